What follows belongs to an exercise in optimizing a design on an open flow for small area and a short achievable clock period; a production flow would make more cautious choices. Where RTL was checked, it was by simulation tests only, not by an equivalence proof against the original. The runs stand in the order in which they began. Some may have run side by side, so a run need not build on the results above it, and the first need not be the original design. Some runs may be left out. An edit can pass the tests and still lose a function that they never use. Only the layout flow was run in runs 3 to 7; the RTL was not checked for function there. Power is estimated from default activity; no workload was simulated.

$ cat config.mk
export PLATFORM = sky130hd
export DESIGN_NAME = relu_pool2x2
export DESIGN_NICKNAME = relu_pool2x2
export VERILOG_FILES = /design/flow/design.v
export SDC_FILE = /design/flow/constraint.sdc
export NUM_CORES = 4
export LEC_CHECK = 0
export CAP_MARGIN = 20
export CORE_MARGIN = 2
export CORE_UTILIZATION = 40
export SLEW_MARGIN = 20
$ cat constraint.sdc
create_clock -name core_clock -period 11.0 [get_ports {clk}]
set_input_delay 2.2000 -clock core_clock [delete_from_list [all_inputs] [get_ports {clk}]]
set_output_delay 2.2000 -clock core_clock [all_outputs]
set_load 0.01 [all_outputs]
$ cat design.v
module relu_pool2x2 #(
    parameter int DATA_W = 32,
    parameter int MAX_W  = 64,
    parameter int CNT_W  = 10
) (
    input  logic              clk,
    input  logic              rst,
    input  logic              clear,
    input  logic [CNT_W-1:0]  map_w,
    input  logic [CNT_W-1:0]  map_h,
    input  logic              conv_ack,
    input  logic [DATA_W-1:0] conv_r,
    input  logic [DATA_W-1:0] conv_g,
    input  logic [DATA_W-1:0] conv_b,
    output logic [DATA_W-1:0] pool_out,
    output logic              pool_valid,
    output logic              frame_done,
    output logic              cfg_err
);
    localparam int BUF_D = MAX_W / 2;
    localparam int IDX_W = (BUF_D > 1) ? $clog2(BUF_D) : 1;
    typedef enum logic {
        S_EVEN = 1'b0,
        S_ODD  = 1'b1
    } state_t;
    state_t state;
    state_t state_next;
    logic [CNT_W-1:0]  w_q;
    logic [CNT_W-1:0]  h_q;
    logic [CNT_W-1:0]  col;
    logic [CNT_W-1:0]  row;
    logic [DATA_W-1:0] pair;
    logic [DATA_W-1:0] line_buf [BUF_D];
    logic              byp;
    logic              accept;
    logic              take;
    logic              col_odd;
    logic              col_last;
    logic              row_last;
    logic [IDX_W-1:0]  buf_idx;
    logic              cfg_bad;
    logic signed [DATA_W+1:0] sum;
    logic [DATA_W-1:0] relu;
    logic [DATA_W-1:0] pm;
    logic [DATA_W-1:0] line_val;
    logic [DATA_W-1:0] win_max;
    logic              buf_we;
    logic              pool_fire;
    logic              frame_fire;
    assign byp = 1'b0;
    assign accept   = conv_ack & ~clear & ~cfg_err;
    assign take     = accept & ~byp;
    assign col_odd  = col[0];
    assign col_last = (col == w_q - CNT_W'(1));
    assign row_last = (row == h_q - CNT_W'(1));
    assign buf_idx  = IDX_W'(col >> 1);
    assign cfg_bad  = map_w[0] | map_h[0]
                    | (map_w < CNT_W'(2)) | (map_h < CNT_W'(2))
                    | (map_w > CNT_W'(MAX_W));
    assign sum = $signed({{2{conv_r[DATA_W-1]}}, conv_r})
               + $signed({{2{conv_g[DATA_W-1]}}, conv_g})
               + $signed({{2{conv_b[DATA_W-1]}}, conv_b});
    localparam logic signed [DATA_W+1:0] SAT = {3'b000, {(DATA_W-1){1'b1}}};
    always_comb begin
        if (sum[DATA_W+1]) begin
            relu = '0;
        end else if (sum > SAT) begin
            relu = {1'b0, {(DATA_W-1){1'b1}}};
        end else begin
            relu = sum[DATA_W-1:0];
        end
    end
    assign pm       = (relu > pair) ? relu : pair;
    assign line_val = line_buf[buf_idx];
    assign win_max  = (pm > line_val) ? pm : line_val;
    always_ff @(posedge clk or posedge rst) begin
        if (rst) begin
            state <= S_EVEN;
        end else if (clear) begin
            state <= S_EVEN;
        end else begin
            state <= state_next;
        end
    end
    always_comb begin
        state_next = state;
        buf_we     = 1'b0;
        pool_fire  = 1'b0;
        frame_fire = 1'b0;
        if (take) begin
            case (state)
                S_EVEN: begin
                    if (col_odd) begin
                        buf_we = 1'b1;
                    end
                    if (col_last) begin
                        state_next = S_ODD;
                    end
                end
                S_ODD: begin
                    if (col_odd) begin
                        pool_fire  = 1'b1;
                        frame_fire = col_last & row_last;
                    end
                    if (col_last) begin
                        state_next = S_EVEN;
                    end
                end
                default: state_next = S_EVEN;
            endcase
        end
    end
    always_ff @(posedge clk or posedge rst) begin
        if (rst) begin
            w_q     <= '0;
            h_q     <= '0;
            cfg_err <= 1'b1;
        end else if (clear) begin
            w_q     <= map_w;
            h_q     <= map_h;
            cfg_err <= cfg_bad;
        end
    end
    always_ff @(posedge clk or posedge rst) begin
        if (rst) begin
            col <= '0;
            row <= '0;
        end else if (clear) begin
            col <= '0;
            row <= '0;
        end else if (take) begin
            if (col_last) begin
                col <= '0;
                row <= row_last ? '0 : row + CNT_W'(1);
            end else begin
                col <= col + CNT_W'(1);
            end
        end
    end
    always_ff @(posedge clk or posedge rst) begin
        if (rst) begin
            pair <= '0;
        end else if (clear) begin
            pair <= '0;
        end else if (take && !col_odd) begin
            pair <= relu;
        end
    end
    always_ff @(posedge clk) begin
        if (buf_we) begin
            line_buf[buf_idx] <= pm;
        end
    end
    always_ff @(posedge clk or posedge rst) begin
        if (rst) begin
            pool_out   <= '0;
            pool_valid <= 1'b0;
            frame_done <= 1'b0;
        end else begin
            pool_valid <= 1'b0;
            frame_done <= 1'b0;
            if (accept && byp) begin
                pool_out   <= relu;
                pool_valid <= 1'b1;
            end else if (pool_fire) begin
                pool_out   <= win_max;
                pool_valid <= 1'b1;
                frame_done <= frame_fire;
            end
        end
    end
endmodule
$ cat run.sh
#!/bin/bash
# synth_recipe.tcl (not shown) runs the flow's synth.tcl, then flattens the netlist and writes it again
# the make line also repeats each setting of config.mk as NAME=value (left out here)
make -C /OpenROAD-flow-scripts/flow DESIGN_CONFIG=/design/flow/config.mk WORK_HOME=/design/flow/orfs CLKGATE_MAP_FILE= SYNTH_SCRIPT=/design/flow/synth_recipe.tcl finish
==> results of run 1 <==
## per-layer routing
metal | vias up | wire length [um]
li1 | 11680 | -
met1 | 14740 | 54790
met2 | 1282 | 64070
met3 | 143 | 11420
met4 | 0 | 2545
met5 | - | 0
## flip-flops by register name (all words and copies together), names as in the netlist
register,flops
h_q,10
state,1
cfg_err,1
frame_done,1
pool_out,32
pair,32
w_q,10
row,10
line_buf,1024
pool_valid,1
col,10
## cell usage in the layout (no fill, tap or decap), drive strengths merged, types with 21 or more instances in the layout
cell / n
nand2: 130
inv: 59
ha: 100
nor3: 21
a22o: 38
a221oi: 30
nor2: 200
clkinv: 52
o21ai: 123
a22oi: 71
buf: 117
a311oi: 27
edfxtp: 1024
clkbuf: 138
xnor2: 37
o22ai: 31
clkdlybuf4s50: 154
and3: 42
nand3: 24
dfrtp: 107
fa: 33
mux4: 256
a21oi: 57
## worst max-delay path, delay by kind of cell
kind	cells	cell delay, ns
AOI/OAI and AO/OA	11	2.25
adders and majority gates	5	1.73
buffers and inverters	7	1.39
and+or+nand+nor	13	3.31
## power by group
group | leakage (nW) | switching [mW] | internal (mW)
Sequential | 10.8 | 0.0126 | 5.16
Combinational | 5.74 | 1.03 | 0.437
Clock | 1.71 | 1.63 | 2.06
Total | 18.2 | 2.68 | 7.66
## metrics by stage
| stage | utilization [%] | worst slack, ns |
|---|---|---|
| 6_report | 46.83 | 0.6607 |
| 5_1_grt | 46.83 | 0.1374 |
| 4_1_cts | 46.82 | 0.6075 |
| 3_5_place_dp | 43.86 | -0.09506 |
| 3_3_place_gp | 43.86 | 0.1209 |
| 2_1_floorplan | - | 0.6954 |
## layout make-up
cell class	instances	area (um^2)
clock buffer	138	2932
clock inverter	65	623.1
fill	9990	63780
inverter	59	224.0
multi-input combinational	1443	14430
sequential	1132	33460
tap	1612	2017
timing repair buffer	271	2502
## final timing paths
path,endpoint,depth (start not counted),slack (ns),from
setup / recovery,pool_out[26],36,0.66,conv_r[1]
hold / removal,cfg_err,2,0.51,cfg_err
setup reg to reg,pool_out[26],17,4.81,col[1]
hold reg to reg,cfg_err,2,0.51,cfg_err
max in group asynchronous,pair[10],3,7.75,rst
min in group asynchronous,col[0],2,1.99,rst
## kinds of logic after synthesis
logic type	after synthesis	share of synthesized area, %
other	1	0.007749
multiplexers	278	12.43
buffers and inverters	208	1.830
adder cells (fa/ha/maj)	133	3.951
XOR/XNOR	57	1.032
AO/OA/AOI/OAI	466	6.598
AND/OR/NAND/NOR	508	5.029
flip-flops	1132	69.13
==> impl_metrics.toml, run 1 <==
[outcome]
status = "finished clean"

[yosys]
ys_seq_area_share_pct = 69.13
synth_warnings = 1
syn_avg_cell_area_um2 = 17.39
synth_edf_count = 1024
yosysMostFrequentCell = "edfxtp_1"
synthFlopType = "edfxtp_1"
yosysTopAreaCell = "edfxtp_1"
ys_async_sr_fraction_pct = 9.541
ys_seq_elements = 1132
ys_types = 88
synth_top_area_share_pct = 63.54
ys_top_cells_by_count = "edfxtp_1, mux4_2, nor2_1, nand2_1, dfrtp_1"
synth_area_leaders = "edfxtp_1, mux4_2, dfrtp_1"
netlist_area_mm2 = 0.04839
syn_inst = 2783
syn_nets = 3036

[final_layout]
nets = 3272
drive_gt1_share_pct = 20.85
fin_cells = 4720
fin_area_mm2 = 0.05619
synthToLayoutAreaGrowth_pct = 16.10
num_antenna_cells = 0

[cts]
cts_hold_buf = 0
cts_tree = "done"
post-cts-setup-buffers = 0
clock_latency_ns = 0.73
cts-resized-gates = 0
cts_max_level = 3
cts_buffers = 112
cts_buffer_depth = 3
cts_sinks = 1132
clkTransAtPathRegs_ns = 0.06
cts-root-buf = "clkbuf_16"

[power_and_ir_drop]
powerDensity_mw_per_mm2 = 183.9
total_power_mw = 10.33
p_leak_nw = 18.25
vdd_drop_max_uv = 153.6

[routing]
via_per_inst = 5.899
num_vias = 27840
ant_nets = 0
first_pass_iters = 5
drc = 0
finalWirelength_mm = 132.8
wire_per_inst_um = 28.14
drtIter0Drc = 3176

[floorplanning]
start_util_pct = 40.34
die_h_um = 351.8
core_area_mm2 = 0.1200
row_count = 127
die_w_um = 351.8
boundaryPins = 155
die_area_mm2 = 0.1238

[setup_path]
critical_path.max_stage_delay_ns = 0.58
arrival_ns = 10.90
critPathSlowestCell = "or4_1"
cp_max_fo = 36
crit_required_ns = 11.56
cp-end-kind = "register"
crit_type = "in -> reg"
start_kind = "input port"

[global_routing]
grtUsageTotal_pct = 21.41
grt_pass1_vias = 27820
grtUsageMet3_pct = 3.133
grt_max_degree = 124
grt_antenna_before_repair = 2
grt_pass1_wl_mm = 191.8
use_met2_pct = 34.99
grt.busiest_layer = "met2"
use_met1_pct = 30.30
grt.overflow.total = 0

[placement]
dpl.cell_count = 4516
gp_congestion = 0.8683
dp_hpwl_mm = 76.84
numPortBuffers = 154
place_area_mm2 = 0.05262

[timing]
clock.fmax_ghz = 0.09672
rsz0062_at_grt = "false"
drv_slew = 0
worst_slew_pin_slew_ns = 1.048
fin_crit_ns = 10.34
hold_viol_final = 0
max_slew_margin_pct = 29.76
fin_crit_sh_pct = 93.99
clock_skew_ns = 0.05719
worst_hold_slack_ns = 0.5055
setup_viol = 0
tns_ns = 0

[hold_path]
hold_path_class = "reg -> reg"

[flow_run]
cap_violations = 0
==> inputs of run 2 (changes only) <==
==> design.v (replaced) <==
module relu_pool2x2 #(
    parameter int DATA_W = 32,
    parameter int MAX_W  = 64,
    parameter int CNT_W  = 10
) (
    input  logic              clk,
    input  logic              rst,
    input  logic              clear,
    input  logic [CNT_W-1:0]  map_w,
    input  logic [CNT_W-1:0]  map_h,
    input  logic              conv_ack,
    input  logic [DATA_W-1:0] conv_r,
    input  logic [DATA_W-1:0] conv_g,
    input  logic [DATA_W-1:0] conv_b,
    output logic [DATA_W-1:0] pool_out,
    output logic              pool_valid,
    output logic              frame_done,
    output logic              cfg_err
);
    localparam int VW = DATA_W - 1;    
    logic [4:0]    wcfg;       
    logic [8:0]    hcfg;       
    logic [4:0]    cpair;      
    logic          codd;       
    logic [8:0]    rpair;      
    logic          rodd;       
    logic [VW-1:0] pair;       
    logic [VW-1:0] out_q;
    logic          take;
    logic          cpair_last;
    logic          rpair_last;
    logic          shift;
    logic          cfg_bad;
    assign take       = conv_ack & ~clear & ~cfg_err;
    assign cpair_last = (cpair == wcfg);
    assign rpair_last = (rpair == hcfg);
    assign shift      = take & codd;
    assign cfg_bad  = map_w[0] | map_h[0]
                    | (map_w < CNT_W'(2)) | (map_h < CNT_W'(2))
                    | (map_w > CNT_W'(MAX_W));
    logic [VW-1:0] head;
    logic [VW-1:0] s1  [1];
    logic [VW-1:0] s2  [2];
    logic [VW-1:0] s4  [4];
    logic [VW-1:0] s8  [8];
    logic [VW-1:0] s16 [16];
    logic [VW-1:0] t1, t2, t4, t8, t16;
    logic [VW-1:0] res;
    assign t1  = wcfg[0] ? s1[0]   : head;
    assign t2  = wcfg[1] ? s2[1]   : t1;
    assign t4  = wcfg[2] ? s4[3]   : t2;
    assign t8  = wcfg[3] ? s8[7]   : t4;
    assign t16 = wcfg[4] ? s16[15] : t8;
    always_ff @(posedge clk) begin
        if (shift) begin
            head <= res;
            s1[0] <= head;
            s2[0] <= t1;
            s2[1] <= s2[0];
            s4[0] <= t2;
            for (int i = 1; i < 4; i++) s4[i] <= s4[i-1];
            s8[0] <= t4;
            for (int i = 1; i < 8; i++) s8[i] <= s8[i-1];
            s16[0] <= t8;
            for (int i = 1; i < 16; i++) s16[i] <= s16[i-1];
        end
    end
    logic [VW-1:0] x;
    logic signed [DATA_W+1:0] sum;
    logic signed [DATA_W+1:0] diff;
    logic          gt;
    logic          sat;
    assign x = codd ? pair : (rodd ? t16 : '0);
    assign sum  = $signed({{2{conv_r[DATA_W-1]}}, conv_r})
                + $signed({{2{conv_g[DATA_W-1]}}, conv_g})
                + $signed({{2{conv_b[DATA_W-1]}}, conv_b});
    assign diff = $signed({3'b000, x})
                - $signed({{2{conv_r[DATA_W-1]}}, conv_r})
                - $signed({{2{conv_g[DATA_W-1]}}, conv_g})
                - $signed({{2{conv_b[DATA_W-1]}}, conv_b});
    assign gt   = diff[DATA_W+1];
    assign sat  = sum[DATA_W] | sum[DATA_W-1];
    assign res  = gt ? (sum[VW-1:0] | {VW{sat}}) : x;
    always_ff @(posedge clk) begin
        if (take && !codd) pair <= res;
    end
    always_ff @(posedge clk) begin
        out_q <= res;
    end
    assign pool_out = {1'b0, out_q};
    always_ff @(posedge clk) begin
        if (clear) begin
            wcfg <= map_w[5:1] - 5'd1;
            hcfg <= map_h[9:1] - 9'd1;
        end
    end
    always_ff @(posedge clk or posedge rst) begin
        if (rst) begin
            cfg_err <= 1'b1;
        end else if (clear) begin
            cfg_err <= cfg_bad;
        end
    end
    always_ff @(posedge clk or posedge rst) begin
        if (rst) begin
            cpair <= '0;
            codd  <= 1'b0;
            rpair <= '0;
            rodd  <= 1'b0;
        end else if (clear) begin
            cpair <= '0;
            codd  <= 1'b0;
            rpair <= '0;
            rodd  <= 1'b0;
        end else if (take) begin
            codd <= ~codd;
            if (codd) begin
                if (cpair_last) begin
                    cpair <= '0;
                    rodd  <= ~rodd;
                    if (rodd) rpair <= rpair_last ? '0 : rpair + 9'd1;
                end else begin
                    cpair <= cpair + 5'd1;
                end
            end
        end
    end
    always_ff @(posedge clk or posedge rst) begin
        if (rst) begin
            pool_valid <= 1'b0;
            frame_done <= 1'b0;
        end else begin
            pool_valid <= shift & rodd;
            frame_done <= shift & rodd & cpair_last & rpair_last;
        end
    end
endmodule
==> run 2 against run 1 <==
Net effect:
- maximum frequency up 48%
- sequential power fell by about 10%
- worst setup slack better by 3.3 ns
- critical path type is now reg -> reg
- sequential cell count shrank 45
- global-route usage fell by 6.3 points
- critical path depth is 16 lower
- clock skew is 0.021 ns lower
- register-to-register slack got worse by 0.81 ns
- worst hold slack got worse by 0.11 ns
- synthesized area fell by 16%
- via count down 32%
- combinational power is about 30% lower
==> impl_metrics.toml, run 2 <==
[yosys]
syn_avg_cell_area_um2 = 19.05
ys_types = 64
syn_nets = 2417
synth_edf_count = 1037
ys_seq_area_share_pct = 79.50
ys_seq_elements = 1087
ys_top_cells_by_count = "edfxtp_1, inv_1, mux2_2, fa_1, ha_1"
ys_async_sr_fraction_pct = 1.748
synth_warnings = 6
synth_area_leaders = "edfxtp_1, fa_1, mux2_2"
netlist_area_mm2 = 0.04055
syn_inst = 2129
synth_top_area_share_pct = 76.80
synthFlopType = "edfxtp_1"
yosysMostFrequentCell = "edfxtp_1"
yosysTopAreaCell = "edfxtp_1"

[timing]
worst_slew_pin_slew_ns = 1.077
rsz0062_at_grt = "false"
drv_slew = 0
clock.fmax_ghz = 0.1430
setup_viol = 0
fin_crit_ns = 6.995
fin_crit_sh_pct = 63.59
max_slew_margin_pct = 26.34
hold_viol_final = 0
clock_skew_ns = 0.03581
setup_ws_ns = 4.005

[global_routing]
grt_max_degree = 188
grt_pass1_vias = 18820
grt_antenna_before_repair = 5
grt_pass1_wl_mm = 117.6
grtUsageTotal_pct = 15.15
grt.overflow.total = 0

[routing]
drc = 0
first_pass_iters = 5
finalWirelength_mm = 79.22
num_vias = 18990
drtIter0Drc = 1944
via_per_inst = 4.980
wire_per_inst_um = 20.78
ant_nets = 0

[placement]
gp_congestion = 0.8600
dpl_worst_slack_ns = 3.559
numPortBuffers = 153
place_area_mm2 = 0.04387
dp_hpwl_mm = 49.94

[final_layout]
largest_reg_flops = 496
drive_gt1_share_pct = 12.40
fin_area_mm2 = 0.04728
synthToLayoutAreaGrowth_pct = 16.60
final_cell_mix = "edfxtp_1, inv_1, clkdlybuf4s50_1"
final_common_cell = "edfxtp_1"
reg_top3 = "s16 x496, s8 x248, s4 x124"
nets = 2656
top_register = "s16"
final.fill_count = 8357

[power_and_ir_drop]
total_power_mw = 9.244
p_leak_nw = 16.25
vdd_drop_max_uv = 138.1
powerDensity_mw_per_mm2 = 195.5

[cts]
clock_latency_ns = 0.66
cts_buffers = 101
cts_hold_buf = 0
cts_tree = "done"
cts_buffer_depth = 3
post-cts-setup-buffers = 0
cts_max_level = 3
cts_sinks = 1087
cts-root-buf = "clkbuf_16"
cts-resized-gates = 0
clkTransAtPathRegs_ns = 0.06

[outcome]
status = "finished clean"

[hold_path]
hold_path_class = "reg -> reg"

[setup_path]
crit_required_ns = 11.45
start_kind = "register"
arrival_ns = 7.45
crit_type = "reg -> reg"
critPathSlowestCell = "a21oi_1"
cp_max_fo = 26
cp-end-kind = "register"
critical_path.max_stage_delay_ns = 0.57
crit_chain = "inv_1, buf_4, mux2_2, mux2_2, mux2_2, mux2i_1, nor2_1, a21oi_1, fa_1, inv_1, ha_1, nand4_1, o21ai_0, a31oi_1, a2111oi_1, a2111oi_4, xor2_4, buf_4, inv_1, a2bb2oi_1"

[flow_run]
cap_violations = 0

[floorplanning]
row_count = 116
die_w_um = 322.4
die_area_mm2 = 0.1039
core_area_mm2 = 0.1003
start_util_pct = 40.43
boundaryPins = 155
die_h_um = 322.4
-- run 2: path summary, 6_finish.rpt --
kind | from | slack, ns | endpoint | cells past startpoint
worst max-delay path | wcfg[1] | 4.00 | head[5] | 20
worst min-delay path | s16[7][22] | 0.39 | s16[8][22] | 0
worst max register to register | wcfg[1] | 4.00 | head[5] | 20
worst min register to register | s16[7][22] | 0.39 | s16[8][22] | 0
max in group asynchronous | rst | 8.47 | codd | 2
min in group asynchronous | rst | 1.98 | pool_valid | 2
-- run 2: critical path: cells and delay by family (launching register included) --
kind | cells | cell delay (ns)
flip-flops | 1 | 0.52
AO/OA/AOI/OAI | 6 | 1.98
adder cells (fa/ha/maj) | 2 | 0.74
multiplexers | 4 | 1.32
AND/OR/NAND/NOR | 2 | 0.31
buffers and inverters | 5 | 1.69
XOR/XNOR | 1 | 0.19
-- run 2: stage by stage --
step | hold slack (ns) | util (%) | TNS [ns] | cells
final | 0.3914 | 47.14 | 0 | 3813
after CTS | 0.3938 | 47.13 | 0 | 3809
after floorplan | 0.4003 | - | -6533.26 | 2129
after detailed placement | 0.4045 | 43.74 | 0 | 3622
after global placement | 0.4004 | 43.74 | 0 | 3622
after global routing | 0.4045 | 47.14 | 0 | 3813
-- run 2: logic make-up after synthesis --
kind of cell,Yosys count,synth area share (%)
flops,1087,79.50
buf+inv,234,2.194
compound gates,228,3.672
simple gates,208,2.447
fa+ha+maj,168,6.924
mux,152,4.132
xor+xnor,51,1.120
other cells,1,0.009248
-- run 2: layer usage --
layer	part of all wire, %	up-vias	track usage (%)
li1	-	8431	-
met1	49	9862	23.36
met2	43	565	21.64
met3	6.0	129	3.183
met4	2.2	0	4.278
met5	0	-	0
-- run 2: report_power, final --
part | internal (mW) | total (mW) | switching (mW) | leakage (nW)
Clock | 2.10 | 3.57 | 1.47 | 1.65
Combinational | 0.442 | 1.03 | 0.584 | 4.76
Sequential | 4.59 | 4.65 | 0.0657 | 9.85
-- run 2: cell type report --
type / count / area (um^2) / share of cell area (%)
Antenna cell: 4 / 10.01 / 0.02117
Clock buffer: 132 / 2726 / 5.766
Clock inverter: 55 / 674.4 / 1.426
Inverter: 197 / 739.5 / 1.564
Multi-Input combinational cell: 808 / 7460 / 15.78
Sequential cell: 1087 / 32240 / 68.18
Tap cell: 1357 / 1698 / 3.591
Timing Repair Buffer: 173 / 1735 / 3.670
==> inputs of run 3 (changes only) <==
--- a/design.v
+++ b/design.v
@@ -44,13 +44,13 @@
     logic [VW-1:0] s4  [4];
     logic [VW-1:0] s8  [8];
     logic [VW-1:0] s16 [16];
-    logic [VW-1:0] t1, t2, t4, t8, t16;
+    logic [VW-1:0] t1, t2, t4, t8;
+    logic [5:0]    tsel;       
     logic [VW-1:0] res;
     assign t1  = wcfg[0] ? s1[0]   : head;
     assign t2  = wcfg[1] ? s2[1]   : t1;
     assign t4  = wcfg[2] ? s4[3]   : t2;
     assign t8  = wcfg[3] ? s8[7]   : t4;
-    assign t16 = wcfg[4] ? s16[15] : t8;
     always_ff @(posedge clk) begin
         if (shift) begin
             head <= res;
@@ -66,21 +66,35 @@
         end
     end
     logic [VW-1:0] x;
-    logic signed [DATA_W+1:0] sum;
-    logic signed [DATA_W+1:0] diff;
-    logic          gt;
-    logic          sat;
-    assign x = codd ? pair : (rodd ? t16 : '0);
-    assign sum  = $signed({{2{conv_r[DATA_W-1]}}, conv_r})
-                + $signed({{2{conv_g[DATA_W-1]}}, conv_g})
-                + $signed({{2{conv_b[DATA_W-1]}}, conv_b});
-    assign diff = $signed({3'b000, x})
-                - $signed({{2{conv_r[DATA_W-1]}}, conv_r})
-                - $signed({{2{conv_g[DATA_W-1]}}, conv_g})
-                - $signed({{2{conv_b[DATA_W-1]}}, conv_b});
-    assign gt   = diff[DATA_W+1];
-    assign sat  = sum[DATA_W] | sum[DATA_W-1];
-    assign res  = gt ? (sum[VW-1:0] | {VW{sat}}) : x;
+    logic [5:0]    tg;
+    assign tg = tsel & {6{~codd & rodd}};
+    assign x = ({VW{codd}}  & pair)
+             | ({VW{tg[0]}} & head)
+             | ({VW{tg[1]}} & s1[0])
+             | ({VW{tg[2]}} & s2[1])
+             | ({VW{tg[3]}} & s4[3])
+             | ({VW{tg[4]}} & s8[7])
+             | ({VW{tg[5]}} & s16[15]);
+    logic [31:0] ru, gu, bu, k1, c1;
+    logic [32:0] k2, c2, a1, b1, xn;
+    logic [33:0] u, v;
+    logic        gt;
+    logic        sat;
+    assign ru = {~conv_r[DATA_W-1], conv_r[DATA_W-2:0]};
+    assign gu = {~conv_g[DATA_W-1], conv_g[DATA_W-2:0]};
+    assign bu = {~conv_b[DATA_W-1], conv_b[DATA_W-2:0]};
+    assign k1 = ru ^ gu ^ bu;
+    assign c1 = (ru & gu) | (ru & bu) | (gu & bu);
+    assign u  = {2'b00, k1} + {1'b0, c1, 1'b0};
+    assign a1 = {1'b0, k1};
+    assign b1 = {c1, 1'b0};
+    assign xn = {2'b00, ~x};
+    assign k2 = a1 ^ b1 ^ xn;
+    assign c2 = (a1 & b1) | (a1 & xn) | (b1 & xn);
+    assign v  = {1'b0, k2} + {c2, 1'b0};
+    assign gt  = v[33];
+    assign sat = u[33];
+    assign res = gt ? (u[VW-1:0] | {VW{sat}}) : x;
     always_ff @(posedge clk) begin
         if (take && !codd) pair <= res;
     end
@@ -88,10 +102,20 @@
         out_q <= res;
     end
     assign pool_out = {1'b0, out_q};
+    logic [4:0] wnew;
+    logic [5:0] tnew;
+    assign wnew = map_w[5:1] - 5'd1;
+    assign tnew = {wnew[4],
+                   wnew[3] & ~wnew[4],
+                   wnew[2] & ~|wnew[4:3],
+                   wnew[1] & ~|wnew[4:2],
+                   wnew[0] & ~|wnew[4:1],
+                   ~|wnew};
     always_ff @(posedge clk) begin
         if (clear) begin
-            wcfg <= map_w[5:1] - 5'd1;
+            wcfg <= wnew;
             hcfg <= map_h[9:1] - 9'd1;
+            tsel <= tnew;
         end
     end
     always_ff @(posedge clk or posedge rst) begin
==> run 3 against run 2 <==
Net effect:
- die area decreased by 0.71%
- synthesized cell count fell by 1.6%
- design area decreased by 0.20%
- worst hold slack better by 0.014 ns
- routed wire length increased by 0.61%
- sequential share of layout area grew 0.46 points
- clock-buffer cell count is 5 lower
- largest cell class unchanged
- largest power group unchanged
==> impl_metrics.toml, run 3 <==
[yosys]
synth_top_area_share_pct = 77.72
synth_edf_count = 1042
ys_async_sr_fraction_pct = 1.740
ys_seq_elements = 1092
ys_seq_area_share_pct = 80.45
syn_inst = 2096
syn_nets = 2347
synthFlopType = "edfxtp_1"
syn_avg_cell_area_um2 = 19.21
ys_types = 76
ys_top_cells_by_count = "edfxtp_1, inv_1, mux2_2, a22oi_1, nand2_1"
netlist_area_mm2 = 0.04026
yosysMostFrequentCell = "edfxtp_1"
synth_area_leaders = "edfxtp_1, mux2_2, fa_1"
yosysTopAreaCell = "edfxtp_1"
synth_warnings = 6

[flow_run]
cap_violations = 0

[floorplanning]
die_area_mm2 = 0.1032
row_count = 116
die_h_um = 321.3
boundaryPins = 155
start_util_pct = 40.26
core_area_mm2 = 0.1000
die_w_um = 321.3

[placement]
gp_congestion = 0.8058
numPortBuffers = 153
dpl.cell_count = 3518
dp_hpwl_mm = 47.39
dpl_worst_slack_ns = 3.835

[timing]
worst_hold_slack_ns = 0.4050
setup_viol = 0
drv_slew = 0
tns_ns = 0
fin_crit_sh_pct = 59.68
clock.fmax_ghz = 0.1523
hold_viol_final = 0
clock_skew_ns = 0.02305
worst_slew_pin_slew_ns = 1.122
rsz0062_at_grt = "false"
setup_ws_ns = 4.435
max_slew_margin_pct = 25.19
fin_crit_ns = 6.565

[final_layout]
drive_gt1_share_pct = 14.19
final_common_cell = "edfxtp_1"
reg_top3 = "s16 x496, s8 x248, s4 x124"
largest_reg_flops = 496
final.fill_count = 8228
final_cell_mix = "edfxtp_1, clkdlybuf4s50_1, inv_1"
seq_area_mm2 = 0.03239
multiInputGateArea_mm2 = 0.007152
top_register = "s16"
synthToLayoutAreaGrowth_pct = 17.21
fin_cells = 3723
nets = 2582

[routing]
ant_nets = 0
wire_per_inst_um = 21.41
via_per_inst = 5.135
num_vias = 19120
finalWirelength_mm = 79.70
drc = 0
drtIter0Drc = 2056
first_pass_iters = 6

[setup_path]
cp_max_fo = 36
crit_top_cell = "buf_4"
critical_path.max_stage_delay_ns = 0.87
crit_type = "reg -> reg"
cp-end-kind = "register"
path_delay_family = "simple AND/OR/NAND/NOR gates"
crit_required_ns = 11.33
path_buf_inv = 5
crit_chain = "buf_4, nor2b_1, buf_4, and2_1, buf_4, a22oi_1, nand2_1, nor4_1, inv_1, fa_1, inv_1, ha_1, nand4_1, nor2_1, a221o_1, a311oi_1, a211oi_2, nor2_4, a22oi_1"
critPathSlowestCell = "nor2_4"
arrival_ns = 6.90
start_kind = "register"

[global_routing]
grt_pass1_wl_mm = 117.8
grt_antenna_before_repair = 2
grtUsageTotal_pct = 15.18
grt.overflow.total = 0
grt_pass1_vias = 18940
grt_max_degree = 227

[cts]
cts-root-buf = "clkbuf_16"
cts_buffers = 107
clock_latency_ns = 0.67
post-cts-setup-buffers = 0
cts_max_level = 3
cts_tree = "done"
clkTransAtPathRegs_ns = 0.07
cts_sinks = 1092
cts-resized-gates = 0
cts_buffer_depth = 3
cts_hold_buf = 0

[outcome]
status = "finished clean"

[power_and_ir_drop]
total_power_mw = 9.347
p_leak_nw = 16.02
powerDensity_mw_per_mm2 = 198.1
vdd_drop_max_uv = 113.3

[hold_path]
hold_path_class = "reg -> reg"
-- run 3: worst paths after layout --
kind	from	to	slack, ns	cells past startpoint
worst min register to register	s2[0][29]	s2[1][29]	0.40	0
worst max register to register	codd	pair[10]	4.44	19
worst min-delay path	s2[0][29]	s2[1][29]	0.40	0
worst max-delay path	codd	pair[10]	4.44	19
min in group asynchronous	rst	rpair[0]	2.00	2
max in group asynchronous	rst	codd	8.46	2
-- run 3: where the power goes --
group | switching, mW | internal [mW] | leakage [nW]
combinational | 0.490 | 0.387 | 4.32
sequential | 0.0789 | 4.59 | 9.90
clock | 1.54 | 2.26 | 1.79
total | 2.11 | 7.24 | 16.0
-- run 3: worst register-to-register path, cell delays in order (launching register included) --
cell and delay [ns]:
dfrtp_2 0.34, buf_4 0.56, nor2b_1 0.11, buf_4 0.25
and2_1 0.39, buf_4 0.39, a22oi_1 0.21, nand2_1 0.07
nor4_1 0.54, inv_1 0.13, fa_1 0.51, inv_1 0.04
ha_1 0.31, nand4_1 0.13, nor2_1 0.07, a221o_1 0.31
a311oi_1 0.47, a211oi_2 0.22, nor2_4 0.87, a22oi_1 0.33
-- run 3: area by class of cell --
class                      instances  area share, %
inverter                         144          1.153
sequential                      1092          68.64
timing repair buffer             176          3.795
tap                             1298          3.442
multi-input combinational        810          15.16
clock inverter                    75          1.838
clock buffer                     127          5.969
antenna                            1       0.005303
-- run 3: logic make-up after synthesis --
group | synth area share [%]
simple gates | 3.049
fa+ha+maj | 5.246
buf+inv | 1.899
flops | 80.45
mux | 3.518
compound gates | 4.721
other cells | 0.009315
xor+xnor | 1.110
-- run 3: through the flow --
| stage | util [%] | cell area, um^2 |
|---|---|---|
| floorplan | - | 40290 |
| global placement | 43.45 | 43450 |
| detailed placement | 43.45 | 43450 |
| CTS | 47.13 | 47130 |
| global route | 47.18 | 47180 |
| finish | 47.18 | 47190 |
-- run 3: layer usage --
metal	vias to the layer above	part of all wire (%)	track usage (%)
li1	8531	-	-
met1	9799	48	23.06
met2	651	44	22.39
met3	136	5.9	2.474
met4	2	2.4	4.777
met5	-	0.015	0
==> inputs of run 4 (changes only) <==
--- a/config.mk
+++ b/config.mk
@@ -7,5 +7,6 @@
 export LEC_CHECK = 0
 export CAP_MARGIN = 20
 export CORE_MARGIN = 2
-export CORE_UTILIZATION = 40
+export CORE_UTILIZATION = 65
+export SETUP_SLACK_MARGIN = 3
 export SLEW_MARGIN = 20
==> run 4 against run 3 <==
Net effect:
- still clean on timing, DRC and antenna
- non-clock buffer count shrank 2
- routed wire length down 7.4%
- combinational power is 1% lower
- synthesized cell count is the same
- utilization up 28 points
- synthesized area did not move
- sequential share of layout area is 1.4 points higher
- worst setup slack better by 0.053 ns
- critical path depth grew 2
- clock skew grew 0.0012 ns
- maximum frequency grew 0.81%
- critical path type unchanged
- critical endpoint is now pair[30]
- largest power group unchanged
- highest routed layer is now met4
==> impl_metrics.toml, run 4 <==
[yosys]
yosysTopAreaCell = "edfxtp_1"
syn_avg_cell_area_um2 = 19.21
ys_top_cells_by_count = "edfxtp_1, inv_1, mux2_2, a22oi_1, nand2_1"
syn_inst = 2096
synth_warnings = 6
ys_seq_elements = 1092
synthFlopType = "edfxtp_1"
synth_top_area_share_pct = 77.72
syn_nets = 2347
synth_edf_count = 1042
ys_seq_area_share_pct = 80.45
synth_area_leaders = "edfxtp_1, mux2_2, fa_1"
netlist_area_mm2 = 0.04026
ys_async_sr_fraction_pct = 1.740
yosysMostFrequentCell = "edfxtp_1"
ys_types = 76

[global_routing]
grt.overflow.total = 0
grt_pass1_wl_mm = 109.9
grtUsageTotal_pct = 23.28
grt_pass1_vias = 18700
grt_antenna_before_repair = 0
grt_max_degree = 215

[cts]
cts_sinks = 1092
clock_latency_ns = 0.66
cts_hold_buf = 0
cts_buffer_depth = 3
cts_max_level = 3
cts_tree = "done"
cts_buffers = 102
clkTransAtPathRegs_ns = 0.06
post-cts-setup-buffers = 0
cts-root-buf = "clkbuf_16"
cts-resized-gates = 0

[final_layout]
final_cell_mix = "edfxtp_1, clkdlybuf4s50_1, inv_1"
fin_area_mm2 = 0.04621
largest_reg_flops = 496
top_register = "s16"
final_common_cell = "edfxtp_1"
reg_top3 = "s16 x496, s8 x248, s4 x124"
drive_gt1_share_pct = 13.57
synthToLayoutAreaGrowth_pct = 14.79
final_util_pct = 75.16
nets = 2575

[setup_path]
crit_type = "reg -> reg"
arrival_ns = 6.86
r2r_cells = 21
reg2reg_slack_ns = 4.49
start_kind = "register"
cp_max_fo = 36
r2r_end = "pair[30]"
crit_required_ns = 11.35
timing.rr.start = "codd"
cp-end-kind = "register"

[power_and_ir_drop]
netSwitchingPower_mw = 2.033
p_clk_share_pct = 39.0
seqPwrFrac_pct = 51.5
switching_share_pct = 22.47
vdd_drop_max_uv = 209.0
powerDensity_mw_per_mm2 = 195.8
total_power_mw = 9.049
internal-power_mw = 7.015
combPwrFrac_pct = 9.6
p_leak_nw = 15.85

[timing]
fin_crit_ns = 6.512
hold_viol_final = 0
clock_skew_ns = 0.02422
setup_viol = 0
tns_ns = 0
max_slew_margin_pct = 30.31
rsz0062_at_grt = "false"
fin_crit_sh_pct = 59.20
worst_slew_pin_slew_ns = 1.045
drv_slew = 0
clock.fmax_ghz = 0.1536

[routing]
drc = 0
first_pass_iters = 5
drtIter0Drc = 2100
num_vias = 18980
wire_per_inst_um = 23.05
ant_nets = 0
via_per_inst = 5.928
finalWirelength_mm = 73.78

[hold_path]
hold_path_class = "reg -> reg"
whs_path_depth = 0
holdPathEnd = "s8[7][24]"
min-delay-start = "s8[6][24]"

[placement]
place_area_mm2 = 0.04282
numPortBuffers = 153
gp_congestion = 0.8561
dp_hpwl_mm = 44.23

[floorplanning]
start_util_pct = 65.48
die_h_um = 252.9
die_w_um = 252.9
row_count = 91
core_area_mm2 = 0.06148
boundaryPins = 155
die_area_mm2 = 0.06394

[flow_run]
cap_violations = 0

[outcome]
status = "finished clean"
[run 4: cell types whose count changed in the layout (fill, tap and decap cells not counted), moves of 2 or more]
cell and delta:
clkbuf_16 -8, bufinv_16 -5, clkinv_2 -4, inv_16 +3, inv_6 -3, clkbuf_1 +2
[run 4: kinds of logic after synthesis]
logic type                 count (synthesis)  share of synthesized area [%]
DFF                                     1092                          80.45
AOI/OAI and AO/OA                        256                          4.721
and+or+nand+nor                          245                          3.049
buffers and inverters                    194                          1.899
adders and majority gates                131                          5.246
muxes                                    126                          3.518
xor gates and xnor gates                  51                          1.110
other                                      1                       0.009315
[run 4: metal layers]
metal	GRT usage, %	wire [um]	up-vias
li1	-	-	8533
met1	35.31	33300	9653
met2	34.81	33370	669
met3	4.554	5125	122
met4	7.388	1977	0
met5	0	0	-
[run 4: worst max path at each step]
stage                   start        to  slack, ns
floorplan               clear   head[0]      -6.69
global placement    conv_r[6]  head[30]       4.14
detailed placement  conv_r[6]  head[30]       4.11
CTS                      codd  pair[30]       4.56
global route             codd  head[30]       4.20
finish                   codd  pair[30]       4.49
[run 4: cell type report]
| type | instances | area, um^2 |
|---|---|---|
| sequential | 1092 | 32390 |
| fill | 3553 | 15270 |
| multi-input combinational | 810 | 7147 |
| clock buffer | 122 | 2638 |
| timing repair buffer | 174 | 1752 |
| tap | 790 | 988.4 |
| clock inverter | 68 | 755.7 |
| inverter | 144 | 544.3 |
| antenna | 1 | 2.502 |
[run 4: power groups by stage]
stage                     Combinational (mW)  Sequential [mW]  Clock (mW)
after detailed placement               0.857             4.75           0
after global placement                 0.841             4.75           0
after CTS                              0.867             4.66        3.60
after global routing                   0.940             4.66        3.75
final                                  0.867             4.66        3.53
after floorplan                        0.481             4.73           0
[run 4: through the flow]
stage	worst slack (ns)	hold slack, ns	instances
6_report	4.488	0.4073	3201
5_1_grt	4.201	0.4090	3200
4_1_cts	4.558	0.4035	3200
3_5_place_dp	4.110	0.4045	3010
3_3_place_gp	4.141	0.4003	3010
2_1_floorplan	-6.685	0.4003	2096
[run 4: worst max-delay path, stage by stage (launching register included)]
cell and delay, ns:
dfrtp_1 0.33, buf_4 0.51, nor2b_1 0.11, buf_4 0.26
and2_1 0.49, buf_4 0.38, a22oi_1 0.22, nand2_1 0.07
nor4_1 0.40, inv_1 0.17, fa_1 0.57, inv_1 0.05
ha_1 0.28, o21ai_0 0.10, o21a_1 0.18, o21ai_0 0.23
a211oi_1 0.14, a211oi_2 0.34, nand2_1 0.15, a41oi_4 0.57
buf_4 0.42, a32oi_1 0.20
==> inputs of run 5 (changes only) <==
--- a/design.v
+++ b/design.v
@@ -24,8 +24,6 @@
     logic          codd;       
     logic [8:0]    rpair;      
     logic          rodd;       
-    logic [VW-1:0] pair;       
-    logic [VW-1:0] out_q;
     logic          take;
     logic          cpair_last;
     logic          rpair_last;
@@ -34,7 +32,7 @@
     assign take       = conv_ack & ~clear & ~cfg_err;
     assign cpair_last = (cpair == wcfg);
     assign rpair_last = (rpair == hcfg);
-    assign shift      = take & codd;
+    assign shift      = take & ~codd;
     assign cfg_bad  = map_w[0] | map_h[0]
                     | (map_w < CNT_W'(2)) | (map_h < CNT_W'(2))
                     | (map_w > CNT_W'(MAX_W));
@@ -52,8 +50,10 @@
     assign t4  = wcfg[2] ? s4[3]   : t2;
     assign t8  = wcfg[3] ? s8[7]   : t4;
     always_ff @(posedge clk) begin
+        if (take) head <= res;
+    end
+    always_ff @(posedge clk) begin
         if (shift) begin
-            head <= res;
             s1[0] <= head;
             s2[0] <= t1;
             s2[1] <= s2[0];
@@ -68,8 +68,7 @@
     logic [VW-1:0] x;
     logic [5:0]    tg;
     assign tg = tsel & {6{~codd & rodd}};
-    assign x = ({VW{codd}}  & pair)
-             | ({VW{tg[0]}} & head)
+    assign x = ({VW{codd | tg[0]}} & head)
              | ({VW{tg[1]}} & s1[0])
              | ({VW{tg[2]}} & s2[1])
              | ({VW{tg[3]}} & s4[3])
@@ -95,13 +94,7 @@
     assign gt  = v[33];
     assign sat = u[33];
     assign res = gt ? (u[VW-1:0] | {VW{sat}}) : x;
-    always_ff @(posedge clk) begin
-        if (take && !codd) pair <= res;
-    end
-    always_ff @(posedge clk) begin
-        out_q <= res;
-    end
-    assign pool_out = {1'b0, out_q};
+    assign pool_out = {1'b0, head};
     logic [4:0] wnew;
     logic [5:0] tnew;
     assign wnew = map_w[5:1] - 5'd1;
@@ -154,8 +147,8 @@
             pool_valid <= 1'b0;
             frame_done <= 1'b0;
         end else begin
-            pool_valid <= shift & rodd;
-            frame_done <= shift & rodd & cpair_last & rpair_last;
+            pool_valid <= take & codd & rodd;
+            frame_done <= take & codd & rodd & cpair_last & rpair_last;
         end
     end
 endmodule
--- a/config.mk
+++ b/config.mk
@@ -8,5 +8,4 @@
 export CAP_MARGIN = 20
 export CORE_MARGIN = 2
 export CORE_UTILIZATION = 65
-export SETUP_SLACK_MARGIN = 3
 export SLEW_MARGIN = 20
==> run 5 against run 4 <==
Net effect:
- register-to-register slack better by 0.82 ns
- global-route usage up 0.21 points
- design area down 4.1%
- largest power group unchanged
- clock-buffer cell count down 13
- synthesized area down 4.0%
- synthesized cell count down 4.0%
- critical path depth down 8
- via count down 3.6%
- cell count down 3.6%
==> impl_metrics.toml, run 5 <==
[outcome]
status = "finished clean"

[global_routing]
grt_max_degree = 212
grt_pass1_vias = 18280
grt_pass1_wl_mm = 106.4
grt_antenna_before_repair = 0
grt.overflow.total = 0
grtUsageTotal_pct = 23.49

[power_and_ir_drop]
p_leak_nw = 14.96
powerDensity_mw_per_mm2 = 188.8
vdd_drop_max_uv = 186.8

[routing]
drtIter0Drc = 1642
ant_nets = 0
via_per_inst = 5.926
wire_per_inst_um = 23.06
first_pass_iters = 5
finalWirelength_mm = 71.16
num_vias = 18290
drc = 0

[setup_path]
critPathSlowestCell = "fa_1"
crit_type = "in -> reg"
start_kind = "input port"
r2r_end = "head[3]"
crit_chain = "clkdlybuf4s50_1, fa_1, inv_1, fa_1, inv_1, ha_1, a21oi_1, o21ai_0, nor4_1, a211oi_2, o31a_4, nor2_8, mux2_2"
cp_max_fo = 41
crit_required_ns = 11.38
timing.rr.start = "rodd"
r2r_cells = 15
cp-end-kind = "register"
reg2reg_slack_ns = 5.31
arrival_ns = 6.65
critical_path.max_stage_delay_ns = 0.60

[floorplanning]
die_w_um = 247.8
row_count = 89
die_h_um = 247.8
die_area_mm2 = 0.06141
boundaryPins = 155
start_util_pct = 65.59
core_area_mm2 = 0.05891

[cts]
cts_max_level = 3
clkTransAtPathRegs_ns = 0.07
cts_tree = "done"
cts_buffer_depth = 3
cts_hold_buf = 0
cts_sinks = 1030
cts-root-buf = "clkbuf_16"
post-cts-setup-buffers = 0
cts_buffers = 97
clock_latency_ns = 0.65
cts-resized-gates = 0

[final_layout]
largest_reg_flops = 496
fin_area_mm2 = 0.04434
synthToLayoutAreaGrowth_pct = 14.76
reg_top3 = "s16 x496, s8 x248, s4 x124"
final.fill_count = 3265
final_common_cell = "edfxtp_1"
final_util_pct = 75.27
nets = 2488
top_register = "s16"
fin_cells = 3086
num_antenna_cells = 0
drive_gt1_share_pct = 13.62
final_cell_mix = "edfxtp_1, clkdlybuf4s50_1, inv_1"

[yosys]
yosysMostFrequentCell = "edfxtp_1"
synth_area_leaders = "edfxtp_1, mux2_2, fa_1"
ys_async_sr_fraction_pct = 1.845
netlist_area_mm2 = 0.03864
synthFlopType = "edfxtp_1"
ys_seq_area_share_pct = 79.81
ys_types = 78
ys_top_cells_by_count = "edfxtp_1, inv_1, mux2_2, a22oi_1, ha_1"
syn_inst = 2013
syn_nets = 2264
yosysTopAreaCell = "edfxtp_1"
synth_edf_count = 1011
syn_avg_cell_area_um2 = 19.19
ys_seq_elements = 1030
synth_top_area_share_pct = 78.57
synth_warnings = 6

[timing]
worst_slew_pin_slew_ns = 1.205
hold_viol_final = 0
max_slew_margin_pct = 19.66
drv_slew = 0
clock_skew_ns = 0.02070
fin_crit_ns = 6.269
clock.fmax_ghz = 0.1595
fin_crit_sh_pct = 56.99
tns_ns = 0
setup_viol = 0
rsz0062_at_grt = "false"

[placement]
place_area_mm2 = 0.04114
dpl.cell_count = 2911
numPortBuffers = 153
gp_congestion = 0.8434
dp_hpwl_mm = 41.70

[flow_run]
cap_violations = 0

[hold_path]
min-delay-start = "s8[5][28]"
holdPathEnd = "s8[6][28]"
whs_path_depth = 0
hold_path_class = "reg -> reg"
==> run 5: cell types whose count changed in the layout (fill, tap and decap cells not counted), sizes merged, moves of 21 or more <==
cell,delta
and3,-30
dfxtp,-31
edfxtp,-31
nand2,-21
nor3,+34
==> run 5: cell families (layout without fill, tap and decap cells) <==
kind of cell / Yosys count / after routing / synth area share [%]
DFF: 1030 / 1030 / 79.81
AOI/OAI and AO/OA: 265 / 265 / 5.029
and+or+nand+nor: 236 / 236 / 3.125
buffers and inverters: 177 / 477 / 1.830
adders and majority gates: 131 / 131 / 5.466
muxes: 126 / 126 / 3.669
xor gates and xnor gates: 47 / 47 / 1.065
other: 1 / 1 / 0.009705
==> run 5: how the worst max path moves through the flow <==
stage,end,cells past startpoint,start,slack [ns]
after CTS,head[3],13,conv_r[6],4.82
after global placement,head[3],13,conv_r[6],4.25
final,head[3],13,conv_r[6],4.73
after detailed placement,head[3],13,conv_r[6],4.15
after floorplan,s16[0][0],2,conv_ack,-14.46
after global routing,head[3],13,conv_r[6],4.63
==> run 5: final cells by class <==
type	instances	area, um^2	area share [%]
sequential	1030	30840	69.54
multi-input combinational	806	7126	16.07
clock buffer	109	2472	5.576
timing repair buffer	175	1734	3.911
tap	773	967.2	2.181
clock inverter	66	728.2	1.642
inverter	127	476.7	1.075
==> run 5: metal layers <==
metal	part of all wire [%]	GRT usage, %
met1	44	34.76
met2	46	35.38
met3	6.4	5.147
met4	2.7	7.767
met5	0	0
==> run 5: critical path: cells and delay by family <==
kind | cells | cell delay [ns]
AOI/OAI and AO/OA | 4 | 0.86
adders and majority gates | 3 | 1.42
buffers and inverters | 3 | 0.55
muxes | 1 | 0.41
and+or+nand+nor | 2 | 1.16
==> run 5: stage by stage <==
step           hold slack (ns)  setup slack (ns)  power (mW)
2_1_floorplan           0.4003            -14.46       4.893
3_3_place_gp            0.4002             4.254       5.084
3_5_place_dp            0.4045             4.150       5.102
4_1_cts                 0.4077             4.824       8.447
5_1_grt                 0.4084             4.634       8.686
6_report                0.4052             4.731       8.372
==> run 5: where the power goes <==
group,switching (mW),internal (mW),total [mW]
clock,1.39,1.95,3.34
sequential,0.00878,4.30,4.30
combinational,0.416,0.308,0.724
==> inputs of run 6 (changes only) <==
--- a/config.mk
+++ b/config.mk
@@ -8,4 +8,6 @@
 export CAP_MARGIN = 20
 export CORE_MARGIN = 2
 export CORE_UTILIZATION = 65
+export CTS_BUF_LIST = sky130_fd_sc_hd__clkbuf_8
+export SETUP_SLACK_MARGIN = 5
 export SLEW_MARGIN = 20
==> run 6 against run 5 <==
Net effect:
- still clean
- routed wire length decreased by 0.88%
- worst hold slack got worse by 0.00087 ns
- worst setup slack improved by 0.40 ns
- first-iteration DRC count increased by 9.1%
- total power decreased by 4.3%
- global-route usage decreased by 0.10 points
- largest cell class unchanged
==> impl_metrics.toml, run 6 <==
[timing]
worst_slew_pin_slew_ns = 1.178
fin_crit_ns = 5.869
clock.fmax_ghz = 0.1704
hold_viol_final = 0
clock_skew_ns = 0.03263
worst_hold_slack_ns = 0.4044
tns_ns = 0
max_slew_margin_pct = 21.47
drv_slew = 0
fin_crit_sh_pct = 53.36
setup_viol = 0
setup_ws_ns = 5.131
rsz0062_at_grt = "false"

[placement]
place_area_mm2 = 0.04114
dpl.cell_count = 2911
numPortBuffers = 153
gp_congestion = 0.8434
dpl_worst_slack_ns = 4.150
dp_hpwl_mm = 41.70

[setup_path]
path_buf_inv = 3
critical_path.max_stage_delay_ns = 0.61
r2r_cells = 15
crit_type = "in -> reg"
crit_required_ns = 11.53
start_kind = "input port"
crit_chain = "clkdlybuf4s50_1, fa_1, inv_1, fa_1, inv_1, ha_1, a21oi_1, o21ai_0, nor4_1, a211oi_2, o31a_4, nor2_8, mux2_2"
path_delay_family = "adder cells"
cp-end-kind = "register"
critPathSlowestCell = "fa_1"
arrival_ns = 6.40
cp_num_cells = 13
cp_max_fo = 21

[cts]
clock_latency_ns = 0.80
clkTransAtPathRegs_ns = 0.06
cts_tree = "done"
cts_sinks = 1030
post-cts-setup-buffers = 0
cts_max_level = 4
cts_buffers = 156
cts-root-buf = "clkbuf_8"
cts-resized-gates = 0
cts_hold_buf = 0
cts_buffer_depth = 3

[yosys]
yosysTopAreaCell = "edfxtp_1"
syn_inst = 2013
ys_async_sr_fraction_pct = 1.845
ys_seq_elements = 1030
yosysMostFrequentCell = "edfxtp_1"
ys_seq_area_share_pct = 79.81
netlist_area_mm2 = 0.03864
synth_top_area_share_pct = 78.57
synthFlopType = "edfxtp_1"
syn_avg_cell_area_um2 = 19.19
synth_warnings = 6
synth_area_leaders = "edfxtp_1, mux2_2, fa_1"
syn_nets = 2264
synth_edf_count = 1011
ys_types = 78
ys_top_cells_by_count = "edfxtp_1, inv_1, mux2_2, a22oi_1, ha_1"

[routing]
drtIter0Drc = 1792
ant_nets = 0
via_per_inst = 5.824
finalWirelength_mm = 70.54
first_pass_iters = 8
wire_per_inst_um = 22.04
drc = 0
num_vias = 18640

[global_routing]
grt_pass1_wl_mm = 105.9
grt_max_degree = 212
grt_antenna_before_repair = 1
grt.overflow.total = 0
grt_pass1_vias = 18530
grtUsageTotal_pct = 23.39

[floorplanning]
core_area_mm2 = 0.05891
start_util_pct = 65.59
die_h_um = 247.8
boundaryPins = 155
die_area_mm2 = 0.06141
row_count = 89
die_w_um = 247.8

[final_layout]
fin_cells = 3200
largest_reg_flops = 496
reg_top3 = "s16 x496, s8 x248, s4 x124"
nets = 2548
drive_gt1_share_pct = 15.46
top_register = "s16"
final_cell_mix = "edfxtp_1, inv_1, clkbuf_8"
final_common_cell = "edfxtp_1"
final_util_pct = 74.93
fin_area_mm2 = 0.04414
synthToLayoutAreaGrowth_pct = 14.24

[power_and_ir_drop]
powerDensity_mw_per_mm2 = 181.5
switching_share_pct = 23.42
netSwitchingPower_mw = 1.876
combPwrFrac_pct = 9.1
p_leak_nw = 15.12
seqPwrFrac_pct = 53.7
p_clk_share_pct = 37.2
total_power_mw = 8.012
internal-power_mw = 6.136
vdd_drop_max_uv = 229.3

[flow_run]
cap_violations = 0

[outcome]
status = "finished clean"

[hold_path]
whs_path_depth = 0
hold_path_class = "reg -> reg"
[run 6: cell count changes in the layout (fill, tap and decap cells not counted), sizes merged]
| cell | previous run | this run |
|---|---|---|
| inv | 129 | 186 |
| clkbuf | 109 | 159 |
| clkinv | 46 | 60 |
| bufinv | 14 | 7 |
| clkinvlp | 4 | 2 |
| diode | 0 | 1 |
| nor2 | 46 | 47 |
[run 6: routing by layer]
metal / global-route usage, % / share of wire (%)
met1: 35.20 / 46
met2: 34.16 / 46
met3: 5.396 / 6.4
met4: 8.295 / 2.0
met5: 0 / 0
[run 6: worst reg2reg max path: stages (launching register included)]
cell and delay [ns]:
dfrtp_1 0.47, nor2b_4 0.19, and2_1 0.18, buf_4 0.29, a22oi_1 0.29, nand2_1 0.08, a221oi_1 0.56, fa_1 0.54
ha_1 0.34, a21oi_1 0.15, o21ai_0 0.13, nor4_1 0.50, a211oi_2 0.16, o31a_4 0.43, nor2_8 0.44, mux2_2 0.41
[run 6: layout make-up]
type | instances | area, um^2
inverter | 127 | 476.7
tap | 773 | 967.2
antenna | 1 | 2.502
sequential | 1030 | 30840
timing repair buffer | 175 | 1734
clock buffer | 159 | 2188
clock inverter | 128 | 797.0
fill | 3355 | 14770
multi-input combinational | 807 | 7137
[run 6: final timing paths]
kind / startpoint / endpoint / slack (ns)
setup / recovery: conv_r[6] / head[3] / 5.13
hold / removal: s16[5][3] / s16[6][3] / 0.40
setup reg to reg: rodd / head[3] / 5.60
hold reg to reg: s16[5][3] / s16[6][3] / 0.40
max in group asynchronous: rst / rpair[2] / 8.57
min in group asynchronous: rst / rodd / 1.89
[run 6: cell families after synthesis]
family          after synthesis  share of synthesized area, %
mux                         126                         3.669
buf+inv                     177                         1.830
xor+xnor                     47                         1.065
simple gates                236                         3.125
compound gates              265                         5.029
other cells                   1                      0.009705
flops                      1030                         79.81
fa+ha+maj                   131                         5.466
[run 6: power groups by stage]
| stage | clock network (mW) | registers, mW | logic (mW) |
|---|---|---|---|
| after floorplan | 0 | 4.39 | 0.500 |
| after global placement | 0 | 4.39 | 0.698 |
| after detailed placement | 0 | 4.39 | 0.715 |
| after CTS | 3.07 | 4.30 | 0.721 |
| after global routing | 3.25 | 4.30 | 0.803 |
| final | 2.98 | 4.31 | 0.727 |
==> inputs of run 7 (changes only) <==
==> design.v (replaced) <==
module relu_pool2x2 #(
    parameter int DATA_W = 32,
    parameter int MAX_W  = 64,
    parameter int CNT_W  = 10
) (
    input  logic              clk,
    input  logic              rst,
    input  logic              clear,
    input  logic [CNT_W-1:0]  map_w,
    input  logic [CNT_W-1:0]  map_h,
    input  logic              conv_ack,
    input  logic [DATA_W-1:0] conv_r,
    input  logic [DATA_W-1:0] conv_g,
    input  logic [DATA_W-1:0] conv_b,
    output logic [DATA_W-1:0] pool_out,
    output logic              pool_valid,
    output logic              frame_done,
    output logic              cfg_err
);
    localparam int VW = DATA_W - 1;    
    logic [4:0]    wcfg;       
    logic [8:0]    hcfg;       
    logic          w2;         
    logic [4:0]    sec;        
    logic [4:0]    cpair;      
    logic          codd;       
    logic [8:0]    rpair;      
    logic          rodd;       
    logic          gh;         
    logic          gt_tail;    
    logic          take;
    logic          cpair_last;
    logic          rpair_last;
    logic          shift;
    logic          cfg_bad;
    assign take       = conv_ack & ~clear & ~cfg_err;
    assign cpair_last = (cpair == wcfg);
    assign rpair_last = (rpair == hcfg);
    assign shift      = take & ~codd;
    assign cfg_bad  = map_w[0] | map_h[0]
                    | (map_w < CNT_W'(2)) | (map_h < CNT_W'(2))
                    | (map_w > CNT_W'(MAX_W));
    logic [VW-1:0] head;
    logic [VW-1:0] tail;
    logic [VW-1:0] q1  [1];
    logic [VW-1:0] q2  [2];
    logic [VW-1:0] q4  [4];
    logic [VW-1:0] q8  [8];
    logic [VW-1:0] q15 [15];
    logic [VW-1:0] m1, m2, m4, m8, m15;
    logic [VW-1:0] res;
    assign m1  = sec[0] ? q1[0]   : head;
    assign m2  = sec[1] ? q2[1]   : m1;
    assign m4  = sec[2] ? q4[3]   : m2;
    assign m8  = sec[3] ? q8[7]   : m4;
    assign m15 = sec[4] ? q15[14] : m8;
    always_ff @(posedge clk) begin
        if (take) head <= res;
    end
    always_ff @(posedge clk) begin
        if (shift) begin
            q1[0] <= head;
            q2[0] <= m1;
            q2[1] <= q2[0];
            q4[0] <= m2;
            for (int i = 1; i < 4; i++) q4[i] <= q4[i-1];
            q8[0] <= m4;
            for (int i = 1; i < 8; i++) q8[i] <= q8[i-1];
            q15[0] <= m8;
            for (int i = 1; i < 15; i++) q15[i] <= q15[i-1];
            tail <= m15;
        end
    end
    logic [VW-1:0] x;
    assign x = ({VW{gh}} & head) | ({VW{gt_tail}} & tail);
    logic [31:0] ru, gu, bu, k1, c1;
    logic [32:0] k2, c2, a1, b1, xn;
    logic [33:0] u, v;
    logic        gt;
    logic        sat;
    assign ru = {~conv_r[DATA_W-1], conv_r[DATA_W-2:0]};
    assign gu = {~conv_g[DATA_W-1], conv_g[DATA_W-2:0]};
    assign bu = {~conv_b[DATA_W-1], conv_b[DATA_W-2:0]};
    assign k1 = ru ^ gu ^ bu;
    assign c1 = (ru & gu) | (ru & bu) | (gu & bu);
    assign u  = {2'b00, k1} + {1'b0, c1, 1'b0};
    assign a1 = {1'b0, k1};
    assign b1 = {c1, 1'b0};
    assign xn = {2'b00, ~x};
    assign k2 = a1 ^ b1 ^ xn;
    assign c2 = (a1 & b1) | (a1 & xn) | (b1 & xn);
    assign v  = {1'b0, k2} + {c2, 1'b0};
    assign gt  = v[33];
    assign sat = u[33];
    assign res = gt ? (u[VW-1:0] | {VW{sat}}) : x;
    assign pool_out = {1'b0, head};
    logic [4:0] wnew;
    logic [4:0] snew;
    assign wnew = map_w[5:1] - 5'd1;
    assign snew = (wnew - 5'd1 >= 5'd15) ? {1'b1, 4'(wnew - 5'd16)} : {1'b0, 4'(wnew - 5'd1)};
    always_ff @(posedge clk) begin
        if (clear) begin
            wcfg <= wnew;
            hcfg <= map_h[9:1] - 9'd1;
            w2   <= (wnew == 5'd0);
            sec  <= snew;
        end
    end
    always_ff @(posedge clk or posedge rst) begin
        if (rst) begin
            cfg_err <= 1'b1;
        end else if (clear) begin
            cfg_err <= cfg_bad;
        end
    end
    logic codd_n, rodd_n;
    always_comb begin
        codd_n = codd;
        rodd_n = rodd;
        if (clear) begin
            codd_n = 1'b0;
            rodd_n = 1'b0;
        end else if (take) begin
            codd_n = ~codd;
            if (codd && cpair_last) rodd_n = ~rodd;
        end
    end
    always_ff @(posedge clk or posedge rst) begin
        if (rst) begin
            codd    <= 1'b0;
            rodd    <= 1'b0;
            gh      <= 1'b0;
            gt_tail <= 1'b0;
        end else begin
            codd    <= codd_n;
            rodd    <= rodd_n;
            gh      <= codd_n | (rodd_n & w2);
            gt_tail <= ~codd_n & rodd_n & ~w2;
        end
    end
    always_ff @(posedge clk or posedge rst) begin
        if (rst) begin
            cpair <= '0;
            rpair <= '0;
        end else if (clear) begin
            cpair <= '0;
            rpair <= '0;
        end else if (take && codd) begin
            if (cpair_last) begin
                cpair <= '0;
                if (rodd) rpair <= rpair_last ? '0 : rpair + 9'd1;
            end else begin
                cpair <= cpair + 5'd1;
            end
        end
    end
    always_ff @(posedge clk or posedge rst) begin
        if (rst) begin
            pool_valid <= 1'b0;
            frame_done <= 1'b0;
        end else begin
            pool_valid <= take & codd & rodd;
            frame_done <= take & codd & rodd & cpair_last & rpair_last;
        end
    end
endmodule
--- a/config.mk
+++ b/config.mk
@@ -8,6 +8,4 @@
 export CAP_MARGIN = 20
 export CORE_MARGIN = 2
 export CORE_UTILIZATION = 65
-export CTS_BUF_LIST = sky130_fd_sc_hd__clkbuf_8
-export SETUP_SLACK_MARGIN = 5
 export SLEW_MARGIN = 20
==> run 7 against run 6 <==
Net effect:
- critical endpoint is now head[16]
- clock power rose by 16%
- worst hold slack got worse by 0.0019 ns
- largest cell class unchanged
- clock-buffer cell count fell by 48
- sequential share of layout area fell by 0.18 points
- first-iteration DRC count fell by 3.8%
- highest routed layer unchanged
- total power rose by 7.2%
- clock skew fell by 0.0075 ns
==> impl_metrics.toml, run 7 <==
[outcome]
status = "finished clean"

[cts]
cts_buffers = 100
cts_sinks = 1033
cts-resized-gates = 0
cts_hold_buf = 0
clkTransAtPathRegs_ns = 0.06
post-cts-setup-buffers = 0
cts-root-buf = "clkbuf_16"
cts_max_level = 3
clock_latency_ns = 0.65
cts_tree = "done"
cts_buffer_depth = 3

[power_and_ir_drop]
p_leak_nw = 15.20
powerDensity_mw_per_mm2 = 193.7
vdd_drop_max_uv = 161.4

[final_layout]
reg_top3 = "q15 x465, q8 x248, q4 x124"
synthToLayoutAreaGrowth_pct = 15.71
final.fill_count = 3243
num_antenna_cells = 0
final_util_pct = 75.60
drive_gt1_share_pct = 16.09
largest_reg_flops = 465
nets = 2416
final_common_cell = "edfxtp_1"
final_cell_mix = "edfxtp_1, mux2_2, clkdlybuf4s50_1"
top_register = "q15"

[global_routing]
grt_pass1_wl_mm = 99.79
grt.overflow.total = 0
grtUsageTotal_pct = 22.14
grt_antenna_before_repair = 0
grt_max_degree = 231
grt_pass1_vias = 17070

[yosys]
netlist_area_mm2 = 0.03834
yosysTopAreaCell = "edfxtp_1"
ys_async_sr_fraction_pct = 2.033
syn_nets = 2173
synth_edf_count = 1012
synth_top_area_share_pct = 79.26
syn_inst = 1919
ys_seq_area_share_pct = 80.63
syn_avg_cell_area_um2 = 19.98
ys_types = 71
synth_area_leaders = "edfxtp_1, mux2_2, fa_1"
yosysMostFrequentCell = "edfxtp_1"
synth_warnings = 6
synthFlopType = "edfxtp_1"
ys_top_cells_by_count = "edfxtp_1, mux2_2, inv_1, ha_1, fa_1"
ys_seq_elements = 1033

[routing]
num_vias = 17410
wire_per_inst_um = 22.16
drtIter0Drc = 1724
finalWirelength_mm = 66.85
first_pass_iters = 5
drc = 0
via_per_inst = 5.770
ant_nets = 0

[placement]
numPortBuffers = 153
gp_congestion = 0.8362
dp_hpwl_mm = 38.85

[hold_path]
min-delay-start = "q8[3][19]"
hold_path_class = "reg -> reg"
whs_path_depth = 0
holdPathEnd = "q8[4][19]"

[timing]
setup_viol = 0
worst_hold_slack_ns = 0.4025
hold_viol_final = 0
tns_ns = 0
fin_crit_sh_pct = 58.82
rsz0062_at_grt = "false"
clock.fmax_ghz = 0.1546
fin_crit_ns = 6.470
clock_skew_ns = 0.02508
drv_slew = 0
worst_slew_pin_slew_ns = 0.9974
max_slew_margin_pct = 33.50

[setup_path]
crit_type = "in -> reg"
reg2reg_slack_ns = 6.16
timing.rr.start = "gh"
r2r_cells = 15
crit_required_ns = 11.37
start_kind = "input port"
cp_max_fo = 16
r2r_end = "head[16]"
arrival_ns = 6.84
cp-end-kind = "register"

[floorplanning]
die_area_mm2 = 0.06095
die_h_um = 246.9
start_util_pct = 65.34
boundaryPins = 155
core_area_mm2 = 0.05869
die_w_um = 246.9
row_count = 89

[flow_run]
cap_violations = 0
[run 7: cell count changes in the layout (fill, tap and decap cells not counted), moves of 27 or more]
cell / change
clkbuf_8: -159
nor3_1: -27
mux2_2: +31
inv_1: -31
a22oi_1: -31
clkbuf_16: +101
[run 7: per-stage QoR]
stage | std cells | area [um^2] | power (mW) | setup WS, ns
floorplan | 1919 | 38370 | 4.944 | 0.3577
global placement | 2829 | 40880 | 5.168 | 3.916
detailed placement | 2829 | 40880 | 5.186 | 3.697
CTS | 3013 | 44260 | 8.669 | 4.370
global route | 3017 | 44370 | 8.897 | 4.388
finish | 3017 | 44370 | 8.592 | 4.530
[run 7: power breakdown]
part	internal (mW)	leakage (nW)	switching (mW)	total [mW]
Clock	2.04	1.65	1.43	3.47
Combinational	0.351	4.14	0.442	0.793
Sequential	4.32	9.40	0.0103	4.33
[run 7: how the worst max path moves through the flow]
stage | endpoint | startpoint | slack, ns
2_1_floorplan | q15[0][0] | clear | 0.36
3_3_place_gp | head[23] | conv_r[16] | 3.92
3_5_place_dp | head[23] | conv_r[8] | 3.70
4_1_cts | head[23] | conv_r[8] | 4.37
5_1_grt | head[16] | conv_r[8] | 4.39
6_report | head[16] | conv_r[16] | 4.53
[run 7: layout make-up]
class | count | area [um^2] | share of cell area [%]
clock inverter | 73 | 812.0 | 1.830
inverter | 147 | 551.8 | 1.244
multi-input combinational | 704 | 6734 | 15.18
clock buffer | 111 | 2565 | 5.781
timing repair buffer | 176 | 1822 | 4.106
sequential | 1033 | 30920 | 69.68
tap | 773 | 967.2 | 2.180
[run 7: cells by family (layout without fill, tap and decap cells)]
group	count (synthesis)	count (layout)	synth area share, %
compound gates	200	200	3.880
xor+xnor	56	56	1.279
fa+ha+maj	134	134	5.606
buf+inv	182	507	1.912
flops	1033	1033	80.63
mux	158	158	4.637
other cells	1	1	0.009780
simple gates	155	155	2.046
[run 7: metal layers]
layer | part of all wire [%] | global-route usage [%]
met3 | 5.6 | 3.343
met4 | 1.6 | 5.741
met5 | 0 | 0
met2 | 47 | 33.84
met1 | 46 | 34.17
[run 7: worst max-delay path, cell delays in order]
cell and delay, ns:
clkdlybuf4s50_1 0.43, fa_1 0.60, inv_1 0.08, fa_1 0.53
inv_1 0.04, ha_1 0.33, nand4_1 0.17, a2111oi_1 0.50
nand2_1 0.10, o211ai_1 0.48, a31oi_4 0.15, nor2_1 0.21
a21boi_4 0.66, buf_16 0.23, a22oi_1 0.09
==> inputs of run 8 (changes only) <==
--- a/design.v
+++ b/design.v
@@ -40,7 +40,11 @@
     assign cfg_bad  = map_w[0] | map_h[0]
                     | (map_w < CNT_W'(2)) | (map_h < CNT_W'(2))
                     | (map_w > CNT_W'(MAX_W));
-    logic [VW-1:0] head;
+    logic [VW-1:0] head;       
+    logic          gq;         
+    logic          sq;         
+    logic [VW-1:0] uq;         
+    logic [VW-1:0] xq;         
     logic [VW-1:0] tail;
     logic [VW-1:0] q1  [1];
     logic [VW-1:0] q2  [2];
@@ -48,15 +52,20 @@
     logic [VW-1:0] q8  [8];
     logic [VW-1:0] q15 [15];
     logic [VW-1:0] m1, m2, m4, m8, m15;
-    logic [VW-1:0] res;
     assign m1  = sec[0] ? q1[0]   : head;
     assign m2  = sec[1] ? q2[1]   : m1;
     assign m4  = sec[2] ? q4[3]   : m2;
     assign m8  = sec[3] ? q8[7]   : m4;
     assign m15 = sec[4] ? q15[14] : m8;
     always_ff @(posedge clk) begin
-        if (take) head <= res;
+        if (take) begin
+            gq <= gt;
+            sq <= sat;
+            uq <= u[VW-1:0];
+            xq <= x;
+        end
     end
+    assign head = gq ? (uq | {VW{sq}}) : xq;
     always_ff @(posedge clk) begin
         if (shift) begin
             q1[0] <= head;
@@ -92,7 +101,6 @@
     assign v  = {1'b0, k2} + {c2, 1'b0};
     assign gt  = v[33];
     assign sat = u[33];
-    assign res = gt ? (u[VW-1:0] | {VW{sat}}) : x;
     assign pool_out = {1'b0, head};
     logic [4:0] wnew;
     logic [4:0] snew;
--- a/config.mk
+++ b/config.mk
@@ -8,4 +8,8 @@
 export CAP_MARGIN = 20
 export CORE_MARGIN = 2
 export CORE_UTILIZATION = 65
+export CTS_BUF_LIST = sky130_fd_sc_hd__clkbuf_16
+export CTS_CLUSTER_DIAMETER = 80
+export CTS_CLUSTER_SIZE = 30
+export SETUP_SLACK_MARGIN = 5
 export SLEW_MARGIN = 20
==> run 8 against run 7 <==
Net effect:
- worst hold slack better by 0.017 ns
- sequential share of layout area is 3.9 points higher
- clock skew hardly changed
- worst setup slack better by 0.87 ns
- highest routed layer unchanged
- design area is 2.3% lower
- sequential cell count is 33 higher
- register-to-register slack better by 0.76 ns
- critical endpoint is now uq[30]
- still clean
- non-clock buffer count stayed put
- routed wire length is 3.2% lower
- largest power group unchanged
- first-iteration DRC count is 9.3% lower
- synthesized area is 3.1% higher
==> impl_metrics.toml, run 8 <==
[final_layout]
reg_top3 = "q15 x465, q8 x248, q4 x124"
largest_reg_flops = 465
drive_gt1_share_pct = 12.07
num_antenna_cells = 0
final_common_cell = "edfxtp_1"
fin_cells = 2953
nets = 2408
synthToLayoutAreaGrowth_pct = 9.649
top_register = "q15"
final_cell_mix = "edfxtp_1, mux2_2, clkdlybuf4s50_1"

[setup_path]
critical_path.max_stage_delay_ns = 0.78
cp-end-kind = "register"
crit_type = "in -> reg"
crit_required_ns = 11.35
critPathSlowestCell = "a211oi_1"
cp_max_fo = 5
arrival_ns = 5.95
start_kind = "input port"
crit_chain = "clkdlybuf4s50_1, inv_1, fa_1, inv_1, ha_1, a21o_1, nor3b_1, a211oi_1, a211oi_1, o22ai_1, mux2i_1, o221ai_1"
r2r_cells = 12

[cts]
clock_latency_ns = 0.62
clkTransAtPathRegs_ns = 0.11
cts_hold_buf = 0
cts-root-buf = "clkbuf_16"
cts_tree = "done"
cts_sinks = 1066
cts_max_level = 2
cts-resized-gates = 0
cts_buffers = 43
cts_buffer_depth = 3
post-cts-setup-buffers = 0

[yosys]
synth_warnings = 6
synth_comb_area_leader = "adder cells"
ys_seq_elements = 1066
synth_mux_area_share_pct = 4.546
yosysMostFrequentCell = "edfxtp_1"
ys_top_cells_by_count = "edfxtp_1, mux2_2, inv_1, ha_1, fa_1"
ys_async_sr_fraction_pct = 1.970
netlist_area_mm2 = 0.03952
synthXorXnorAreaFrac_pct = 1.108
syn_inst = 1970
synth_area_leaders = "edfxtp_1, mux2_2, fa_1"
synth_edf_count = 1045
yosysTopAreaCell = "edfxtp_1"
synth_top_area_share_pct = 79.39
syn_nets = 2223
synthFlopType = "edfxtp_1"
ys_seq_area_share_pct = 80.73
synth_compound_area_share_pct = 4.236
syn_avg_cell_area_um2 = 20.06
ys_types = 61
synth_fa_ha_area_share_pct = 5.407
synth-simple-area-share_pct = 2.149

[routing]
wire_per_inst_um = 21.91
num_vias = 17270
drtIter0Drc = 1563
drc = 0
first_pass_iters = 5
ant_nets = 0
via_per_inst = 5.847
finalWirelength_mm = 64.71

[global_routing]
grtUsageTotal_pct = 20.71
grt.busiest_layer = "met1"
grt_antenna_before_repair = 0
grt_pass1_vias = 16910
grt_pass1_wl_mm = 98.30
grt.overflow.total = 0
grt_max_degree = 218
use_met1_pct = 32.69
grtUsageMet3_pct = 2.795
use_met2_pct = 31.84

[placement]
dpl_worst_slack_ns = 4.824
gp_congestion = 0.8635
numPortBuffers = 153
dp_hpwl_mm = 39.25
dpl.cell_count = 2891

[power_and_ir_drop]
vdd_drop_max_uv = 171.0
p_leak_nw = 14.46
powerDensity_mw_per_mm2 = 162.0
total_power_mw = 7.021

[timing]
tns_ns = 0
worst_slew_pin_slew_ns = 1.103
clock.fmax_ghz = 0.1787
drv_slew = 0
clock_skew_ns = 0.02480
rsz0062_at_grt = "false"
fin_crit_ns = 5.596
max_slew_margin_pct = 26.50
hold_viol_final = 0
setup_ws_ns = 5.404
fin_crit_sh_pct = 50.87
setup_viol = 0
worst_hold_slack_ns = 0.4198

[outcome]
status = "finished clean"

[hold_path]
hold_path_class = "reg -> reg"
whs_path_depth = 0

[floorplanning]
die_h_um = 250.6
boundaryPins = 155
start_util_pct = 65.61
core_area_mm2 = 0.06025
die_w_um = 250.6
die_area_mm2 = 0.06280
row_count = 90

[flow_run]
cap_violations = 0
## run 8: cell types whose count changed after synthesis, moves of 5 or more
cell      previous run  this run
a22o_1               2        27
clkbuf_1            17        25
a21oi_1             37        48
buf_2                6         1
o21ai_0             28        33
a22oi_1             48         5
o22a_4               0        20
edfxtp_1          1012      1045
a22oi_2             10         0
o22a_1               0        10
## run 8: power by group
part	internal, mW	switching [mW]
Clock	0.758	1.13
Sequential	4.45	0.00575
Combinational	0.298	0.378
Total	5.50	1.52
## run 8: cells by family after synthesis
logic type      after synthesis
compound gates              215
xor+xnor                     50
fa+ha+maj                   133
buf+inv                     179
flops                      1066
mux                         160
other cells                   1
simple gates                166
## run 8: metal layers
layer	vias to the layer above	share of wire, %
met5	-	0
met4	0	1.6
met3	73	4.7
met2	435	47
met1	8890	47
li1	7867	-
## run 8: worst paths after layout
kind,end,startpoint,slack [ns]
max,uq[30],conv_r[5],5.40
min,q4[3][8],q4[2][8],0.42
max reg2reg,gq,gq,6.92
min reg2reg,q4[3][8],q4[2][8],0.42
max in group asynchronous,cpair[2],rst,8.42
min in group asynchronous,pool_valid,rst,2.04
## run 8: through the flow
step / instance area, um^2 / utilization, %
6_report: 43340 / 71.94
5_1_grt: 43340 / 71.94
4_1_cts: 43310 / 71.89
3_5_place_dp: 42070 / 69.83
3_3_place_gp: 42070 / 69.83
2_1_floorplan: 39550 / -
## run 8: critical path, delay by kind of cell
family / cells / cell delay, ns
buffers and inverters: 3 / 0.57
AND/OR/NAND/NOR: 1 / 0.15
multiplexers: 1 / 0.25
AO/OA/AOI/OAI: 5 / 1.79
adder cells (fa/ha/maj): 2 / 0.99
## run 8: final cells by class
type,instances,area [um^2]
Sequential cell,1066,31910
Fill cell,3612,16910
Multi-Input combinational cell,725,6923
Timing Repair Buffer,176,1749
Clock buffer,43,1076
Tap cell,782,978.4
Inverter,143,536.8
Clock inverter,18,167.7
==> inputs of run 9 (changes only) <==
==> flow/run.sh (new file) <==
#!/bin/bash
# Own layout flow: the standard ORFS flow (standard.sh, unchanged synthesis) with
#  - port buffers of a plain buffer cell (buf_2) instead of the default delay-cell choice,
#  - clock tree synthesis without dummy loads,
#  - a tighter setup-repair target.
# Every tool's output goes to the ORFS logs under orfs/logs; make's own output to make.log.
set -euo pipefail
export BUFFER_PORTS_ARGS="-buffer_cell sky130_fd_sc_hd__buf_2"
export CTS_ARGS="-sink_clustering_enable -repair_clock_nets -buf_list sky130_fd_sc_hd__clkbuf_8 -dont_use_dummy_load"
bash standard.sh SETUP_SLACK_MARGIN=6 finish > make.log 2>&1
==> standard.sh (new file) <==
#!/bin/bash
# synth_recipe.tcl (not shown) runs the flow's synth.tcl, then flattens the netlist and writes it again
# the make line also repeats each setting of config.mk as NAME=value (left out here)
make -C /OpenROAD-flow-scripts/flow DESIGN_CONFIG=/design/flow/config.mk WORK_HOME=/design/flow/orfs CLKGATE_MAP_FILE= SYNTH_SCRIPT=/design/flow/synth_recipe.tcl "${@:-finish}"
--- a/config.mk
+++ b/config.mk
@@ -8,8 +8,4 @@
 export CAP_MARGIN = 20
 export CORE_MARGIN = 2
 export CORE_UTILIZATION = 65
-export CTS_BUF_LIST = sky130_fd_sc_hd__clkbuf_16
-export CTS_CLUSTER_DIAMETER = 80
-export CTS_CLUSTER_SIZE = 30
-export SETUP_SLACK_MARGIN = 5
 export SLEW_MARGIN = 20
removed: run.sh
==> run 9 against run 8 <==
Net effect:
- critical endpoint is now uq[27]
- register-to-register slack better by 0.19 ns
- first-iteration DRC count fell by 4.0%
- global-route usage grew 0.76 points
- routed wire length up 2.8%
- die area is the same
- sequential share of layout area is 0.44 points lower
- clock skew is 0.042 ns higher
- synthesized cell count unchanged
- sequential power hardly changed
- largest cell class unchanged
- combinational power is 4.1% lower
- worst hold slack got worse by 0.047 ns
- worst setup slack improved by 0.74 ns
==> impl_metrics.toml, run 9 <==
[yosys]
syn_inst = 1970
synth-simple-area-share_pct = 2.149
synth_warnings = 6
synthFlopType = "edfxtp_1"
synth_area_leaders = "edfxtp_1, mux2_2, fa_1"
yosysMostFrequentCell = "edfxtp_1"
ys_async_sr_fraction_pct = 1.970
ys_top_cells_by_count = "edfxtp_1, mux2_2, inv_1, ha_1, fa_1"
synth_edf_count = 1045
synth_fa_ha_area_share_pct = 5.407
synth_top_area_share_pct = 79.39
netlist_area_mm2 = 0.03952
syn_avg_cell_area_um2 = 20.06
synthXorXnorAreaFrac_pct = 1.108
ys_seq_elements = 1066
yosysTopAreaCell = "edfxtp_1"
ys_types = 61
ys_seq_area_share_pct = 80.73
synth_comb_area_leader = "adder cells"
synth_compound_area_share_pct = 4.236
syn_nets = 2223
synth_mux_area_share_pct = 4.546

[power_and_ir_drop]
combPwrFrac_pct = 8.5
netSwitchingPower_mw = 1.651
seqPwrFrac_pct = 58.2
p_leak_nw = 14.97
switching_share_pct = 21.52
vdd_drop_max_uv = 121.9
powerDensity_mw_per_mm2 = 175.9
internal-power_mw = 6.020
p_clk_share_pct = 33.3

[timing]
rsz0062_at_grt = "true"
setup_ws_ns = 6.145
worst_slew_pin_slew_ns = 0.9907
max_slew_margin_pct = 33.96
fin_crit_ns = 4.855
setup_viol = 0
fin_crit_sh_pct = 44.13
tns_ns = 0
clock_skew_ns = 0.06642
drv_slew = 0
hold_viol_final = 0
clock.fmax_ghz = 0.2060

[final_layout]
reg_top3 = "q15 x465, q8 x248, q4 x124"
final_util_pct = 72.37
nets = 2520
final.fill_count = 3618
synthToLayoutAreaGrowth_pct = 10.31
fin_area_mm2 = 0.04360
fin_cells = 3048
final_cell_mix = "edfxtp_1, clkbuf_8, mux2_2"
drive_gt1_share_pct = 22.91
final_common_cell = "edfxtp_1"
multiInputGateArea_mm2 = 0.006933
largest_reg_flops = 465
seq_area_mm2 = 0.03191
top_register = "q15"

[cts]
cts_buffers = 161
post-cts-setup-buffers = 0
cts_max_level = 4
cts-root-buf = "clkbuf_8"
cts_sinks = 1066
clkTransAtPathRegs_ns = 0.06
cts_buffer_depth = 3
cts_tree = "done"
clock_latency_ns = 0.80

[global_routing]
grtUsageMet3_pct = 4.500
use_met2_pct = 31.24
grt_pass1_wl_mm = 100.4
use_met1_pct = 32.68
grt.overflow.total = 0
grt_max_degree = 163
grt_pass1_vias = 17820
grt.busiest_layer = "met1"
grt_antenna_before_repair = 1
grtUsageTotal_pct = 21.47

[routing]
via_per_inst = 5.841
first_pass_iters = 5
ant_nets = 0
drc = 0
finalWirelength_mm = 66.50
num_vias = 17800
wire_per_inst_um = 21.82
drtIter0Drc = 1500

[setup_path]
reg2reg_slack_ns = 7.11
start_kind = "input port"
cp_max_fo = 3
crit_type = "in -> reg"
arrival_ns = 5.34
crit_required_ns = 11.49
cp-end-kind = "register"

[floorplanning]
row_count = 90
die_area_mm2 = 0.06280
boundaryPins = 155
core_area_mm2 = 0.06025
die_h_um = 250.6
die_w_um = 250.6
start_util_pct = 65.61

[placement]
numPortBuffers = 153
dp_hpwl_mm = 38.63
place_area_mm2 = 0.04130
dpl_worst_slack_ns = 4.821
dpl.cell_count = 2885
gp_congestion = 0.8454

[outcome]
status = "finished clean"

[hold_path]
hold_path_class = "reg -> reg"

[flow_run]
cap_violations = 0
[run 9: area by class of cell]
class                           count  area share [%]
Tap cell                          782           2.244
Timing Repair Buffer              170           2.350
Multi-Input combinational cell    725           15.90
Clock buffer                      161           5.083
Inverter                          143           1.231
Antenna cell                        1        0.005740
Sequential cell                  1066           73.18
[run 9: power by group through the flow]
stage               Sequential (mW)  Clock, mW  Combinational [mW]
finish                         4.46       2.56               0.649
global route                   4.46       2.80               0.721
CTS                            4.46       2.66               0.652
detailed placement             4.55          0               0.646
global placement               4.54          0               0.633
floorplan                      4.56          0               0.439
[run 9: worst max-delay path, cell delays in order]
cell and delay (ns):
buf_2 0.07, inv_1 0.04, fa_1 0.48, inv_1 0.11, ha_1 0.22, inv_1 0.07
fa_1 0.40, nor2b_1 0.19, o2111ai_1 0.23, a21o_1 0.28, o211ai_1 0.31, nand4b_1 0.26
a311o_1 0.34, xnor2_1 0.13
[run 9: worst paths after layout]
kind | startpoint | end | depth (start not counted)
max reg2reg | gq | gq | 12
min reg2reg | q8[2][9] | q8[3][9] | 0
min | q8[2][9] | q8[3][9] | 0
max in group asynchronous | rst | gh | 2
max | conv_r[1] | uq[27] | 14
min in group asynchronous | rst | cpair[4] | 2
[run 9: cell families after synthesis]
logic type / Yosys count
adder cells (fa/ha/maj): 133
other: 1
multiplexers: 160
AND/OR/NAND/NOR: 166
flip-flops: 1066
buffers and inverters: 179
AO/OA/AOI/OAI: 215
XOR/XNOR: 50
[run 9: layer usage]
layer | share of wire (%) | routed length (um)
met3 | 5.2 | 3457
met2 | 45 | 30090
met4 | 2.6 | 1699
met1 | 47 | 31250
met5 | 0 | 0
[run 9: timing repair]
item / in CTS / in global routing
cloned: 1 / 0
gates resized for setup: 3 / 7
endpoints found under the setup margin: 426 / 343
hold buffers: 0 / 0
[run 9: through the flow]
stage	power [mW]	hold WS (ns)
2_1_floorplan	4.996	0.4003
3_3_place_gp	5.178	0.4006
3_5_place_dp	5.192	0.4045
4_1_cts	7.772	0.3714
5_1_grt	7.986	0.3673
6_report	7.670	0.3727
==> inputs of run 10 (changes only) <==
==> run.sh (new file) <==
#!/bin/bash
# synth_recipe.tcl (not shown) runs the flow's synth.tcl, then flattens the netlist and writes it again
# the make line also repeats each setting of config.mk as NAME=value (left out here)
make -C /OpenROAD-flow-scripts/flow DESIGN_CONFIG=/design/flow/config.mk WORK_HOME=/design/flow/orfs CLKGATE_MAP_FILE= SYNTH_SCRIPT=/design/flow/synth_recipe.tcl finish
--- a/config.mk
+++ b/config.mk
@@ -8,4 +8,8 @@
 export CAP_MARGIN = 20
 export CORE_MARGIN = 2
 export CORE_UTILIZATION = 65
+export CTS_BUF_LIST = sky130_fd_sc_hd__clkbuf_8
+export CTS_CLUSTER_DIAMETER = 60
+export CTS_CLUSTER_SIZE = 20
+export SETUP_SLACK_MARGIN = 5
 export SLEW_MARGIN = 20
removed: flow/run.sh
removed: standard.sh
==> run 10 against run 9 <==
Net effect:
- sequential cell count unchanged
- non-clock buffer count up 6
- die area stayed put
- synthesized cell count unchanged
- design area is 0.79% lower
- total power shrank 9.7%
- utilization is 0.57 points lower
- maximum frequency fell by 13%
- sequential power is essentially flat
- routed wire length decreased by 1.6%
- clock-buffer cell count decreased by 92
==> impl_metrics.toml, run 10 <==
[setup_path]
cp-end-kind = "register"
r2r_cells = 12
crit_type = "in -> reg"
arrival_ns = 5.99
crit_required_ns = 11.42
timing.rr.start = "gq"
r2r_end = "gq"
reg2reg_slack_ns = 6.90
cp_max_fo = 5
start_kind = "input port"

[flow_run]
cap_violations = 0

[final_layout]
final_common_cell = "edfxtp_1"
nets = 2432
largest_reg_flops = 465
reg_top3 = "q15 x465, q8 x248, q4 x124"
final_cell_mix = "edfxtp_1, mux2_2, clkdlybuf4s50_1"
drive_gt1_share_pct = 13.22
synthToLayoutAreaGrowth_pct = 9.434
top_register = "q15"

[cts]
cts_buffers = 67
cts_tree = "done"
cts_hold_buf = 0
cts_sinks = 1066
cts-resized-gates = 0
cts-root-buf = "clkbuf_8"
clkTransAtPathRegs_ns = 0.12
post-cts-setup-buffers = 0
cts_buffer_depth = 3
clock_latency_ns = 0.67
cts_max_level = 3

[power_and_ir_drop]
p_leak_nw = 14.44
internal-power_mw = 5.390
switching_share_pct = 22.21
seqPwrFrac_pct = 64.3
combPwrFrac_pct = 9.7
netSwitchingPower_mw = 1.539
p_clk_share_pct = 26.0
vdd_drop_max_uv = 123.8
powerDensity_mw_per_mm2 = 160.2

[timing]
fin_crit_sh_pct = 50.69
fin_crit_ns = 5.575
setup_viol = 0
clock_skew_ns = 0.02802
worst_slew_pin_slew_ns = 1.120
rsz0062_at_grt = "false"
drv_slew = 0
clock.fmax_ghz = 0.1794
tns_ns = 0
hold_viol_final = 0
setup_ws_ns = 5.425
max_slew_margin_pct = 25.34

[yosys]
syn_nets = 2223
yosysTopAreaCell = "edfxtp_1"
ys_seq_area_share_pct = 80.73
ys_types = 61
ys_seq_elements = 1066
ys_async_sr_fraction_pct = 1.970
syn_avg_cell_area_um2 = 20.06
synth_warnings = 6
netlist_area_mm2 = 0.03952
synth_area_leaders = "edfxtp_1, mux2_2, fa_1"
ys_top_cells_by_count = "edfxtp_1, mux2_2, inv_1, ha_1, fa_1"
syn_inst = 1970
synth_top_area_share_pct = 79.39
synthFlopType = "edfxtp_1"
synth_edf_count = 1045
yosysMostFrequentCell = "edfxtp_1"

[floorplanning]
row_count = 90
die_area_mm2 = 0.06280
core_area_mm2 = 0.06025
start_util_pct = 65.61
die_w_um = 250.6
die_h_um = 250.6
boundaryPins = 155

[hold_path]
whs_path_depth = 0
holdPathEnd = "q15[5][13]"
hold_path_class = "reg -> reg"
min-delay-start = "q15[4][13]"

[routing]
num_vias = 17450
highest_layer = "met4"
wl_met3_mm = 3.300
wirelength_met1_mm = 30.67
via_per_inst = 5.849
first_pass_iters = 5
met2_length_mm = 30.19
wire_per_inst_um = 21.92
drtIter0Drc = 1575
drc = 0
ant_nets = 0
finalWirelength_mm = 65.40

[global_routing]
grt_pass1_wl_mm = 99.58
grt_antenna_before_repair = 1
grt_pass1_vias = 17220
grtUsageTotal_pct = 21.07
grt.overflow.total = 0
grt_max_degree = 218

[placement]
dpl_worst_slack_ns = 4.824
gp_congestion = 0.8635
numPortBuffers = 153
dp_hpwl_mm = 39.25

[outcome]
status = "finished clean"
run 10: power by group through the flow:
stage	Clock, mW	Sequential (mW)	Combinational, mW
global placement	0	4.54	0.656
global route	2.00	4.45	0.744
floorplan	0	4.56	0.439
detailed placement	0	4.54	0.671
finish	1.80	4.45	0.675
CTS	1.88	4.45	0.678
run 10: cell type report:
class	count	area [um^2]
antenna	1	2.502
clock buffer	69	949.7
clock inverter	22	206.4
fill	3629	16990
inverter	143	536.8
multi-input combinational	725	6923
sequential	1066	31910
tap	782	978.4
timing repair buffer	176	1749
run 10: worst max path at each step:
stage	from	end	slack [ns]	cells after the start
2_1_floorplan	clear	q15[0][0]	-16.38	3
3_3_place_gp	conv_r[2]	uq[30]	4.97	12
3_5_place_dp	conv_r[5]	uq[30]	4.82	12
4_1_cts	conv_r[2]	uq[30]	5.56	12
5_1_grt	conv_r[2]	uq[30]	5.25	12
6_report	conv_r[5]	uq[30]	5.42	12
run 10: cell families after synthesis:
kind of cell               count (synthesis)  synth area share [%]
AOI/OAI and AO/OA                        215                 4.236
xor gates and xnor gates                  50                 1.108
adders and majority gates                133                 5.407
buffers and inverters                    179                 1.817
DFF                                     1066                 80.73
muxes                                    160                 4.546
other                                      1              0.009488
and+or+nand+nor                          166                 2.149
run 10: per-stage QoR:
stage / instances / area, um^2 / hold slack, ns / util [%] / total power, mW
6_report: 2984 / 43250 / 0.4197 / 71.79 / 6.929
5_1_grt: 2984 / 43250 / 0.4264 / 71.79 / 7.197
4_1_cts: 2982 / 43220 / 0.4127 / 71.74 / 7.008
3_5_place_dp: 2891 / 42070 / 0.4045 / 69.83 / 5.216
3_3_place_gp: 2891 / 42070 / 0.4010 / 69.83 / 5.201
2_1_floorplan: 1970 / 39550 / 0.4003 / - / 4.996
run 10: worst max-delay path, stage by stage:
cell and delay (ns):
clkdlybuf4s50_1 0.46, inv_1 0.05, fa_1 0.62, inv_1 0.06
ha_1 0.37, a21o_1 0.20, nor3b_1 0.15, a211oi_1 0.81
a211oi_1 0.27, o22ai_1 0.42, mux2i_1 0.25, o221ai_1 0.13
run 10: layer usage:
metal / track usage, % / vias up
met3: 3.325 / 82
met2: 31.94 / 491
met4: 5.081 / 0
met5: 0 / -
met1: 32.93 / 8965
li1: - / 7915
==> inputs of run 11 (changes only) <==
==> flow/run.sh (new file) <==
#!/bin/bash
# Own layout flow: the standard ORFS flow (standard.sh, unchanged synthesis) with
#  - port buffers of a plain buffer cell (buf_2) instead of the default delay-cell choice,
#  - clock tree synthesis with clkbuf_8 clusters of up to 20 sinks and no dummy loads,
#  - a tighter setup-repair target (SETUP_SLACK_MARGIN=7 at the design's 11 ns clock).
# Every tool's output goes to the ORFS logs under orfs/logs; make's own output to make.log.
set -euo pipefail
export BUFFER_PORTS_ARGS="-buffer_cell sky130_fd_sc_hd__buf_2"
export CTS_ARGS="-sink_clustering_enable -repair_clock_nets -buf_list sky130_fd_sc_hd__clkbuf_8 -sink_clustering_size 20 -sink_clustering_max_diameter 60 -dont_use_dummy_load"
bash standard.sh SETUP_SLACK_MARGIN=7 finish > make.log 2>&1
==> standard.sh (new file) <==
#!/bin/bash
# synth_recipe.tcl (not shown) runs the flow's synth.tcl, then flattens the netlist and writes it again
# the make line also repeats each setting of config.mk as NAME=value (left out here)
make -C /OpenROAD-flow-scripts/flow DESIGN_CONFIG=/design/flow/config.mk WORK_HOME=/design/flow/orfs CLKGATE_MAP_FILE= SYNTH_SCRIPT=/design/flow/synth_recipe.tcl "${@:-finish}"
--- a/config.mk
+++ b/config.mk
@@ -8,8 +8,4 @@
 export CAP_MARGIN = 20
 export CORE_MARGIN = 2
 export CORE_UTILIZATION = 65
-export CTS_BUF_LIST = sky130_fd_sc_hd__clkbuf_8
-export CTS_CLUSTER_DIAMETER = 60
-export CTS_CLUSTER_SIZE = 20
-export SETUP_SLACK_MARGIN = 5
 export SLEW_MARGIN = 20
removed: run.sh
==> run 11 against run 10 <==
Net effect:
- still clean on timing, DRC and antenna
- synthesized cell count unchanged
- combinational power increased by 23%
- clock skew increased by 0.060 ns
- critical path type unchanged
- critical endpoint is now uq[29]
==> impl_metrics.toml, run 11 <==
[power_and_ir_drop]
combPwrFrac_pct = 12.0
vdd_drop_max_uv = 138.2
powerDensity_mw_per_mm2 = 156.4
p_leak_nw = 14.97
internal-power_mw = 5.379
switching_share_pct = 22.43
seqPwrFrac_pct = 64.2
netSwitchingPower_mw = 1.555
p_clk_share_pct = 23.8
total_power_mw = 6.934

[yosys]
netlist_area_mm2 = 0.03952
synth_mux_area_share_pct = 4.546
synth_edf_count = 1045
ys_types = 61
synth_comb_area_leader = "adder cells"
synth_warnings = 6
syn_nets = 2223
yosysMostFrequentCell = "edfxtp_1"
synth_compound_area_share_pct = 4.236
synthFlopType = "edfxtp_1"
ys_seq_area_share_pct = 80.73
synthXorXnorAreaFrac_pct = 1.108
ys_async_sr_fraction_pct = 1.970
synth_top_area_share_pct = 79.39
syn_avg_cell_area_um2 = 20.06
synth_area_leaders = "edfxtp_1, mux2_2, fa_1"
ys_top_cells_by_count = "edfxtp_1, mux2_2, inv_1, ha_1, fa_1"
ys_seq_elements = 1066
synth_fa_ha_area_share_pct = 5.407
synth-simple-area-share_pct = 2.149
yosysTopAreaCell = "edfxtp_1"
syn_inst = 1970

[timing]
max_slew_margin_pct = 31.26
fin_crit_ns = 4.621
clock_skew_ns = 0.08848
worst_hold_slack_ns = 0.3656
fin_crit_sh_pct = 42.01
setup_viol = 0
clock.fmax_ghz = 0.2164
tns_ns = 0
hold_viol_final = 0
worst_slew_pin_slew_ns = 1.031
rsz0062_at_grt = "true"
drv_slew = 0

[cts]
cts_tree = "done"
cts_sinks = 1066
cts_max_level = 3
cts_buffer_depth = 3
clkTransAtPathRegs_ns = 0.12
clock_latency_ns = 0.69
cts_buffers = 67
cts-root-buf = "clkbuf_8"

[hold_path]
whs_path_depth = 0
min-delay-start = "q15[3][10]"
hold_path_class = "reg -> reg"
holdPathEnd = "q15[4][10]"

[global_routing]
grt_antenna_before_repair = 1
grt_pass1_vias = 17350
grt_pass1_wl_mm = 102.3
grtUsageTotal_pct = 22.00
grt_max_degree = 200
grt.overflow.total = 0

[floorplanning]
die_w_um = 250.6
boundaryPins = 155
start_util_pct = 65.61
die_area_mm2 = 0.06280
die_h_um = 250.6
row_count = 90
core_area_mm2 = 0.06025

[setup_path]
crit_start = "conv_g[1]"
cp-end-kind = "register"
critical_path.max_stage_delay_ns = 0.49
crit_required_ns = 11.41
critPathSlowestCell = "fa_1"
reg2reg_slack_ns = 7.06
r2r_cells = 17
cp_max_fo = 2
crit_type = "in -> reg"
arrival_ns = 5.03
timing.rr.start = "gq"
crit_chain = "buf_8, inv_4, fa_1, inv_2, ha_4, inv_2, fa_2, nor2b_4, o2111ai_4, a21o_1, o211ai_1, nand4b_1, buf_4, a31o_4, xnor2_2"
path_buf_inv = 5
crit_top_cell = "inv_2"
start_kind = "input port"
path_delay_family = "adder cells"
r2r_end = "gq"

[final_layout]
final_cell_mix = "edfxtp_1, mux2_2, inv_1"
fin_cells = 3043
nets = 2514
final_common_cell = "edfxtp_1"
fin_area_mm2 = 0.04435
final.fill_count = 3485
top_register = "q15"
drive_gt1_share_pct = 28.64
reg_top3 = "q15 x465, q8 x248, q4 x124"
largest_reg_flops = 465
synthToLayoutAreaGrowth_pct = 12.20

[placement]
gp_congestion = 0.8560
place_area_mm2 = 0.04154
dpl.cell_count = 2888
numPortBuffers = 153
dp_hpwl_mm = 38.33

[routing]
drc = 0
ant_nets = 0
first_pass_iters = 5
drtIter0Drc = 1522
finalWirelength_mm = 68.68
wire_per_inst_um = 22.57
num_vias = 17730
via_per_inst = 5.825

[flow_run]
cap_violations = 0

[outcome]
status = "finished clean"
## run 11: cell counts after synthesis
No cell type changed its count.
## run 11: layer usage
layer  part of all wire, %  wire, um  track usage, %
met1                    47     32240           34.22
met2                    46     31280           32.91
met3                   4.9      3348           3.596
met4                   2.6      1818           6.501
met5                     0         0               0
## run 11: logic make-up (layout without fill, tap and decap cells)
kind of cell | count (synthesis) | count (layout)
AOI/OAI and AO/OA | 215 | 215
xor gates and xnor gates | 50 | 50
adders and majority gates | 133 | 133
buffers and inverters | 179 | 467
DFF | 1066 | 1066
muxes | 160 | 160
other | 1 | 3
and+or+nand+nor | 166 | 167
## run 11: repair_timing
| action | in CTS | in global routing |
|---|---|---|
| gates cloned | 7 | 0 |
| setup buffers | 68 | 11 |
| hold buffers | 0 | 0 |
| resized for setup | 179 | 41 |
| endpoints found under the setup margin | 985 | 54 |
| pin swaps | 98 | 39 |
## run 11: worst max path at each step
stage	end	slack, ns	cells after the start
global route	uq[29]	6.34	15
detailed placement	q15[7][2]	4.69	6
finish	uq[29]	6.38	15
CTS	uq[29]	6.40	15
floorplan	q15[0][0]	-16.38	3
global placement	q15[8][2]	4.83	6
## run 11: metrics by stage
step / utilization, % / setup WS [ns]
floorplan: - / -16.38
global placement: 68.96 / 4.834
detailed placement: 68.96 / 4.692
CTS: 73.19 / 6.403
global route: 73.61 / 6.337
finish: 73.61 / 6.379
## run 11: final cells by class
class	count	area, um^2	area share [%]
diodes	2	5.005	0.01129
clock buffers	67	922.1	2.079
inverters	143	549.3	1.239
multi-input cells	726	7805	17.60
flip-flops and latches	1066	31910	71.95
well taps	782	978.4	2.206
repair buffers	257	2180	4.915
## run 11: power groups by stage
stage | Sequential, mW | Combinational (mW) | Clock, mW
after floorplan | 4.56 | 0.478 | 0
after global placement | 4.54 | 0.671 | 0
after detailed placement | 4.54 | 0.685 | 0
after CTS | 4.45 | 0.791 | 1.72
after global routing | 4.45 | 0.897 | 1.84
final | 4.45 | 0.829 | 1.65
==> inputs of run 12 (changes only) <==
--- a/design.v
+++ b/design.v
@@ -22,6 +22,7 @@
     logic [8:0]    hcfg;       
     logic          w2;         
     logic [4:0]    sec;        
+    logic [4:0]    secn;       
     logic [4:0]    cpair;      
     logic          codd;       
     logic [8:0]    rpair;      
@@ -52,18 +53,16 @@
     logic [VW-1:0] q8  [8];
     logic [VW-1:0] q15 [15];
     logic [VW-1:0] m1, m2, m4, m8, m15;
-    assign m1  = sec[0] ? q1[0]   : head;
-    assign m2  = sec[1] ? q2[1]   : m1;
-    assign m4  = sec[2] ? q4[3]   : m2;
-    assign m8  = sec[3] ? q8[7]   : m4;
-    assign m15 = sec[4] ? q15[14] : m8;
+    assign m1  = ({VW{sec[0]}} & q1[0])   | ({VW{secn[0]}} & head);
+    assign m2  = ({VW{sec[1]}} & q2[1])   | ({VW{secn[1]}} & m1);
+    assign m4  = ({VW{sec[2]}} & q4[3])   | ({VW{secn[2]}} & m2);
+    assign m8  = ({VW{sec[3]}} & q8[7])   | ({VW{secn[3]}} & m4);
+    assign m15 = ({VW{sec[4]}} & q15[14]) | ({VW{secn[4]}} & m8);
     always_ff @(posedge clk) begin
-        if (take) begin
-            gq <= gt;
-            sq <= sat;
-            uq <= u[VW-1:0];
-            xq <= x;
-        end
+        gq <= take & gt;
+        sq <= sat;
+        uq <= u[VW-1:0];
+        xq <= take ? x : head;
     end
     assign head = gq ? (uq | {VW{sq}}) : xq;
     always_ff @(posedge clk) begin
@@ -112,6 +111,7 @@
             hcfg <= map_h[9:1] - 9'd1;
             w2   <= (wnew == 5'd0);
             sec  <= snew;
+            secn <= ~snew;
         end
     end
     always_ff @(posedge clk or posedge rst) begin
==> run 12 against run 11 <==
Net effect:
- sequential share of layout area is 2.4 points higher
- critical path depth is 1 lower
- clock power about the same
- still clean
==> impl_metrics.toml, run 12 <==
[yosys]
synth_top_area_share_pct = 76.81
netlist_area_mm2 = 0.03855
synth_area_leaders = "edfxtp_1, a22o_1, dfxtp_1"
synth_edf_count = 986
ys_seq_area_share_pct = 81.50
syn_inst = 1979
yosysMostFrequentCell = "edfxtp_1"
syn_avg_cell_area_um2 = 19.48
ys_async_sr_fraction_pct = 1.961
yosysTopAreaCell = "edfxtp_1"
syn_nets = 2233
synth_warnings = 6
ys_top_cells_by_count = "edfxtp_1, a22o_1, inv_1, ha_1, dfxtp_1"
ys_seq_elements = 1071
ys_types = 61
synthFlopType = "edfxtp_1"

[routing]
ant_nets = 0
wire_per_inst_um = 23.39
num_vias = 17960
finalWirelength_mm = 69.65
drc = 0
drtIter0Drc = 1823
first_pass_iters = 5
via_per_inst = 6.034

[power_and_ir_drop]
combPwrFrac_pct = 13.5
internal-power_mw = 5.490
vdd_drop_max_uv = 139.9
p_clk_share_pct = 22.8
powerDensity_mw_per_mm2 = 169.7
p_leak_nw = 14.47
seqPwrFrac_pct = 63.7
netSwitchingPower_mw = 1.676
switching_share_pct = 23.39

[global_routing]
grt_pass1_vias = 17640
grt_antenna_before_repair = 1
grtUsageTotal_pct = 22.94
grt.overflow.total = 0
grt_pass1_wl_mm = 103.8
grt_max_degree = 108

[cts]
cts_buffer_depth = 3
cts_sinks = 1071
cts_hold_buf = 0
cts_tree = "done"
cts_buffers = 66
clkTransAtPathRegs_ns = 0.11
cts-root-buf = "clkbuf_8"
cts_max_level = 3
clock_latency_ns = 0.68

[setup_path]
crit_chain = "buf_2, fa_2, inv_2, fa_1, inv_1, ha_2, a21o_1, a21o_1, a21o_1, a21o_1, a211oi_2, o221ai_2, a221oi_2, o21ai_1"
cp_max_fo = 2
crit_top_cell = "a21o_1"
cp-end-kind = "register"
arrival_ns = 5.06
start_kind = "input port"
critical_path.max_stage_delay_ns = 0.63
critPathSlowestCell = "fa_2"
crit_type = "in -> reg"
crit_required_ns = 11.57

[placement]
dp_hpwl_mm = 40.45
dpl_worst_slack_ns = 5.081
gp_congestion = 0.8096
place_area_mm2 = 0.04047
numPortBuffers = 153

[floorplanning]
die_w_um = 247.5
die_h_um = 247.5
start_util_pct = 65.56
boundaryPins = 155
row_count = 89
core_area_mm2 = 0.05880
die_area_mm2 = 0.06127

[final_layout]
final_common_cell = "edfxtp_1"
fin_area_mm2 = 0.04223
final.fill_count = 3630
final_cell_mix = "edfxtp_1, a22o_1, buf_2"
synthToLayoutAreaGrowth_pct = 9.562
reg_top3 = "q15 x465, q8 x248, q4 x124"
nets = 2459
top_register = "q15"
drive_gt1_share_pct = 17.70
largest_reg_flops = 465

[timing]
worst_slew_pin_slew_ns = 0.7968
setup_viol = 0
clock.fmax_ghz = 0.2225
hold_viol_final = 0
fin_crit_ns = 4.494
clock_skew_ns = 0.05628
rsz0062_at_grt = "true"
drv_slew = 0
worst_hold_slack_ns = 0.4012
tns_ns = 0
fin_crit_sh_pct = 40.86
setup_ws_ns = 6.506
max_slew_margin_pct = 46.82

[outcome]
status = "finished clean"

[hold_path]
hold_path_class = "reg -> reg"

[flow_run]
cap_violations = 0
==> run 12: cell types whose count changed after synthesis, moves of 11 or more <==
| cell | before | now |
|---|---|---|
| edfxtp_1 | 1045 | 986 |
| a22oi_1 | 5 | 17 |
| nand2_1 | 32 | 21 |
| clkbuf_1 | 25 | 45 |
| dfxtp_1 | 0 | 64 |
| o22a_1 | 10 | 30 |
| mux2_2 | 156 | 16 |
| o22a_4 | 20 | 0 |
| nor2_1 | 41 | 53 |
| inv_1 | 143 | 112 |
| a22o_1 | 27 | 170 |
==> run 12: kinds of logic after synthesis <==
group | synth area share, %
AO/OA/AOI/OAI | 7.307
buffers and inverters | 1.646
other | 0.009728
flip-flops | 81.50
multiplexers | 0.4934
XOR/XNOR | 1.272
AND/OR/NAND/NOR | 2.194
adder cells (fa/ha/maj) | 5.576
==> run 12: routing by layer <==
layer	GRT usage [%]	part of all wire, %	up-vias
met4	6.252	2.1	0
met5	0	0	-
met1	33.93	44	9256
met2	36.68	48	553
met3	3.222	5.7	93
li1	-	-	8062
==> run 12: area by class of cell <==
type                    instances  area (um^2)  share of cell area (%)
inverters                     112        445.4                   1.055
well taps                     773        967.2                   2.290
clock buffers                  66        908.4                   2.151
multi-input cells             742         6948                   16.45
diodes                          1        2.502                0.005925
flip-flops and latches       1071        31420                   74.39
repair buffers                212         1545                   3.659
==> run 12: final timing paths <==
check | start | slack (ns) | cells past startpoint | to
worst min-delay path | q4[0][5] | 0.40 | 0 | q4[1][5]
worst max register to register | gq | 7.35 | 14 | gq
max in group asynchronous | rst | 8.81 | 2 | cpair[3]
worst min register to register | q4[0][5] | 0.40 | 0 | q4[1][5]
worst max-delay path | conv_b[9] | 6.51 | 14 | gq
min in group asynchronous | rst | 1.68 | 2 | cpair[1]
==> run 12: power by group through the flow <==
stage | clock (mW) | sequential, mW | combinational (mW)
after floorplan | 0 | 4.65 | 0.568
after global placement | 0 | 4.66 | 0.853
after detailed placement | 0 | 4.66 | 0.873
after CTS | 1.71 | 4.57 | 0.937
after global routing | 1.84 | 4.58 | 1.05
final | 1.63 | 4.57 | 0.964
==> run 12: critical path: cells and delay by family <==
kind	cells	cell delay, ns
adders and majority gates	3	1.28
buffers and inverters	3	0.21
AOI/OAI and AO/OA	8	1.37
==> run 12: per-stage QoR <==
stage                     utilization, %  power [mW]  cells
after detailed placement           68.82       5.533   2874
final                              71.83       7.166   2977
after CTS                          71.50       7.212   2967
after global placement             68.82       5.510   2874
after global routing               71.83       7.460   2977
after floorplan                        -       5.220   1979
==> run 12: timing repair <==
action                     in CTS  in global routing
setup endpoints to repair     979                 79
cloned                          6                  0
pin swaps                      37                 19
setup buffers                  21                  9
resized for setup              77                 32
==> inputs of run 13 (changes only) <==
==> flow/run.sh (replaced) <==
#!/bin/bash
# Own layout flow: the standard ORFS flow (standard.sh, unchanged synthesis) with
#  - port buffers of a plain buffer cell (buf_2) instead of the default delay-cell choice,
#  - clock tree synthesis without dummy loads (-buf_list sky130_fd_sc_hd__clkbuf_16 -sink_clustering_size 30 -sink_clustering_max_diameter 80),
#  - a tighter setup-repair target (SETUP_SLACK_MARGIN=7.5 at the design's 11 ns clock).
# Every tool's output goes to the ORFS logs under orfs/logs; make's own output to make.log.
set -euo pipefail
export BUFFER_PORTS_ARGS="-buffer_cell sky130_fd_sc_hd__buf_2"
export CTS_ARGS="-sink_clustering_enable -repair_clock_nets -buf_list sky130_fd_sc_hd__clkbuf_16 -sink_clustering_size 30 -sink_clustering_max_diameter 80 -dont_use_dummy_load"
bash standard.sh SETUP_SLACK_MARGIN=7.5 finish > make.log 2>&1
==> run 13 against run 12 <==
Net effect:
- critical endpoint unchanged
- utilization grew 2.7 points
- clock power grew 12%
- maximum frequency shrank 0.58%
- still clean
- routed wire length grew 8.1%
- clock skew shrank 0.0034 ns
==> impl_metrics.toml, run 13 <==
[cts]
cts_hold_buf = 0
cts_buffers = 44
cts_tree = "done"
clock_latency_ns = 0.63
cts_sinks = 1071
clkTransAtPathRegs_ns = 0.11
cts-root-buf = "clkbuf_16"
cts_buffer_depth = 3
cts_max_level = 2

[flow_run]
cap_violations = 0

[timing]
tns_ns = 0
drv_slew = 0
clock_skew_ns = 0.05291
setup_viol = 0
hold_viol_final = 0
worst_slew_pin_slew_ns = 0.8139
fin_crit_sh_pct = 41.10
clock.fmax_ghz = 0.2212
rsz0062_at_grt = "true"
max_slew_margin_pct = 45.68
fin_crit_ns = 4.521

[final_layout]
top_register = "q15"
fin_cells = 3019
drive_gt1_share_pct = 20.35
reg_top3 = "q15 x465, q8 x248, q4 x124"
final_cell_mix = "edfxtp_1, a22o_1, buf_2"
synthToLayoutAreaGrowth_pct = 13.75
final_common_cell = "edfxtp_1"
final_util_pct = 74.57
nets = 2502
num_antenna_cells = 0
largest_reg_flops = 465

[setup_path]
crit_top_cell = "a21o_1"
cp_max_fo = 2
critical_path.max_stage_delay_ns = 0.63
crit_start = "conv_r[10]"
endpoint = "gq"
cp-end-kind = "register"
path_delay_family = "adder cells"
r2r_end = "gq"
critPathSlowestCell = "fa_2"
cp_num_cells = 12
crit_type = "in -> reg"
crit_required_ns = 11.52
timing.rr.start = "gq"
r2r_cells = 16
crit_chain = "buf_6, fa_2, fa_1, ha_1, a21o_1, a21o_1, a21o_1, a21o_1, a211oi_2, o221ai_2, a221oi_2, o21ai_1"
arrival_ns = 5.04
start_kind = "input port"
path_buf_inv = 1
reg2reg_slack_ns = 7.34

[floorplanning]
core_area_mm2 = 0.05880
die_area_mm2 = 0.06127
row_count = 89
start_util_pct = 65.56
die_w_um = 247.5
die_h_um = 247.5
boundaryPins = 155

[yosys]
ys_seq_area_share_pct = 81.50
syn_avg_cell_area_um2 = 19.48
synthFlopType = "edfxtp_1"
syn_nets = 2233
netlist_area_mm2 = 0.03855
synth_edf_count = 986
synth_warnings = 6
ys_top_cells_by_count = "edfxtp_1, a22o_1, inv_1, ha_1, dfxtp_1"
ys_types = 61
synth_top_area_share_pct = 76.81
syn_inst = 1979
yosysTopAreaCell = "edfxtp_1"
yosysMostFrequentCell = "edfxtp_1"
ys_async_sr_fraction_pct = 1.961
synth_area_leaders = "edfxtp_1, a22o_1, dfxtp_1"
ys_seq_elements = 1071

[global_routing]
grt_max_degree = 140
grt_pass1_vias = 17870
grt_antenna_before_repair = 1
grt.overflow.total = 0
grtUsageTotal_pct = 24.56
grt_pass1_wl_mm = 109.2

[routing]
num_vias = 18430
wire_per_inst_um = 24.93
drtIter0Drc = 1880
first_pass_iters = 5
ant_nets = 0
finalWirelength_mm = 75.27
via_per_inst = 6.106
drc = 0

[power_and_ir_drop]
vdd_drop_max_uv = 148.1
p_clk_share_pct = 24.3
combPwrFrac_pct = 15.0
seqPwrFrac_pct = 60.7
powerDensity_mw_per_mm2 = 172.1
internal-power_mw = 5.793
p_leak_nw = 15.12
netSwitchingPower_mw = 1.754
switching_share_pct = 23.24

[placement]
numPortBuffers = 153
dpl.cell_count = 2872
dp_hpwl_mm = 40.17
gp_congestion = 0.8166

[hold_path]
hold_path_class = "reg -> reg"

[outcome]
status = "finished clean"
-- run 13: cell count changes in the layout (fill, tap and decap cells not counted), sizes merged --
| cell | delta |
|---|---|
| bufbuf | +1 |
| clkbuf | -15 |
| buf | +55 |
| diode | -1 |
| nand2b | +2 |
-- run 13: layer usage --
layer	part of all wire [%]	vias up	track usage, %
li1	-	8165	-
met1	43	9554	36.43
met2	48	606	38.84
met3	6.6	108	3.958
met4	2.4	0	6.569
met5	0	-	0
-- run 13: repair_timing --
action / CTS / global route
setup endpoints to repair: 1047 / 544
pin swaps: 76 / 35
setup buffers: 63 / 17
gates resized for setup: 191 / 47
hold endpoints to repair: 0 / 0
gates cloned: 16 / 7
-- run 13: layout make-up --
cell class	count	area (um^2)
sequential	1071	31420
fill	3383	14950
multi-input combinational	744	7287
timing repair buffer	275	2629
clock buffer	44	1101
tap	773	967.2
inverter	112	440.4
-- run 13: how the worst min path moves through the flow --
stage / start / endpoint / cells past startpoint
floorplan: q15[9][0] / q15[10][0] / 0
global placement: q8[4][24] / q8[5][24] / 0
detailed placement: q15[9][24] / q15[10][24] / 0
CTS: q15[6][28] / q15[7][28] / 0
global route: q15[0][9] / q15[1][9] / 0
finish: q15[6][28] / q15[7][28] / 0
-- run 13: cell families after synthesis --
family          after synthesis  share of synthesized area [%]
simple gates                165                          2.194
other cells                   1                       0.009728
compound gates              369                          7.307
flops                      1071                          81.50
xor+xnor                     56                          1.272
fa+ha+maj                   134                          5.576
mux                          17                         0.4934
buf+inv                     166                          1.646
-- run 13: per-stage QoR --
step           area [um^2]  worst slack (ns)  total power [mW]  hold WS (ns)
5_1_grt              43850             6.378             7.818        0.3977
4_1_cts              43350             6.509             7.532        0.3907
3_5_place_dp         40430             4.680             5.532        0.4045
2_1_floorplan        38720            0.9232             5.216        0.4003
3_3_place_gp         40430             4.827             5.506        0.4001
6_report             43850             6.479             7.546        0.3886
-- run 13: power by group through the flow --
stage | Sequential [mW] | Combinational, mW | Clock (mW)
2_1_floorplan | 4.65 | 0.564 | 0
3_3_place_gp | 4.66 | 0.849 | 0
3_5_place_dp | 4.66 | 0.874 | 0
4_1_cts | 4.58 | 1.08 | 1.87
5_1_grt | 4.59 | 1.22 | 2.01
6_report | 4.58 | 1.13 | 1.83
==> inputs of run 14 (changes only) <==
==> flow/run.sh (replaced) <==
#!/bin/bash
# Own layout flow: the standard ORFS flow (standard.sh, unchanged synthesis) with
#  - port buffers of a plain buffer cell (buf_2) instead of the default delay-cell choice,
#  - clock tree synthesis without dummy loads (-buf_list sky130_fd_sc_hd__clkbuf_16 -sink_clustering_size 30 -sink_clustering_max_diameter 80),
#  - a tighter setup-repair target (SETUP_SLACK_MARGIN=7 at the design's 11 ns clock).
# Every tool's output goes to the ORFS logs under orfs/logs; make's own output to make.log.
set -euo pipefail
export BUFFER_PORTS_ARGS="-buffer_cell sky130_fd_sc_hd__buf_2"
export CTS_ARGS="-sink_clustering_enable -repair_clock_nets -buf_list sky130_fd_sc_hd__clkbuf_16 -sink_clustering_size 30 -sink_clustering_max_diameter 80 -dont_use_dummy_load"
bash standard.sh SETUP_SLACK_MARGIN=7 finish > make.log 2>&1
--- a/config.mk
+++ b/config.mk
@@ -7,5 +7,5 @@
 export LEC_CHECK = 0
 export CAP_MARGIN = 20
 export CORE_MARGIN = 2
-export CORE_UTILIZATION = 65
+export CORE_UTILIZATION = 75
 export SLEW_MARGIN = 20
==> run 14 against run 13 <==
Net effect:
- the run now fails in clock tree synthesis (4_1_cts)
- synthesized cell count unchanged
- synthesized area unchanged
==> impl_metrics.toml, run 14 <==
[outcome]
status = "did not finish"
lastStage = "clock tree synthesis (4_1_cts)"
error_line = "[ERROR DPL-0033] detailed placement checks failed during check placement."

[placement]
dp_hpwl_mm = 41.71
numPortBuffers = 153
place_area_mm2 = 0.04035
gp_congestion = 0.8211
dpl_worst_slack_ns = 4.800

[cts]
cts_max_level = 2
cts_hold_buf = 0
cts_sinks = 1071
cts-root-buf = "clkbuf_16"
cts_buffer_depth = 3
cts-resized-gates = 95
post-cts-setup-buffers = 24
cts_buffers = 42

[yosys]
synthFlopType = "edfxtp_1"
yosysMostFrequentCell = "edfxtp_1"
ys_seq_elements = 1071
synth_top_area_share_pct = 76.81
syn_nets = 2233
syn_inst = 1979
synth_area_leaders = "edfxtp_1, a22o_1, dfxtp_1"
yosysTopAreaCell = "edfxtp_1"
netlist_area_mm2 = 0.03855
ys_async_sr_fraction_pct = 1.961
synth_warnings = 6
ys_seq_area_share_pct = 81.50
synth_edf_count = 986
ys_types = 61
ys_top_cells_by_count = "edfxtp_1, a22o_1, inv_1, ha_1, dfxtp_1"
syn_avg_cell_area_um2 = 19.48

[floorplanning]
row_count = 83
die_h_um = 230.7
die_w_um = 230.7
start_util_pct = 75.44
boundaryPins = 155
## run 14: per-stage QoR
step                instances  power (mW)  hold slack [ns]
floorplan                1979       5.220           0.4003
global placement         2781       5.495           0.4003
detailed placement       2781       5.538           0.4045
## run 14: logic make-up after synthesis
logic type	Yosys count	synth area share, %
mux	17	0.4934
compound gates	369	7.307
xor+xnor	56	1.272
buf+inv	166	1.646
simple gates	165	2.194
flops	1071	81.50
other cells	1	0.009728
fa+ha+maj	134	5.576
## run 14: worst max path at each step
stage                     start          to  slack (ns)
after floorplan           clear   q15[0][0]        0.92
after global placement    clear  q15[6][16]        4.94
after detailed placement  clear   q4[3][15]        4.80
## run 14: power by group through the flow
stage / clock network, mW / logic, mW / registers, mW
3_5_place_dp: 0 / 0.878 / 4.66
2_1_floorplan: 0 / 0.568 / 4.65
3_3_place_gp: 0 / 0.840 / 4.65
==> inputs of run 15 (changes only) <==
==> flow/run.sh (replaced) <==
#!/bin/bash
# Own layout flow: the standard ORFS flow (standard.sh, unchanged synthesis) with
#  - port buffers of a plain buffer cell (buf_2) instead of the default delay-cell choice,
#  - clock tree synthesis without dummy loads (-buf_list sky130_fd_sc_hd__clkbuf_8 -sink_clustering_size 16 -sink_clustering_max_diameter 50),
#  - a tighter setup-repair target (SETUP_SLACK_MARGIN=7 at the design's 11 ns clock).
# Every tool's output goes to the ORFS logs under orfs/logs; make's own output to make.log.
set -euo pipefail
export BUFFER_PORTS_ARGS="-buffer_cell sky130_fd_sc_hd__buf_2"
export CTS_ARGS="-sink_clustering_enable -repair_clock_nets -buf_list sky130_fd_sc_hd__clkbuf_8 -sink_clustering_size 16 -sink_clustering_max_diameter 50 -dont_use_dummy_load"
bash standard.sh SETUP_SLACK_MARGIN=7 finish > make.log 2>&1
--- a/config.mk
+++ b/config.mk
@@ -7,5 +7,5 @@
 export LEC_CHECK = 0
 export CAP_MARGIN = 20
 export CORE_MARGIN = 2
-export CORE_UTILIZATION = 75
+export CORE_UTILIZATION = 65
 export SLEW_MARGIN = 20
==> run 15 against run 14 <==
Net effect:
- now clean on timing, DRC and antenna
- synthesized area is the same
- synthesized cell count unchanged
==> impl_metrics.toml, run 15 <==
[setup_path]
critical_path.max_stage_delay_ns = 0.63
cp-end-kind = "register"
arrival_ns = 5.06
start_kind = "input port"
crit_required_ns = 11.54
crit_chain = "buf_6, fa_2, fa_1, ha_1, a21o_1, a21o_1, a21o_1, a21o_1, a211oi_2, o221ai_2, a221oi_2, o21ai_1"
critPathSlowestCell = "fa_2"
crit_type = "in -> reg"
crit_top_cell = "a21o_1"
cp_max_fo = 2

[power_and_ir_drop]
p_leak_nw = 14.81
vdd_drop_max_uv = 131.4
powerDensity_mw_per_mm2 = 174.3

[yosys]
ys_async_sr_fraction_pct = 1.961
syn_inst = 1979
ys_top_cells_by_count = "edfxtp_1, a22o_1, inv_1, ha_1, dfxtp_1"
ys_seq_area_share_pct = 81.50
synth_top_area_share_pct = 76.81
netlist_area_mm2 = 0.03855
ys_types = 61
yosysMostFrequentCell = "edfxtp_1"
synth_edf_count = 986
yosysTopAreaCell = "edfxtp_1"
syn_avg_cell_area_um2 = 19.48
synthFlopType = "edfxtp_1"
ys_seq_elements = 1071
synth_warnings = 6
syn_nets = 2233
synth_area_leaders = "edfxtp_1, a22o_1, dfxtp_1"

[cts]
cts_hold_buf = 0
clkTransAtPathRegs_ns = 0.09
clock_latency_ns = 0.70
cts_sinks = 1071
cts_buffer_depth = 3
cts_buffers = 90
cts_max_level = 3
cts-root-buf = "clkbuf_8"
cts_tree = "done"

[final_layout]
final_cell_mix = "edfxtp_1, a22o_1, buf_2"
reg_top3 = "q15 x465, q8 x248, q4 x124"
largest_reg_flops = 465
final_util_pct = 73.10
synthToLayoutAreaGrowth_pct = 11.51
nets = 2498
drive_gt1_share_pct = 19.85
top_register = "q15"
final_common_cell = "edfxtp_1"

[timing]
fin_crit_ns = 4.521
worst_slew_pin_slew_ns = 0.9891
hold_viol_final = 0
max_slew_margin_pct = 34.06
clock_skew_ns = 0.07611
fin_crit_sh_pct = 41.10
rsz0062_at_grt = "true"
setup_viol = 0
tns_ns = 0
clock.fmax_ghz = 0.2212
drv_slew = 0

[placement]
numPortBuffers = 153
dp_hpwl_mm = 40.45
gp_congestion = 0.8096

[floorplanning]
start_util_pct = 65.56
boundaryPins = 155
core_area_mm2 = 0.05880
die_w_um = 247.5
die_h_um = 247.5
die_area_mm2 = 0.06127
row_count = 89

[global_routing]
grtUsageTotal_pct = 23.26
grt_antenna_before_repair = 2
grt_max_degree = 108
grt_pass1_wl_mm = 104.9
grt_pass1_vias = 17890
grt.overflow.total = 0

[routing]
finalWirelength_mm = 71.54
drc = 0
wire_per_inst_um = 23.72
ant_nets = 0
drtIter0Drc = 1741
via_per_inst = 6.056
first_pass_iters = 5
num_vias = 18270

[flow_run]
cap_violations = 0

[outcome]
status = "finished clean"

[hold_path]
hold_path_class = "reg -> reg"
run 15: where the power goes:
part | internal, mW | switching (mW)
Clock | 0.730 | 1.14
Sequential | 4.53 | 0.0507
Combinational | 0.474 | 0.560
run 15: metrics by stage:
step / worst slack (ns) / cells / hold slack [ns] / power, mW / area [um^2]
2_1_floorplan: 0.9232 / 1979 / 0.4003 / 5.220 / 38750
3_3_place_gp: 5.175 / 2874 / 0.4005 / 5.510 / 40470
3_5_place_dp: 5.081 / 2874 / 0.4045 / 5.533 / 40470
4_1_cts: 6.572 / 2995 / 0.3712 / 7.498 / 42560
5_1_grt: 6.375 / 3016 / 0.3945 / 7.789 / 42980
6_report: 6.479 / 3016 / 0.3703 / 7.492 / 42980
run 15: critical path, delay by kind of cell:
kind / cells / cell delay (ns)
buffers and inverters: 1 / 0.09
adder cells (fa/ha/maj): 3 / 1.39
AO/OA/AOI/OAI: 8 / 1.38
run 15: final timing paths:
check                            from          to  slack, ns  depth (start not counted)
setup / recovery           conv_r[10]          gq       6.48                         12
hold / removal              q15[9][1]  q15[10][1]       0.37                          0
setup reg to reg                   sq          gq       7.44                         16
hold reg to reg             q15[9][1]  q15[10][1]       0.37                          0
max in group asynchronous         rst  pool_valid       8.80                          2
min in group asynchronous         rst    rpair[4]       1.66                          2
run 15: logic make-up (layout without fill, tap and decap cells):
| kind of cell | count (synthesis) | after routing | synth area share (%) |
|---|---|---|---|
| buffers and inverters | 166 | 429 | 1.646 |
| other | 1 | 2 | 0.009728 |
| AOI/OAI and AO/OA | 369 | 369 | 7.307 |
| DFF | 1071 | 1071 | 81.50 |
| muxes | 17 | 17 | 0.4934 |
| adders and majority gates | 134 | 134 | 5.576 |
| xor gates and xnor gates | 56 | 56 | 1.272 |
| and+or+nand+nor | 165 | 165 | 2.194 |
run 15: layer usage:
metal,share of wire [%],GRT usage [%],vias up,routed length [um]
met5,0.018,0,-,13
met4,2.6,7.555,2,1841
met3,5.7,3.471,111,4057
met2,48,36.34,551,34110
met1,44,34.52,9453,31520
li1,-,-,8149,-
run 15: timing repair:
item,CTS,global route
cloned,6,3
setup endpoints to repair,979,38
hold endpoints to repair,0,0
pin swaps,41,32
setup buffers,25,17
resized for setup,102,54
run 15: cell type report:
| cell class | count | area (um^2) |
|---|---|---|
| inverter | 112 | 445.4 |
| multi-input combinational | 742 | 7147 |
| antenna | 1 | 2.502 |
| tap | 773 | 967.2 |
| sequential | 1071 | 31420 |
| fill | 3514 | 15810 |
| timing repair buffer | 227 | 1760 |
| clock buffer | 90 | 1239 |
==> inputs of run 16 (changes only) <==
--- a/design.v
+++ b/design.v
@@ -133,24 +133,14 @@
             if (codd && cpair_last) rodd_n = ~rodd;
         end
     end
-    always_ff @(posedge clk or posedge rst) begin
-        if (rst) begin
-            codd    <= 1'b0;
-            rodd    <= 1'b0;
-            gh      <= 1'b0;
-            gt_tail <= 1'b0;
-        end else begin
-            codd    <= codd_n;
-            rodd    <= rodd_n;
-            gh      <= codd_n | (rodd_n & w2);
-            gt_tail <= ~codd_n & rodd_n & ~w2;
-        end
+    always_ff @(posedge clk) begin
+        codd    <= codd_n;
+        rodd    <= rodd_n;
+        gh      <= codd_n | (rodd_n & w2);
+        gt_tail <= ~codd_n & rodd_n & ~w2;
     end
-    always_ff @(posedge clk or posedge rst) begin
-        if (rst) begin
-            cpair <= '0;
-            rpair <= '0;
-        end else if (clear) begin
+    always_ff @(posedge clk) begin
+        if (clear) begin
             cpair <= '0;
             rpair <= '0;
         end else if (take && codd) begin
==> flow/run.sh (replaced) <==
#!/bin/bash
# Own layout flow: the standard ORFS flow (standard.sh, unchanged synthesis) with
#  - port buffers of a plain buffer cell (buf_2) instead of the default delay-cell choice,
#  - clock tree synthesis with clkbuf_8 clusters of up to 20 sinks and no dummy loads,
#  - a tighter setup-repair target (SETUP_SLACK_MARGIN=7 at the design's 11 ns clock).
# Every tool's output goes to the ORFS logs under orfs/logs; make's own output to make.log.
set -euo pipefail
export BUFFER_PORTS_ARGS="-buffer_cell sky130_fd_sc_hd__buf_2"
export CTS_ARGS="-sink_clustering_enable -repair_clock_nets -buf_list sky130_fd_sc_hd__clkbuf_8 -sink_clustering_size 20 -sink_clustering_max_diameter 60 -dont_use_dummy_load"
bash standard.sh SETUP_SLACK_MARGIN=7 finish > make.log 2>&1
==> run 16 against run 15 <==
Net effect:
- still clean on timing, DRC and antenna
- die area shrank 0.26%
- routed wire length grew 0.69%
- cell count shrank 0.96%
- maximum frequency shrank 2.0%
- synthesized area shrank 0.27%
- worst hold slack gained 0.022 ns
- sequential share of layout area grew 0.38 points
- critical path depth grew 1
- worst setup slack lost 0.090 ns
- via count shrank 1.5%
- first-iteration DRC count shrank 12%
- largest cell class unchanged
- largest power group unchanged
- highest routed layer is now met4
==> impl_metrics.toml, run 16 <==
[yosys]
syn_avg_cell_area_um2 = 19.50
synth_top_area_share_pct = 77.02
synthFlopType = "edfxtp_1"
syn_nets = 2225
ys_types = 61
ys_seq_elements = 1071
netlist_area_mm2 = 0.03844
yosysTopAreaCell = "edfxtp_1"
ys_seq_area_share_pct = 81.48
synth_edf_count = 986
syn_inst = 1972
ys_top_cells_by_count = "edfxtp_1, a22o_1, inv_1, dfxtp_1, ha_1"
synth_warnings = 6
synth_area_leaders = "edfxtp_1, dfxtp_1, a22o_1"
yosysMostFrequentCell = "edfxtp_1"
ys_async_sr_fraction_pct = 0.2801

[hold_path]
hold_path_class = "reg -> reg"
holdPathEnd = "q15[6][22]"
whs_path_depth = 0
min-delay-start = "q15[5][22]"

[setup_path]
crit_required_ns = 11.56
reg2reg_slack_ns = 7.31
timing.rr.start = "gq"
critical_path.max_stage_delay_ns = 0.62
cp-end-kind = "register"
crit_type = "in -> reg"
r2r_end = "gq"
crit_chain = "buf_2, fa_2, inv_1, fa_1, inv_1, ha_1, a21o_1, a21o_1, a211o_1, o2111ai_2, a211oi_2, o41a_1, a211o_1"
arrival_ns = 5.17
start_kind = "input port"
critPathSlowestCell = "fa_2"
r2r_cells = 15
cp_max_fo = 2

[outcome]
status = "finished clean"

[cts]
cts-root-buf = "clkbuf_8"
cts_tree = "done"
cts_sinks = 1071
cts_buffer_depth = 3
cts_buffers = 66
cts_max_level = 3
clock_latency_ns = 0.68
clkTransAtPathRegs_ns = 0.11

[final_layout]
largest_reg_flops = 465
final_util_pct = 72.51
reg_top3 = "q15 x465, q8 x248, q4 x124"
top_register = "q15"
final_common_cell = "edfxtp_1"
synthToLayoutAreaGrowth_pct = 10.90
drive_gt1_share_pct = 19.20
final_cell_mix = "edfxtp_1, a22o_1, buf_2"
fin_cells = 2987
fin_area_mm2 = 0.04264
nets = 2468

[timing]
max_slew_margin_pct = 50.02
fin_crit_sh_pct = 41.92
setup_ws_ns = 6.389
tns_ns = 0
rsz0062_at_grt = "true"
setup_viol = 0
fin_crit_ns = 4.611
worst_hold_slack_ns = 0.3918
hold_viol_final = 0
clock.fmax_ghz = 0.2169
drv_slew = 0
clock_skew_ns = 0.04445
worst_slew_pin_slew_ns = 0.7496

[routing]
finalWirelength_mm = 72.03
wire_per_inst_um = 24.11
via_per_inst = 6.021
num_vias = 17990
ant_nets = 0
drc = 0
drtIter0Drc = 1533
first_pass_iters = 5

[global_routing]
grt_pass1_wl_mm = 104.2
grt_max_degree = 111
grtUsageTotal_pct = 23.36
grt_pass1_vias = 17210
grt.overflow.total = 0
grt_antenna_before_repair = 1

[placement]
gp_congestion = 0.8268
dpl.cell_count = 2868
dpl_worst_slack_ns = 4.975
place_area_mm2 = 0.04037
dp_hpwl_mm = 40.23
numPortBuffers = 153

[power_and_ir_drop]
p_leak_nw = 14.52
total_power_mw = 7.247
powerDensity_mw_per_mm2 = 170.0
internal-power_mw = 5.540
netSwitchingPower_mw = 1.707
combPwrFrac_pct = 14.1
vdd_drop_max_uv = 133.3
switching_share_pct = 23.56
p_clk_share_pct = 22.7
seqPwrFrac_pct = 63.2

[floorplanning]
die_area_mm2 = 0.06111
die_w_um = 247.2
row_count = 89
die_h_um = 247.2
start_util_pct = 65.39
core_area_mm2 = 0.05880
boundaryPins = 155

[flow_run]
cap_violations = 0
[run 16: worst max path at each step]
stage | slack (ns) | start | endpoint | cells past startpoint
4_1_cts | 6.44 | conv_r[10] | gq | 12
5_1_grt | 6.32 | conv_b[11] | gq | 13
3_3_place_gp | 5.10 | clear | q15[9][5] | 6
2_1_floorplan | 0.74 | clear | q15[0][0] | 5
3_5_place_dp | 4.97 | clear | q15[8][5] | 6
6_report | 6.39 | conv_b[11] | gq | 13
[run 16: layout make-up]
cell class / instances / area [um^2]
sequential: 1071 / 31330
fill: 3552 / 16160
multi-input combinational: 743 / 7234
timing repair buffer: 226 / 1783
tap: 773 / 967.2
clock buffer: 66 / 908.4
inverter: 107 / 409.1
antenna: 1 / 2.502
[run 16: cell families after synthesis]
kind of cell,count (synthesis),synth area share [%]
buf+inv,160,1.598
simple gates,175,2.216
other cells,1,0.009754
flops,1071,81.48
fa+ha+maj,133,5.559
compound gates,351,7.170
xor+xnor,62,1.412
mux,19,0.5500
[run 16: worst max-delay path, delay by kind of cell]
kind / cells / cell delay (ns)
buffers and inverters: 3 / 0.23
AO/OA/AOI/OAI: 7 / 1.36
adder cells (fa/ha/maj): 3 / 1.39
[run 16: what timing repair did]
action                     in CTS  in global routing
setup buffers                  17                 23
pin swaps                      22                 28
gates cloned                    7                  5
hold endpoints to repair        0                  0
hold buffers                    0                  0
setup endpoints to repair     966                160
gates resized for setup        65                105
[run 16: per-layer routing]
| metal | global-route usage (%) | vias to the layer above | share of wire [%] |
|---|---|---|---|
| li1 | - | 8069 | - |
| met1 | 35.64 | 9238 | 45 |
| met2 | 35.51 | 563 | 47 |
| met3 | 4.146 | 116 | 5.9 |
| met4 | 6.375 | 0 | 2.4 |
| met5 | 0 | - | 0 |
[run 16: power groups by stage]
| stage | sequential [mW] | clock (mW) | combinational, mW |
|---|---|---|---|
| after global placement | 4.65 | 0 | 0.857 |
| after CTS | 4.56 | 1.71 | 0.921 |
| final | 4.58 | 1.65 | 1.02 |
| after global routing | 4.59 | 1.84 | 1.11 |
| after detailed placement | 4.65 | 0 | 0.871 |
| after floorplan | 4.65 | 0 | 0.569 |
==> inputs of run 17 (changes only) <==
--- a/design.v
+++ b/design.v
@@ -133,14 +133,24 @@
             if (codd && cpair_last) rodd_n = ~rodd;
         end
     end
-    always_ff @(posedge clk) begin
-        codd    <= codd_n;
-        rodd    <= rodd_n;
-        gh      <= codd_n | (rodd_n & w2);
-        gt_tail <= ~codd_n & rodd_n & ~w2;
+    always_ff @(posedge clk or posedge rst) begin
+        if (rst) begin
+            codd    <= 1'b0;
+            rodd    <= 1'b0;
+            gh      <= 1'b0;
+            gt_tail <= 1'b0;
+        end else begin
+            codd    <= codd_n;
+            rodd    <= rodd_n;
+            gh      <= codd_n | (rodd_n & w2);
+            gt_tail <= ~codd_n & rodd_n & ~w2;
+        end
     end
-    always_ff @(posedge clk) begin
-        if (clear) begin
+    always_ff @(posedge clk or posedge rst) begin
+        if (rst) begin
+            cpair <= '0;
+            rpair <= '0;
+        end else if (clear) begin
             cpair <= '0;
             rpair <= '0;
         end else if (take && codd) begin
==> flow/run.sh (replaced) <==
#!/bin/bash
# Own layout flow: the standard ORFS flow (standard.sh) with
#  - synthesis as standard.sh runs it, except that ABC maps the logic with a delay-driven
#    'map -D 1000' script (flow/abc_speed.script) in place of ORFS's abc_speed.script; the
#    registers are mapped before ABC runs, so they are the standard synthesis's,
#  - port buffers of a plain buffer cell (buf_2) instead of the default delay-cell choice,
#  - clock tree synthesis with clkbuf_8 clusters of up to 20 sinks and no dummy loads,
#  - a tighter setup-repair target (SETUP_SLACK_MARGIN=7.5 at the design's 11 ns clock).
# Every tool's output goes to the ORFS logs under orfs/logs; make's own output to make.log.
set -euo pipefail
SD="$PWD/orfs_scripts"
rm -rf "$SD"
cp -r "$FLOW_HOME/scripts" "$SD"
cp flow/abc_speed.script "$SD/abc_speed.script"
export SCRIPTS_DIR="$SD"
export BUFFER_PORTS_ARGS="-buffer_cell sky130_fd_sc_hd__buf_2"
export CTS_ARGS="-sink_clustering_enable -repair_clock_nets -buf_list sky130_fd_sc_hd__clkbuf_8 -sink_clustering_size 20 -sink_clustering_max_diameter 60 -dont_use_dummy_load"
bash standard.sh SETUP_SLACK_MARGIN=7.5 finish > make.log 2>&1
==> flow/abc_speed.script (new file) <==
strash
dch
map -D 1000
buffer -c
topo
stime -c
upsize -c
dnsize -c
==> run 17 against run 16 <==
Net effect:
- largest cell class unchanged
- die area increased by 2.7%
- critical endpoint unchanged
- worst hold slack got worse by 0.015 ns
- routed wire length increased by 4.3%
- synthesized area increased by 2.7%
- highest routed layer is now met5
- critical path type unchanged
- still clean
- largest power group unchanged
- clock power about the same
==> impl_metrics.toml, run 17 <==
[setup_path]
start_kind = "input port"
crit_chain = "buf_6, fa_1, inv_1, fa_1, inv_1, ha_1, and2_4, a221oi_4, o221ai_2, a211oi_2, a21oi_1"
crit_type = "in -> reg"
arrival_ns = 4.69
critPathSlowestCell = "fa_1"
reg2reg_slack_ns = 7.02
r2r_cells = 21
endpoint = "gq"
critical_path.max_stage_delay_ns = 0.59
path_buf_inv = 3
cp-end-kind = "register"
crit_required_ns = 11.49
r2r_end = "gq"
cp_num_cells = 11
path_delay_family = "adder cells"
crit_start = "conv_r[19]"
cp_max_fo = 2
timing.rr.start = "gq"

[placement]
gp_congestion = 0.8819
dp_hpwl_mm = 41.87
numPortBuffers = 153

[floorplanning]
start_util_pct = 65.56
boundaryPins = 155
die_h_um = 250.5
die_w_um = 250.5
row_count = 90
die_area_mm2 = 0.06276
core_area_mm2 = 0.06025

[global_routing]
grt_antenna_before_repair = 3
grt.overflow.total = 0
grt_max_degree = 159
grt_pass1_vias = 19100
grt_pass1_wl_mm = 111.1
grtUsageTotal_pct = 23.89

[cts]
clkTransAtPathRegs_ns = 0.11
cts_buffers = 67
cts_buffer_depth = 3
cts_max_level = 3
cts-root-buf = "clkbuf_8"
cts_sinks = 1071
cts_tree = "done"
clock_latency_ns = 0.69

[yosys]
syn_avg_cell_area_um2 = 17.51
synth_edf_count = 986
ys_seq_elements = 1071
synthFlopType = "edfxtp_1"
netlist_area_mm2 = 0.03950
ys_async_sr_fraction_pct = 1.961
syn_nets = 2510
ys_types = 62
synth_area_leaders = "edfxtp_1, dfxtp_1, fa_1"
ys_seq_area_share_pct = 79.54
synth_top_area_share_pct = 74.96
yosysTopAreaCell = "edfxtp_1"
yosysMostFrequentCell = "edfxtp_1"
syn_inst = 2256
ys_top_cells_by_count = "edfxtp_1, inv_1, nand2_1, ha_1, a21oi_1"
synth_warnings = 6

[routing]
first_pass_iters = 5
finalWirelength_mm = 75.12
via_per_inst = 5.777
drtIter0Drc = 1729
num_vias = 19530
wire_per_inst_um = 22.22
ant_nets = 0
drc = 0

[timing]
drv_slew = 0
max_slew_margin_pct = 41.84
clock_skew_ns = 0.07101
worst_slew_pin_slew_ns = 0.8714
fin_crit_sh_pct = 38.18
tns_ns = 0
fin_crit_ns = 4.200
hold_viol_final = 0
clock.fmax_ghz = 0.2381
setup_viol = 0
rsz0062_at_grt = "true"

[final_layout]
nets = 2853
top_register = "q15"
drive_gt1_share_pct = 26.03
final_common_cell = "edfxtp_1"
final_cell_mix = "edfxtp_1, nand2_1, inv_1"
largest_reg_flops = 465
reg_top3 = "q15 x465, q8 x248, q4 x124"
synthToLayoutAreaGrowth_pct = 14.19

[power_and_ir_drop]
p_leak_nw = 15.91
total_power_mw = 7.607
vdd_drop_max_uv = 129.3
powerDensity_mw_per_mm2 = 168.7

[flow_run]
cap_violations = 0

[hold_path]
hold_path_class = "reg -> reg"

[outcome]
status = "finished clean"
run 17: cell types whose count changed in the layout (fill, tap and decap cells not counted), moves of 31 or more:
cell | before | now
nand2_1 | 24 | 196
a22o_1 | 171 | 62
buf_4 | 46 | 129
inv_1 | 99 | 171
o21ai_1 | 3 | 42
inv_2 | 7 | 44
o21ai_0 | 12 | 49
o22ai_4 | 0 | 31
run 17: layout make-up:
| class | instances | area [um^2] |
|---|---|---|
| flip-flops and latches | 1071 | 31420 |
| fillers | 3490 | 15140 |
| multi-input cells | 909 | 8073 |
| repair buffers | 326 | 2823 |
| well taps | 782 | 978.4 |
| clock buffers | 67 | 922.1 |
| inverters | 224 | 882.1 |
| diodes | 2 | 5.005 |
run 17: stage by stage:
step | setup WS (ns) | instance area (um^2) | util [%] | std cells | hold slack (ns)
6_report | 6.800 | 45100 | 74.87 | 3381 | 0.3771
5_1_grt | 6.751 | 45100 | 74.86 | 3380 | 0.3791
4_1_cts | 6.899 | 44470 | 73.82 | 3335 | 0.3885
3_5_place_dp | 4.840 | 41470 | 68.84 | 3157 | 0.4045
3_3_place_gp | 5.024 | 41470 | 68.84 | 3157 | 0.4006
2_1_floorplan | 1.222 | 39810 | - | 2256 | 0.4003
run 17: where the power goes:
part,internal (mW),switching [mW]
Sequential,4.54,0.0838
Combinational,0.613,0.715
Clock,0.553,1.10
run 17: how the worst min path moves through the flow:
| stage | slack [ns] | startpoint | endpoint | cells past startpoint |
|---|---|---|---|---|
| 3_5_place_dp | 0.40 | q15[10][0] | q15[11][0] | 0 |
| 3_3_place_gp | 0.40 | q15[5][29] | q15[6][29] | 0 |
| 2_1_floorplan | 0.40 | q15[9][0] | q15[10][0] | 0 |
| 4_1_cts | 0.39 | q2[0][19] | q2[1][19] | 0 |
| 6_report | 0.38 | q2[0][19] | q2[1][19] | 0 |
| 5_1_grt | 0.38 | q15[10][19] | q15[11][19] | 0 |
run 17: repair_timing:
item                                    in CTS  in global routing
hold buffers                                 0                  0
endpoints found under the setup margin    1033                595
pin swaps                                   72                 44
resized for setup                          228                 61
endpoints found under the hold margin        0                  0
cloned                                      12                  0
setup buffers                               99                 44
run 17: logic make-up (layout without fill, tap and decap cells):
kind of cell	after synthesis	count (layout)	synth area share (%)
buffers and inverters	281	617	2.816
adder cells (fa/ha/maj)	134	134	5.442
AND/OR/NAND/NOR	327	332	3.545
XOR/XNOR	47	47	1.109
other	1	3	0.009494
flip-flops	1071	1071	79.54
AO/OA/AOI/OAI	395	395	7.542
run 17: layer usage:
layer,GRT usage (%),part of all wire (%),vias to the layer above
met2,37.38,47,537
met3,4.500,5.5,131
li1,-,-,8938
met4,7.254,2.9,2
met5,0,0.017,-
met1,34.95,45,9925
run 17: worst reg2reg max path: stages (launching register included):
cell and delay, ns:
dfxtp_4 0.38, buf_16 0.16, buf_12 0.14, o22ai_4 0.19
inv_2 0.07, buf_4 0.14, buf_4 0.12, buf_4 0.12
buf_4 0.12, buf_4 0.12, buf_4 0.12, buf_4 0.12
buf_4 0.13, a22oi_1 0.30, fa_1 0.49, ha_1 0.33
nand2_1 0.08, nor2_1 0.20, o21ai_2 0.11, a21oi_2 0.20
o21bai_1 0.10, a21oi_1 0.17
==> inputs of run 18 (changes only) <==
==> flow/run.sh (replaced) <==
#!/bin/bash
# Own layout flow: the standard ORFS flow (standard.sh) with
#  - synthesis as standard.sh runs it, except that ABC maps the logic with a delay-driven
#    'map -D 1000' script (flow/abc_speed.script) in place of ORFS's abc_speed.script; the
#    registers are mapped before ABC runs, so they are the standard synthesis's,
#  - port buffers of a plain buffer cell (buf_2) instead of the default delay-cell choice,
#  - clock tree synthesis with clkbuf_8 clusters of up to 16 sinks within 50 um and no dummy loads,
#  - a tighter setup-repair target (SETUP_SLACK_MARGIN=7 at the design's 11 ns clock).
# Every tool's output goes to the ORFS logs under orfs/logs; make's own output to make.log.
set -euo pipefail
SD="$PWD/orfs_scripts"
rm -rf "$SD"
cp -r "$FLOW_HOME/scripts" "$SD"
cp flow/abc_speed.script "$SD/abc_speed.script"
export SCRIPTS_DIR="$SD"
export BUFFER_PORTS_ARGS="-buffer_cell sky130_fd_sc_hd__buf_2"
export CTS_ARGS="-sink_clustering_enable -repair_clock_nets -buf_list sky130_fd_sc_hd__clkbuf_8 -sink_clustering_size 16 -sink_clustering_max_diameter 50 -dont_use_dummy_load"
bash standard.sh SETUP_SLACK_MARGIN=7 finish > make.log 2>&1
==> run 18 against run 17 <==
Net effect:
- still clean
- worst setup slack gained 0.045 ns
- critical path depth is the same
- clock skew grew 0.0097 ns
- clock-buffer cell count grew 26
- register-to-register slack gained 0.31 ns
- die area is the same
- routed wire length shrank 1.3%
- utilization shrank 1.2 points
- largest power group unchanged
- cell count shrank 0.89%
- synthesized cell count is the same
- non-clock buffer count shrank 54
- first-iteration DRC count shrank 4.7%
==> impl_metrics.toml, run 18 <==
[final_layout]
fin_cells = 3351
synthToLayoutAreaGrowth_pct = 12.40
nets = 2824
drive_gt1_share_pct = 22.98
largest_reg_flops = 465
fin_area_mm2 = 0.04440
final_common_cell = "edfxtp_1"
final_cell_mix = "edfxtp_1, nand2_1, inv_1"
top_register = "q15"
reg_top3 = "q15 x465, q8 x248, q4 x124"

[setup_path]
reg2reg_slack_ns = 7.33
r2r_cells = 12
crit_chain = "buf_8, fa_2, inv_2, fa_1, inv_1, ha_1, and2_4, a221oi_4, o221ai_2, a211oi_2, a21oi_1"
cp-end-kind = "register"
start_kind = "input port"
crit_required_ns = 11.54
critical_path.max_stage_delay_ns = 0.60
path_buf_inv = 3
path_delay_family = "adder cells"
crit_type = "in -> reg"
arrival_ns = 4.70
critPathSlowestCell = "fa_2"
cp_max_fo = 2
cp_num_cells = 11

[floorplanning]
start_util_pct = 65.56
die_w_um = 250.5
boundaryPins = 155
core_area_mm2 = 0.06025
die_h_um = 250.5
die_area_mm2 = 0.06276
row_count = 90

[yosys]
synth_area_leaders = "edfxtp_1, dfxtp_1, fa_1"
synthFlopType = "edfxtp_1"
ys_seq_area_share_pct = 79.54
synth_compound_area_share_pct = 7.542
ys_top_cells_by_count = "edfxtp_1, inv_1, nand2_1, ha_1, a21oi_1"
synth-simple-area-share_pct = 3.545
ys_types = 62
synth_top_area_share_pct = 74.96
ys_seq_elements = 1071
synth_comb_area_leader = "compound AO/OA/AOI/OAI gates"
synthXorXnorAreaFrac_pct = 1.109
yosysMostFrequentCell = "edfxtp_1"
yosysTopAreaCell = "edfxtp_1"
ys_async_sr_fraction_pct = 1.961
syn_avg_cell_area_um2 = 17.51
syn_inst = 2256
netlist_area_mm2 = 0.03950
syn_nets = 2510
synth_warnings = 6
synth_fa_ha_area_share_pct = 5.442
synth_mux_area_share_pct = 0
synth_edf_count = 986

[placement]
place_area_mm2 = 0.04140
gp_congestion = 0.8707
numPortBuffers = 153
dpl.cell_count = 3157
dp_hpwl_mm = 42.15

[timing]
tns_ns = 0
worst_slew_pin_slew_ns = 0.9912
rsz0062_at_grt = "true"
worst_hold_slack_ns = 0.3767
clock.fmax_ghz = 0.2407
hold_viol_final = 0
fin_crit_ns = 4.155
setup_viol = 0
max_slew_margin_pct = 33.82
drv_slew = 0
clock_skew_ns = 0.08066
fin_crit_sh_pct = 37.77

[global_routing]
grt_pass1_wl_mm = 110.2
grt_pass1_vias = 19060
grt_max_degree = 168
grt.overflow.total = 0
grtUsageTotal_pct = 23.62
grt_antenna_before_repair = 1

[hold_path]
hold_path_class = "reg -> reg"
whs_path_depth = 0

[routing]
ant_nets = 0
via_per_inst = 5.831
wire_per_inst_um = 22.13
first_pass_iters = 5
num_vias = 19540
drtIter0Drc = 1647
finalWirelength_mm = 74.16
drc = 0

[power_and_ir_drop]
vdd_drop_max_uv = 114.4
p_leak_nw = 15.69
powerDensity_mw_per_mm2 = 174.9

[cts]
cts_hold_buf = 0
cts_buffers = 93
cts_max_level = 3
cts_buffer_depth = 3
cts_tree = "done"
cts-root-buf = "clkbuf_8"
clock_latency_ns = 0.73
clkTransAtPathRegs_ns = 0.10
cts_sinks = 1071

[flow_run]
cap_violations = 0

[outcome]
status = "finished clean"
==> run 18: cell count changes in the layout (fill, tap and decap cells not counted), sizes merged <==
| cell | before | now |
|---|---|---|
| inv | 223 | 224 |
| nand2 | 213 | 212 |
| clkinvlp | 1 | 0 |
| clkbuf | 67 | 93 |
| diode | 2 | 1 |
| bufbuf | 3 | 2 |
| buf | 323 | 270 |
==> run 18: cells by family after synthesis <==
family                     count (synthesis)
AOI/OAI and AO/OA                        395
xor gates and xnor gates                  47
adders and majority gates                134
buffers and inverters                    281
DFF                                     1071
other                                      1
and+or+nand+nor                          327
==> run 18: layout make-up <==
cell class	instances	area [um^2]
fillers	3557	15850
multi-input cells	908	7716
clock buffers	93	1280
well taps	782	978.4
flip-flops and latches	1071	31420
repair buffers	272	2135
diodes	1	2.502
inverters	224	863.3
==> run 18: stage by stage <==
stage	util [%]	power [mW]	setup slack, ns
6_report	73.69	7.765	6.845
5_1_grt	73.69	8.081	6.829
4_1_cts	73.05	7.762	6.905
3_5_place_dp	68.73	5.635	4.774
3_3_place_gp	68.73	5.613	4.941
2_1_floorplan	-	5.305	1.222
==> run 18: power by group <==
part | leakage, nW | switching [mW] | total (mW) | internal, mW
clock network | 0.669 | 1.16 | 1.92 | 0.753
logic | 5.30 | 0.671 | 1.22 | 0.545
registers | 9.72 | 0.0941 | 4.63 | 4.54
==> run 18: worst paths after layout <==
kind                            startpoint          to
worst max-delay path            conv_b[19]          gq
worst min-delay path            q15[4][19]  q15[5][19]
worst max register to register          gh          gq
worst min register to register  q15[4][19]  q15[5][19]
max in group asynchronous              rst    rpair[5]
min in group asynchronous              rst    rpair[6]
==> run 18: worst reg2reg max path, delay by kind of cell, from the launching register on <==
kind	cells	cell delay [ns]
compound gates	5	1.10
fa+ha+maj	2	0.81
buf+inv	4	1.07
flops	1	0.36
simple gates	1	0.15
==> run 18: per-layer routing <==
layer	vias up	GRT usage [%]	wire length [um]
met5	-	0	0
met4	0	6.861	1926
met3	123	4.687	4710
met2	592	36.55	34970
met1	9923	34.93	32550
li1	8903	-	-
==> run 18: repair_timing <==
item / 4_1_cts / 5_1_grt
pin swaps: 42 / 44
endpoints found under the setup margin: 946 / 605
gates cloned: 8 / 1
setup buffers: 64 / 27
gates resized for setup: 156 / 44
==> inputs of run 19 (changes only) <==
==> flow/run.sh (replaced) <==
#!/bin/bash
# Own layout flow: the standard ORFS flow (standard.sh) with
#  - synthesis as standard.sh runs it, except that ABC maps the logic with a delay-driven
#    'map -D 1000' script (flow/abc_speed.script) in place of ORFS's abc_speed.script; the
#    registers are mapped before ABC runs, so they are the standard synthesis's,
#  - port buffers of a plain buffer cell (buf_2) instead of the default delay-cell choice,
#  - clock tree synthesis with clkbuf_8 clusters of up to 20 sinks and no dummy loads,
#  - a tighter setup-repair target (SETUP_SLACK_MARGIN=7 at the design's 11 ns clock).
# Every tool's output goes to the ORFS logs under orfs/logs; make's own output to make.log.
set -euo pipefail
SD="$PWD/orfs_scripts"
rm -rf "$SD"
cp -r "$FLOW_HOME/scripts" "$SD"
cp flow/abc_speed.script "$SD/abc_speed.script"
export SCRIPTS_DIR="$SD"
export BUFFER_PORTS_ARGS="-buffer_cell sky130_fd_sc_hd__buf_2"
export CTS_ARGS="-sink_clustering_enable -repair_clock_nets -buf_list sky130_fd_sc_hd__clkbuf_8 -sink_clustering_size 20 -sink_clustering_max_diameter 60 -dont_use_dummy_load"
bash standard.sh SETUP_SLACK_MARGIN=7 finish > make.log 2>&1
==> run 19 against run 18 <==
Net effect:
- still clean
- non-clock buffer count is 2 higher
- total power is 3.5% lower
- critical path depth is 2 lower
- register-to-register slack better by 0.08 ns
- clock power is 15% lower
- combinational power hardly changed
- sequential share of layout area is 0.43 points higher
- routed wire length is 0.77% lower
- synthesized area stayed put
- die area stayed put
- largest cell class unchanged
==> impl_metrics.toml, run 19 <==
[global_routing]
grt_pass1_wl_mm = 108.9
grt.overflow.total = 0
grt_max_degree = 168
use_met2_pct = 36.23
grtUsageMet3_pct = 4.323
grt_antenna_before_repair = 1
grtUsageTotal_pct = 23.31
grt_pass1_vias = 18660
use_met1_pct = 34.61
grt.busiest_layer = "met2"

[routing]
wire_per_inst_um = 22.13
finalWirelength_mm = 73.59
drc = 0
ant_nets = 0
num_vias = 19350
via_per_inst = 5.816
first_pass_iters = 5
drtIter0Drc = 1800

[setup_path]
arrival_ns = 4.71
r2r_end = "gq"
r2r_cells = 12
crit_type = "in -> reg"
reg2reg_slack_ns = 7.41
timing.rr.start = "gh"
crit_required_ns = 11.55
cp-end-kind = "register"
cp_max_fo = 2
crit_start = "conv_r[26]"
start_kind = "input port"

[timing]
tns_ns = 0
drv_slew = 0
setup_viol = 0
fin_crit_sh_pct = 37.83
worst_slew_pin_slew_ns = 0.9925
clock_skew_ns = 0.06627
rsz0062_at_grt = "true"
fin_crit_ns = 4.161
clock.fmax_ghz = 0.2403
max_slew_margin_pct = 33.74
hold_viol_final = 0

[final_layout]
synthToLayoutAreaGrowth_pct = 11.71
largest_reg_flops = 465
drive_gt1_share_pct = 22.41
fin_cells = 3326
top_register = "q15"
final_common_cell = "edfxtp_1"
final_cell_mix = "edfxtp_1, nand2_1, inv_1"
reg_top3 = "q15 x465, q8 x248, q4 x124"
nets = 2799

[yosys]
syn_avg_cell_area_um2 = 17.51
syn_nets = 2510
synth_top_area_share_pct = 74.96
ys_seq_elements = 1071
ys_types = 62
syn_inst = 2256
ys_seq_area_share_pct = 79.54
netlist_area_mm2 = 0.03950
synth_edf_count = 986
synth_area_leaders = "edfxtp_1, dfxtp_1, fa_1"
yosysMostFrequentCell = "edfxtp_1"
ys_top_cells_by_count = "edfxtp_1, inv_1, nand2_1, ha_1, a21oi_1"
yosysTopAreaCell = "edfxtp_1"
ys_async_sr_fraction_pct = 1.961
synth_warnings = 6
synthFlopType = "edfxtp_1"

[floorplanning]
core_area_mm2 = 0.06025
die_area_mm2 = 0.06276
die_h_um = 250.5
row_count = 90
start_util_pct = 65.56
boundaryPins = 155
die_w_um = 250.5

[cts]
cts_buffers = 66
cts_sinks = 1071
cts_hold_buf = 0
cts_tree = "done"
clkTransAtPathRegs_ns = 0.12
cts_max_level = 3
cts-root-buf = "clkbuf_8"
cts_buffer_depth = 3
clock_latency_ns = 0.69

[power_and_ir_drop]
vdd_drop_max_uv = 121.4
p_leak_nw = 15.53
powerDensity_mw_per_mm2 = 169.8

[hold_path]
holdPathEnd = "q8[4][19]"
min-delay-start = "q8[3][19]"
hold_path_class = "reg -> reg"
whs_path_depth = 0

[placement]
numPortBuffers = 153
dpl.cell_count = 3157
dp_hpwl_mm = 42.15
gp_congestion = 0.8707

[outcome]
status = "finished clean"

[flow_run]
cap_violations = 0
-- run 19: what timing repair did --
action,in CTS,in global routing
gates resized for setup,144,67
setup buffers,58,32
endpoints found under the hold margin,0,0
cloned,9,3
setup endpoints to repair,946,735
pin swaps,44,41
-- run 19: layout make-up --
class | count | area [um^2]
Tap cell | 782 | 978.4
Antenna cell | 1 | 2.502
Clock buffer | 66 | 908.4
Fill cell | 3579 | 16120
Timing Repair Buffer | 274 | 2225
Sequential cell | 1071 | 31420
Multi-Input combinational cell | 908 | 7731
Inverter | 224 | 860.8
-- run 19: cell families after synthesis --
family                   synth area share (%)
AO/OA/AOI/OAI                           7.542
other                                0.009494
buffers and inverters                   2.816
flip-flops                              79.54
adder cells (fa/ha/maj)                 5.442
XOR/XNOR                                1.109
AND/OR/NAND/NOR                         3.545
-- run 19: per-layer routing --
metal,vias to the layer above,share of wire (%)
met1,9817,44
li1,8844,-
met3,114,6.0
met4,0,2.7
met5,-,0
met2,570,47
-- run 19: power breakdown --
part / internal (mW) / total [mW] / leakage, nW / switching (mW)
clock: 0.545 / 1.64 / 0.475 / 1.10
sequential: 4.54 / 4.63 / 9.72 / 0.0935
combinational: 0.547 / 1.22 / 5.33 / 0.671
total: 5.63 / 7.49 / 15.5 / 1.86
-- run 19: per-stage QoR --
stage / hold WS, ns / total power, mW / setup WS [ns] / util [%] / area, um^2
final: 0.3838 / 7.494 / 6.839 / 73.24 / 44130
after global routing: 0.3731 / 7.788 / 6.866 / 73.24 / 44130
after CTS: 0.3749 / 7.468 / 6.901 / 72.37 / 43600
after detailed placement: 0.4045 / 5.635 / 4.774 / 68.73 / 41400
after global placement: 0.4008 / 5.613 / 4.941 / 68.73 / 41400
after floorplan: 0.4003 / 5.305 / 1.222 / - / 39730
-- run 19: worst max path at each step --
stage	slack (ns)	to	cells past startpoint
4_1_cts	6.90	gq	11
5_1_grt	6.87	gq	11
3_3_place_gp	4.94	q15[2][25]	7
3_5_place_dp	4.77	q8[3][25]	7
2_1_floorplan	1.22	q15[0][0]	4
6_report	6.84	gq	9
-- run 19: critical path: stages --
cell and delay [ns]:
buf_2 0.11, fa_1 0.66, fa_1 0.48, ha_1 0.33, a21o_1 0.17, a221oi_2 0.27
o21ai_1 0.12, a211oi_2 0.26, a21oi_1 0.09
==> inputs of run 20 (changes only) <==
--- a/design.v
+++ b/design.v
@@ -133,24 +133,14 @@
             if (codd && cpair_last) rodd_n = ~rodd;
         end
     end
-    always_ff @(posedge clk or posedge rst) begin
-        if (rst) begin
-            codd    <= 1'b0;
-            rodd    <= 1'b0;
-            gh      <= 1'b0;
-            gt_tail <= 1'b0;
-        end else begin
-            codd    <= codd_n;
-            rodd    <= rodd_n;
-            gh      <= codd_n | (rodd_n & w2);
-            gt_tail <= ~codd_n & rodd_n & ~w2;
-        end
+    always_ff @(posedge clk) begin
+        codd    <= codd_n;
+        rodd    <= rodd_n;
+        gh      <= codd_n | (rodd_n & w2);
+        gt_tail <= ~codd_n & rodd_n & ~w2;
     end
-    always_ff @(posedge clk or posedge rst) begin
-        if (rst) begin
-            cpair <= '0;
-            rpair <= '0;
-        end else if (clear) begin
+    always_ff @(posedge clk) begin
+        if (clear) begin
             cpair <= '0;
             rpair <= '0;
         end else if (take && codd) begin
==> flow/run.sh (replaced) <==
#!/bin/bash
# Own layout flow: the standard ORFS flow (standard.sh) with
#  - synthesis as standard.sh runs it, except that ABC maps the logic with a delay-driven
#    'map -D 1000' script (flow/abc_speed.script) in place of ORFS's abc_speed.script; the
#    registers are mapped before ABC runs, so they are the standard synthesis's,
#  - port buffers of a plain buffer cell (buf_2) instead of the default delay-cell choice,
#  - clock tree synthesis with clkbuf_8 clusters of up to 16 sinks within 50 um and no dummy loads,
#  - a tighter setup-repair target (SETUP_SLACK_MARGIN=7 at the design's 11 ns clock).
# Every tool's output goes to the ORFS logs under orfs/logs; make's own output to make.log.
set -euo pipefail
SD="$PWD/orfs_scripts"
rm -rf "$SD"
cp -r "$FLOW_HOME/scripts" "$SD"
cp flow/abc_speed.script "$SD/abc_speed.script"
export SCRIPTS_DIR="$SD"
export BUFFER_PORTS_ARGS="-buffer_cell sky130_fd_sc_hd__buf_2"
export CTS_ARGS="-sink_clustering_enable -repair_clock_nets -buf_list sky130_fd_sc_hd__clkbuf_8 -sink_clustering_size 16 -sink_clustering_max_diameter 50 -dont_use_dummy_load"
bash standard.sh SETUP_SLACK_MARGIN=7 finish > make.log 2>&1
==> run 20 against run 19 <==
Net effect:
- sequential power down 2%
- synthesized area decreased by 1.1%
- largest power group unchanged
- largest cell class unchanged
- critical endpoint unchanged
- routed wire length rose by 1.3%
- still clean on timing, DRC and antenna
==> impl_metrics.toml, run 20 <==
[outcome]
status = "finished clean"

[timing]
max_slew_margin_pct = 32.89
drv_slew = 0
setup_viol = 0
hold_viol_final = 0
clock.fmax_ghz = 0.2350
tns_ns = 0
fin_crit_sh_pct = 38.68
fin_crit_ns = 4.255
worst_slew_pin_slew_ns = 1.006
clock_skew_ns = 0.05849
rsz0062_at_grt = "true"

[yosys]
synthFlopType = "edfxtp_1"
ys_top_cells_by_count = "edfxtp_1, inv_1, nand2_1, o21ai_1, dfxtp_1"
synth_top_area_share_pct = 75.78
ys_seq_area_share_pct = 80.18
yosysMostFrequentCell = "edfxtp_1"
synth_edf_count = 986
ys_seq_elements = 1071
ys_types = 65
syn_inst = 2242
yosysTopAreaCell = "edfxtp_1"
syn_avg_cell_area_um2 = 17.43
synth_warnings = 6
netlist_area_mm2 = 0.03907
syn_nets = 2495
ys_async_sr_fraction_pct = 0.2801
synth_area_leaders = "edfxtp_1, dfxtp_1, fa_1"

[setup_path]
cp_num_cells = 12
arrival_ns = 4.84
cp_max_fo = 2
path_delay_family = "adder cells"
crit_top_cell = "nand2_2"
cp-end-kind = "register"
start_kind = "input port"
path_buf_inv = 3
crit_type = "in -> reg"
critPathSlowestCell = "fa_2"
critical_path.max_stage_delay_ns = 0.60
crit_required_ns = 11.58
r2r_cells = 12
crit_chain = "buf_2, fa_2, inv_2, fa_1, inv_1, ha_4, nand2_2, nor2_4, nand2_2, or4_4, o21bai_4, a21oi_2"

[routing]
first_pass_iters = 6
ant_nets = 0
via_per_inst = 5.904
finalWirelength_mm = 74.52
drtIter0Drc = 1823
num_vias = 19250
drc = 0
wire_per_inst_um = 22.86

[final_layout]
reg_top3 = "q15 x465, q8 x248, q4 x124"
final.fill_count = 3699
drive_gt1_share_pct = 17.78
multiInputGateArea_mm2 = 0.007179
nets = 2741
seq_area_mm2 = 0.03133
largest_reg_flops = 465
synthToLayoutAreaGrowth_pct = 10.28
final_common_cell = "edfxtp_1"
top_register = "q15"
final_cell_mix = "edfxtp_1, nand2_1, inv_1"

[global_routing]
grtUsageTotal_pct = 24.21
grt_max_degree = 105
grt_pass1_vias = 19160
grt_antenna_before_repair = 1
grt_pass1_wl_mm = 111.7
grt.overflow.total = 0

[cts]
cts_buffers = 90
clkTransAtPathRegs_ns = 0.10
cts-root-buf = "clkbuf_8"
cts_sinks = 1071
cts_buffer_depth = 3
cts_hold_buf = 0
cts_max_level = 3
cts_tree = "done"
clock_latency_ns = 0.73

[floorplanning]
die_h_um = 249.2
boundaryPins = 155
die_w_um = 249.2
core_area_mm2 = 0.05924
row_count = 89
start_util_pct = 65.95
die_area_mm2 = 0.06209

[flow_run]
cap_violations = 0

[power_and_ir_drop]
vdd_drop_max_uv = 116.8
total_power_mw = 7.314
p_leak_nw = 15.12
powerDensity_mw_per_mm2 = 169.8

[hold_path]
whs_path_depth = 0
hold_path_class = "reg -> reg"

[placement]
numPortBuffers = 153
dp_hpwl_mm = 42.51
gp_congestion = 0.8986
[run 20: cell types whose count changed after synthesis, moves of 12 or more]
cell / before / now
a22oi_1: 17 / 44
a22oi_2: 29 / 2
dfrtp_1: 20 / 2
dfxtp_1: 64 / 82
inv_1: 222 / 204
inv_2: 2 / 16
nor2_1: 49 / 61
o21ai_0: 57 / 30
o21ai_1: 40 / 96
o21ai_2: 31 / 2
[run 20: cell type report]
class | count | share of cell area (%)
Antenna cell | 1 | 0.005808
Clock buffer | 90 | 2.875
Inverter | 221 | 2.009
Multi-Input combinational cell | 899 | 16.66
Sequential cell | 1071 | 72.71
Tap cell | 773 | 2.245
Timing Repair Buffer | 205 | 3.496
[run 20: cell families after synthesis]
family                     after synthesis  synth area share [%]
adders and majority gates              133                 5.470
other                                    1              0.009598
buffers and inverters                  275                 2.796
AOI/OAI and AO/OA                      390                 6.930
DFF                                   1071                 80.18
and+or+nand+nor                        326                 3.519
xor gates and xnor gates                46                 1.098
[run 20: report_power, final]
group	switching, mW	total [mW]	internal [mW]
sequential	0.0450	4.55	4.50
combinational	0.545	0.885	0.340
clock	1.15	1.88	0.730
[run 20: worst paths after layout]
| kind | start | end | slack (ns) |
|---|---|---|---|
| max | conv_b[29] | gq | 6.75 |
| min | q15[0][24] | q15[1][24] | 0.39 |
| max reg2reg | gt_tail | gq | 7.48 |
| min reg2reg | q15[0][24] | q15[1][24] | 0.39 |
| max in group asynchronous | rst | cfg_err | 9.44 |
| min in group asynchronous | rst | frame_done | 1.35 |
[run 20: worst reg2reg max path, stage by stage, from the launching register on]
cell	delay, ns
dfxtp_1	0.81
buf_4	0.43
a22oi_1	0.21
fa_1	0.50
ha_1	0.34
a21oi_2	0.15
o21ai_1	0.07
nand3_1	0.07
a21oi_1	0.09
a211oi_2	0.25
nor2_2	0.07
a211oi_2	0.26
a21oi_2	0.07
[run 20: layer usage]
layer	wire length [um]	up-vias	global-route usage [%]
met5	0	-	0
met4	1822	0	6.558
met3	4931	133	4.127
met2	34500	674	37.18
met1	33270	9750	36.75
li1	-	8691	-
[run 20: through the flow]
stage | setup WS, ns | instance area [um^2] | utilization [%] | hold WS, ns | cells
after floorplan | 1.255 | 39280 | - | 0.4003 | 2242
after CTS | 6.779 | 42770 | 72.20 | 0.3841 | 3243
after global placement | 5.157 | 40940 | 69.10 | 0.4002 | 3132
after global routing | 6.676 | 43090 | 72.73 | 0.3881 | 3259
after detailed placement | 5.047 | 40940 | 69.10 | 0.4045 | 3132
final | 6.745 | 43090 | 72.73 | 0.3864 | 3260
[run 20: timing repair]
| action | CTS | global route |
|---|---|---|
| gates cloned | 12 | 0 |
| setup buffers | 9 | 16 |
| pin swaps | 14 | 35 |
| setup endpoints to repair | 1010 | 45 |
| resized for setup | 45 | 44 |
==> inputs of run 21 (changes only) <==
--- a/design.v
+++ b/design.v
@@ -133,14 +133,24 @@
             if (codd && cpair_last) rodd_n = ~rodd;
         end
     end
-    always_ff @(posedge clk) begin
-        codd    <= codd_n;
-        rodd    <= rodd_n;
-        gh      <= codd_n | (rodd_n & w2);
-        gt_tail <= ~codd_n & rodd_n & ~w2;
+    always_ff @(posedge clk or posedge rst) begin
+        if (rst) begin
+            codd    <= 1'b0;
+            rodd    <= 1'b0;
+            gh      <= 1'b0;
+            gt_tail <= 1'b0;
+        end else begin
+            codd    <= codd_n;
+            rodd    <= rodd_n;
+            gh      <= codd_n | (rodd_n & w2);
+            gt_tail <= ~codd_n & rodd_n & ~w2;
+        end
     end
-    always_ff @(posedge clk) begin
-        if (clear) begin
+    always_ff @(posedge clk or posedge rst) begin
+        if (rst) begin
+            cpair <= '0;
+            rpair <= '0;
+        end else if (clear) begin
             cpair <= '0;
             rpair <= '0;
         end else if (take && codd) begin
--- a/flow/run.sh
+++ b/flow/run.sh
@@ -1,7 +1,7 @@
 #!/bin/bash
 # Own layout flow: the standard ORFS flow (standard.sh) with
 #  - synthesis as standard.sh runs it, except that ABC maps the logic with a delay-driven
-#    'map -D 1000' script (flow/abc_speed.script) in place of ORFS's abc_speed.script; the
+#    'map -D 1000' script without ABC's own upsizing (flow/abc_speed.script) in place of ORFS's abc_speed.script; the
 #    registers are mapped before ABC runs, so they are the standard synthesis's,
 #  - port buffers of a plain buffer cell (buf_2) instead of the default delay-cell choice,
 #  - clock tree synthesis with clkbuf_8 clusters of up to 16 sinks within 50 um and no dummy loads,
==> flow/abc_speed.script (replaced) <==
strash
dch
map -D 1000
buffer -c
topo
dnsize -c
==> run 21 against run 20 <==
Net effect:
- die area fell by 0.35%
- combinational power grew about 20%
- design area is 1.6% higher
- synthesized area down 0.36%
- sequential power up 2%
- non-clock buffer count is 22 higher
- sequential share of layout area decreased by 0.92 points
- critical path depth down 1
- first-iteration DRC count decreased by 17%
- sequential cell count is the same
- critical path type unchanged
- highest routed layer unchanged
==> impl_metrics.toml, run 21 <==
[setup_path]
crit_chain = "buf_6, fa_2, inv_2, fa_1, inv_1, ha_1, and2_4, a221oi_4, o221ai_2, a211oi_2, a21oi_1"
crit_type = "in -> reg"
cp_max_fo = 2
critical_path.max_stage_delay_ns = 0.60
critPathSlowestCell = "fa_2"
path_delay_family = "adder cells"
cp_num_cells = 11
start_kind = "input port"
crit_required_ns = 11.53
path_buf_inv = 3
cp-end-kind = "register"
arrival_ns = 4.64
r2r_cells = 11

[final_layout]
final.fill_count = 3510
reg_top3 = "q15 x465, q8 x248, q4 x124"
final_util_pct = 74.02
final_cell_mix = "edfxtp_1, nand2_1, inv_1"
num_antenna_cells = 0
drive_gt1_share_pct = 19.07
final_common_cell = "edfxtp_1"
multiInputGateArea_mm2 = 0.007361
seq_area_mm2 = 0.03142
synthToLayoutAreaGrowth_pct = 12.43
largest_reg_flops = 465
nets = 2778
fin_cells = 3295
top_register = "q15"

[timing]
drv_slew = 0
clock.fmax_ghz = 0.2428
fin_crit_sh_pct = 37.44
setup_ws_ns = 6.882
rsz0062_at_grt = "true"
tns_ns = 0
clock_skew_ns = 0.08513
max_slew_margin_pct = 35.66
fin_crit_ns = 4.118
worst_slew_pin_slew_ns = 0.9641
hold_viol_final = 0
setup_viol = 0

[yosys]
synth_top_area_share_pct = 76.06
syn_inst = 2256
synthFlopType = "edfxtp_1"
syn_avg_cell_area_um2 = 17.26
ys_seq_area_share_pct = 80.70
ys_top_cells_by_count = "edfxtp_1, inv_1, nand2_1, o21ai_0, a21oi_1"
ys_types = 45
synth_edf_count = 986
yosysMostFrequentCell = "edfxtp_1"
yosysTopAreaCell = "edfxtp_1"
ys_seq_elements = 1071
synth_warnings = 6
ys_async_sr_fraction_pct = 1.961
syn_nets = 2510
netlist_area_mm2 = 0.03893
synth_area_leaders = "edfxtp_1, dfxtp_1, fa_1"

[hold_path]
whs_path_depth = 0
hold_path_class = "reg -> reg"

[floorplanning]
boundaryPins = 155
row_count = 89
die_area_mm2 = 0.06187
core_area_mm2 = 0.05913
die_w_um = 248.7
start_util_pct = 65.84
die_h_um = 248.7

[routing]
num_vias = 19080
finalWirelength_mm = 71.69
drc = 0
first_pass_iters = 19
via_per_inst = 5.791
wire_per_inst_um = 21.76
ant_nets = 0
drtIter0Drc = 1520

[global_routing]
grt.overflow.total = 0
grt_pass1_wl_mm = 107.9
grtUsageTotal_pct = 23.22
grt_pass1_vias = 18880
grt_antenna_before_repair = 0
grt_max_degree = 98

[cts]
cts_buffers = 96
cts_hold_buf = 0
cts_sinks = 1071
cts_buffer_depth = 3
clkTransAtPathRegs_ns = 0.10
cts_tree = "done"
clock_latency_ns = 0.72
cts-root-buf = "clkbuf_8"
cts_max_level = 3

[placement]
dpl.cell_count = 3148
numPortBuffers = 153
dp_hpwl_mm = 41.51
dpl_worst_slack_ns = 4.980
gp_congestion = 0.8487

[flow_run]
cap_violations = 0

[outcome]
status = "finished clean"

[power_and_ir_drop]
vdd_drop_max_uv = 138.6
p_leak_nw = 15.45
powerDensity_mw_per_mm2 = 173.9
## run 21: cell types whose count changed in the layout (fill, tap and decap cells not counted), sizes merged, moves of 8 or more
cell	change
a21oi	+8
clkbuf	+13
nor2	-12
dfxtp	-18
buf	+15
dfrtp	+18
## run 21: metal layers
metal  vias up  global-route usage, %  wire [um]  part of all wire, %
li1       8782                      -          -                    -
met1      9575                  34.80      31960                   45
met2       597                  36.01      33350                   47
met3       126                  4.316       4429                  6.2
met4         0                  6.095       1954                  2.7
met5         -                      0          0                    0
## run 21: cell type report
cell class | instances | share of cell area [%]
flip-flops and latches | 1071 | 71.78
multi-input cells | 904 | 16.82
repair buffers | 227 | 4.199
clock buffers | 96 | 3.019
well taps | 773 | 2.210
inverters | 224 | 1.972
## run 21: cell families after synthesis
group	after synthesis	share of synthesized area, %
xor+xnor	47	1.057
fa+ha+maj	134	5.522
compound gates	395	6.467
flops	1071	80.70
other cells	1	0.009633
buf+inv	281	2.735
simple gates	327	3.510
## run 21: metrics by stage
step | hold slack (ns) | cell area [um^2] | power [mW]
after floorplan | 0.4003 | 39190 | 5.234
after global placement | 0.4002 | 40900 | 5.538
after detailed placement | 0.4045 | 40900 | 5.559
after CTS | 0.3653 | 43060 | 7.555
after global routing | 0.3678 | 43770 | 7.935
final | 0.3617 | 43770 | 7.612
## run 21: timing repair
action / in CTS / in global routing
gates resized for setup: 93 / 105
pin swaps: 12 / 31
endpoints found under the setup margin: 970 / 317
gates cloned: 9 / 4
setup buffers: 16 / 22
## run 21: path summary, 6_finish.rpt
kind / end / slack [ns] / start
min in group asynchronous: frame_done / 1.66 / rst
max in group asynchronous: cpair[0] / 8.78 / rst
worst min-delay path: q4[2][9] / 0.36 / q4[1][9]
worst min register to register: q4[2][9] / 0.36 / q4[1][9]
worst max-delay path: gq / 6.88 / conv_b[19]
worst max register to register: gq / 7.71 / gh
## run 21: power by group
part / internal [mW] / switching, mW
logic: 0.440 / 0.623
clock network: 0.776 / 1.16
registers: 4.54 / 0.0772
==> inputs of run 22 (changes only) <==
--- a/design.v
+++ b/design.v
@@ -133,24 +133,14 @@
             if (codd && cpair_last) rodd_n = ~rodd;
         end
     end
-    always_ff @(posedge clk or posedge rst) begin
-        if (rst) begin
-            codd    <= 1'b0;
-            rodd    <= 1'b0;
-            gh      <= 1'b0;
-            gt_tail <= 1'b0;
-        end else begin
-            codd    <= codd_n;
-            rodd    <= rodd_n;
-            gh      <= codd_n | (rodd_n & w2);
-            gt_tail <= ~codd_n & rodd_n & ~w2;
-        end
+    always_ff @(posedge clk) begin
+        codd    <= codd_n;
+        rodd    <= rodd_n;
+        gh      <= codd_n | (rodd_n & w2);
+        gt_tail <= ~codd_n & rodd_n & ~w2;
     end
-    always_ff @(posedge clk or posedge rst) begin
-        if (rst) begin
-            cpair <= '0;
-            rpair <= '0;
-        end else if (clear) begin
+    always_ff @(posedge clk) begin
+        if (clear) begin
             cpair <= '0;
             rpair <= '0;
         end else if (take && codd) begin
==> run 22 against run 21 <==
Net effect:
- utilization increased by 0.36 points
- sequential power decreased by 0.9%
- synthesized cell count decreased by 0.62%
- non-clock buffer count increased by 43
- global-route usage increased by 0.67 points
- worst setup slack got worse by 0.13 ns
- clock-buffer cell count decreased by 8
- routed wire length increased by 3.0%
- critical path type unchanged
- critical endpoint unchanged
- highest routed layer unchanged
==> impl_metrics.toml, run 22 <==
[routing]
num_vias = 19390
ant_nets = 0
wl_met3_mm = 4.717
drtIter0Drc = 1940
wirelength_met1_mm = 32.47
wire_per_inst_um = 22.22
first_pass_iters = 5
drc = 0
highest_layer = "met4"
finalWirelength_mm = 73.81
via_per_inst = 5.838
met2_length_mm = 34.02

[power_and_ir_drop]
p_leak_nw = 15.59
vdd_drop_max_uv = 136.8
powerDensity_mw_per_mm2 = 167.5

[setup_path]
cp-end-kind = "register"
arrival_ns = 4.83
critical_path.max_stage_delay_ns = 0.63
r2r_cells = 13
reg2reg_slack_ns = 7.41
r2r_end = "gq"
path_buf_inv = 3
crit_chain = "buf_6, fa_2, inv_2, fa_1, inv_1, ha_1, nand2_1, nor2_2, nand2_2, or4_4, o21bai_4, a21oi_1"
critPathSlowestCell = "fa_2"
path_delay_family = "adder cells"
timing.rr.start = "gh"
crit_type = "in -> reg"
crit_required_ns = 11.58
start_kind = "input port"
cp_max_fo = 2

[hold_path]
hold_path_class = "reg -> reg"
holdPathEnd = "q2[1][11]"
min-delay-start = "q2[0][11]"
whs_path_depth = 0

[timing]
rsz0062_at_grt = "true"
clock.fmax_ghz = 0.2354
max_slew_margin_pct = 39.44
worst_hold_slack_ns = 0.3602
fin_crit_ns = 4.248
hold_viol_final = 0
drv_slew = 0
tns_ns = 0
clock_skew_ns = 0.05952
setup_viol = 0
worst_slew_pin_slew_ns = 0.9074
fin_crit_sh_pct = 38.62

[yosys]
synth_top_area_share_pct = 76.39
ys_seq_elements = 1071
synth-simple-area-share_pct = 3.480
ys_types = 49
syn_inst = 2242
netlist_area_mm2 = 0.03876
ys_async_sr_fraction_pct = 0.2801
yosysTopAreaCell = "edfxtp_1"
ys_top_cells_by_count = "edfxtp_1, inv_1, nand2_1, o21ai_0, dfxtp_1"
synth_comb_area_leader = "compound AO/OA/AOI/OAI gates"
synth_compound_area_share_pct = 6.443
yosysMostFrequentCell = "edfxtp_1"
synth_warnings = 6
syn_avg_cell_area_um2 = 17.29
ys_seq_area_share_pct = 80.82
synth_area_leaders = "edfxtp_1, dfxtp_1, fa_1"
synthXorXnorAreaFrac_pct = 1.039
synth_edf_count = 986
synthFlopType = "edfxtp_1"
synth_mux_area_share_pct = 0
syn_nets = 2495
synth_fa_ha_area_share_pct = 5.514

[cts]
clkTransAtPathRegs_ns = 0.09
clock_latency_ns = 0.68
cts-root-buf = "clkbuf_8"
cts_buffers = 88
cts_tree = "done"
cts_max_level = 3
cts_sinks = 1071
cts_buffer_depth = 3

[final_layout]
largest_reg_flops = 465
num_antenna_cells = 0
final_cell_mix = "edfxtp_1, nand2_1, inv_1"
drive_gt1_share_pct = 19.74
nets = 2803
reg_top3 = "q15 x465, q8 x248, q4 x124"
final_common_cell = "edfxtp_1"
top_register = "q15"
synthToLayoutAreaGrowth_pct = 13.27

[placement]
gp_congestion = 0.8718
numPortBuffers = 153
dp_hpwl_mm = 41.74

[floorplanning]
core_area_mm2 = 0.05902
row_count = 89
start_util_pct = 65.67
die_w_um = 248.2
die_h_um = 248.2
die_area_mm2 = 0.06160
boundaryPins = 155

[global_routing]
grtUsageTotal_pct = 23.88
grt_max_degree = 87
grt_pass1_vias = 18780
grt_pass1_wl_mm = 107.9
grt.overflow.total = 0
grt_antenna_before_repair = 0

[outcome]
status = "finished clean"

[flow_run]
cap_violations = 0
run 22: worst register-to-register path, delay by kind of cell, from the launching register on:
family | cells | cell delay (ns)
AOI/OAI and AO/OA | 3 | 0.55
buffers and inverters | 4 | 1.06
DFF | 1 | 0.31
adders and majority gates | 2 | 0.83
and+or+nand+nor | 4 | 0.75
run 22: kinds of logic (layout without fill, tap and decap cells):
group | Yosys count | in the layout
DFF | 1071 | 1071
AOI/OAI and AO/OA | 390 | 390
and+or+nand+nor | 326 | 328
buffers and inverters | 275 | 579
adders and majority gates | 133 | 133
xor gates and xnor gates | 46 | 46
other | 1 | 1
run 22: how the worst max path moves through the flow:
stage	to	from	slack, ns	cells after the start
floorplan	q15[0][0]	clear	1.25	4
global placement	q15[0][14]	clear	4.85	7
detailed placement	q15[3][14]	clear	4.73	7
CTS	pool_out[29]	gq	6.82	4
global route	gq	conv_b[29]	6.74	12
finish	gq	conv_b[30]	6.75	12
run 22: timing repair:
action	in CTS	in global routing
setup endpoints to repair	960	49
cloned	13	3
pin swaps	23	34
gates resized for setup	104	111
setup buffers	38	43
hold buffers	0	0
run 22: cell type report:
| cell class | count | area [um^2] |
|---|---|---|
| Inverter | 221 | 863.3 |
| Fill cell | 3493 | 15120 |
| Sequential cell | 1071 | 31330 |
| Timing Repair Buffer | 270 | 2305 |
| Multi-Input combinational cell | 898 | 7226 |
| Tap cell | 773 | 967.2 |
| Clock buffer | 88 | 1211 |
run 22: power breakdown:
group / leakage, nW / total, mW / internal [mW] / switching (mW)
combinational: 5.33 / 0.909 / 0.384 / 0.526
sequential: 9.62 / 4.58 / 4.50 / 0.0732
clock: 0.633 / 1.86 / 0.715 / 1.15
total: 15.6 / 7.35 / 5.60 / 1.75
run 22: per-layer routing:
metal / vias to the layer above / GRT usage, %
li1: 8818 / -
met2: 661 / 36.55
met5: - / 0
met3: 163 / 4.439
met1: 9745 / 35.13
met4: 0 / 8.543
run 22: per-stage QoR:
stage                     power, mW  instances  utilization [%]  worst slack [ns]  area [um^2]
final                         7.352       3321            74.39             6.752        43900
after global routing          7.640       3321            74.39             6.742        43900
after CTS                     7.305       3275            72.93             6.818        43040
after detailed placement      5.388       3136            69.02             4.733        40740
after global placement        5.371       3136            69.02             4.854        40740
after floorplan               5.114       2242                -             1.246        39000
==> inputs of run 23 (changes only) <==
==> flow/run.sh (replaced) <==
#!/bin/bash
# Own layout flow: the standard ORFS flow (standard.sh) with
#  - synthesis as standard.sh runs it, except that adders are not extracted into the
#    library's full/half-adder cells (ADDER_MAP_FILE empty) and ABC maps the logic with a
#    delay-driven 'map -D 1000' script (flow/abc_speed.script) in place of ORFS's
#    abc_speed.script; the registers are mapped before ABC runs, so they are the standard
#    synthesis's,
#  - port buffers of a plain buffer cell (buf_2) instead of the default delay-cell choice,
#  - clock tree synthesis with clkbuf_8 clusters of up to 16 sinks within 50 um and no
#    dummy loads,
#  - a tighter setup-repair target (SETUP_SLACK_MARGIN=7 at the design's 11 ns clock).
# Every tool's output goes to the ORFS logs under orfs/logs; make's own output to make.log.
set -euo pipefail
SD="$PWD/orfs_scripts"
rm -rf "$SD"
cp -r "$FLOW_HOME/scripts" "$SD"
cp flow/abc_speed.script "$SD/abc_speed.script"
export SCRIPTS_DIR="$SD"
export BUFFER_PORTS_ARGS="-buffer_cell sky130_fd_sc_hd__buf_2"
export CTS_ARGS="-sink_clustering_enable -repair_clock_nets -buf_list sky130_fd_sc_hd__clkbuf_8 -sink_clustering_size 16 -sink_clustering_max_diameter 50 -dont_use_dummy_load"
bash standard.sh ADDER_MAP_FILE= SETUP_SLACK_MARGIN=7 finish > make.log 2>&1
==> flow/abc_speed.script (replaced) <==
strash
dch
map -D 1000
buffer -c
topo
stime -c
upsize -c
dnsize -c
==> run 23 against run 22 <==
Net effect:
- non-clock buffer count decreased by 18
- clock-buffer cell count is 4 higher
- critical path depth down 7
- cell count up 23%
- register-to-register slack improved by 0.20 ns
- sequential power about the same
- design area increased by 4.1%
- sequential share of layout area decreased by 2.8 points
- die area is 5.7% higher
- first-iteration DRC count rose by 52%
- synthesized area is 5.8% higher
- largest power group unchanged
- highest routed layer is now met5
==> impl_metrics.toml, run 23 <==
[yosys]
ys_async_sr_fraction_pct = 0.2801
synth_comb_area_leader = "simple AND/OR/NAND/NOR gates"
synth_edf_count = 986
ys_top_cells_by_count = "edfxtp_1, nand2_1, inv_1, o21ai_0, nand3_1"
synth_fa_ha_area_share_pct = 0
ys_types = 77
synthXorXnorAreaFrac_pct = 0.5551
netlist_area_mm2 = 0.04102
ys_seq_elements = 1071
synth_top_area_share_pct = 72.18
synth_warnings = 6
synth_mux_area_share_pct = 0
synthFlopType = "edfxtp_1"
ys_seq_area_share_pct = 76.37
synth-simple-area-share_pct = 10.32
syn_inst = 2941
yosysTopAreaCell = "edfxtp_1"
syn_avg_cell_area_um2 = 13.95
yosysMostFrequentCell = "edfxtp_1"
syn_nets = 3061
synth_compound_area_share_pct = 10.04
synth_area_leaders = "edfxtp_1, nand2_1, dfxtp_1"

[timing]
worst_hold_slack_ns = 0.3684
worst_slew_pin_slew_ns = 0.8682
clock.fmax_ghz = 0.2470
max_slew_margin_pct = 42.12
rsz0062_at_grt = "true"
setup_viol = 0
fin_crit_ns = 4.049
clock_skew_ns = 0.1089
fin_crit_sh_pct = 36.81
hold_viol_final = 0
drv_slew = 0

[floorplanning]
row_count = 92
core_area_mm2 = 0.06274
start_util_pct = 65.39
die_h_um = 255.2
die_area_mm2 = 0.06513
die_w_um = 255.2
boundaryPins = 155

[final_layout]
final.fill_count = 4065
top_register = "q15"
synthToLayoutAreaGrowth_pct = 11.39
nets = 3355
seq_area_mm2 = 0.03133
reg_top3 = "q15 x465, q8 x248, q4 x124"
fin_area_mm2 = 0.04569
final_common_cell = "edfxtp_1"
largest_reg_flops = 465
final_cell_mix = "edfxtp_1, nand2_1, o21ai_0"
drive_gt1_share_pct = 16.83
multiInputGateArea_mm2 = 0.009017

[global_routing]
use_met1_pct = 40.06
grtUsageTotal_pct = 26.96
grt_pass1_vias = 22810
grt.overflow.total = 0
use_met2_pct = 41.32
grt_antenna_before_repair = 8
grt_max_degree = 128
grtUsageMet3_pct = 4.220
grt.busiest_layer = "met2"
grt_pass1_wl_mm = 130.3

[hold_path]
holdPathEnd = "q8[3][9]"
hold_path_class = "reg -> reg"
whs_path_depth = 0
min-delay-start = "q8[2][9]"

[routing]
drtIter0Drc = 2945
wire_per_inst_um = 21.75
ant_nets = 0
first_pass_iters = 6
num_vias = 24520
via_per_inst = 6.004
finalWirelength_mm = 88.84
drc = 0

[setup_path]
reg2reg_slack_ns = 7.61
timing.rr.start = "gq"
crit_type = "reg -> out"
start_kind = "register"
r2r_end = "tail[2]"
crit_start = "gq"
crit_required_ns = 8.80
cp_max_fo = 6
arrival_ns = 1.85
cp-end-kind = "output port"
r2r_cells = 10

[cts]
clock_latency_ns = 0.71
cts_tree = "done"
clkTransAtPathRegs_ns = 0.09
cts-root-buf = "clkbuf_8"
cts_buffers = 92
cts_buffer_depth = 3
cts_hold_buf = 0
cts_max_level = 3
cts_sinks = 1071

[flow_run]
cap_violations = 0

[power_and_ir_drop]
total_power_mw = 7.483
powerDensity_mw_per_mm2 = 163.8
p_leak_nw = 16.15
vdd_drop_max_uv = 146.7

[placement]
place_area_mm2 = 0.04279
gp_congestion = 0.9472
numPortBuffers = 153
dp_hpwl_mm = 55.28

[outcome]
status = "finished clean"
run 23: changes by cell type after synthesis, moves of 62 or more:
cell     previous run  this run
nor2_1             62       147
ha_1               70         0
a22o_1             62         0
nand2_1           201       467
o21ai_0           127       198
nand3_1            20       165
fa_1               63         0
run 23: repair_timing:
action | CTS | global route
setup buffers | 52 | 14
setup endpoints to repair | 849 | 390
gates resized for setup | 126 | 51
cloned | 13 | 3
pin swaps | 31 | 19
run 23: stage by stage:
step / utilization [%] / instances / setup TNS (ns) / setup WS [ns]
after global routing: 72.83 / 4084 / 0 / 6.834
after floorplan: - / 2941 / -5873.88 / -6.112
final: 72.83 / 4084 / 0 / 6.951
after detailed placement: 68.21 / 3905 / 0 / 5.422
after CTS: 72.20 / 4062 / 0 / 6.942
after global placement: 68.21 / 3905 / 0 / 5.477
run 23: per-layer routing:
| metal | vias to the layer above | part of all wire [%] |
|---|---|---|
| met3 | 185 | 7.0 |
| li1 | 11370 | - |
| met4 | 2 | 3.2 |
| met5 | - | 0.015 |
| met1 | 12010 | 45 |
| met2 | 953 | 45 |
run 23: logic make-up after synthesis:
kind of cell | Yosys count
buf+inv | 275
flops | 1071
xor+xnor | 26
compound gates | 618
other cells | 1
simple gates | 950
run 23: worst max-delay path by stage:
stage,endpoint,slack (ns),cells past startpoint
floorplan,q15[0][0],-6.11,4
global placement,q15[14][29],5.48,6
detailed placement,q15[10][4],5.42,6
CTS,pool_out[24],6.94,6
global route,sq,6.83,11
finish,pool_out[30],6.95,5
run 23: cell type report:
class                   count  share of cell area (%)
flip-flops and latches   1071                   68.58
multi-input cells        1598                   19.73
repair buffers            252                   4.732
clock buffers              92                   2.771
well taps                 846                   2.317
inverters                 220                   1.843
diodes                      5                 0.02738
run 23: report_power, final:
part	switching (mW)	total [mW]	internal (mW)
Sequential	0.0515	4.55	4.50
Clock	1.14	1.88	0.744
Combinational	0.652	1.04	0.391
run 23: critical path, cell delays in order (launching register included):
cell	delay (ns)
dfxtp_4	0.39
buf_6	0.15
buf_12	0.12
buf_16	0.15
o22a_4	0.27
buf_6	0.13
==> inputs of run 24 (changes only) <==
--- a/flow/run.sh
+++ b/flow/run.sh
@@ -8,7 +8,7 @@
 #  - port buffers of a plain buffer cell (buf_2) instead of the default delay-cell choice,
 #  - clock tree synthesis with clkbuf_8 clusters of up to 16 sinks within 50 um and no
 #    dummy loads,
-#  - a tighter setup-repair target (SETUP_SLACK_MARGIN=7 at the design's 11 ns clock).
+#  - a tighter setup-repair target (SETUP_SLACK_MARGIN=7.5 at the design's 11 ns clock).
 # Every tool's output goes to the ORFS logs under orfs/logs; make's own output to make.log.
 set -euo pipefail
 SD="$PWD/orfs_scripts"
@@ -18,4 +18,4 @@
 export SCRIPTS_DIR="$SD"
 export BUFFER_PORTS_ARGS="-buffer_cell sky130_fd_sc_hd__buf_2"
 export CTS_ARGS="-sink_clustering_enable -repair_clock_nets -buf_list sky130_fd_sc_hd__clkbuf_8 -sink_clustering_size 16 -sink_clustering_max_diameter 50 -dont_use_dummy_load"
-bash standard.sh ADDER_MAP_FILE= SETUP_SLACK_MARGIN=7 finish > make.log 2>&1
+bash standard.sh ADDER_MAP_FILE= SETUP_SLACK_MARGIN=7.5 finish > make.log 2>&1
==> run 24 against run 23 <==
Net effect:
- still clean on timing, DRC and antenna
- worst hold slack gained 0.013 ns
- non-clock buffer count up 94
- critical path depth unchanged
- total power is 2.4% higher
- cell count up 2.3%
- critical path type unchanged
==> impl_metrics.toml, run 24 <==
[outcome]
status = "finished clean"

[global_routing]
grt_pass1_wl_mm = 133.2
grt_antenna_before_repair = 5
grtUsageTotal_pct = 27.65
grt_pass1_vias = 23350
grt_max_degree = 110
grt.overflow.total = 0

[yosys]
synth_edf_count = 986
syn_nets = 3061
synth_fa_ha_area_share_pct = 0
syn_inst = 2941
ys_async_sr_fraction_pct = 0.2801
synth_comb_area_leader = "simple AND/OR/NAND/NOR gates"
synth_warnings = 6
synth_mux_area_share_pct = 0
synth_area_leaders = "edfxtp_1, nand2_1, dfxtp_1"
synth-simple-area-share_pct = 10.32
synth_top_area_share_pct = 72.18
ys_seq_elements = 1071
synthXorXnorAreaFrac_pct = 0.5551
syn_avg_cell_area_um2 = 13.95
synthFlopType = "edfxtp_1"
yosysMostFrequentCell = "edfxtp_1"
ys_types = 77
synth_compound_area_share_pct = 10.04
netlist_area_mm2 = 0.04102
ys_seq_area_share_pct = 76.37
ys_top_cells_by_count = "edfxtp_1, nand2_1, inv_1, o21ai_0, nand3_1"
yosysTopAreaCell = "edfxtp_1"

[setup_path]
arrival_ns = 1.88
start_kind = "register"
path_buf_inv = 3
critPathSlowestCell = "dfxtp_4"
cp_max_fo = 12
cp_num_cells = 5
crit_required_ns = 8.80
critical_path.max_stage_delay_ns = 0.40
path_delay_family = "buffers and inverters"
r2r_cells = 11
crit_type = "reg -> out"
cp-end-kind = "output port"
crit_chain = "clkbuf_16, or2_4, o21ai_4, inv_2, buf_2"

[final_layout]
reg_top3 = "q15 x465, q8 x248, q4 x124"
fin_area_mm2 = 0.04864
drive_gt1_share_pct = 28.43
top_register = "q15"
final_common_cell = "edfxtp_1"
synthToLayoutAreaGrowth_pct = 18.56
final_cell_mix = "edfxtp_1, nand2_1, inv_1"
largest_reg_flops = 465
nets = 3449

[floorplanning]
core_area_mm2 = 0.06274
die_area_mm2 = 0.06513
row_count = 92
die_w_um = 255.2
boundaryPins = 155
die_h_um = 255.2
start_util_pct = 65.39

[placement]
gp_congestion = 0.9329
dp_hpwl_mm = 55.89
place_area_mm2 = 0.04325
dpl_worst_slack_ns = 5.267
numPortBuffers = 153

[cts]
cts_hold_buf = 0
cts_tree = "done"
cts_sinks = 1071
clkTransAtPathRegs_ns = 0.09
cts_max_level = 3
cts-root-buf = "clkbuf_8"
cts_buffer_depth = 3
cts_buffers = 91
clock_latency_ns = 0.71

[timing]
clock_skew_ns = 0.08138
max_slew_margin_pct = 40.14
worst_slew_pin_slew_ns = 0.8885
fin_crit_ns = 4.080
setup_viol = 0
hold_viol_final = 0
setup_ws_ns = 6.920
drv_slew = 0
clock.fmax_ghz = 0.2451
rsz0062_at_grt = "true"
fin_crit_sh_pct = 37.09

[routing]
drc = 0
via_per_inst = 6.080
num_vias = 25410
finalWirelength_mm = 94.48
ant_nets = 0
drtIter0Drc = 2670
first_pass_iters = 9
wire_per_inst_um = 22.61

[hold_path]
hold_path_class = "reg -> reg"
whs_path_depth = 0

[power_and_ir_drop]
vdd_drop_max_uv = 127.4
powerDensity_mw_per_mm2 = 157.5
p_leak_nw = 17.15

[flow_run]
cap_violations = 0
## run 24: cell counts after synthesis
No cell type changed its count.
## run 24: cells by family (layout without fill, tap and decap cells)
| group | after synthesis | after routing |
|---|---|---|
| simple gates | 950 | 954 |
| xor+xnor | 26 | 26 |
| buf+inv | 275 | 657 |
| other cells | 1 | 7 |
| compound gates | 618 | 618 |
| flops | 1071 | 1071 |
## run 24: final cells by class
cell class / instances / area, um^2
Tap cell: 846 / 1059
Clock buffer: 91 / 1252
Fill cell: 3598 / 14100
Timing Repair Buffer: 346 / 2929
Sequential cell: 1071 / 31330
Multi-Input combinational cell: 1599 / 11200
Inverter: 220 / 842.1
Antenna cell: 6 / 15.01
## run 24: path summary, 6_finish.rpt
kind	start	to	slack, ns
worst max-delay path	gq	pool_out[28]	6.92
worst min-delay path	q4[1][12]	q4[2][12]	0.38
worst max register to register	gq	tail[16]	7.91
worst min register to register	q4[1][12]	q4[2][12]	0.38
max in group asynchronous	rst	cfg_err	9.41
min in group asynchronous	rst	frame_done	1.38
## run 24: timing repair
action	CTS	global route
setup endpoints to repair	1034	61
setup buffers	53	107
pin swaps	52	184
resized for setup	190	399
gates cloned	15	3
## run 24: report_power, final
part	total [mW]	switching [mW]	internal, mW
logic	1.22	0.764	0.457
registers	4.55	0.0503	4.50
clock network	1.89	1.15	0.738
## run 24: metrics by stage
step	cells	power, mW	setup TNS, ns	utilization [%]	hold slack [ns]
after CTS	4063	7.461	0	73.45	0.3850
final	4179	7.661	0	77.52	0.3818
after global placement	3904	5.492	0	68.95	0.4005
after detailed placement	3904	5.511	0	68.95	0.4045
after floorplan	2941	5.193	-5873.88	-	0.4003
after global routing	4178	7.913	0	77.52	0.3838
## run 24: layer usage
layer	part of all wire (%)	global-route usage, %
met2	47	43.07
met3	7.1	3.559
met4	4.1	11.19
met1	42	40.33
met5	0	0
==> inputs of run 25 (changes only) <==
==> flow/run.sh (replaced) <==
#!/bin/bash
# Own layout flow: the standard ORFS flow (standard.sh) with
#  - synthesis as standard.sh runs it, except that adders are not extracted into the
#    library's full/half-adder cells (ADDER_MAP_FILE empty) and ABC maps the logic with a
#    delay-driven 'map -D 1500' script (flow/abc_speed.script) in place of ORFS's
#    abc_speed.script; the registers are mapped before ABC runs, so they are the standard
#    synthesis's,
#  - port buffers of a plain buffer cell (buf_2) instead of the default delay-cell choice,
#  - clock tree synthesis with clkbuf_8 clusters of up to 16 sinks within 50 um and no
#    dummy loads,
#  - a tighter setup-repair target (SETUP_SLACK_MARGIN=6.5 at the design's 11 ns clock).
# Every tool's output goes to the ORFS logs under orfs/logs; make's own output to make.log.
set -euo pipefail
SD="$PWD/orfs_scripts"
rm -rf "$SD"
cp -r "$FLOW_HOME/scripts" "$SD"
cp flow/abc_speed.script "$SD/abc_speed.script"
export SCRIPTS_DIR="$SD"
export BUFFER_PORTS_ARGS="-buffer_cell sky130_fd_sc_hd__buf_2"
export CTS_ARGS="-sink_clustering_enable -repair_clock_nets -buf_list sky130_fd_sc_hd__clkbuf_8 -sink_clustering_size 16 -sink_clustering_max_diameter 50 -dont_use_dummy_load"
bash standard.sh ADDER_MAP_FILE= SETUP_SLACK_MARGIN=6.5 finish > make.log 2>&1
==> flow/abc_speed.script (replaced) <==
strash
dch
map -D 1500
buffer -c
topo
stime -c
upsize -c
dnsize -c
==> run 25 against run 24 <==
Net effect:
- still clean on timing, DRC and antenna
- sequential share of layout area grew 9.2 points
- via count shrank 15%
- design area down 13%
- synthesized cell count decreased by 6.9%
==> impl_metrics.toml, run 25 <==
[outcome]
status = "finished clean"

[yosys]
syn_nets = 2857
synth-simple-area-share_pct = 8.395
synth_mux_area_share_pct = 0
yosysTopAreaCell = "edfxtp_1"
ys_async_sr_fraction_pct = 0.2801
synthFlopType = "edfxtp_1"
syn_avg_cell_area_um2 = 14.39
yosysMostFrequentCell = "edfxtp_1"
synth_top_area_share_pct = 75.17
synth_warnings = 6
synth_comb_area_leader = "simple AND/OR/NAND/NOR gates"
netlist_area_mm2 = 0.03939
synth_area_leaders = "edfxtp_1, nand2_1, dfxtp_1"
ys_seq_elements = 1071
ys_types = 60
synth_fa_ha_area_share_pct = 0.02859
syn_inst = 2737
synthXorXnorAreaFrac_pct = 1.556
synth_edf_count = 986
ys_seq_area_share_pct = 79.53
ys_top_cells_by_count = "edfxtp_1, nand2_1, inv_1, nor2_1, o21ai_0"
synth_compound_area_share_pct = 7.525

[final_layout]
final_common_cell = "edfxtp_1"
largest_reg_flops = 465
top_register = "q15"
final.fill_count = 3928
synthToLayoutAreaGrowth_pct = 7.950
fin_area_mm2 = 0.04252
nets = 3077
final_cell_mix = "edfxtp_1, nand2_1, inv_1"
final_util_pct = 70.71
fin_cells = 3739
reg_top3 = "q15 x465, q8 x248, q4 x124"
drive_gt1_share_pct = 11.13

[global_routing]
grtUsageTotal_pct = 24.71
grt_pass1_vias = 20850
grt_max_degree = 241
grt_pass1_wl_mm = 116.6
grt.overflow.total = 0
grt_antenna_before_repair = 2

[cts]
cts_sinks = 1071
cts_buffers = 90
clock_latency_ns = 0.71
cts_tree = "done"
cts-root-buf = "clkbuf_8"
cts_max_level = 3
cts_buffer_depth = 3
clkTransAtPathRegs_ns = 0.09
cts_hold_buf = 0

[timing]
fin_crit_ns = 4.350
drv_slew = 0
clock_skew_ns = 0.1221
setup_ws_ns = 6.650
rsz0062_at_grt = "false"
clock.fmax_ghz = 0.2299
worst_slew_pin_slew_ns = 1.080
fin_crit_sh_pct = 39.55
max_slew_margin_pct = 28.00
hold_viol_final = 0
setup_viol = 0

[flow_run]
cap_violations = 0

[routing]
first_pass_iters = 5
drc = 0
ant_nets = 0
num_vias = 21710
finalWirelength_mm = 77.21
via_per_inst = 5.807
drtIter0Drc = 2097
wire_per_inst_um = 20.65

[floorplanning]
die_w_um = 250.2
row_count = 90
core_area_mm2 = 0.06013
die_h_um = 250.2
die_area_mm2 = 0.06259
boundaryPins = 155
start_util_pct = 65.51

[hold_path]
hold_path_class = "reg -> reg"

[setup_path]
critical_path.max_stage_delay_ns = 0.36
crit_required_ns = 8.80
start_kind = "register"
cp-end-kind = "output port"
critPathSlowestCell = "dfxtp_1"
crit_chain = "nand2_2, buf_6, o22ai_1, inv_1, buf_2"
cp_max_fo = 25
arrival_ns = 2.15
crit_type = "reg -> out"

[power_and_ir_drop]
powerDensity_mw_per_mm2 = 168.2
vdd_drop_max_uv = 123.7
p_leak_nw = 15.13

[placement]
dpl_worst_slack_ns = 5.388
gp_congestion = 0.9276
dpl.cell_count = 3645
place_area_mm2 = 0.04116
dp_hpwl_mm = 48.79
numPortBuffers = 153
run 25: cell count changes after synthesis, moves of 16 or more:
cell and delta:
o21ai_0 -25, nor2_1 +30, nand2_1 +16, nand3_1 -122, inv_1 +36, a21oi_1 -19, xor2_1 +46
run 25: worst paths after layout:
kind	from	endpoint	slack, ns	cells after the start
max	gq	pool_out[18]	6.65	5
min	q15[11][15]	q15[12][15]	0.35	0
max reg2reg	gh	gq	7.44	10
min reg2reg	q15[11][15]	q15[12][15]	0.35	0
max in group asynchronous	rst	cfg_err	9.37	2
min in group asynchronous	rst	pool_valid	1.37	2
run 25: per-stage QoR:
stage	power, mW	setup TNS (ns)	hold slack, ns
floorplan	5.084	-5878.84	0.4003
CTS	7.203	0	0.3348
finish	7.151	0	0.3499
global placement	5.344	0	0.4003
detailed placement	5.361	0	0.4045
global route	7.426	0	0.3499
run 25: layout make-up:
type | instances | area (um^2) | share of cell area, %
Clock buffer | 90 | 1239 | 2.913
Timing Repair Buffer | 176 | 1044 | 2.454
Antenna cell | 2 | 5.005 | 0.01177
Inverter | 258 | 968.4 | 2.277
Tap cell | 782 | 978.4 | 2.301
Multi-Input combinational cell | 1360 | 6962 | 16.37
Sequential cell | 1071 | 31330 | 73.67
run 25: timing repair:
item                                    4_1_cts  5_1_grt
setup buffers                                 0        0
endpoints found under the setup margin      270      270
gates cloned                                  0        1
resized for setup                             8        5
run 25: logic make-up after synthesis:
| group | count (synthesis) |
|---|---|
| buf+inv | 306 |
| fa+ha+maj | 1 |
| compound gates | 486 |
| other cells | 1 |
| flops | 1071 |
| xor+xnor | 70 |
| simple gates | 802 |
run 25: worst max-delay path, delay by kind of cell (launching register included):
family	cells	cell delay, ns
AOI/OAI and AO/OA	1	0.33
buffers and inverters	3	0.61
DFF	1	0.36
and+or+nand+nor	1	0.17
run 25: per-layer routing:
metal  vias to the layer above  global-route usage, %  wire length (um)
met5                         -                      0                 0
met4                         0                  7.990              2192
li1                      10160                      -                 -
met1                     10710                  36.62             34060
met2                       711                  38.78             36270
met3                       127                  3.429              4687
run 25: power breakdown:
group / internal (mW) / switching [mW]
logic: 0.228 / 0.512
clock network: 0.729 / 1.14
registers: 4.51 / 0.0402
total: 5.46 / 1.69
==> inputs of run 26 (changes only) <==
--- a/flow/run.sh
+++ b/flow/run.sh
@@ -8,7 +8,7 @@
 #  - port buffers of a plain buffer cell (buf_2) instead of the default delay-cell choice,
 #  - clock tree synthesis with clkbuf_8 clusters of up to 16 sinks within 50 um and no
 #    dummy loads,
-#  - a tighter setup-repair target (SETUP_SLACK_MARGIN=6.5 at the design's 11 ns clock).
+#  - a tighter setup-repair target (SETUP_SLACK_MARGIN=7 at the design's 11 ns clock).
 # Every tool's output goes to the ORFS logs under orfs/logs; make's own output to make.log.
 set -euo pipefail
 SD="$PWD/orfs_scripts"
@@ -18,4 +18,4 @@
 export SCRIPTS_DIR="$SD"
 export BUFFER_PORTS_ARGS="-buffer_cell sky130_fd_sc_hd__buf_2"
 export CTS_ARGS="-sink_clustering_enable -repair_clock_nets -buf_list sky130_fd_sc_hd__clkbuf_8 -sink_clustering_size 16 -sink_clustering_max_diameter 50 -dont_use_dummy_load"
-bash standard.sh ADDER_MAP_FILE= SETUP_SLACK_MARGIN=6.5 finish > make.log 2>&1
+bash standard.sh ADDER_MAP_FILE= SETUP_SLACK_MARGIN=7 finish > make.log 2>&1
==> run 26 against run 25 <==
Net effect:
- still clean
- design area rose by 2.1%
- combinational power grew 14%
- total power up 2.0%
- via count increased by 1.3%
- clock power about the same
- global-route usage rose by 0.28 points
- utilization up 1.5 points
- first-iteration DRC count fell by 1.8%
- register-to-register slack worse by 0.06 ns
- routed wire length is 2.7% higher
- clock skew hardly changed
- worst hold slack got worse by 0.0054 ns
- largest power group unchanged
==> impl_metrics.toml, run 26 <==
[setup_path]
cp-end-kind = "output port"
reg2reg_slack_ns = 7.38
arrival_ns = 1.90
crit_required_ns = 8.80
r2r_end = "gq"
cp_num_cells = 5
crit_type = "reg -> out"
cp_max_fo = 13
endpoint = "pool_out[27]"
critical_path.max_stage_delay_ns = 0.46
start_kind = "register"
path_delay_family = "flip-flops"
critPathSlowestCell = "dfxtp_4"
crit_chain = "nand2_8, buf_12, o22ai_4, inv_2, buf_2"
r2r_cells = 11
path_buf_inv = 3
timing.rr.start = "gh"
crit_start = "gq"

[cts]
cts_buffers = 90
cts-root-buf = "clkbuf_8"
cts_tree = "done"
clock_latency_ns = 0.71
cts_hold_buf = 0
cts_buffer_depth = 3
cts_max_level = 3
cts_sinks = 1071
clkTransAtPathRegs_ns = 0.09

[timing]
rsz0062_at_grt = "true"
clock_skew_ns = 0.1218
setup_viol = 0
worst_slew_pin_slew_ns = 1.082
fin_crit_sh_pct = 37.28
fin_crit_ns = 4.101
hold_viol_final = 0
max_slew_margin_pct = 27.76
setup_ws_ns = 6.899
clock.fmax_ghz = 0.2438
drv_slew = 0

[global_routing]
grtUsageTotal_pct = 24.99
grt_antenna_before_repair = 2
grt.overflow.total = 0
grt_max_degree = 241
grt_pass1_wl_mm = 117.9
grt_pass1_vias = 21040

[placement]
place_area_mm2 = 0.04116
gp_congestion = 0.9276
dpl_worst_slack_ns = 5.388
dpl.cell_count = 3645
numPortBuffers = 153
dp_hpwl_mm = 48.79

[final_layout]
fin_cells = 3766
final_cell_mix = "edfxtp_1, nand2_1, inv_1"
synthToLayoutAreaGrowth_pct = 10.27
reg_top3 = "q15 x465, q8 x248, q4 x124"
top_register = "q15"
final_util_pct = 72.23
fin_area_mm2 = 0.04343
final.fill_count = 3832
nets = 3104
largest_reg_flops = 465
final_common_cell = "edfxtp_1"
drive_gt1_share_pct = 14.32

[routing]
drtIter0Drc = 2060
first_pass_iters = 5
finalWirelength_mm = 79.29
ant_nets = 0
num_vias = 22000
via_per_inst = 5.843
drc = 0
wire_per_inst_um = 21.05

[hold_path]
whs_path_depth = 0
hold_path_class = "reg -> reg"

[power_and_ir_drop]
internal-power_mw = 5.544
p_leak_nw = 15.43
vdd_drop_max_uv = 125.9
total_power_mw = 7.293
switching_share_pct = 23.98
seqPwrFrac_pct = 62.8
combPwrFrac_pct = 11.6
p_clk_share_pct = 25.6
netSwitchingPower_mw = 1.749
powerDensity_mw_per_mm2 = 167.9

[yosys]
yosysMostFrequentCell = "edfxtp_1"
syn_inst = 2737
synth_warnings = 6
yosysTopAreaCell = "edfxtp_1"
ys_async_sr_fraction_pct = 0.2801
ys_types = 60
syn_nets = 2857
ys_seq_area_share_pct = 79.53
synthFlopType = "edfxtp_1"
synth_area_leaders = "edfxtp_1, nand2_1, dfxtp_1"
ys_seq_elements = 1071
syn_avg_cell_area_um2 = 14.39
synth_edf_count = 986
synth_top_area_share_pct = 75.17
netlist_area_mm2 = 0.03939
ys_top_cells_by_count = "edfxtp_1, nand2_1, inv_1, nor2_1, o21ai_0"

[outcome]
status = "finished clean"

[floorplanning]
die_w_um = 250.2
row_count = 90
boundaryPins = 155
core_area_mm2 = 0.06013
die_h_um = 250.2
die_area_mm2 = 0.06259
start_util_pct = 65.51

[flow_run]
cap_violations = 0
## run 26: logic make-up (layout without fill, tap and decap cells)
group / after synthesis / after routing / synth area share [%]
other cells: 1 / 3 / 0.009520
buf+inv: 306 / 551 / 2.957
flops: 1071 / 1071 / 79.53
xor+xnor: 70 / 70 / 1.556
compound gates: 486 / 486 / 7.525
simple gates: 802 / 802 / 8.395
fa+ha+maj: 1 / 1 / 0.02859
## run 26: how the worst min path moves through the flow
stage,to,from,slack [ns]
floorplan,q15[10][0],q15[9][0],0.40
global placement,q4[3][10],q4[2][10],0.40
detailed placement,q15[10][3],q15[9][3],0.40
CTS,q15[12][15],q15[11][15],0.33
global route,q15[1][25],q15[0][25],0.35
finish,q15[12][15],q15[11][15],0.34
## run 26: what timing repair did
action / CTS / global route
setup buffers: 8 / 15
endpoints found under the hold margin: 0 / 0
gates resized for setup: 62 / 100
endpoints found under the setup margin: 322 / 351
gates cloned: 3 / 2
pin swaps: 8 / 12
## run 26: layout make-up
class | count | area, um^2 | share of cell area, %
Tap cell | 782 | 978.4 | 2.253
Timing Repair Buffer | 203 | 1468 | 3.379
Sequential cell | 1071 | 31330 | 72.13
Inverter | 258 | 968.4 | 2.230
Clock buffer | 90 | 1239 | 2.852
Antenna cell | 2 | 5.005 | 0.01152
Multi-Input combinational cell | 1360 | 7446 | 17.14
## run 26: power by group through the flow
| stage | combinational, mW | sequential [mW] | clock, mW |
|---|---|---|---|
| finish | 0.846 | 4.58 | 1.87 |
| global route | 0.924 | 4.58 | 2.06 |
| CTS | 0.762 | 4.56 | 1.93 |
| detailed placement | 0.726 | 4.63 | 0 |
| global placement | 0.710 | 4.63 | 0 |
| floorplan | 0.460 | 4.62 | 0 |
## run 26: stage by stage
stage,hold WS (ns),TNS (ns)
finish,0.3445,0
detailed placement,0.4045,0
global placement,0.4003,0
global route,0.3499,0
CTS,0.3348,0
floorplan,0.4003,-5878.84
## run 26: per-layer routing
layer | track usage [%] | up-vias | wire [um]
met1 | 36.77 | 10850 | 34650
met3 | 3.180 | 148 | 4803
met4 | 8.743 | 0 | 2532
met5 | 0 | - | 0
met2 | 39.40 | 764 | 37300
li1 | - | 10240 | -
==> inputs of run 27 (changes only) <==
--- a/flow/run.sh
+++ b/flow/run.sh
@@ -2,7 +2,7 @@
 # Own layout flow: the standard ORFS flow (standard.sh) with
 #  - synthesis as standard.sh runs it, except that adders are not extracted into the
 #    library's full/half-adder cells (ADDER_MAP_FILE empty) and ABC maps the logic with a
-#    delay-driven 'map -D 1500' script (flow/abc_speed.script) in place of ORFS's
+#    delay-driven 'map -D 2000' script (flow/abc_speed.script) in place of ORFS's
 #    abc_speed.script; the registers are mapped before ABC runs, so they are the standard
 #    synthesis's,
 #  - port buffers of a plain buffer cell (buf_2) instead of the default delay-cell choice,
==> flow/abc_speed.script (replaced) <==
strash
dch
map -D 2000
buffer -c
topo
stime -c
upsize -c
dnsize -c
==> run 27 against run 26 <==
Net effect:
- first-iteration DRC count fell by 3.3%
- via count fell by 5.6%
- clock-buffer cell count is 3 lower
- sequential cell count unchanged
- sequential share of layout area increased by 0.14 points
- largest cell class unchanged
- utilization is 1.1 points higher
- worst hold slack improved by 0.023 ns
- cell count shrank 3.6%
==> impl_metrics.toml, run 27 <==
[outcome]
status = "finished clean"

[placement]
dp_hpwl_mm = 44.34
gp_congestion = 0.9040
numPortBuffers = 153
place_area_mm2 = 0.04074

[global_routing]
grt.overflow.total = 0
grt_pass1_vias = 19860
grt_max_degree = 110
grtUsageTotal_pct = 23.25
grt_pass1_wl_mm = 109.4
grt_antenna_before_repair = 3

[yosys]
syn_avg_cell_area_um2 = 15.03
synth_top_area_share_pct = 76.02
yosysTopAreaCell = "edfxtp_1"
ys_seq_elements = 1071
yosysMostFrequentCell = "edfxtp_1"
syn_nets = 2711
ys_async_sr_fraction_pct = 0.2801
netlist_area_mm2 = 0.03895
synth_edf_count = 986
ys_top_cells_by_count = "edfxtp_1, nand2_1, inv_1, nor2_1, o21ai_0"
ys_types = 73
synthFlopType = "edfxtp_1"
syn_inst = 2591
ys_seq_area_share_pct = 80.43
synth_area_leaders = "edfxtp_1, dfxtp_1, nand2_1"
synth_warnings = 6

[routing]
via_per_inst = 5.722
finalWirelength_mm = 74.35
first_pass_iters = 6
wire_per_inst_um = 20.49
ant_nets = 0
drc = 0
num_vias = 20760
drtIter0Drc = 1992

[hold_path]
whs_path_depth = 0
hold_path_class = "reg -> reg"

[setup_path]
crit_type = "in -> reg"
start_kind = "input port"
crit_required_ns = 11.54
r2r_end = "gq"
reg2reg_slack_ns = 7.82
arrival_ns = 4.59
timing.rr.start = "gh"
r2r_cells = 11
cp-end-kind = "register"
cp_max_fo = 4
endpoint = "gq"
crit_start = "conv_r[15]"

[floorplanning]
start_util_pct = 65.87
boundaryPins = 155
die_h_um = 248.8
die_area_mm2 = 0.06189
core_area_mm2 = 0.05913
die_w_um = 248.8
row_count = 89

[cts]
cts_tree = "done"
clock_latency_ns = 0.72
cts-root-buf = "clkbuf_8"
cts_hold_buf = 0
cts_max_level = 3
cts_buffers = 87
clkTransAtPathRegs_ns = 0.09
cts_sinks = 1071
cts_buffer_depth = 3

[timing]
setup_viol = 0
fin_crit_sh_pct = 36.81
clock_skew_ns = 0.1097
hold_viol_final = 0
clock.fmax_ghz = 0.2469
max_slew_margin_pct = 44.20
fin_crit_ns = 4.049
rsz0062_at_grt = "true"
drv_slew = 0
worst_slew_pin_slew_ns = 0.8357

[final_layout]
nets = 2976
final_common_cell = "edfxtp_1"
synthToLayoutAreaGrowth_pct = 11.30
drive_gt1_share_pct = 17.87
largest_reg_flops = 465
fin_area_mm2 = 0.04335
reg_top3 = "q15 x465, q8 x248, q4 x124"
final_util_pct = 73.32
top_register = "q15"
final_cell_mix = "edfxtp_1, nand2_1, inv_1"

[power_and_ir_drop]
total_power_mw = 7.180
p_leak_nw = 15.44
vdd_drop_max_uv = 131.3
powerDensity_mw_per_mm2 = 165.6

[flow_run]
cap_violations = 0
## run 27: changes by cell type after synthesis, sizes merged, moves of 17 or more
| cell | change |
|---|---|
| nand2 | -127 |
| o21ai | -47 |
| inv | +29 |
| nor2 | +19 |
| a21oi | +18 |
| xnor2 | +17 |
## run 27: worst max-delay path: stages
cell       delay [ns]
buf_2            0.10
or2_1            0.25
nand2_2          0.11
xor2_4           0.23
nor2_4           0.08
nor2_4           0.13
xor2_2           0.20
a2bb2oi_2        0.19
nand2_1          0.11
or3_4            0.39
a211oi_4         0.30
o2111ai_1        0.14
a21oi_1          0.14
## run 27: how the worst min path moves through the flow
stage,from,to,slack [ns]
floorplan,q15[9][0],q15[10][0],0.40
global placement,q15[6][17],q15[7][17],0.40
detailed placement,q15[9][9],q15[10][9],0.40
CTS,q8[1][0],q8[2][0],0.37
global route,q8[1][0],q8[2][0],0.37
finish,q8[1][0],q8[2][0],0.37
## run 27: layout make-up
type / instances / area (um^2)
Antenna cell: 2 / 5.005
Multi-Input combinational cell: 1182 / 7039
Inverter: 290 / 1092
Timing Repair Buffer: 224 / 1720
Fill cell: 3568 / 15780
Tap cell: 773 / 967.2
Sequential cell: 1071 / 31330
Clock buffer: 87 / 1197
## run 27: report_power, final
group	internal (mW)	total (mW)	leakage (nW)	switching (mW)
clock	0.706	1.83	0.626	1.12
sequential	4.50	4.56	9.62	0.0613
combinational	0.293	0.788	5.19	0.495
total	5.50	7.18	15.4	1.68
## run 27: what timing repair did
action / CTS / global route
setup buffers: 0 / 40
cloned: 6 / 6
resized for setup: 60 / 118
pin swaps: 2 / 24
setup endpoints to repair: 868 / 808
## run 27: kinds of logic after synthesis
| group | share of synthesized area, % |
|---|---|
| adders and majority gates | 0.05461 |
| buffers and inverters | 3.354 |
| xor gates and xnor gates | 1.725 |
| AOI/OAI and AO/OA | 7.440 |
| and+or+nand+nor | 6.987 |
| DFF | 80.43 |
| other | 0.009628 |
## run 27: per-stage QoR
stage / setup WS [ns] / cells / hold WS, ns / TNS, ns
global route: 6.836 / 3628 / 0.3659 / 0
CTS: 6.874 / 3581 / 0.3653 / 0
floorplan: -6.235 / 2591 / 0.4003 / -5991.42
finish: 6.951 / 3629 / 0.3676 / 0
global placement: 5.764 / 3488 / 0.4003 / 0
detailed placement: 5.669 / 3488 / 0.4045 / 0
## run 27: routing by layer
metal	up-vias	wire length (um)	part of all wire (%)	GRT usage, %
met1	10160	32190	43	33.88
met4	0	2087	2.8	7.532
met2	746	34700	47	36.05
li1	9707	-	-	-
met5	-	0	0	0
met3	155	5377	7.2	4.556
==> inputs of run 28 (changes only) <==
==> flow/run.sh (replaced) <==
#!/bin/bash
# Own layout flow: the standard ORFS flow (standard.sh) with
#  - synthesis as standard.sh runs it, except that adders are not extracted into the
#    library's full/half-adder cells (ADDER_MAP_FILE empty) and ABC maps the logic with a
#    delay-driven 'map -D 1500' script (flow/abc_speed.script) in place of ORFS's
#    abc_speed.script; the registers are mapped before ABC runs, so they are the standard
#    synthesis's,
#  - port buffers of a plain buffer cell (buf_2) instead of the default delay-cell choice,
#  - clock tree synthesis with clkbuf_8 clusters of up to 16 sinks within 50 um and no
#    dummy loads,
#  - a tighter setup-repair target (SETUP_SLACK_MARGIN=7.25 at the design's 11 ns clock).
# Every tool's output goes to the ORFS logs under orfs/logs; make's own output to make.log.
set -euo pipefail
SD="$PWD/orfs_scripts"
rm -rf "$SD"
cp -r "$FLOW_HOME/scripts" "$SD"
cp flow/abc_speed.script "$SD/abc_speed.script"
export SCRIPTS_DIR="$SD"
export BUFFER_PORTS_ARGS="-buffer_cell sky130_fd_sc_hd__buf_2"
export CTS_ARGS="-sink_clustering_enable -repair_clock_nets -buf_list sky130_fd_sc_hd__clkbuf_8 -sink_clustering_size 16 -sink_clustering_max_diameter 50 -dont_use_dummy_load"
bash standard.sh ADDER_MAP_FILE= SETUP_SLACK_MARGIN=7.25 finish > make.log 2>&1
==> flow/abc_speed.script (replaced) <==
strash
dch
map -D 1500
buffer -c
topo
stime -c
upsize -c
dnsize -c
==> run 28 against run 27 <==
Net effect:
- still clean
- register-to-register slack worse by 0.74 ns
- first-iteration DRC count up 8.7%
- sequential cell count unchanged
- critical endpoint is now pool_out[18]
==> impl_metrics.toml, run 28 <==
[cts]
cts_max_level = 3
cts_tree = "done"
clkTransAtPathRegs_ns = 0.09
cts_buffers = 89
cts-root-buf = "clkbuf_8"
cts_sinks = 1071
clock_latency_ns = 0.71
cts_buffer_depth = 3

[yosys]
synth_area_leaders = "edfxtp_1, nand2_1, dfxtp_1"
synth_edf_count = 986
ys_top_cells_by_count = "edfxtp_1, nand2_1, inv_1, nor2_1, o21ai_0"
ys_async_sr_fraction_pct = 0.2801
syn_avg_cell_area_um2 = 14.39
netlist_area_mm2 = 0.03939
synthFlopType = "edfxtp_1"
ys_seq_area_share_pct = 79.53
yosysTopAreaCell = "edfxtp_1"
synth_top_area_share_pct = 75.17
syn_inst = 2737
syn_nets = 2857
yosysMostFrequentCell = "edfxtp_1"
ys_seq_elements = 1071
ys_types = 60
synth_warnings = 6

[setup_path]
r2r_cells = 27
cp_max_fo = 6
start_kind = "register"
cp-end-kind = "output port"
arrival_ns = 1.79
crit_required_ns = 8.80
crit_chain = "inv_4, nand2_8, buf_6, buf_12, o22ai_4, inv_2, buf_6"
critical_path.max_stage_delay_ns = 0.33
critPathSlowestCell = "dfxtp_2"
r2r_end = "gq"
crit_type = "reg -> out"
crit_start = "sq"
crit_top_cell = "buf_6"
reg2reg_slack_ns = 7.08
timing.rr.start = "sq"

[final_layout]
multiInputGateArea_mm2 = 0.008019
final.fill_count = 3709
final_cell_mix = "edfxtp_1, nand2_1, inv_1"
fin_area_mm2 = 0.04475
top_register = "q15"
nets = 3172
largest_reg_flops = 465
reg_top3 = "q15 x465, q8 x248, q4 x124"
synthToLayoutAreaGrowth_pct = 13.62
final_common_cell = "edfxtp_1"
drive_gt1_share_pct = 19.90
final_util_pct = 74.43
seq_area_mm2 = 0.03133

[timing]
hold_viol_final = 0
tns_ns = 0
clock_skew_ns = 0.1242
worst_slew_pin_slew_ns = 0.8971
rsz0062_at_grt = "true"
setup_ws_ns = 7.012
fin_crit_ns = 3.988
drv_slew = 0
clock.fmax_ghz = 0.2508
fin_crit_sh_pct = 36.25
setup_viol = 0
max_slew_margin_pct = 40.19

[hold_path]
whs_path_depth = 0
hold_path_class = "reg -> reg"
holdPathEnd = "q15[1][24]"
min-delay-start = "q15[0][24]"

[placement]
dp_hpwl_mm = 48.05
gp_congestion = 0.9347
numPortBuffers = 153
place_area_mm2 = 0.04140
dpl_worst_slack_ns = 5.216

[global_routing]
grt_pass1_wl_mm = 120.0
grt_antenna_before_repair = 1
grt_max_degree = 113
grtUsageTotal_pct = 25.40
grt.overflow.total = 0
grt_pass1_vias = 21390

[outcome]
status = "finished clean"

[routing]
ant_nets = 0
via_per_inst = 5.758
finalWirelength_mm = 79.83
num_vias = 22070
first_pass_iters = 6
wire_per_inst_um = 20.83
drc = 0
drtIter0Drc = 2165

[floorplanning]
core_area_mm2 = 0.06013
die_w_um = 250.2
boundaryPins = 155
die_h_um = 250.2
row_count = 90
die_area_mm2 = 0.06259
start_util_pct = 65.51

[flow_run]
cap_violations = 0

[power_and_ir_drop]
powerDensity_mw_per_mm2 = 166.2
vdd_drop_max_uv = 116.4
p_leak_nw = 15.94
## run 28: changes by cell type after synthesis, moves of 14 or more
cell and change:
nor2_1 -16, nand3_1 +17, xnor2_1 -17, nand2_1 +139, a21oi_1 -23, o21ai_1 +38, nand4_1 +16, xor2_1 +14
inv_1 -19
## run 28: worst max path at each step
stage / to / depth (start not counted)
6_report: pool_out[18] / 7
5_1_grt: gq / 27
2_1_floorplan: q15[0][0] / 4
3_3_place_gp: q15[13][2] / 6
4_1_cts: pool_out[16] / 6
3_5_place_dp: q15[10][2] / 6
## run 28: stage by stage
stage                     instances  hold slack [ns]  power (mW)
after floorplan                2737           0.4003       5.104
after global placement         3646           0.4004       5.354
after detailed placement       3646           0.4045       5.375
after CTS                      3780           0.3450       7.350
after global routing           3833           0.3483       7.715
final                          3833           0.3479       7.439
## run 28: kinds of logic after synthesis
group | synth area share [%]
AO/OA/AOI/OAI | 7.525
XOR/XNOR | 1.556
adder cells (fa/ha/maj) | 0.02859
buffers and inverters | 2.957
flip-flops | 79.53
other | 0.009520
AND/OR/NAND/NOR | 8.395
## run 28: final cells by class
class | count | area share, %
Inverter | 258 | 2.186
Antenna cell | 1 | 0.005591
Timing Repair Buffer | 271 | 4.960
Tap cell | 782 | 2.186
Multi-Input combinational cell | 1361 | 17.92
Sequential cell | 1071 | 70.01
Clock buffer | 89 | 2.737
## run 28: what timing repair did
action	4_1_cts	5_1_grt
setup endpoints to repair	988	57
hold buffers	0	0
pin swaps	20	72
gates cloned	10	1
setup buffers	35	51
resized for setup	131	142
## run 28: critical path: cells and delay by family (launching register included)
family | cells | cell delay, ns
compound gates | 1 | 0.19
buf+inv | 5 | 0.57
simple gates | 1 | 0.08
flops | 1 | 0.33
## run 28: metal layers
metal	GRT usage, %	part of all wire, %
met1	37.13	43
met2	40.66	48
met3	4.074	6.3
met4	6.826	2.7
met5	0	0
## run 28: power by group
| part | internal [mW] | switching, mW | leakage, nW | total, mW |
|---|---|---|---|---|
| combinational | 0.408 | 0.595 | 5.69 | 1.00 |
| clock | 0.722 | 1.14 | 0.640 | 1.86 |
| sequential | 4.51 | 0.0716 | 9.61 | 4.58 |
| total | 5.64 | 1.80 | 15.9 | 7.44 |
==> inputs of run 29 (changes only) <==
--- a/design.v
+++ b/design.v
@@ -43,6 +43,7 @@
                     | (map_w > CNT_W'(MAX_W));
     logic [VW-1:0] head;       
     logic          gq;         
+    logic          gq_o;       
     logic          sq;         
     logic [VW-1:0] uq;         
     logic [VW-1:0] xq;         
@@ -60,6 +61,7 @@
     assign m15 = ({VW{sec[4]}} & q15[14]) | ({VW{secn[4]}} & m8);
     always_ff @(posedge clk) begin
         gq <= take & gt;
+        gq_o <= take & codd & rodd & gt;
         sq <= sat;
         uq <= u[VW-1:0];
         xq <= take ? x : head;
@@ -100,7 +102,7 @@
     assign v  = {1'b0, k2} + {c2, 1'b0};
     assign gt  = v[33];
     assign sat = u[33];
-    assign pool_out = {1'b0, head};
+    assign pool_out = {1'b0, gq_o ? (uq | {VW{sq}}) : xq};
     logic [4:0] wnew;
     logic [4:0] snew;
     assign wnew = map_w[5:1] - 5'd1;
--- a/flow/run.sh
+++ b/flow/run.sh
@@ -8,7 +8,7 @@
 #  - port buffers of a plain buffer cell (buf_2) instead of the default delay-cell choice,
 #  - clock tree synthesis with clkbuf_8 clusters of up to 16 sinks within 50 um and no
 #    dummy loads,
-#  - a tighter setup-repair target (SETUP_SLACK_MARGIN=7.25 at the design's 11 ns clock).
+#  - a tighter setup-repair target (SETUP_SLACK_MARGIN=7 at the design's 11 ns clock).
 # Every tool's output goes to the ORFS logs under orfs/logs; make's own output to make.log.
 set -euo pipefail
 SD="$PWD/orfs_scripts"
@@ -18,4 +18,4 @@
 export SCRIPTS_DIR="$SD"
 export BUFFER_PORTS_ARGS="-buffer_cell sky130_fd_sc_hd__buf_2"
 export CTS_ARGS="-sink_clustering_enable -repair_clock_nets -buf_list sky130_fd_sc_hd__clkbuf_8 -sink_clustering_size 16 -sink_clustering_max_diameter 50 -dont_use_dummy_load"
-bash standard.sh ADDER_MAP_FILE= SETUP_SLACK_MARGIN=7.25 finish > make.log 2>&1
+bash standard.sh ADDER_MAP_FILE= SETUP_SLACK_MARGIN=7 finish > make.log 2>&1
==> run 29 against run 28 <==
Net effect:
- sequential cell count rose by 1
- design area fell by 2.4%
- worst hold slack improved by 0.015 ns
- synthesized cell count rose by 4.4%
- clock skew fell by 0.038 ns
- clock power fell by 2%
- routed wire length fell by 0.84%
- maximum frequency rose by 0.54%
- non-clock buffer count fell by 74
- critical endpoint is now uq[12]
- largest cell class unchanged
- largest power group unchanged
==> impl_metrics.toml, run 29 <==
[power_and_ir_drop]
seqPwrFrac_pct = 63.2
powerDensity_mw_per_mm2 = 164.1
vdd_drop_max_uv = 165.6
total_power_mw = 7.172
internal-power_mw = 5.458
p_clk_share_pct = 25.4
combPwrFrac_pct = 11.4
switching_share_pct = 23.90
netSwitchingPower_mw = 1.714
p_leak_nw = 15.91

[routing]
first_pass_iters = 7
drtIter0Drc = 2381
num_vias = 22440
wire_per_inst_um = 20.48
finalWirelength_mm = 79.16
via_per_inst = 5.806
ant_nets = 0
drc = 0

[setup_path]
start_kind = "input port"
reg2reg_slack_ns = 7.88
arrival_ns = 4.53
crit_required_ns = 11.57
crit_type = "in -> reg"
cp-end-kind = "register"
cp_max_fo = 6

[final_layout]
final_cell_mix = "edfxtp_1, nand2_1, inv_1"
final_common_cell = "edfxtp_1"
fin_cells = 3865
drive_gt1_share_pct = 13.69
synthToLayoutAreaGrowth_pct = 9.285
top_register = "q15"
multiInputGateArea_mm2 = 0.007760
seq_area_mm2 = 0.03135
nets = 3204
final.fill_count = 3826
final_util_pct = 72.12
largest_reg_flops = 465
reg_top3 = "q15 x465, q8 x248, q4 x124"

[cts]
cts_max_level = 3
clkTransAtPathRegs_ns = 0.09
cts_buffers = 87
clock_latency_ns = 0.69
cts_sinks = 1072
cts_buffer_depth = 3
cts-root-buf = "clkbuf_8"
cts_tree = "done"

[timing]
worst_hold_slack_ns = 0.3632
setup_viol = 0
tns_ns = 0
fin_crit_sh_pct = 36.06
max_slew_margin_pct = 45.86
drv_slew = 0
clock.fmax_ghz = 0.2521
fin_crit_ns = 3.967
rsz0062_at_grt = "true"
worst_slew_pin_slew_ns = 0.8121
clock_skew_ns = 0.08657
hold_viol_final = 0

[global_routing]
grt_pass1_vias = 21340
grt.overflow.total = 0
grt_pass1_wl_mm = 119.3
grt_antenna_before_repair = 5
grt_max_degree = 113
grtUsageTotal_pct = 24.94

[placement]
gp_congestion = 0.9384
dp_hpwl_mm = 51.70
dpl.cell_count = 3753
numPortBuffers = 153

[yosys]
ys_top_cells_by_count = "edfxtp_1, nand2_1, inv_1, o21ai_0, nor2_1"
ys_types = 56
ys_seq_area_share_pct = 78.40
ys_seq_elements = 1072
synth_top_area_share_pct = 74.05
syn_inst = 2858
yosysMostFrequentCell = "edfxtp_1"
synthFlopType = "edfxtp_1"
syn_avg_cell_area_um2 = 13.99
netlist_area_mm2 = 0.03998
syn_nets = 2978
synth_area_leaders = "edfxtp_1, nand2_1, dfxtp_1"
yosysTopAreaCell = "edfxtp_1"
synth_warnings = 6
synth_edf_count = 986
ys_async_sr_fraction_pct = 0.2799

[floorplanning]
die_area_mm2 = 0.06351
core_area_mm2 = 0.06058
row_count = 90
start_util_pct = 66.00
die_w_um = 252.0
boundaryPins = 155
die_h_um = 252.0

[outcome]
status = "finished clean"

[flow_run]
cap_violations = 0

[hold_path]
hold_path_class = "reg -> reg"
run 29: cell count changes in the layout (fill, tap and decap cells not counted), moves of 26 or more:
| cell | change |
|---|---|
| nand2_1 | +78 |
| o21ai_1 | -28 |
| o21ai_2 | +28 |
| buf_4 | -62 |
| inv_2 | -26 |
| buf_6 | -27 |
| o22ai_4 | -28 |
| o21ai_0 | +76 |
| inv_1 | +39 |
run 29: logic make-up (layout without fill, tap and decap cells):
group / count (synthesis) / in the layout / synth area share [%]
other cells: 1 / 2 / 0.009379
buf+inv: 327 / 550 / 3.142
flops: 1072 / 1072 / 78.40
simple gates: 844 / 845 / 8.643
compound gates: 537 / 537 / 8.118
xor+xnor: 77 / 77 / 1.687
run 29: area by class of cell:
class	count	area share (%)
Clock buffer	87	2.740
Timing Repair Buffer	197	3.221
Tap cell	782	2.239
Antenna cell	1	0.005727
Multi-Input combinational cell	1460	17.76
Inverter	266	2.285
Sequential cell	1072	71.75
run 29: stage by stage:
stage | worst slack, ns | instance area (um^2)
finish | 7.033 | 43690
global route | 6.925 | 43690
CTS | 6.833 | 43240
detailed placement | 5.025 | 41710
global placement | 5.137 | 41710
floorplan | -6.204 | 40030
run 29: worst max-delay path, cell delays in order:
cell      delay [ns]
buf_2           0.12
or2_4           0.26
nand2_1         0.06
nand2_1         0.06
nand4_1         0.23
nand4_1         0.24
o221ai_4        0.24
a21oi_4         0.13
o31ai_4         0.35
nand2_2         0.16
buf_4           0.16
nand2_1         0.06
xor2_1          0.26
run 29: worst paths after layout:
check                                   to  startpoint  cells after the start
worst max-delay path                uq[12]   conv_g[2]                     13
min in group asynchronous       frame_done         rst                      2
worst max register to register          gq          gq                     11
worst min-delay path             q4[1][16]   q4[0][16]                      0
max in group asynchronous          cfg_err         rst                      2
worst min register to register   q4[1][16]   q4[0][16]                      0
run 29: repair_timing:
| item | CTS | global route |
|---|---|---|
| pin swaps | 3 | 16 |
| cloned | 7 | 2 |
| resized for setup | 36 | 106 |
| endpoints found under the setup margin | 981 | 47 |
| setup buffers | 1 | 14 |
| hold buffers | 0 | 0 |
run 29: metal layers:
metal | track usage, % | routed length [um] | up-vias
li1 | - | - | 10560
met1 | 37.27 | 35370 | 11000
met2 | 39.24 | 37110 | 785
met3 | 3.941 | 5146 | 103
met4 | 6.238 | 1521 | 2
met5 | 0 | 13 | -
run 29: power by group through the flow:
stage                     combinational, mW  clock (mW)  sequential [mW]
after floorplan                       0.467           0             4.62
after global placement                0.735           0             4.62
after detailed placement              0.747           0             4.63
after CTS                             0.767        1.88             4.53
after global routing                  0.897        2.01             4.54
final                                 0.816        1.82             4.54

## what the ideal ports hide
No port has a modelled driver above. Below, the same layouts with a new extraction and two added sets of constraints. Step 1 assumes that a clkbuf_16 drives the clock port and a buf_2 every other input. Step 2 adds t to the input delays and takes it off the output delays; t is the mean of the earliest and latest rising clock arrival at the registers after step 1. Input paths then give back, and output paths get back, about the clock's delay inside the block. Three values: no drivers, after step 1, after step 2; two values: the first two.
| run | shift t [ns] | setup slack, ns | worst setup path after step 2 |
|---|---|---|---|
| run 1 | 0.778 | 0.661 / 0.711 / -0.067 | input to register |
| run 2 | 0.711 | 4.005 / 4.005 / 3.452 | input to register |
| run 3 | 0.721 | 4.435 / 4.435 / 3.824 | input to register |
| run 4 | 0.712 | 4.488 / 4.488 / 4.080 | input to register |
| run 5 | 0.703 | 4.731 / 4.774 / 4.071 | input to register |
| run 6 | 0.841 | 5.131 / 5.170 / 4.328 | input to register |
| run 7 | 0.708 | 4.530 / 4.570 / 3.862 | input to register |
| run 8 | 0.668 | 5.404 / 5.437 / 4.769 | input to register |
| run 9 | 0.818 | 6.145 / 6.174 / 5.357 | input to register |
| run 10 | 0.726 | 5.425 / 5.456 / 4.730 | input to register |
| run 11 | 0.708 | 6.379 / 6.379 / 5.671 | input to register |
| run 12 | 0.710 | 6.506 / 6.539 / 5.830 | input to register |
| run 13 | 0.666 | 6.479 / 6.511 / 5.845 | input to register |
| run 15 | 0.721 | 6.479 / 6.506 / 5.785 | input to register |
| run 16 | 0.719 | 6.389 / 6.423 / 5.704 | input to register |
| run 17 | 0.718 | 6.800 / 6.828 / 6.110 | input to register |
| run 18 | 0.746 | 6.845 / 6.866 / 6.120 | input to register |
| run 19 | 0.719 | 6.839 / 6.881 / 6.162 | input to register |
| run 20 | 0.754 | 6.745 / 6.758 / 6.028 | input to register |
| run 21 | 0.740 | 6.882 / 6.908 / 6.169 | input to register |
| run 22 | 0.724 | 6.752 / 6.780 / 6.056 | input to register |
| run 23 | 0.721 | 6.951 / 6.890 / 6.348 | input to register |
| run 24 | 0.732 | 6.920 / 6.855 / 6.688 | input to register |
| run 25 | 0.712 | 6.650 / 6.590 / 6.033 | input to register |
| run 26 | 0.710 | 6.899 / 6.838 / 6.365 | input to register |
| run 27 | 0.721 | 6.951 / 6.945 / 6.269 | input to register |
| run 28 | 0.714 | 7.012 / 6.948 / 6.469 | input to register |
| run 29 | 0.720 | 7.033 / 6.976 / 6.352 | input to register |
With both steps, setup timing fails in run 1, where it was met with ideal ports. For run 6, which loses most, drivers alone change the setup slack by +0.039 ns; drivers and shift together by -0.803 ns.
